Context: an optimization exercise on an open-source flow, tuned for small area, a short achievable clock period and few clock cycles. The choices shown serve that exercise and are no tape-out recipe.
At most, simulation tests tie the RTL to the original design; equivalence was not proved.
The runs stand in the order in which they began. Some may have run side by side, so a run need not build on the results above it, and the first need not be the original design.
The series may have gaps, and a smaller design here may also do less where the tests do not look.
Function not checked in runs 2 and 4 to 7: the RTL went through the layout flow alone.
Power and IR drop assume default switching activity.

### flow/config.mk
export PLATFORM = sky130hd
export DESIGN_NAME = icache_dm
export DESIGN_NICKNAME = icache_dm
export VERILOG_FILES = /design/flow/design.v
export SDC_FILE = /design/flow/constraint.sdc
export NUM_CORES = 4
export LEC_CHECK = 0
export CAP_MARGIN = 20
export CORE_MARGIN = 2
export CORE_UTILIZATION = 40
export SLEW_MARGIN = 20
### flow/constraint.sdc
create_clock -name core_clock -period 5.0 [get_ports {clk}]
set_input_delay 1.0000 -clock core_clock [delete_from_list [all_inputs] [get_ports {clk}]]
set_output_delay 1.0000 -clock core_clock [all_outputs]
set_load 0.01 [all_outputs]
### flow/design.v
module icache_dm #(
    parameter int NUM_LINES = 64
) (
    input  logic        clk,
    input  logic        reset,
    input  logic [31:0] ifetch,
    input  logic [31:0] instraddress,
    input  logic        iready,
    output logic [31:0] instruction,
    output logic        hit,
    output logic        miss,
    output logic [31:0] fetchaddr
);
    localparam int INDEX_W = $clog2(NUM_LINES);
    localparam int TAG_W   = 30 - INDEX_W;
    typedef enum logic {LOOKUP, REFILL} state_t;
    state_t               state;
    logic [31:2]          miss_addr;
    logic [NUM_LINES-1:0] valid;
    logic [TAG_W-1:0]     tag_array  [NUM_LINES];
    logic [31:0]          data_array [NUM_LINES];
    logic [INDEX_W-1:0]   cur_index;
    logic [TAG_W-1:0]     cur_tag;
    logic [INDEX_W-1:0]   miss_index;
    logic [TAG_W-1:0]     miss_tag;
    logic                 match;
    logic                 unused_offset;
    assign cur_index  = instraddress[INDEX_W+1:2];
    assign cur_tag    = instraddress[31:INDEX_W+2];
    assign miss_index = miss_addr[INDEX_W+1:2];
    assign miss_tag   = miss_addr[31:INDEX_W+2];
    assign match      = valid[cur_index] && (tag_array[cur_index] == cur_tag);
    assign unused_offset = ^instraddress[1:0];
    always_ff @(posedge clk) begin
        if (reset) begin
            state       <= LOOKUP;
            valid       <= '0;
            miss_addr   <= '0;
            hit         <= 1'b0;
            miss        <= 1'b0;
            instruction <= '0;
            fetchaddr   <= '0;
        end else begin
            case (state)
                LOOKUP: begin
                    if (match) begin
                        hit         <= 1'b1;
                        miss        <= 1'b0;
                        instruction <= data_array[cur_index];
                    end else begin
                        hit       <= 1'b0;
                        miss      <= 1'b1;
                        miss_addr <= instraddress[31:2];
                        fetchaddr <= {instraddress[31:2], 2'b00};
                        state     <= REFILL;
                    end
                end
                REFILL: begin
                    hit <= 1'b0;
                    if (iready) begin
                        data_array[miss_index] <= ifetch;
                        tag_array[miss_index]  <= miss_tag;
                        valid[miss_index]      <= 1'b1;
                        instruction            <= ifetch;
                        miss                   <= 1'b0;
                        state                  <= LOOKUP;
                    end else begin
                        miss <= 1'b1;
                    end
                end
                default: state <= LOOKUP;
            endcase
        end
    end
endmodule
### flow/run.sh
#!/bin/bash
# synth_recipe.tcl (not shown) runs the flow's synth.tcl, then flattens the netlist and writes it again
# the make line also repeats each setting of config.mk as NAME=value (left out here)
make -C /OpenROAD-flow-scripts/flow DESIGN_CONFIG=/design/flow/config.mk WORK_HOME=/design/flow/orfs CLKGATE_MAP_FILE= SYNTH_SCRIPT=/design/flow/synth_recipe.tcl finish
==> run summary, run 1 <==
Setup Skew=106 ps; Post-synth top cells=edfxtp_1 (3584), mux4_2 (996), mux2i_1 (247); fin crit share=slightly below 100%; Rows=219; WL/cell=~36 um; Netlist cell types=slightly below 80; worst r2r src=tag_array[15][15]; GRT Util Overall=23.4%; post-synthesis register bit count=between 3000 and 4000; Slew @ Worst Pin=around 1200 ps; Netlist Area Pre-Place=between 0.1 and 0.15 mm2; post-CTS setup buffers=0; clock tree root buffer cell=clkbuf_16; largest net degree at the start of global routing=140; 1st-pass router iterations=8; net count reported at finish=about 7100; CP Capture Type=flop; min cycle time layout=4860 ps; worst setup path startpoint=instraddress[2]; Initial Util=around 40%; number of hold buffers added after cts=0; first-pass GRT wire length=roughly 590000 um; Setup Crit Path Kind=input pin to flop; worst-path maximum fanout=13; register area=approximately 0.11 mm2; vias per inst=approximately 6.1; Final Hold Vio Count=0; Worst EP arrival=about 5700 ps; max-cap violation count=0; Slew HR=19.2%; Placed Cells=approximately 11000; clk slew on worst S/H paths=around 60 ps; depth of the worst hold-timing path=1; largest area contributor in the netlist=edfxtp_1; endpoints failing setup=0; # DRC=0; vias in the first global route=a little over 70000; post-synth top area share=75.0%; core footprint=approximately 0.36 mm2; Clk network pwr share=between 40% and 50%; Syn. warnings=1; reg2reg path depth=15; syn_area_per_cell=~22 um2; Crit path required time=just under 6000 ps; post-route cell area=approximately 0.17 mm2; Hold Crit Class=input pin to flop; remaining antenna violation count=0; Multi-input gate area=between 0.03 and 0.04 mm2; Post-synth EDFFs=between 3000 and 4000; Peak VDD IR=around 0.28 mV; Num CTS Buffers=between 300 and 400; top cells by area, synth=edfxtp_1 (75%), mux4_2 (16%), dfxtp_1 (1.8%); sw power=14.2 mW; ys async rst share=0%; Post-Synthesis Cells=approximately 6400; CTS tree=done; P_leak=roughly 52 nW; fillcell total=a little under 30000; gr ovfl total=0; Worst Hold Launch=ifetch[20]; fmax=slightly above 200 MHz; vias=between 70000 and 80000; outcome=finished clean; RSZ-0062 raised after global routing=no; Flop pwr share=a little over half; Detail Placement HPWL=around 230000 um; die area=around 0.36 mm2; initial antenna violation count=20; CTS resizes=0; H-tree levels=5; total wire length=between 400000 and 500000 um; DP Area=0.154 mm2; count leader, synth=edfxtp_1; io pins=133; Pins Over Slew Limit=0; pwr dens=395 mW/mm2; dominant synthesized flop cell=edfxtp_1; Clock Tree Buf Depth=4; sw frac=~22%; Die Height=603 um; CTS sink count=3712; Area Overhead vs Synth=15.9%; combinational fraction of design power=5.4%; clock latency on the worst-skew pair=a little under 1000 ps; Initial DRC Count=11446; Seq/Total Area, Yosys=76.8%; port buffer count=~130; final non-filler cell total=12115; Int Pwr=between 50 and 60 mW; Die Span X=about 600 um; fraction of final layout cells sized beyond drive strength 1=between 20% and 30%; global placement routability congestion=between 0.8 and 0.9; startpoint types=input pin
metal layers:
layer | up-vias | track usage [%] | part of all wire [%]
met5 | - | 0 | 0.0093
met4 | 6 | 7.77 | 3.7
met3 | 781 | 3.98 | 9.5
met2 | 4120 | 37.9 | 48
met1 | 40020 | 32.5 | 39
li1 | 28599 | - | -
worst paths after layout:
| check | end | slack, ps |
|---|---|---|
| min | data_array[31][20] | 440 |
| max | hit | 140 |
| min reg2reg | valid[56] | 470 |
| max reg2reg | instruction[18] | 580 |
layout make-up:
class / count / area share, %
flip-flops and latches: 3712 / 66.3
multi-input cells: 2319 / 19.2
clock buffers: 496 / 6.16
repair buffers: 631 / 3.71
well taps: 4751 / 3.58
clock inverters: 196 / 1.05
inverters: 6 / 0.0211
diodes: 4 / 0.00602
placed cells by master, fill, tap and decap left out, types with 84 or more instances in the layout:
cell type        instances
nand2_1                 91
mux2i_1                247
dfxtp_1                103
edfxtp_1              3584
buf_4                  415
a31oi_1                 84
buf_12                  98
nor2_1                 113
clkbuf_16              389
mux4_2                 996
nand3_1                 97
clkbuf_1                97
clkdlybuf4s50_1         88
registers in the layout (all words and copies together) (netlist names):
name / flops
hit: 1
instruction: 32
data_array: 2048
miss_addr: 30
tag_array: 1536
miss: 1
valid: 64
cells by family (layout without fill, tap and decap cells):
logic type	count (synthesis)	in the layout	share of synthesized area [%]
and+or+nand+nor	621	621	2.26
xor gates and xnor gates	19	19	0.116
DFF	3712	3712	76.8
AOI/OAI and AO/OA	411	411	1.89
buffers and inverters	384	1329	1.35
muxes	1262	1262	17.5
other	1	6	0.00261
adders and majority gates	4	4	0.0349
metrics by stage:
| stage | power, mW | setup slack [ps] | util, % | setup TNS (ps) | hold slack, ps |
|---|---|---|---|---|---|
| 2_1_floorplan | 37.0 | 245 | - | 0 | 431 |
| 3_3_place_gp | 38.5 | -770 | 43.2 | -20750 | 442 |
| 3_5_place_dp | 38.6 | -777 | 43.2 | -22240 | 454 |
| 4_1_cts | 66.0 | 180 | 46.6 | 0 | 383 |
| 5_1_grt | 67.4 | 109 | 46.6 | 0 | 413 |
| 6_report | 65.7 | 141 | 46.6 | 0 | 443 |
worst max-delay path: stages:
cell       delay (ps)
buf_16            160
buf_12            220
buf_12            200
buf_4             240
mux4_2            250
mux2i_1            70
mux4_2            520
o21ai_0           550
xor2_1            300
a2111oi_0         380
buf_4             180
nand4_1            80
nor4_1            330
buf_4             190
nand3b_1          320
buf_4             300
nor2_1            300
power groups by stage:
stage	clock, mW	combinational [mW]	sequential (mW)
2_1_floorplan	0	1.84	35.1
3_3_place_gp	0	3.46	35.1
3_5_place_dp	0	3.51	35.1
4_1_cts	28.1	3.52	34.4
5_1_grt	29.2	3.70	34.4
6_report	27.7	3.52	34.4
Testbench counts, summed over its fixed seeds: cycles 49,670.
==> run 2, diff against run 1 <==
==> flow/design.v (replaced) <==
module icache_dm #(
    parameter int NUM_LINES = 64
) (
    input  logic        clk,
    input  logic        reset,
    input  logic [31:0] ifetch,
    input  logic [31:0] instraddress,
    input  logic        iready,
    output logic [31:0] instruction,
    output logic        hit,
    output logic        miss,
    output logic [31:0] fetchaddr
);
    localparam int INDEX_W = $clog2(NUM_LINES);
    localparam int TAG_W   = 30 - INDEX_W;
    localparam int PF_AHEAD = 32;    
    localparam int PF_KEEP  = 64;    
    localparam int DW       = 10;    
    logic [NUM_LINES-1:0] valid;
    logic [TAG_W-1:0]     tag_array  [NUM_LINES];
    logic [31:0]          data_array [NUM_LINES];
    logic                 busy;       
    logic [29:0]          out_addr;   
    logic [29:0]          pf_ptr;     
    logic [29:0]          addr;
    logic [INDEX_W-1:0]   cur_index;
    logic [TAG_W-1:0]     cur_tag;
    logic [INDEX_W-1:0]   out_index;
    logic                 present;
    logic                 answer;
    logic                 bypass;
    logic                 lookup_hit;
    logic                 mem_free;
    logic [DW-1:0]        pf_dist;
    logic                 restart;
    logic [29:0]          pf_eff;
    logic                 pf_want;
    logic                 unused_offset;
    assign addr       = instraddress[31:2];
    assign cur_index  = addr[INDEX_W-1:0];
    assign cur_tag    = addr[29:INDEX_W];
    assign out_index  = out_addr[INDEX_W-1:0];
    assign present    = valid[cur_index] && (tag_array[cur_index] == cur_tag);
    assign answer     = busy && iready;
    assign bypass     = answer && (out_addr == addr);
    assign lookup_hit = present || bypass;
    assign mem_free   = !busy || iready;
    assign unused_offset = ^instraddress[1:0];
    assign pf_dist    = pf_ptr[DW-1:0] - addr[DW-1:0];
    assign restart = (pf_dist == '0) || (pf_dist > DW'(PF_KEEP));
    assign pf_eff  = restart ? addr + 30'd1 : pf_ptr;
    assign pf_want = restart || (pf_dist <= DW'(PF_AHEAD));
    assign fetchaddr = {out_addr, 2'b00};
    always_ff @(posedge clk) begin
        instruction <= bypass ? ifetch : data_array[cur_index];
    end
    always_ff @(posedge clk) begin
        if (answer && !reset) begin
            data_array[out_index] <= ifetch;
            tag_array[out_index]  <= out_addr[29:INDEX_W];
        end
    end
    always_ff @(posedge clk) begin
        if (reset) begin
            valid    <= '0;
            busy     <= 1'b0;
            hit      <= 1'b0;
            miss     <= 1'b0;
            out_addr <= '0;
            pf_ptr   <= '0;
        end else begin
            hit <= lookup_hit;
            if (answer) valid[out_index] <= 1'b1;
            if (mem_free) begin
                if (!lookup_hit) begin
                    busy     <= 1'b1;
                    miss     <= 1'b1;
                    out_addr <= addr;
                    pf_ptr   <= addr + 30'd1;
                end else if (pf_want) begin
                    busy     <= 1'b1;
                    miss     <= 1'b1;
                    out_addr <= pf_eff;
                    pf_ptr   <= pf_eff + 30'd1;
                end else begin
                    busy     <= 1'b0;
                    miss     <= 1'b0;
                    pf_ptr   <= pf_eff;
                end
            end
        end
    end
endmodule
==> run 2 against run 1 <==
Effect of this change: clock-buffer cell count shrank 6; global-route usage grew 0.82 points; maximum frequency grew 6.4%; cell area grew 4.6%; combinational power grew 22%.
==> run summary, run 2 <==
Hold Crit Class=flop to flop; pwr dens=390 mW/mm2 (-1.2%); Pins Over Slew Limit=0 (unchanged); Area Overhead vs Synth=18.0%; global placement routability congestion=0.892 (+9.3%); Setup Crit Path Kind=input pin to flop; Cell Chain, Critical Path=buf_8 -> buf_12 -> buf_4 -> mux2i_1 -> a22oi_1 -> a211oi_1 -> buf_4 -> a2111oi_0 -> buf_4 -> nand4_1 -> xnor2_1 -> o2111ai_1 -> buf_4 -> nor2_1 -> buf_4 -> a21oi_2 -> buf_4 -> nor3_1 -> a311o_1; clk slew on worst S/H paths=60 ps (about the same); Detail Placement HPWL=261000 um (+11%); vias=79654 (+8.3%); Slew @ Worst Pin=1150 ps (-62.4 ps); 1st-pass router iterations=5 (-3); total wire length=459000 um (+6.3%); worst-path maximum fanout=14 (+1); Post-Synthesis Cells=7006 (+9.2%); Num CTS Buffers=388 (+1.3%); Setup Skew=61.9 ps (-44.5 ps); endpoints failing setup=0 (unchanged); clock latency on the worst-skew pair=980 ps (about the same); Final Hold Vio Count=0 (unchanged); Clock Tree Buf Depth=4 (unchanged); crit-path most repeated cell=buf_4; net count reported at finish=7971 (+12%); ys async rst share=0% (unchanged); total power=67.9 mW (+3.4%); H-tree levels=5 (unchanged); reg2reg setup slack=580 ps (about the same); fin crit share=91.3% (-5.9 points); RSZ-0062 raised after global routing=no; Seq/Total Area, Yosys=75.2% (-1.7 points); port buffer count=128 (unchanged); most common cell after layout, fill and taps aside=edfxtp_1; reg-to-reg endpoint=pf_ptr[26]; largest area contributor in the netlist=edfxtp_1; min cycle time layout=4560 ps (-294 ps); worst r2r src=pf_ptr[0]; vias per inst=6.11 (+0.71%); Largest regs=data_array x2048, tag_array x1536, valid x64; CP Capture Type=flop; Netlist cell types=94 (+21%); largest net degree at the start of global routing=139 (-0.71%); WL/cell=35.2 um (-1.2%); Syn. warnings=1 (unchanged); max-cap violation count=0 (unchanged); Worst Hold Launch=valid[42]; final core occ=47.5% (+0.85 points); Die Height=611 um (+1.4%); Rows=222 (+1.4%); reg2reg path depth=20 (+5); first-pass GRT wire length=630000 um (+6.4%); Multi-input gate area=0.0351 mm2 (+10%); Peak VDD IR=0.319 mV (+16%); Crit path required time=5840 ps (+40 ps); fillcell total=29855 (+2.8%); count leader, synth=edfxtp_1; Initial Util=40.2% (about the same); syn_area_per_cell=21.0 um2 (-5.9%); dominant synthesized flop cell=edfxtp_1; Initial DRC Count=12630 (+10%); fmax=219 MHz (+6.4%); post-CTS setup buffers=0 (unchanged); top cells by area, synth=edfxtp_1 (73%), mux4_2 (15%), dfxtp_1 (2.1%); Worst EP arrival=5400 ps (-260 ps); final non-filler cell total=13032 (+7.6%); Die Span X=611 um (+1.4%); Slew HR=23.1% (+3.9 points); Crit path largest cell delay=540 ps (about the same); io pins=133 (unchanged); CTS sink count=3742 (+0.81%); Slowest-stage cell, CP=a2111oi_0; CTS resizes=0 (unchanged); CP Buf/Inv Count=8 (+1); Netlist Area Pre-Place=0.147 mm2 (+2.8%); gr ovfl total=0 (unchanged); number of hold buffers added after cts=0 (unchanged); max FFs per register=2048 (unchanged); fraction of final layout cells sized beyond drive strength 1=31.3% (+1.6 points); CTS tree=done; outcome=finished clean; Post-synth top cells=edfxtp_1 (3584), mux4_2 (1003), nand2_1 (278); Post-synth EDFFs=3584 (unchanged); depth of the worst hold-timing path=2 (+1); vias in the first global route=77912 (+7.7%); hold worst-path end=valid[42]; Largest Register=data_array; initial antenna violation count=27 (+35%); clock tree root buffer cell=clkbuf_16; P_leak=56.4 nW (+8.5%); # DRC=0 (unchanged); die area=0.373 mm2 (+2.8%); register area=0.111 mm2 (+0.53%); crit-path leading delay family=compound AO/OA/AOI/OAI gates; GRT Util Overall=24.3% (+0.82 points); core footprint=0.366 mm2 (+2.8%); remaining antenna violation count=0 (unchanged); post-synth top area share=73.0% (-2.0 points); startpoint types=input pin; commonest cells after routing, fill and taps aside=edfxtp_1 (3584), mux4_2 (1003), buf_4 (596); Placed Cells=12314 (+7.9%); post-synthesis register bit count=3742 (+0.81%)
## run 2: changes by cell type after synthesis, moves of 28 or more
cell and change:
xnor2_1 +52, xor2_1 +41, nor3_1 +34, or4b_1 -28, dfxtp_1 +30, mux2i_1 -32, nor2_1 +69, clkbuf_1 +31
nand2b_1 -56, a21oi_1 +33, nand2_1 +186, a31oi_1 -40, inv_1 +48
## run 2: report_power, final
part           internal [mW]  switching, mW
clock network           16.7           12.3
registers               34.5          0.104
logic                   1.73           2.57
## run 2: kinds of logic after synthesis
| logic type | Yosys count | share of synthesized area (%) |
|---|---|---|
| AND/OR/NAND/NOR | 853 | 2.68 |
| adder cells (fa/ha/maj) | 16 | 0.141 |
| XOR/XNOR | 112 | 0.665 |
| buffers and inverters | 458 | 1.50 |
| other | 1 | 0.00254 |
| multiplexers | 1249 | 17.0 |
| AO/OA/AOI/OAI | 575 | 2.84 |
| flip-flops | 3742 | 75.2 |
## run 2: how the worst max path moves through the flow
stage	from	endpoint	slack [ps]	cells after the start
after global routing	pf_ptr[0]	pf_ptr[26]	240	20
after CTS	instraddress[3]	out_addr[3]	560	14
after floorplan	instraddress[6]	pf_ptr[18]	-240	26
final	instraddress[3]	pf_ptr[20]	440	19
after detailed placement	instraddress[3]	pf_ptr[20]	-440	19
after global placement	instraddress[3]	pf_ptr[20]	-590	19
## run 2: routing by layer
layer / up-vias / track usage [%] / wire [um] / share of wire (%)
li1: 31221 / - / - / -
met5: - / 0 / 83 / 0.018
met4: 16 / 8.28 / 17000 / 3.7
met3: 831 / 4.43 / 44500 / 9.7
met1: 42990 / 34.4 / 184000 / 40
met2: 4596 / 37.9 / 214000 / 47
## run 2: final cells by class
class	instances	share of cell area (%)
Sequential cell	3742	63.7
Antenna cell	8	0.0115
Inverter	56	0.144
Multi-Input combinational cell	2807	20.2
Timing Repair Buffer	893	5.21
Tap cell	4816	3.46
Clock buffer	490	5.98
Clock inverter	220	1.32
## run 2: worst reg2reg max path: cells and delay by family, from the launching register on
family | cells | cell delay, ps
simple gates | 7 | 1290
mux | 1 | 190
fa+ha+maj | 3 | 880
compound gates | 5 | 1110
xor+xnor | 1 | 100
buf+inv | 3 | 320
flops | 1 | 420
## run 2: stage by stage
stage	area (um2)	worst slack, ps	hold slack [ps]	setup TNS (ps)
finish	174000	435	467	0
global route	174000	237	496	0
CTS	174000	555	465	0
detailed placement	161000	-443	451	-18380
global placement	161000	-586	441	-24450
floorplan	148000	-237	431	-1440
==> run 3, diff against run 2 <==
--- a/flow/design.v
+++ b/flow/design.v
@@ -13,4 +13,4 @@
 );
-    localparam int INDEX_W = $clog2(NUM_LINES);
-    localparam int TAG_W   = 30 - INDEX_W;
+    localparam int INDEX_W  = $clog2(NUM_LINES);
+    localparam int TAG_W    = 30 - INDEX_W;
     localparam int PF_AHEAD = 32;    
@@ -24,2 +24,3 @@
     logic [29:0]          pf_ptr;     
+    logic [29:0]          next_addr;  
     logic [29:0]          addr;
@@ -33,6 +34,7 @@
     logic                 mem_free;
-    logic [DW-1:0]        pf_dist;
-    logic                 restart;
+    logic                 seq;
+    logic                 demand;
     logic [29:0]          pf_eff;
     logic                 pf_want;
+    logic                 pf_skip;
     logic                 unused_offset;
@@ -42,15 +44,53 @@
     assign out_index  = out_addr[INDEX_W-1:0];
-    assign present    = valid[cur_index] && (tag_array[cur_index] == cur_tag);
     assign answer     = busy && iready;
     assign bypass     = answer && (out_addr == addr);
-    assign lookup_hit = present || bypass;
     assign mem_free   = !busy || iready;
     assign unused_offset = ^instraddress[1:0];
-    assign pf_dist    = pf_ptr[DW-1:0] - addr[DW-1:0];
-    assign restart = (pf_dist == '0) || (pf_dist > DW'(PF_KEEP));
-    assign pf_eff  = restart ? addr + 30'd1 : pf_ptr;
-    assign pf_want = restart || (pf_dist <= DW'(PF_AHEAD));
+    logic [7:0]           dec_lo, dec_hi;
+    logic [NUM_LINES-1:0] sel;
+    logic [31:0]          rd_data;
+    logic [TAG_W-1:0]     rd_tag;
+    logic                 rd_valid;
+    always_comb begin
+        for (int k = 0; k < 8; k++) begin
+            dec_lo[k] = (cur_index[2:0] == 3'(k));
+            dec_hi[k] = (cur_index[5:3] == 3'(k));
+        end
+        for (int i = 0; i < NUM_LINES; i++)
+            sel[i] = dec_hi[i / 8] & dec_lo[i % 8];
+        rd_data  = '0;
+        rd_tag   = '0;
+        rd_valid = 1'b0;
+        for (int i = 0; i < NUM_LINES; i++) begin
+            rd_data  = rd_data  | (data_array[i] & {32{sel[i]}});
+            rd_tag   = rd_tag   | (tag_array[i]  & {TAG_W{sel[i]}});
+            rd_valid = rd_valid | (valid[i] & sel[i]);
+        end
+    end
+    assign present = rd_valid && (rd_tag == cur_tag);
+    assign lookup_hit = present || bypass;
+    assign seq     = hit && (addr == next_addr);
+    assign demand  = !seq && !bypass;
+    logic [DW-1:0] dist_s, dist_b;
+    logic          restart_s, restart_b, want_s, want_b;
+    logic [29:0]   eff_s, eff_b, eff1_s, eff1_b, pf_next;
+    assign dist_s    = pf_ptr[DW-1:0] - next_addr[DW-1:0];
+    assign dist_b    = pf_ptr[DW-1:0] - out_addr[DW-1:0];
+    assign restart_s = dist_s > DW'(PF_KEEP);
+    assign restart_b = dist_b > DW'(PF_KEEP);
+    assign want_s    = restart_s || (dist_s <= DW'(PF_AHEAD));
+    assign want_b    = restart_b || (dist_b <= DW'(PF_AHEAD));
+    assign eff_s     = restart_s ? next_addr + 30'd1 : pf_ptr;
+    assign eff_b     = restart_b ? out_addr + 30'd1 : pf_ptr;
+    assign eff1_s    = restart_s ? next_addr + 30'd2 : pf_ptr + 30'd1;
+    assign eff1_b    = restart_b ? out_addr + 30'd2 : pf_ptr + 30'd1;
+    assign pf_eff  = seq ? eff_s : eff_b;
+    assign pf_want = seq ? want_s : want_b;
+    assign pf_next = seq ? (want_s ? eff1_s : eff_s) : (want_b ? eff1_b : eff_b);
+    assign pf_skip = seq ? (!restart_s && dist_s == '0 && present)
+                         : (!restart_b && dist_b == '0);
     assign fetchaddr = {out_addr, 2'b00};
     always_ff @(posedge clk) begin
-        instruction <= bypass ? ifetch : data_array[cur_index];
+        instruction <= bypass ? ifetch : rd_data;
+        next_addr   <= addr + 30'd1;
     end
@@ -74,16 +114,12 @@
             if (mem_free) begin
-                if (!lookup_hit) begin
-                    busy     <= 1'b1;
-                    miss     <= 1'b1;
+                if (demand) begin
+                    busy     <= !lookup_hit;
+                    miss     <= !lookup_hit;
                     out_addr <= addr;
                     pf_ptr   <= addr + 30'd1;
-                end else if (pf_want) begin
-                    busy     <= 1'b1;
-                    miss     <= 1'b1;
+                end else begin
+                    busy     <= pf_want && !pf_skip;
+                    miss     <= pf_want && !pf_skip;
                     out_addr <= pf_eff;
-                    pf_ptr   <= pf_eff + 30'd1;
-                end else begin
-                    busy     <= 1'b0;
-                    miss     <= 1'b0;
-                    pf_ptr   <= pf_eff;
+                    pf_ptr   <= pf_next;
                 end
--- a/flow/config.mk
+++ b/flow/config.mk
@@ -10,2 +10,3 @@
 export CORE_UTILIZATION = 40
+export SETUP_SLACK_MARGIN = 1.5
 export SLEW_MARGIN = 20
==> run 3 against run 2 <==
Effect of this change: die area decreased by 1.0%; final cell count grew 21%; non-clock buffer count increased by 488; clock-buffer cell count fell by 23; synthesized cell count grew 36%; clock power down 2%; sequential power hardly changed; utilization rose by 1.8 points; critical endpoint is now busy; largest cell class unchanged; largest power group unchanged; highest routed layer unchanged.
==> run summary, run 3 <==
Hold Crit Class=input pin to flop; Int Pwr=52.0 mW (-1.7%); Clk network pwr share=41.7% (-0.9 points); largest area contributor in the netlist=edfxtp_1; Peak VDD IR=0.360 mV (+13%); Syn. warnings=1 (unchanged); number of hold buffers added after cts=0 (unchanged); Setup Crit Path Kind=input pin to flop; Clock Tree Buf Depth=4 (unchanged); post-synthesis compound-gate area fraction=9.44% (+6.6 points); sw frac=22.9% (+0.92 points); Die Span X=608 um (-0.53%); Largest Register=data_array; fraction of final layout cells sized beyond drive strength 1=21.7% (-9.6 points); io pins=133 (unchanged); initial antenna violation count=33 (+22%); final core occ=49.2% (+1.8 points); clock latency on the worst-skew pair=950 ps (-30 ps); CTS tree=done; combinational fraction of design power=6.5% (+0.2 points); Initial Util=40.2% (about the same); RSZ-0062 raised after global routing=yes; top cells by area, synth=edfxtp_1 (74%), a22oi_1 (5.5%), nand3_1 (3.1%); setup TNS=0 ps (unchanged); Netlist cell types=90 (-4.3%); outcome=finished clean; Area Overhead vs Synth=22.5%; Crit path required time=5750 ps (-90 ps); Slew @ Worst Pin=1220 ps (+75.2 ps); Placed Cells=14859 (+21%); P_leak=59.6 nW (+5.7%); clk slew on worst S/H paths=60 ps (about the same); Detail Placement HPWL=377000 um (+45%); worst-path maximum fanout=12 (-2); vias in the first global route=97859 (+26%); post-synthesis xor/xnor area fraction=1.57% (+0.91 points); fin crit share=82.2% (-9.1 points); Seq/Total Area, Yosys=76.4% (+1.2 points); Final Hold Vio Count=0 (unchanged); Worst EP arrival=4860 ps (-540 ps); final non-filler cell total=15718 (+21%); 1st-pass router iterations=8 (+3); largest net degree at the start of global routing=104 (-25%); fmax=243 MHz (+11%); syn_area_per_cell=15.3 um2 (-27%); Post-Synthesis Cells=9522 (+36%); WL/cell=39.9 um (+13%); startpoint types=input pin; Post-synth EDFFs=3584 (unchanged); post-synthesis mux area share=0.746% (-16 points); port buffer count=128 (unchanged); first-pass GRT wire length=838000 um (+33%); simple-gate area share of the yosys netlist=9.61% (+6.9 points); min cycle time layout=4110 ps (-453 ps); sw power=15.5 mW (+3.6%); die area=0.370 mm2 (-1.0%); Netlist Area Pre-Place=0.146 mm2 (-1.1%); largest family of logic cells by synthesized area=simple AND/OR/NAND/NOR gates; core footprint=0.363 mm2 (-0.98%); gr ovfl total=0 (unchanged); Pins Over Slew Limit=0 (unchanged); Num CTS Buffers=378 (-2.6%); count leader, synth=edfxtp_1; post-synth top area share=73.8% (+0.78 points); Die Height=608 um (-0.53%); post-synthesis adder-cell area fraction=0.336% (+0.20 points); ys async rst share=0% (unchanged); Post-synth top cells=edfxtp_1 (3584), a22oi_1 (1073), nand3_1 (899); Largest regs=data_array x2048, tag_array x1536, valid x64; CTS sink count=3772 (+0.80%); H-tree levels=5 (unchanged); max-cap violation count=0 (unchanged); vias=105016 (+32%); total power=67.5 mW (-0.55%); Rows=221 (-0.45%); global placement routability congestion=0.967 (+8.3%); total wire length=626000 um (+37%); net count reported at finish=10706 (+34%); # DRC=0 (unchanged); most common cell after layout, fill and taps aside=edfxtp_1; Slew HR=18.1% (-5.0 points); remaining antenna violation count=0 (unchanged); endpoints failing setup=0 (unchanged); Setup Skew=50.1 ps (-11.8 ps); dominant synthesized flop cell=edfxtp_1; clock tree root buffer cell=clkbuf_16; pwr dens=378 mW/mm2 (-3.2%); post-synthesis register bit count=3772 (+0.80%); Worst Hold Slack=354 ps (-113 ps); GRT Util Overall=32.7% (+8.5 points); Flop pwr share=51.8% (+0.8 points); commonest cells after routing, fill and taps aside=edfxtp_1 (3584), a22oi_1 (1047), buf_4 (934); max FFs per register=2048 (unchanged); Initial DRC Count=20429 (+62%); vias per inst=6.68 (+9.3%); CP Capture Type=flop
[run 3: cell count changes after synthesis, sizes merged, moves of 102 or more]
cell / previous run / this run
a22o: 7 / 115
a22oi: 79 / 1073
mux4: 1003 / 1
nand4: 27 / 367
nand2: 278 / 563
mux2i: 215 / 57
nor4: 28 / 165
clkbuf: 202 / 476
nor2: 246 / 348
nand3: 74 / 900
[run 3: timing repair]
action,4_1_cts,5_1_grt
gates cloned,8,7
setup endpoints to repair,103,393
setup buffers,54,86
pin swaps,80,168
gates resized for setup,286,274
[run 3: through the flow]
step | setup slack (ps) | instance area (um2)
2_1_floorplan | 1210 | 146000
5_1_grt | 891 | 179000
3_5_place_dp | -1440 | 162000
6_report | 888 | 179000
4_1_cts | 995 | 176000
3_3_place_gp | -1820 | 162000
[run 3: final timing paths]
check	start	end	slack [ps]	cells past startpoint
worst max-delay path	instraddress[3]	busy	890	16
worst min-delay path	instraddress[2]	next_addr[0]	350	2
worst max register to register	pf_ptr[0]	pf_ptr[18]	1450	15
worst min register to register	valid[13]	valid[13]	470	2
[run 3: routing by layer]
metal	up-vias	track usage [%]	share of wire [%]
met5	-	0	0.018
met4	16	18.9	7.2
met3	1842	7.78	14
met2	9380	49.2	44
met1	53364	43.5	35
li1	40414	-	-
[run 3: power groups by stage]
stage               logic, mW  clock network [mW]  registers [mW]
CTS                      3.95                28.2            34.9
floorplan                1.39                   0            35.6
global route             4.44                29.4            34.9
detailed placement       3.65                   0            35.6
finish                   4.37                28.2            34.9
global placement         3.61                   0            35.6
[run 3: final cells by class]
type,instances,area [um2]
Fill cell,30355,184000
Tap cell,4794,6000
Timing Repair Buffer,1381,14200
Inverter,39,163
Sequential cell,3772,111000
Clock buffer,467,10100
Antenna cell,17,42.5
Multi-Input combinational cell,5029,34700
Clock inverter,219,1950
[run 3: worst max-delay path, stage by stage]
cell       delay, ps
buf_12           120
buf_6            110
buf_6            110
ha_4             170
ha_4             220
and4b_2          270
buf_4            130
buf_4            190
a221oi_1         310
and3_1           360
nand4_1          400
or3_1            450
a2111oi_1        470
nand4_1          200
o21bai_1         220
a21oi_1          100
[run 3: cell families (layout without fill, tap and decap cells)]
group	after synthesis	after routing
AO/OA/AOI/OAI	1872	1872
XOR/XNOR	262	262
adder cells (fa/ha/maj)	38	38
buffers and inverters	724	2106
flip-flops	3772	3772
multiplexers	102	102
other	1	19
AND/OR/NAND/NOR	2751	2753
Testbench counts for the RTL of run 3, summed over its fixed seeds: cycles 38,060.
==> run 4, diff against run 3 <==
--- a/flow/design.v
+++ b/flow/design.v
@@ -1 +1,63 @@
+module icache_dm_dec (
+    input  logic [5:0]  index,
+    output logic [63:0] sel
+);
+    logic [7:0] lo, hi;
+    always_comb begin
+        for (int k = 0; k < 8; k++) begin
+            lo[k] = (index[2:0] == 3'(k));
+            hi[k] = (index[5:3] == 3'(k));
+        end
+        for (int i = 0; i < 64; i++)
+            sel[i] = hi[i / 8] & lo[i % 8];
+    end
+endmodule
+module icache_dm_aoi22 (
+    input  logic a1, a2, b1, b2,
+    output logic y
+);
+    assign y = ~((a1 & a2) | (b1 & b2));
+endmodule
+module icache_dm_nand4 (
+    input  logic a, b, c, d,
+    output logic y
+);
+    assign y = ~(a & b & c & d);
+endmodule
+module icache_dm_nor2 (
+    input  logic a, b,
+    output logic y
+);
+    assign y = ~(a | b);
+endmodule
+module icache_dm_rd (
+    input  logic [63:0] sel,
+    input  logic [63:0] bits,
+    output logic        q
+);
+    logic [31:0] l1;    
+    logic [7:0]  l2;    
+    logic [3:0]  l3;    
+    for (genvar k = 0; k < 32; k++) begin : g_l1
+        icache_dm_aoi22 u (.a1(sel[2*k]), .a2(bits[2*k]), .b1(sel[2*k+1]), .b2(bits[2*k+1]),
+                           .y(l1[k]));
+    end
+    for (genvar k = 0; k < 8; k++) begin : g_l2
+        icache_dm_nand4 u (.a(l1[4*k]), .b(l1[4*k+1]), .c(l1[4*k+2]), .d(l1[4*k+3]), .y(l2[k]));
+    end
+    for (genvar k = 0; k < 4; k++) begin : g_l3
+        icache_dm_nor2 u (.a(l2[2*k]), .b(l2[2*k+1]), .y(l3[k]));
+    end
+    icache_dm_nand4 u_l4 (.a(l3[0]), .b(l3[1]), .c(l3[2]), .d(l3[3]), .y(q));
+endmodule
+module icache_dm_cmp #(
+    parameter int W = 24
+) (
+    input  logic         valid,
+    input  logic [W-1:0] a,
+    input  logic [W-1:0] b,
+    output logic         match
+);
+    assign match = valid && (a == b);
+endmodule
 module icache_dm #(
@@ -13,3 +75,3 @@
 );
-    localparam int INDEX_W  = $clog2(NUM_LINES);
+    localparam int INDEX_W  = 6;
     localparam int TAG_W    = 30 - INDEX_W;
@@ -23,2 +85,3 @@
     logic [29:0]          out_addr;   
+    logic [29:0]          req_addr;   
     logic [29:0]          pf_ptr;     
@@ -39,2 +102,3 @@
     logic                 pf_skip;
+    logic                 issue;
     logic                 unused_offset;
@@ -48,3 +112,2 @@
     assign unused_offset = ^instraddress[1:0];
-    logic [7:0]           dec_lo, dec_hi;
     logic [NUM_LINES-1:0] sel;
@@ -53,22 +116,22 @@
     logic                 rd_valid;
-    always_comb begin
-        for (int k = 0; k < 8; k++) begin
-            dec_lo[k] = (cur_index[2:0] == 3'(k));
-            dec_hi[k] = (cur_index[5:3] == 3'(k));
+    icache_dm_dec u_dec (.index(cur_index), .sel(sel));
+    for (genvar b = 0; b < 32; b++) begin : g_rd_data
+        logic [NUM_LINES-1:0] col;
+        for (genvar i = 0; i < NUM_LINES; i++) begin : g_col
+            assign col[i] = data_array[i][b];
         end
-        for (int i = 0; i < NUM_LINES; i++)
-            sel[i] = dec_hi[i / 8] & dec_lo[i % 8];
-        rd_data  = '0;
-        rd_tag   = '0;
-        rd_valid = 1'b0;
-        for (int i = 0; i < NUM_LINES; i++) begin
-            rd_data  = rd_data  | (data_array[i] & {32{sel[i]}});
-            rd_tag   = rd_tag   | (tag_array[i]  & {TAG_W{sel[i]}});
-            rd_valid = rd_valid | (valid[i] & sel[i]);
+        icache_dm_rd u_rd (.sel(sel), .bits(col), .q(rd_data[b]));
+    end
+    for (genvar b = 0; b < TAG_W; b++) begin : g_rd_tag
+        logic [NUM_LINES-1:0] col;
+        for (genvar i = 0; i < NUM_LINES; i++) begin : g_col
+            assign col[i] = tag_array[i][b];
         end
+        icache_dm_rd u_rd (.sel(sel), .bits(col), .q(rd_tag[b]));
     end
-    assign present = rd_valid && (rd_tag == cur_tag);
+    icache_dm_rd u_rd_valid (.sel(sel), .bits(valid), .q(rd_valid));
+    icache_dm_cmp #(.W(TAG_W)) u_cmp (.valid(rd_valid), .a(rd_tag), .b(cur_tag), .match(present));
     assign lookup_hit = present || bypass;
-    assign seq     = hit && (addr == next_addr);
-    assign demand  = !seq && !bypass;
+    assign seq    = hit && (addr == next_addr);
+    assign demand = !seq && !bypass;
     logic [DW-1:0] dist_s, dist_b;
@@ -91,3 +154,4 @@
                          : (!restart_b && dist_b == '0);
-    assign fetchaddr = {out_addr, 2'b00};
+    assign issue   = demand ? !lookup_hit : (pf_want && !pf_skip);
+    assign fetchaddr = {req_addr, 2'b00};
     always_ff @(posedge clk) begin
@@ -111,8 +175,8 @@
         end else begin
-            hit <= lookup_hit;
+            hit  <= lookup_hit;
+            miss <= mem_free && issue;
             if (answer) valid[out_index] <= 1'b1;
             if (mem_free) begin
+                busy <= issue;
                 if (demand) begin
-                    busy     <= !lookup_hit;
-                    miss     <= !lookup_hit;
                     out_addr <= addr;
@@ -120,4 +184,2 @@
                 end else begin
-                    busy     <= pf_want && !pf_skip;
-                    miss     <= pf_want && !pf_skip;
                     out_addr <= pf_eff;
@@ -128,2 +190,6 @@
     end
+    always_ff @(posedge clk) begin
+        if (mem_free)
+            req_addr <= demand ? addr : pf_eff;
+    end
 endmodule
--- a/flow/config.mk
+++ b/flow/config.mk
@@ -10,3 +10,5 @@
 export CORE_UTILIZATION = 40
-export SETUP_SLACK_MARGIN = 1.5
+export SETUP_SLACK_MARGIN = 2.0
 export SLEW_MARGIN = 20
+export SYNTH_HIERARCHICAL = 1
+export SYNTH_MINIMUM_KEEP_SIZE = 0
==> run 4 against run 3 <==
Effect of this change: die area is 3.2% higher; via count down 14%; register-to-register slack hardly changed; combinational power shrank 3%; highest routed layer unchanged; critical path depth rose by 9; clock-buffer cell count is 33 higher; clock power is essentially flat; flip-flop and latch count up 31; cell area up 5.2%; hold slack better by 80 ps; synthesized cell count shrank 13%; critical path type unchanged; largest cell class unchanged; sequential power up 1%.
==> run summary, run 4 <==
outcome=finished clean; Rows=225 (+1.8%); Num CTS Buffers=393 (+4.0%); clk slew on worst S/H paths=60 ps (about the same); dominant synthesized flop cell=edfxtp_1; fin crit share=81.0% (-1.2 points); top cells by area, synth=edfxtp_1 (72%), a22oi_2 (15%), dfxtp_1 (2.5%); Placed Cells=14259 (-4.0%); Int Pwr=52.7 mW (+1.3%); Post-Synthesis Cells=8323 (-13%); reg-to-reg endpoint=out_addr[1]; GRT Util Overall=23.4% (-9.3 points); syn_area_per_cell=18.1 um2 (+18%); reg2reg path depth=19 (+4); DP Area=0.168 mm2 (+3.4%); max FFs per register=2048 (unchanged); Post-synth EDFFs=3614 (+0.84%); initial antenna violation count=28 (-15%); Crit path required time=5750 ps (about the same); final core occ=50.1% (+0.87 points); gr ovfl total=0 (unchanged); largest area contributor in the netlist=edfxtp_1; remaining antenna violation count=0 (unchanged); commonest cells after routing, fill and taps aside=edfxtp_1 (3614), a22oi_2 (1826), buf_4 (994); Crit path largest cell delay=310 ps (-160 ps); endpoints failing setup=0 (unchanged); clock tree root buffer cell=clkbuf_16; Largest Register=data_array; P_leak=59.0 nW (-1.0%); sw frac=22.4% (-0.57 points); H-tree levels=5 (unchanged); core footprint=0.375 mm2 (+3.4%); min cycle time layout=4050 ps (-61.7 ps); total wire length=459000 um (-27%); CTS tree=done; Worst path depth=25 (+9); Clk network pwr share=41.8% (about the same); post-synthesis register bit count=3803 (+0.82%); worst-path maximum fanout=5 (-7); worst setup path startpoint=instraddress[4]; Initial DRC Count=10312 (-50%); Slew HR=23.9% (+5.7 points); startpoint types=input pin; fillcell total=30656 (+0.99%); Slowest-stage cell, CP=nor4_4; worst r2r src=out_addr[1]; Flop pwr share=52.0% (+0.2 points); Worst Setup EP=busy; WL/cell=29.7 um (-25%); Netlist Area Pre-Place=0.151 mm2 (+3.2%); Hold Crit Class=input pin to flop; io pins=133 (unchanged); ys async rst share=0% (unchanged); combinational fraction of design power=6.2% (-0.3 points); crit-path leading delay family=simple AND/OR/NAND/NOR gates; final non-filler cell total=15419 (-1.9%); CTS sink count=3803 (+0.82%); Setup Skew=95.5 ps (+45.5 ps); Largest regs=data_array x2048, tag_array x1536, valid x64; die area=0.381 mm2 (+3.2%); # DRC=0 (unchanged); global placement routability congestion=0.933 (-3.5%); Peak VDD IR=0.297 mV (-17%); Setup Crit Path Kind=input pin to flop; Detail Placement HPWL=286000 um (-24%); fraction of final layout cells sized beyond drive strength 1=42.2% (+20 points); Slew @ Worst Pin=1140 ps (-86.3 ps); Die Height=617 um (+1.6%); reg2reg setup slack=1440 ps (about the same); Die Span X=617 um (+1.6%); sw power=15.2 mW (-1.9%); Syn. warnings=8 (+7); post-synth top area share=72.1% (-1.7 points); vias per inst=5.85 (-12%); vias=90239 (-14%); Seq/Total Area, Yosys=74.6% (-1.7 points); net count reported at finish=10195 (-4.8%); pwr dens=361 mW/mm2 (-4.4%); most common cell after layout, fill and taps aside=edfxtp_1; crit-path most repeated cell=buf_4; fmax=247 MHz (+1.5%); post-route cell area=0.188 mm2 (+5.2%); clock latency on the worst-skew pair=990 ps (+40 ps); Post-synth top cells=edfxtp_1 (3614), a22oi_2 (1825), nor2_1 (595); Area Overhead vs Synth=24.9%; largest net degree at the start of global routing=77 (-26%); RSZ-0062 raised after global routing=yes; Netlist cell types=91 (+1.1%); Initial Util=40.1% (-0.067 points); Pins Over Slew Limit=0 (unchanged); vias in the first global route=89519 (-8.5%); CP Capture Type=flop; Worst EP arrival=4800 ps (-60 ps); Clock Tree Buf Depth=4 (unchanged); port buffer count=128 (unchanged); 1st-pass router iterations=6 (-2); first-pass GRT wire length=649000 um (-23%); count leader, synth=edfxtp_1; Final Hold Vio Count=0 (unchanged); CP Buf/Inv Count=10 (+5); max-cap violation count=0 (unchanged)
-- run 4: cell types whose count changed after synthesis, sizes merged, moves of 203 or more --
cell / previous run / this run
nand3: 900 / 90
a22oi: 1073 / 1827
clkbuf: 476 / 138
nand4: 367 / 570
nor2: 348 / 597
nand2: 563 / 264
-- run 4: how the worst min path moves through the flow --
stage,startpoint,to,slack [ps],cells after the start
after floorplan,valid[10],valid[10],450,2
after global placement,valid[28],valid[28],470,2
after detailed placement,valid[62],valid[62],480,2
after CTS,ifetch[30],data_array[36][30],390,1
after global routing,ifetch[30],data_array[36][30],400,1
final,ifetch[30],data_array[36][30],430,1
-- run 4: logic make-up after synthesis --
family,count (synthesis),share of synthesized area (%)
XOR/XNOR,267,1.55
flip-flops,3803,74.6
AND/OR/NAND/NOR,1701,5.63
buffers and inverters,224,0.618
multiplexers,28,0.196
other,1,0.00249
adder cells (fa/ha/maj),33,0.284
AO/OA/AOI/OAI,2266,17.1
-- run 4: stage by stage --
stage               TNS, ps  hold slack, ps  setup slack (ps)  power (mW)
global route              0             405               906        69.7
CTS                       0             387              1040        68.1
detailed placement    -1790             480              -726        39.2
finish                    0             435               949        67.9
global placement      -1840             473              -740        39.1
floorplan                 0             455               396        37.3
-- run 4: timing repair --
action / CTS / global route
pin swaps: 243 / 119
resized for setup: 629 / 167
gates cloned: 30 / 2
endpoints found under the setup margin: 1141 / 1705
hold buffers: 0 / 0
setup buffers: 272 / 129
-- run 4: power by group through the flow --
stage               Combinational, mW  Clock (mW)  Sequential, mW
floorplan                        1.34           0            36.0
global placement                 3.20           0            35.9
detailed placement               3.26           0            35.9
CTS                              4.00        28.8            35.3
global route                     4.39        30.0            35.3
finish                           4.23        28.4            35.3
-- run 4: layer usage --
layer	GRT usage (%)	wire, um
met5	0	13
met3	3.59	36200
met2	37.0	212000
met4	7.70	16700
met1	33.3	194000
-- run 4: layout make-up --
type | instances | area, um2 | share of cell area [%]
flip-flops and latches | 3803 | 112000 | 59.8
multi-input cells | 4298 | 40300 | 21.4
repair buffers | 1563 | 16400 | 8.75
clock buffers | 500 | 10500 | 5.56
well taps | 4994 | 6250 | 3.32
clock inverters | 219 | 1960 | 1.04
inverters | 36 | 154 | 0.0819
diodes | 6 | 15.0 | 0.00799
-- run 4: per-module statistics from Yosys, one instance, submodules excluded, excerpt --
module	copies in the design	cells	flip-flops and latches	area, um2
icache_dm_dec	1	95	0	469
icache_dm_aoi22	1824	1	0	12.5
icache_dm_nor2	228	1	0	3.75
icache_dm_nand4	513	1	0	6.26
icache_dm	1	5630	3803	123000
==> run 5, diff against run 4 <==
--- a/flow/design.v
+++ b/flow/design.v
@@ -14,7 +14,13 @@
 endmodule
-module icache_dm_aoi22 (
-    input  logic a1, a2, b1, b2,
-    output logic y
-);
-    assign y = ~((a1 & a2) | (b1 & b2));
+module icache_dm_or8 (         
+    input  logic [7:0] s,
+    input  logic [7:0] d,
+    output logic       y
+);
+    logic [3:0] n;
+    assign n[0] = ~((s[0] & d[0]) | (s[1] & d[1]));
+    assign n[1] = ~((s[2] & d[2]) | (s[3] & d[3]));
+    assign n[2] = ~((s[4] & d[4]) | (s[5] & d[5]));
+    assign n[3] = ~((s[6] & d[6]) | (s[7] & d[7]));
+    assign y = ~(n[0] & n[1] & n[2] & n[3]);
 endmodule
@@ -26,2 +32,14 @@
 endmodule
+module icache_dm_nand3 (
+    input  logic a, b, c,
+    output logic y
+);
+    assign y = ~(a & b & c);
+endmodule
+module icache_dm_nor3 (
+    input  logic a, b, c,
+    output logic y
+);
+    assign y = ~(a | b | c);
+endmodule
 module icache_dm_nor2 (
@@ -31,2 +49,8 @@
     assign y = ~(a | b);
+endmodule
+module icache_dm_xnor2 (
+    input  logic a, b,
+    output logic y
+);
+    assign y = ~(a ^ b);
 endmodule
@@ -37,11 +61,6 @@
 );
-    logic [31:0] l1;    
     logic [7:0]  l2;    
     logic [3:0]  l3;    
-    for (genvar k = 0; k < 32; k++) begin : g_l1
-        icache_dm_aoi22 u (.a1(sel[2*k]), .a2(bits[2*k]), .b1(sel[2*k+1]), .b2(bits[2*k+1]),
-                           .y(l1[k]));
-    end
     for (genvar k = 0; k < 8; k++) begin : g_l2
-        icache_dm_nand4 u (.a(l1[4*k]), .b(l1[4*k+1]), .c(l1[4*k+2]), .d(l1[4*k+3]), .y(l2[k]));
+        icache_dm_or8 u (.s(sel[8*k +: 8]), .d(bits[8*k +: 8]), .y(l2[k]));
     end
@@ -52,11 +71,35 @@
 endmodule
-module icache_dm_cmp #(
-    parameter int W = 24
-) (
-    input  logic         valid,
-    input  logic [W-1:0] a,
-    input  logic [W-1:0] b,
-    output logic         match
-);
-    assign match = valid && (a == b);
+module icache_dm_cmp (
+    input  logic        valid,
+    input  logic [23:0] a,
+    input  logic [23:0] b,
+    output logic        match_n
+);
+    logic [23:0] e;
+    logic [5:0]  g;
+    logic [1:0]  h;
+    for (genvar k = 0; k < 24; k++) begin : g_e
+        icache_dm_xnor2 u (.a(a[k]), .b(b[k]), .y(e[k]));
+    end
+    for (genvar k = 0; k < 6; k++) begin : g_g
+        icache_dm_nand4 u (.a(e[4*k]), .b(e[4*k+1]), .c(e[4*k+2]), .d(e[4*k+3]), .y(g[k]));
+    end
+    for (genvar k = 0; k < 2; k++) begin : g_h
+        icache_dm_nor3 u (.a(g[3*k]), .b(g[3*k+1]), .c(g[3*k+2]), .y(h[k]));
+    end
+    icache_dm_nand3 u_m (.a(h[0]), .b(h[1]), .c(valid), .y(match_n));
+endmodule
+module icache_dm_dec_d (
+    input  logic [5:0]  index,
+    output logic [63:0] sel
+);
+    logic [7:0] lo, hi;
+    always_comb begin
+        for (int k = 0; k < 8; k++) begin
+            lo[k] = (index[2:0] == 3'(k));
+            hi[k] = (index[5:3] == 3'(k));
+        end
+        for (int i = 0; i < 64; i++)
+            sel[i] = hi[i / 8] & lo[i % 8];
+    end
 endmodule
@@ -113,2 +156,4 @@
     logic [NUM_LINES-1:0] sel;
+    logic [NUM_LINES-1:0] sel_d;
+    logic                 present_n;
     logic [31:0]          rd_data;
@@ -116,3 +161,4 @@
     logic                 rd_valid;
-    icache_dm_dec u_dec (.index(cur_index), .sel(sel));
+    icache_dm_dec   u_dec   (.index(cur_index), .sel(sel));
+    icache_dm_dec_d u_dec_d (.index(cur_index), .sel(sel_d));
     for (genvar b = 0; b < 32; b++) begin : g_rd_data
@@ -122,3 +168,3 @@
         end
-        icache_dm_rd u_rd (.sel(sel), .bits(col), .q(rd_data[b]));
+        icache_dm_rd u_rd (.sel(sel_d), .bits(col), .q(rd_data[b]));
     end
@@ -132,3 +178,4 @@
     icache_dm_rd u_rd_valid (.sel(sel), .bits(valid), .q(rd_valid));
-    icache_dm_cmp #(.W(TAG_W)) u_cmp (.valid(rd_valid), .a(rd_tag), .b(cur_tag), .match(present));
+    icache_dm_cmp u_cmp (.valid(rd_valid), .a(rd_tag), .b(cur_tag), .match_n(present_n));
+    assign present = !present_n;
     assign lookup_hit = present || bypass;
==> run 5 against run 4 <==
Effect of this change: cell area fell by 4.8%; first-iteration DRC count rose by 25%; register-to-register slack got worse by 160 ps; sequential share of layout area rose by 3.0 points; power fell by 0.13%; area after synthesis fell by 5.7%; die area fell by 5.7%; wire length rose by 11%; maximum frequency rose by 4.6%; critical path type unchanged; largest power group unchanged; highest routed layer unchanged.
==> run summary, run 5 <==
outcome=finished clean; first-pass GRT wire length=698000 um (+7.6%); max-cap violation count=0 (unchanged); largest area contributor in the netlist=edfxtp_1; Slew @ Worst Pin=1150 ps (+15.9 ps); io pins=133 (unchanged); Detail Placement HPWL=288000 um (+0.84%); vias=93003 (+3.1%); Worst Hold Launch=ifetch[1]; max FFs per register=2048 (unchanged); Slew HR=23.0% (-0.85 points); CTS sink count=3803 (unchanged); syn_area_per_cell=17.1 um2 (-5.4%); CP Capture Type=flop; commonest cells after routing, fill and taps aside=edfxtp_1 (3614), a22oi_1 (1816), buf_4 (769); P_leak=57.2 nW (-3.0%); fraction of final layout cells sized beyond drive strength 1=24.8% (-17 points); depth of the worst hold-timing path=1 (unchanged); post-synth top area share=76.5% (+4.4 points); min cycle time layout=3870 ps (-177 ps); final non-filler cell total=14974 (-2.9%); dominant synthesized flop cell=edfxtp_1; register area=0.112 mm2 (about the same); Worst EP arrival=4710 ps (-90 ps); gr ovfl total=0 (unchanged); post-synthesis compound-gate area fraction=11.7% (-5.4 points); # DRC=0 (unchanged); post-synthesis register bit count=3803 (unchanged); worst-path maximum fanout=20 (+15); reg-to-reg endpoint=req_addr[28]; ys async rst share=0% (unchanged); count leader, synth=edfxtp_1; Setup Skew=54.5 ps (-41.1 ps); post-synthesis adder-cell area fraction=0.302% (+0.017 points); number of hold buffers added after cts=0 (unchanged); total wire length=509000 um (+11%); Rows=218 (-3.1%); RSZ-0062 raised after global routing=yes; startpoint types=input pin; core footprint=0.353 mm2 (-5.9%); global placement routability congestion=0.954 (+2.3%); vias per inst=6.21 (+6.1%); reg2reg setup slack=1280 ps (-160 ps); pwr dens=379 mW/mm2 (+4.9%); worst r2r src=pf_ptr[0]; Final Hold Vio Count=0 (unchanged); initial antenna violation count=19 (-32%); clock latency on the worst-skew pair=970 ps (-20 ps); fin crit share=77.5% (-3.5 points); Syn. warnings=9 (+1); 1st-pass router iterations=6 (unchanged); final core occ=50.7% (+0.55 points); Die Height=600 um (-2.9%); Largest Register=data_array; endpoints failing setup=0 (unchanged); total power=67.8 mW (-0.13%); Initial Util=40.2% (+0.066 points); Peak VDD IR=0.358 mV (+21%); fillcell total=28653 (-6.5%); CTS tree=done; Crit path required time=5830 ps (+80 ps); top cells by area, synth=edfxtp_1 (76%), a22oi_1 (9.7%), dfxtp_1 (2.7%); H-tree levels=5 (unchanged); GRT Util Overall=27.6% (+4.2 points); vias in the first global route=88429 (-1.2%); simple-gate area share of the yosys netlist=6.04% (+0.41 points); largest net degree at the start of global routing=73 (-5.2%); clk slew on worst S/H paths=60 ps (about the same); remaining antenna violation count=0 (unchanged); Multi-input gate area=0.0331 mm2 (-18%); reg2reg path depth=18 (-1); Placed Cells=13622 (-4.5%); port buffer count=128 (unchanged); net count reported at finish=10017 (-1.7%); clock tree root buffer cell=clkbuf_16; Largest regs=data_array x2048, tag_array x1536, valid x64; die area=0.360 mm2 (-5.7%); Seq/Total Area, Yosys=79.1% (+4.5 points); Initial DRC Count=12918 (+25%); Num CTS Buffers=385 (-2.0%); Clock Tree Buf Depth=4 (unchanged); fmax=258 MHz (+4.6%); post-synthesis xor/xnor area fraction=1.62% (+0.063 points); Post-Synthesis Cells=8295 (-0.34%); Area Overhead vs Synth=26.0%; post-synthesis mux area share=0.511% (+0.31 points); Hold Crit Class=input pin to flop; Post-synth EDFFs=3614 (unchanged); WL/cell=34.0 um (+14%); Setup Crit Path Kind=input pin to flop; Netlist Area Pre-Place=0.142 mm2 (-5.7%); hold worst-path end=data_array[47][1]; largest family of logic cells by synthesized area=compound AO/OA/AOI/OAI gates; Post-synth top cells=edfxtp_1 (3614), a22oi_1 (1828), nor2_1 (589); Pins Over Slew Limit=0 (unchanged); Netlist cell types=100 (+9.9%); most common cell after layout, fill and taps aside=edfxtp_1; Die Span X=600 um (-2.9%)
[run 5: changes by cell type after synthesis, sizes merged, moves of 10 or more]
cell	previous run	this run
mux2	6	43
o21ai	103	90
a21o	2	12
a221o	4	19
o211a	4	14
nand2	264	157
o32ai	19	5
a211oi	65	20
a221oi	1	11
[run 5: area by class of cell]
class / count / share of cell area [%]
Clock buffer: 482 / 5.77
Antenna cell: 6 / 0.00840
Sequential cell: 3803 / 62.8
Clock inverter: 226 / 1.06
Inverter: 39 / 0.0903
Tap cell: 4730 / 3.31
Multi-Input combinational cell: 4334 / 18.5
Timing Repair Buffer: 1354 / 8.44
[run 5: worst max-delay path by stage]
| stage | from | to | slack (ps) | cells past startpoint |
|---|---|---|---|---|
| detailed placement | instraddress[7] | miss | -570 | 21 |
| global placement | instraddress[7] | miss | -540 | 21 |
| global route | instraddress[7] | miss | 1070 | 23 |
| floorplan | instraddress[6] | busy | 1460 | 16 |
| finish | instraddress[7] | miss | 1130 | 20 |
| CTS | instraddress[6] | miss | 1360 | 23 |
[run 5: per-layer routing]
metal | wire length (um) | GRT usage, % | part of all wire, %
met1 | 188000 | 36.2 | 37
met2 | 235000 | 43.7 | 46
met3 | 53900 | 5.37 | 11
met4 | 32500 | 14.8 | 6.4
met5 | 69 | 0 | 0.014
[run 5: per-stage QoR]
stage / setup slack (ps) / instance area [um2] / hold slack (ps) / setup TNS, ps
3_3_place_gp: -544 / 157000 / 451 / -1360
2_1_floorplan: 1460 / 144000 / 437 / 0
4_1_cts: 1360 / 177000 / 233 / 0
3_5_place_dp: -569 / 157000 / 458 / -1380
6_report: 1130 / 179000 / 287 / 0
5_1_grt: 1070 / 179000 / 264 / 0
[run 5: worst max-delay path, stage by stage]
cell           delay, ps
dlygate4sd2_1        260
buf_12               150
or2_4                270
buf_4                210
nor2_4               580
buf_4                280
a22oi_1               90
nand4_1              250
nor2_1               100
nand4_1               90
xnor2_1              140
nand4_1              160
nor3_2               220
nand3_2              170
nand2_1              110
nand2_1               80
a21oi_2              150
o32a_1               200
buf_4                130
nor2_1                30
[run 5: per-module statistics from Yosys, one instance, submodules excluded, a selection]
module           copies in the design  cells inside  flops+latches  cell area [um2]
icache_dm                           1          5507           3803           123000
icache_dm_dec                       1            95              0              469
icache_dm_dec_d                     1            95              0              469
icache_dm_or8                     456             5              0             36.3
icache_dm_nor3                      2             1              0             10.0
icache_dm_xnor2                    24             1              0             8.76
icache_dm_nand4                    63             1              0             6.26
icache_dm_nand3                     1             1              0             5.00
icache_dm_nor2                    228             1              0             3.75
[run 5: report_power, final]
part           internal [mW]  switching [mW]
Clock                   15.9            12.2
Combinational           1.58            2.87
Sequential              35.1           0.178
[run 5: logic make-up after synthesis]
logic type / after synthesis
AOI/OAI and AO/OA: 2249
xor gates and xnor gates: 262
other: 1
adders and majority gates: 33
muxes: 67
buffers and inverters: 231
DFF: 3803
and+or+nand+nor: 1649
[run 5: repair_timing]
action	4_1_cts	5_1_grt
cloned	93	2
endpoints found under the setup margin	912	767
pin swaps	293	149
setup buffers	440	103
gates resized for setup	567	193
==> run 6, diff against run 5 <==
==> flow/design.v (replaced) <==
module icache_dm_or8 (         
    input  logic [7:0] s,
    input  logic [7:0] d,
    output logic       y
);
    logic [3:0] n;
    assign n[0] = ~((s[0] & d[0]) | (s[1] & d[1]));
    assign n[1] = ~((s[2] & d[2]) | (s[3] & d[3]));
    assign n[2] = ~((s[4] & d[4]) | (s[5] & d[5]));
    assign n[3] = ~((s[6] & d[6]) | (s[7] & d[7]));
    assign y = ~(n[0] & n[1] & n[2] & n[3]);
endmodule
module icache_dm_nand4 (
    input  logic a, b, c, d,
    output logic y
);
    assign y = ~(a & b & c & d);
endmodule
module icache_dm_nor2 (
    input  logic a, b,
    output logic y
);
    assign y = ~(a | b);
endmodule
module icache_dm_mux2 (        
    input  logic s, a, b,
    output logic y
);
    assign y = s ? a : b;
endmodule
module icache_dm_rd (
    input  logic [63:0] sel,
    input  logic [63:0] bits,
    output logic        q
);
    logic [7:0]  l2;    
    logic [3:0]  l3;    
    for (genvar k = 0; k < 8; k++) begin : g_l2
        icache_dm_or8 u (.s(sel[8*k +: 8]), .d(bits[8*k +: 8]), .y(l2[k]));
    end
    for (genvar k = 0; k < 4; k++) begin : g_l3
        icache_dm_nor2 u (.a(l2[2*k]), .b(l2[2*k+1]), .y(l3[k]));
    end
    icache_dm_nand4 u_l4 (.a(l3[0]), .b(l3[1]), .c(l3[2]), .d(l3[3]), .y(q));
endmodule
module icache_dm_lmatch (
    input  logic        valid,
    input  logic [23:0] a,
    input  logic [23:0] b,
    output logic        match_n
);
    logic [23:0] e;
    logic [5:0]  g;
    logic [1:0]  h;
    always_comb begin
        e = ~(a ^ b);
        for (int k = 0; k < 6; k++)
            g[k] = ~(e[4*k] & e[4*k+1] & e[4*k+2] & e[4*k+3]);
        for (int k = 0; k < 2; k++)
            h[k] = ~(g[3*k] | g[3*k+1] | g[3*k+2]);
    end
    assign match_n = ~(h[0] & h[1] & valid);
endmodule
module icache_dm_hit8 (
    input  logic [7:0] s_n,
    input  logic [7:0] m_n,
    output logic       y_n
);
    logic [3:0] p;
    assign p[0] = ~((s_n[0] | m_n[0]) & (s_n[1] | m_n[1]));
    assign p[1] = ~((s_n[2] | m_n[2]) & (s_n[3] | m_n[3]));
    assign p[2] = ~((s_n[4] | m_n[4]) & (s_n[5] | m_n[5]));
    assign p[3] = ~((s_n[6] | m_n[6]) & (s_n[7] | m_n[7]));
    assign y_n = ~(p[0] | p[1] | p[2] | p[3]);
endmodule
module icache_dm_dec_n (
    input  logic [5:0]  index,
    output logic [63:0] sel_n
);
    logic [7:0] lo, hi;
    always_comb begin
        for (int k = 0; k < 8; k++) begin
            lo[k] = (index[2:0] == 3'(k));
            hi[k] = (index[5:3] == 3'(k));
        end
        for (int i = 0; i < 64; i++)
            sel_n[i] = ~(hi[i / 8] & lo[i % 8]);
    end
endmodule
module icache_dm_dec_d (
    input  logic [5:0]  index,
    output logic [63:0] sel
);
    logic [7:0] lo, hi;
    always_comb begin
        for (int k = 0; k < 8; k++) begin
            lo[k] = (index[2:0] == 3'(k));
            hi[k] = (index[5:3] == 3'(k));
        end
        for (int i = 0; i < 64; i++)
            sel[i] = hi[i / 8] & lo[i % 8];
    end
endmodule
module icache_dm #(
    parameter int NUM_LINES = 64
) (
    input  logic        clk,
    input  logic        reset,
    input  logic [31:0] ifetch,
    input  logic [31:0] instraddress,
    input  logic        iready,
    output logic [31:0] instruction,
    output logic        hit,
    output logic        miss,
    output logic [31:0] fetchaddr
);
    localparam int INDEX_W  = 6;
    localparam int TAG_W    = 30 - INDEX_W;
    localparam int PF_AHEAD = 32;
    logic [NUM_LINES-1:0] valid;
    logic [TAG_W-1:0]     tag_array  [NUM_LINES];
    logic [31:0]          data_array [NUM_LINES];
    logic                 busy;       
    logic [29:0]          out_addr;   
    logic [29:0]          req_addr;   
    logic [29:0]          pf_ptr;     
    logic [29:0]          next_addr;  
    logic [6:0]           pf_d;
    logic [29:0]          sv_ptr;
    logic [6:0]           sv_d;
    logic                 sv_valid;
    logic [29:0]          addr;
    logic [INDEX_W-1:0]   cur_index;
    logic [TAG_W-1:0]     cur_tag;
    logic [INDEX_W-1:0]   out_index;
    logic                 present_n;
    logic                 answer;
    logic                 bypass;
    logic                 mem_free;
    logic                 seq;
    logic                 demand;
    logic                 unused_offset;
    assign addr       = instraddress[31:2];
    assign cur_index  = addr[INDEX_W-1:0];
    assign cur_tag    = addr[29:INDEX_W];
    assign out_index  = out_addr[INDEX_W-1:0];
    assign answer     = busy && iready;
    assign bypass     = answer && (out_addr == addr);
    assign mem_free   = !busy || iready;
    assign unused_offset = ^instraddress[1:0];
    logic [NUM_LINES-1:0] sel_d;
    logic [31:0]          rd_data;
    icache_dm_dec_d u_dec_d (.index(cur_index), .sel(sel_d));
    for (genvar b = 0; b < 32; b++) begin : g_rd_data
        logic [NUM_LINES-1:0] col;
        for (genvar i = 0; i < NUM_LINES; i++) begin : g_col
            assign col[i] = data_array[i][b];
        end
        icache_dm_rd u_rd (.sel(sel_d), .bits(col), .q(rd_data[b]));
    end
    logic [NUM_LINES-1:0] sel_n;
    logic [NUM_LINES-1:0] match_n;
    logic [7:0]           grp_n;     
    logic [1:0]           half;      
    icache_dm_dec_n u_dec_n (.index(cur_index), .sel_n(sel_n));
    for (genvar i = 0; i < NUM_LINES; i++) begin : g_match
        icache_dm_lmatch u_m (.valid(valid[i]), .a(tag_array[i]), .b(cur_tag),
                              .match_n(match_n[i]));
    end
    for (genvar k = 0; k < 8; k++) begin : g_hit8
        icache_dm_hit8 u_h (.s_n(sel_n[8*k +: 8]), .m_n(match_n[8*k +: 8]), .y_n(grp_n[k]));
    end
    icache_dm_nand4 u_half0 (.a(grp_n[0]), .b(grp_n[1]), .c(grp_n[2]), .d(grp_n[3]), .y(half[0]));
    icache_dm_nand4 u_half1 (.a(grp_n[4]), .b(grp_n[5]), .c(grp_n[6]), .d(grp_n[7]), .y(half[1]));
    icache_dm_nor2  u_pres  (.a(half[0]), .b(half[1]), .y(present_n));
    assign seq    = hit && (addr == next_addr);
    assign demand = !seq && !bypass;
    logic        restore;
    logic [29:0] ptr;         
    logic [6:0]  ptr_d;        
    logic        d_far, d_zero, want_s;
    logic [29:0] cand;        
    logic [29:0] ptr_next;    
    logic [6:0]  d_next;
    logic        issue_a;     
    logic        issue_p;     
    assign restore = sv_valid && hit && !sv_d[6];
    assign ptr     = restore ? sv_ptr : pf_ptr;
    assign ptr_d    = restore ? sv_d : pf_d;
    assign d_far  = ptr_d[6];
    assign d_zero = (ptr_d == 7'd0);
    assign want_s = d_far || (ptr_d <= 7'(PF_AHEAD));
    always_comb begin
        if (demand) begin
            cand     = addr;
            ptr_next = addr + 30'd1;
        end else if (seq && d_far) begin
            cand     = next_addr + 30'd1;
            ptr_next = next_addr + 30'd2;
        end else begin
            cand     = ptr;
            ptr_next = (seq && !want_s) ? ptr : ptr + 30'd1;
        end
        if (mem_free) begin
            if (demand)
                d_next = 7'd0;
            else if (seq && !d_far)
                d_next = want_s ? ptr_d : ptr_d - 7'd1;
            else
                d_next = 7'd1;
        end else begin
            if (seq)
                d_next = d_far ? 7'h7f : ptr_d - 7'd1;
            else
                d_next = pf_ptr[6:0] + ~addr[6:0];    
        end
    end
    assign issue_a = !seq || want_s;
    assign issue_p = !demand && (!seq || (want_s && !d_zero));
    logic hit_a, hit_p, busy_a, busy_p, miss_a, miss_p;
    assign hit_a  = !reset && bypass;
    assign hit_p  = !reset;
    assign busy_a = !reset && (mem_free ? issue_a : busy);
    assign busy_p = !reset && (mem_free ? issue_p : busy);
    assign miss_a = !reset && mem_free && issue_a;
    assign miss_p = !reset && mem_free && issue_p;
    logic hit_d, busy_d, miss_d;
    icache_dm_mux2 u_hit  (.s(present_n), .a(hit_a),  .b(hit_p),  .y(hit_d));
    icache_dm_mux2 u_busy (.s(present_n), .a(busy_a), .b(busy_p), .y(busy_d));
    icache_dm_mux2 u_miss (.s(present_n), .a(miss_a), .b(miss_p), .y(miss_d));
    assign fetchaddr = {req_addr, 2'b00};
    always_ff @(posedge clk) begin
        hit         <= hit_d;
        busy        <= busy_d;
        miss        <= miss_d;
        instruction <= bypass ? ifetch : rd_data;
        next_addr   <= addr + 30'd1;
    end
    always_ff @(posedge clk) begin
        if (answer && !reset) begin
            data_array[out_index] <= ifetch;
            tag_array[out_index]  <= out_addr[29:INDEX_W];
        end
    end
    always_ff @(posedge clk) begin
        if (reset) begin
            valid <= '0;
            pf_d  <= 7'h7f;
        end else begin
            if (answer) valid[out_index] <= 1'b1;
            pf_d <= d_next;
        end
    end
    always_ff @(posedge clk) begin
        if (mem_free) begin
            req_addr <= cand;
            pf_ptr   <= ptr_next;
        end
        sv_ptr <= ptr;
        sv_d   <= ptr[6:0] + ~addr[6:0];              
    end
    always_ff @(posedge clk) begin
        if (reset)
            sv_valid <= 1'b0;
        else
            sv_valid <= mem_free && demand;
    end
    always_ff @(posedge clk) begin
        if (reset)
            out_addr <= '0;
        else if (mem_free)
            out_addr <= cand;
    end
endmodule
--- a/flow/config.mk
+++ b/flow/config.mk
@@ -9,4 +9,4 @@
 export CORE_MARGIN = 2
-export CORE_UTILIZATION = 40
-export SETUP_SLACK_MARGIN = 2.0
+export CORE_UTILIZATION = 55
+export SETUP_SLACK_MARGIN = 1.0
 export SLEW_MARGIN = 20
==> run 6 against run 5 <==
Effect of this change: flip-flop and latch count up 45; hold slack better by 180 ps; critical path depth down 9; final cell count down 8.4%; cell area down 3.1%; clock skew down 12 ps; sequential power up 2%; synthesized cell count up 8.1%; die area down 23%; wire length down 13%; critical path type unchanged; critical endpoint is now instruction[10]; highest routed layer is now met4.
==> run summary, run 6 <==
first-pass GRT wire length=623000 um (-11%); setup TNS=0 ps (unchanged); commonest cells after routing, fill and taps aside=edfxtp_1 (3644), a22oi_1 (1042), xnor2_1 (949); Placed Cells=13000 (-4.6%); Hold Crit Class=input pin to flop; Initial DRC Count=10308 (-20%); count leader, synth=edfxtp_1; GRT Util Overall=31.5% (+3.9 points); Setup Crit Path Kind=input pin to flop; CTS tree=done; Die Span X=526 um (-12%); global placement routability congestion=0.914 (-4.2%); clk slew on worst S/H paths=60 ps (about the same); Setup Skew=42.8 ps (-11.7 ps); port buffer count=128 (unchanged); Post-synth EDFFs=3644 (+0.83%); total power=67.9 mW (+0.11%); vias=86609 (-6.9%); pre-CTS setup slack=415 ps (+984 ps); clock latency on the worst-skew pair=950 ps (-20 ps); Largest regs=data_array x2048, tag_array x1536, valid x64; number of hold buffers added after cts=0 (unchanged); most common cell after layout, fill and taps aside=edfxtp_1; post-CTS setup buffers=0 (-100%); total wire length=441000 um (-13%); max-cap violation count=0 (unchanged); syn_area_per_cell=16.7 um2 (-2.4%); largest net degree at the start of global routing=66 (-9.6%); Detail Placement HPWL=265000 um (-7.9%); 1st-pass router iterations=6 (unchanged); Netlist Area Pre-Place=0.150 mm2 (+5.5%); WL/cell=32.2 um (-5.4%); RSZ-0062 raised after global routing=no; initial antenna violation count=9 (-10); Crit path required time=5860 ps (+30 ps); Seq/Total Area, Yosys=75.8% (-3.3 points); pwr dens=392 mW/mm2 (+3.4%); Area Overhead vs Synth=15.8%; Netlist cell types=77 (-23%); ys async rst share=0% (unchanged); remaining antenna violation count=0 (unchanged); Pins Over Slew Limit=0 (unchanged); min cycle time layout=3720 ps (-157 ps); io pins=133 (unchanged); Final Hold Vio Count=0 (unchanged); worst-path maximum fanout=17 (-15%); core footprint=0.271 mm2 (-23%); H-tree levels=5 (unchanged); fin crit share=74.3% (-3.1 points); Setup WS post-layout=1280 ps (+157 ps); Syn. warnings=10 (+1); Initial Util=55.3% (+15 points); fraction of final layout cells sized beyond drive strength 1=13.2% (-12 points); top cells by area, synth=edfxtp_1 (73%), xnor2_1 (5.6%), a22oi_1 (5.2%); Worst EP arrival=4580 ps (-130 ps); Die Height=526 um (-12%); dominant synthesized flop cell=edfxtp_1; max FFs per register=2048 (unchanged); Post-synth top cells=edfxtp_1 (3644), a22oi_1 (1042), xnor2_1 (949); # DRC=0 (unchanged); Slew @ Worst Pin=1190 ps (+34.1 ps); Peak VDD IR=0.385 mV (+7.4%); vias in the first global route=85162 (-3.7%); startpoint types=input pin; Rows=191 (-12%); post-synthesis register bit count=3848 (+1.2%); gr ovfl total=0 (unchanged); CTS resizes=0 (-100%); largest area contributor in the netlist=edfxtp_1; outcome=finished clean; endpoints failing setup=0 (unchanged); Largest Register=data_array; net count reported at finish=9914 (-1.0%); vias per inst=6.31 (+1.6%); post-synth top area share=73.1% (-3.4 points); Slew HR=20.8% (-2.3 points); clock tree root buffer cell=clkbuf_16; fmax=269 MHz (+4.2%); Clock Tree Buf Depth=4 (unchanged); die area=0.276 mm2 (-23%); Post-Synthesis Cells=8963 (+8.1%); CTS sink count=3848 (+1.2%); CP Capture Type=flop; P_leak=55.1 nW (-3.8%); Num CTS Buffers=389 (+1.0%); final non-filler cell total=13720 (-8.4%)
run 6: cell types whose count changed in the layout (fill, tap and decap cells not counted), moves of 170 or more:
cell / change
nor4_1: +177
buf_4: -379
xor2_1: +676
nor2_4: -170
xnor2_1: +796
a22oi_1: -774
run 6: area by class of cell:
cell class                      instances  area, um2
Tap cell                             3570       4470
Clock inverter                        214       2100
Inverter                               45        171
Multi-Input combinational cell       4924      36100
Fill cell                           19377      97500
Timing Repair Buffer                  616       6330
Clock buffer                          496      10400
Sequential cell                      3848     114000
Antenna cell                            7       17.5
run 6: path summary, 6_finish.rpt:
check / startpoint / endpoint / slack (ps) / cells after the start
max reg2reg: hit / pf_ptr[24] / 1390 / 10
min: ifetch[25] / data_array[0][25] / 470 / 1
min reg2reg: valid[30] / valid[30] / 470 / 2
max: instraddress[5] / instruction[10] / 1280 / 11
run 6: logic make-up after synthesis:
logic type	synth area share [%]
and+or+nand+nor	6.31
AOI/OAI and AO/OA	6.45
xor gates and xnor gates	10.1
DFF	75.8
buffers and inverters	0.544
other	0.00251
muxes	0.543
adders and majority gates	0.202
run 6: layer usage:
layer | up-vias | wire (um) | global-route usage [%]
li1 | 37235 | - | -
met1 | 44724 | 172000 | 42.2
met2 | 3918 | 215000 | 52.2
met3 | 732 | 31700 | 3.80
met4 | 0 | 22000 | 14.1
met5 | - | 0 | 0
run 6: modules after synthesis (local to each module, per instance), a selection:
module,flip-flops and latches,cells,cell area [um2],copies in the design
icache_dm_dec_d,0,95,469,1
icache_dm_dec_n,0,95,503,1
icache_dm_hit8,0,5,37.5,8
icache_dm_mux2,0,1,15.0,3
icache_dm_nand4,0,1,6.26,34
icache_dm_nor2,0,1,3.75,129
run 6: worst max-delay path: stages:
cell,delay (ps)
clkdlybuf4s50_1,510
buf_12,180
or4b_4,640
nor2_2,830
buf_4,430
a22oi_1,110
nand4_1,210
nor2_1,190
buf_4,180
nand4_1,80
mux2_2,140
run 6: stage by stage:
stage          hold WS, ps  utilization, %  cell area (um2)
2_1_floorplan          437               -           150000
3_3_place_gp           447            59.3           161000
3_5_place_dp           455            59.3           161000
4_1_cts                395            63.9           173000
5_1_grt                446            64.0           173000
6_report               468            64.0           173000
run 6: power breakdown:
part,switching [mW],internal [mW]
Clock,12.2,16.5
Combinational,2.27,1.04
Sequential,0.363,35.5
Total,14.8,53.1
==> run 7, diff against run 6 <==
--- a/flow/design.v
+++ b/flow/design.v
@@ -1 +1,15 @@
+module icache_dm_dec (
+    input  logic [5:0]  index,
+    output logic [63:0] sel
+);
+    logic [7:0] lo, hi;
+    always_comb begin
+        for (int k = 0; k < 8; k++) begin
+            lo[k] = (index[2:0] == 3'(k));
+            hi[k] = (index[5:3] == 3'(k));
+        end
+        for (int i = 0; i < 64; i++)
+            sel[i] = hi[i / 8] & lo[i % 8];
+    end
+endmodule
 module icache_dm_or8 (         
@@ -18,2 +32,14 @@
 endmodule
+module icache_dm_nand3 (
+    input  logic a, b, c,
+    output logic y
+);
+    assign y = ~(a & b & c);
+endmodule
+module icache_dm_nor3 (
+    input  logic a, b, c,
+    output logic y
+);
+    assign y = ~(a | b | c);
+endmodule
 module icache_dm_nor2 (
@@ -29,2 +55,8 @@
     assign y = s ? a : b;
+endmodule
+module icache_dm_xnor2 (
+    input  logic a, b,
+    output logic y
+);
+    assign y = ~(a ^ b);
 endmodule
@@ -45,3 +77,3 @@
 endmodule
-module icache_dm_lmatch (
+module icache_dm_cmp (
     input  logic        valid,
@@ -54,36 +86,12 @@
     logic [1:0]  h;
-    always_comb begin
-        e = ~(a ^ b);
-        for (int k = 0; k < 6; k++)
-            g[k] = ~(e[4*k] & e[4*k+1] & e[4*k+2] & e[4*k+3]);
-        for (int k = 0; k < 2; k++)
-            h[k] = ~(g[3*k] | g[3*k+1] | g[3*k+2]);
-    end
-    assign match_n = ~(h[0] & h[1] & valid);
-endmodule
-module icache_dm_hit8 (
-    input  logic [7:0] s_n,
-    input  logic [7:0] m_n,
-    output logic       y_n
-);
-    logic [3:0] p;
-    assign p[0] = ~((s_n[0] | m_n[0]) & (s_n[1] | m_n[1]));
-    assign p[1] = ~((s_n[2] | m_n[2]) & (s_n[3] | m_n[3]));
-    assign p[2] = ~((s_n[4] | m_n[4]) & (s_n[5] | m_n[5]));
-    assign p[3] = ~((s_n[6] | m_n[6]) & (s_n[7] | m_n[7]));
-    assign y_n = ~(p[0] | p[1] | p[2] | p[3]);
-endmodule
-module icache_dm_dec_n (
-    input  logic [5:0]  index,
-    output logic [63:0] sel_n
-);
-    logic [7:0] lo, hi;
-    always_comb begin
-        for (int k = 0; k < 8; k++) begin
-            lo[k] = (index[2:0] == 3'(k));
-            hi[k] = (index[5:3] == 3'(k));
-        end
-        for (int i = 0; i < 64; i++)
-            sel_n[i] = ~(hi[i / 8] & lo[i % 8]);
-    end
+    for (genvar k = 0; k < 24; k++) begin : g_e
+        icache_dm_xnor2 u (.a(a[k]), .b(b[k]), .y(e[k]));
+    end
+    for (genvar k = 0; k < 6; k++) begin : g_g
+        icache_dm_nand4 u (.a(e[4*k]), .b(e[4*k+1]), .c(e[4*k+2]), .d(e[4*k+3]), .y(g[k]));
+    end
+    for (genvar k = 0; k < 2; k++) begin : g_h
+        icache_dm_nor3 u (.a(g[3*k]), .b(g[3*k+1]), .c(g[3*k+2]), .y(h[k]));
+    end
+    icache_dm_nand3 u_m (.a(h[0]), .b(h[1]), .c(valid), .y(match_n));
 endmodule
@@ -150,4 +158,8 @@
     assign unused_offset = ^instraddress[1:0];
+    logic [NUM_LINES-1:0] sel;
     logic [NUM_LINES-1:0] sel_d;
     logic [31:0]          rd_data;
+    logic [TAG_W-1:0]     rd_tag;
+    logic                 rd_valid;
+    icache_dm_dec   u_dec   (.index(cur_index), .sel(sel));
     icache_dm_dec_d u_dec_d (.index(cur_index), .sel(sel_d));
@@ -160,17 +172,11 @@
     end
-    logic [NUM_LINES-1:0] sel_n;
-    logic [NUM_LINES-1:0] match_n;
-    logic [7:0]           grp_n;     
-    logic [1:0]           half;      
-    icache_dm_dec_n u_dec_n (.index(cur_index), .sel_n(sel_n));
-    for (genvar i = 0; i < NUM_LINES; i++) begin : g_match
-        icache_dm_lmatch u_m (.valid(valid[i]), .a(tag_array[i]), .b(cur_tag),
-                              .match_n(match_n[i]));
-    end
-    for (genvar k = 0; k < 8; k++) begin : g_hit8
-        icache_dm_hit8 u_h (.s_n(sel_n[8*k +: 8]), .m_n(match_n[8*k +: 8]), .y_n(grp_n[k]));
-    end
-    icache_dm_nand4 u_half0 (.a(grp_n[0]), .b(grp_n[1]), .c(grp_n[2]), .d(grp_n[3]), .y(half[0]));
-    icache_dm_nand4 u_half1 (.a(grp_n[4]), .b(grp_n[5]), .c(grp_n[6]), .d(grp_n[7]), .y(half[1]));
-    icache_dm_nor2  u_pres  (.a(half[0]), .b(half[1]), .y(present_n));
+    for (genvar b = 0; b < TAG_W; b++) begin : g_rd_tag
+        logic [NUM_LINES-1:0] col;
+        for (genvar i = 0; i < NUM_LINES; i++) begin : g_col
+            assign col[i] = tag_array[i][b];
+        end
+        icache_dm_rd u_rd (.sel(sel), .bits(col), .q(rd_tag[b]));
+    end
+    icache_dm_rd u_rd_valid (.sel(sel), .bits(valid), .q(rd_valid));
+    icache_dm_cmp u_cmp (.valid(rd_valid), .a(rd_tag), .b(cur_tag), .match_n(present_n));
     assign seq    = hit && (addr == next_addr);
==> run 7 against run 6 <==
Effect of this change: combinational power is about 20% lower; non-clock buffer count up 70; final cell count decreased by 8.4%; highest routed layer is now met5; utilization rose by 0.54 points; worst setup slack got worse by 300 ps; critical endpoint is now hit; power fell by 2.8%; area after synthesis is 6.1% lower; clock-buffer cell count is 5 higher.
==> run summary, run 7 <==
outcome=finished clean; setup TNS=0 ps (unchanged); ys async rst share=0% (unchanged); Detail Placement HPWL=249000 um (-6.3%); P_leak=51.6 nW (-6.3%); endpoints failing setup=0 (unchanged); CTS tree=done; clk slew on worst S/H paths=70 ps (about the same); Crit path largest cell delay=670 ps (-160 ps); Area Overhead vs Synth=16.7%; Die Height=510 um (-3.1%); max FFs per register=2048 (unchanged); vias per inst=6.60 (+4.6%); Largest Register=data_array; clock latency on the worst-skew pair=970 ps (+20 ps); Cell Chain, Critical Path=buf_2 -> buf_4 -> or4b_1 -> nor2_4 -> buf_4 -> a22oi_1 -> nand4_1 -> nor2_4 -> buf_4 -> nand4_1 -> xnor2_1 -> nand4_1 -> nor3_2 -> nand3_2 -> buf_4 -> mux2_4; Hold Crit Class=input pin to flop; gr ovfl total=0 (unchanged); Initial DRC Count=10806 (+4.8%); remaining antenna violation count=0 (unchanged); net count reported at finish=9003 (-9.2%); RSZ-0062 raised after global routing=yes; Placed Cells=11874 (-8.7%); Rows=185 (-3.1%); dominant synthesized flop cell=edfxtp_1; startpoint types=input pin; pwr dens=403 mW/mm2 (+2.7%); die area=0.260 mm2 (-6.0%); H-tree levels=5 (unchanged); fin crit share=80.3% (+6.0 points); Largest regs=data_array x2048, tag_array x1536, valid x64; io pins=133 (unchanged); Num CTS Buffers=394 (+1.3%); crit-path most repeated cell=buf_4; Slew @ Worst Pin=1230 ps (+44.4 ps); post-synthesis register bit count=3848 (unchanged); Post-synth EDFFs=3644 (unchanged); first-pass GRT wire length=581000 um (-6.7%); initial antenna violation count=12 (+3); total wire length=411000 um (-6.8%); CTS sink count=3848 (unchanged); GRT Util Overall=31.4% (-0.17 points); post-route cell area=0.164 mm2 (-5.3%); Netlist Area Pre-Place=0.141 mm2 (-6.1%); core footprint=0.254 mm2 (-6.1%); Crit path required time=5820 ps (-40 ps); post-synth top area share=77.9% (+4.7 points); count leader, synth=edfxtp_1; Slowest-stage cell, CP=or4b_1; pre-CTS setup slack=-546 ps (-961 ps); worst-path maximum fanout=13 (-4); fraction of final layout cells sized beyond drive strength 1=15.2% (+2.0 points); Worst Hold Slack=354 ps (-114 ps); Die Span X=510 um (-3.1%); largest area contributor in the netlist=edfxtp_1; number of hold buffers added after cts=0 (unchanged); vias in the first global route=80083 (-6.0%); clock tree root buffer cell=clkbuf_16; Initial Util=55.3% (about the same); final core occ=64.5% (+0.54 points); largest net degree at the start of global routing=86 (+30%); max-cap violation count=0 (unchanged); 1st-pass router iterations=6 (unchanged); Worst EP arrival=4840 ps (+260 ps); commonest cells after routing, fill and taps aside=edfxtp_1 (3644), a22oi_1 (1843), nand4_1 (562); Final Hold Vio Count=0 (unchanged); Post-synth top cells=edfxtp_1 (3644), a22oi_1 (1843), nand4_1 (562); Setup WS post-layout=986 ps (-298 ps); Syn. warnings=9 (-1); vias=83027 (-4.1%); Slew HR=17.6% (-3.2 points); min cycle time layout=4010 ps (+298 ps); Pins Over Slew Limit=0 (unchanged); fmax=249 MHz (-7.4%); Setup Crit Path Kind=input pin to flop; Post-Synthesis Cells=7974 (-11%); syn_area_per_cell=17.6 um2 (+5.6%); WL/cell=32.7 um (+1.7%); global placement routability congestion=0.986 (+7.8%); Setup Skew=55.5 ps (+12.7 ps); final non-filler cell total=12574 (-8.4%); most common cell after layout, fill and taps aside=edfxtp_1; Netlist cell types=76 (-1.3%); DP Area=0.152 mm2 (-5.7%); CP Capture Type=flop; # DRC=0 (unchanged); top cells by area, synth=edfxtp_1 (78%), a22oi_1 (9.8%), dfxtp_1 (2.9%); Peak VDD IR=0.357 mV (-7.3%); Seq/Total Area, Yosys=80.8% (+4.9 points); total power=66.0 mW (-2.8%); port buffer count=128 (unchanged); Clock Tree Buf Depth=4 (unchanged)
==> run 7: changes by cell type in the layout (fill, tap and decap cells not counted), sizes merged, moves of 8 or more <==
cell           delta
clkdlybuf4s50    +23
xor2            -708
nor3             -51
o221ai            -8
nor4            -189
nand4            -43
bufinv           -11
nand2           -131
clkinv           -14
buf              +46
o22ai            -32
a22oi           +801
xnor2           -802
nor2            +163
==> run 7: cells by family after synthesis <==
family          share of synthesized area, %
xor+xnor                                1.35
compound gates                          11.0
buf+inv                                0.580
flops                                   80.8
mux                                    0.547
fa+ha+maj                              0.215
other cells                          0.00267
simple gates                            5.56
==> run 7: power by group <==
part	leakage [nW]	switching (mW)	total (mW)	internal, mW
Combinational	10.6	1.89	2.64	0.741
Clock	5.87	11.7	27.7	16.0
Sequential	35.1	0.162	35.7	35.5
Total	51.6	13.7	66.0	52.3
==> run 7: area by class of cell <==
| type | instances | area, um2 |
|---|---|---|
| clock inverters | 184 | 1510 |
| repair buffers | 686 | 6380 |
| fillers | 17851 | 90200 |
| flip-flops and latches | 3848 | 114000 |
| well taps | 3366 | 4210 |
| inverters | 47 | 179 |
| diodes | 6 | 15.0 |
| multi-input cells | 3936 | 27600 |
| clock buffers | 501 | 10500 |
==> run 7: final timing paths <==
path	start	end	slack (ps)	depth (start not counted)
min reg2reg	valid[11]	valid[11]	480	2
max	instraddress[6]	hit	990	16
max reg2reg	hit	pf_ptr[26]	1250	11
min	ifetch[22]	data_array[34][22]	350	1
==> run 7: repair_timing <==
action                     in CTS  in global routing
setup endpoints to repair       3                  5
gates resized for setup        40                 16
pin swaps                       2                 10
setup buffers                   0                  6
gates cloned                    0                  1
==> run 7: routing by layer <==
metal | up-vias | track usage, % | part of all wire [%]
met1 | 42518 | 42.9 | 39
li1 | 35412 | - | -
met4 | 2 | 15.4 | 5.5
met2 | 4283 | 49.9 | 47
met5 | - | 0 | 0.0032
met3 | 812 | 4.59 | 8.4
==> run 7: worst max-delay path, delay by kind of cell <==
kind                   cells  cell delay (ps)
AO/OA/AOI/OAI              1              110
XOR/XNOR                   1              120
multiplexers               1              290
buffers and inverters      5             1090
AND/OR/NAND/NOR            8             2180
==> run 7: Yosys stat by module (local to each module, per instance), a selection <==
module | times used | cell area (um2)
icache_dm_nand3 | 1 | 5.00
icache_dm_dec_d | 1 | 469
icache_dm_nand4 | 63 | 6.26
icache_dm_dec | 1 | 469
icache_dm_nor2 | 228 | 3.75
icache_dm_mux2 | 3 | 15.0
icache_dm_nor3 | 2 | 10.0
icache_dm_xnor2 | 24 | 8.76
icache_dm_or8 | 456 | 36.3
icache_dm | 1 | 122000
==> run 8, diff against run 7 <==
--- a/flow/design.v
+++ b/flow/design.v
@@ -1,15 +1 @@
-module icache_dm_dec (
-    input  logic [5:0]  index,
-    output logic [63:0] sel
-);
-    logic [7:0] lo, hi;
-    always_comb begin
-        for (int k = 0; k < 8; k++) begin
-            lo[k] = (index[2:0] == 3'(k));
-            hi[k] = (index[5:3] == 3'(k));
-        end
-        for (int i = 0; i < 64; i++)
-            sel[i] = hi[i / 8] & lo[i % 8];
-    end
-endmodule
 module icache_dm_or8 (         
@@ -38,2 +24,8 @@
 endmodule
+module icache_dm_nand2 (
+    input  logic a, b,
+    output logic y
+);
+    assign y = ~(a & b);
+endmodule
 module icache_dm_nor3 (
@@ -44,2 +36,8 @@
 endmodule
+module icache_dm_xnor2 (
+    input  logic a, b,
+    output logic y
+);
+    assign y = ~(a ^ b);
+endmodule
 module icache_dm_nor2 (
@@ -55,8 +53,2 @@
     assign y = s ? a : b;
-endmodule
-module icache_dm_xnor2 (
-    input  logic a, b,
-    output logic y
-);
-    assign y = ~(a ^ b);
 endmodule
@@ -77,3 +69,3 @@
 endmodule
-module icache_dm_cmp (
+module icache_dm_lmatch (
     input  logic        valid,
@@ -97,2 +89,41 @@
 endmodule
+module icache_dm_hit8 (
+    input  logic [7:0] s_n,
+    input  logic [7:0] m_n,
+    output logic       y_n
+);
+    logic [3:0] p;
+    assign p[0] = ~((s_n[0] | m_n[0]) & (s_n[1] | m_n[1]));
+    assign p[1] = ~((s_n[2] | m_n[2]) & (s_n[3] | m_n[3]));
+    assign p[2] = ~((s_n[4] | m_n[4]) & (s_n[5] | m_n[5]));
+    assign p[3] = ~((s_n[6] | m_n[6]) & (s_n[7] | m_n[7]));
+    assign y_n = ~(p[0] | p[1] | p[2] | p[3]);
+endmodule
+module icache_dm_pre3 (
+    input  logic [2:0] a,
+    output logic [7:0] y
+);
+    always_comb
+        for (int k = 0; k < 8; k++)
+            y[k] = (a == 3'(k));
+endmodule
+module icache_dm_pre3_n (
+    input  logic [2:0] a,
+    output logic [7:0] y_n
+);
+    always_comb
+        for (int k = 0; k < 8; k++)
+            y_n[k] = (a != 3'(k));
+endmodule
+module icache_dm_dec_n (
+    input  logic [5:0]  index,
+    output logic [63:0] sel_n
+);
+    logic [7:0] lo, hi;
+    icache_dm_pre3 u_lo (.a(index[2:0]), .y(lo));
+    icache_dm_pre3 u_hi (.a(index[5:3]), .y(hi));
+    for (genvar i = 0; i < 64; i++) begin : g_sel
+        icache_dm_nand2 u (.a(hi[i / 8]), .b(lo[i % 8]), .y(sel_n[i]));
+    end
+endmodule
 module icache_dm_dec_d (
@@ -101,10 +132,7 @@
 );
-    logic [7:0] lo, hi;
-    always_comb begin
-        for (int k = 0; k < 8; k++) begin
-            lo[k] = (index[2:0] == 3'(k));
-            hi[k] = (index[5:3] == 3'(k));
-        end
-        for (int i = 0; i < 64; i++)
-            sel[i] = hi[i / 8] & lo[i % 8];
+    logic [7:0] lo_n, hi_n;
+    icache_dm_pre3_n u_lo (.a(index[2:0]), .y_n(lo_n));
+    icache_dm_pre3_n u_hi (.a(index[5:3]), .y_n(hi_n));
+    for (genvar i = 0; i < 64; i++) begin : g_sel
+        icache_dm_nor2 u (.a(hi_n[i / 8]), .b(lo_n[i % 8]), .y(sel[i]));
     end
@@ -138,3 +166,3 @@
     logic [6:0]           sv_d;
-    logic                 sv_valid;
+    logic                 restore;
     logic [29:0]          addr;
@@ -158,8 +186,4 @@
     assign unused_offset = ^instraddress[1:0];
-    logic [NUM_LINES-1:0] sel;
     logic [NUM_LINES-1:0] sel_d;
     logic [31:0]          rd_data;
-    logic [TAG_W-1:0]     rd_tag;
-    logic                 rd_valid;
-    icache_dm_dec   u_dec   (.index(cur_index), .sel(sel));
     icache_dm_dec_d u_dec_d (.index(cur_index), .sel(sel_d));
@@ -172,14 +196,19 @@
     end
-    for (genvar b = 0; b < TAG_W; b++) begin : g_rd_tag
-        logic [NUM_LINES-1:0] col;
-        for (genvar i = 0; i < NUM_LINES; i++) begin : g_col
-            assign col[i] = tag_array[i][b];
-        end
-        icache_dm_rd u_rd (.sel(sel), .bits(col), .q(rd_tag[b]));
-    end
-    icache_dm_rd u_rd_valid (.sel(sel), .bits(valid), .q(rd_valid));
-    icache_dm_cmp u_cmp (.valid(rd_valid), .a(rd_tag), .b(cur_tag), .match_n(present_n));
+    logic [NUM_LINES-1:0] sel_n;
+    logic [NUM_LINES-1:0] match_n;
+    logic [7:0]           grp_n;     
+    logic [1:0]           half;      
+    icache_dm_dec_n u_dec_n (.index(cur_index), .sel_n(sel_n));
+    for (genvar i = 0; i < NUM_LINES; i++) begin : g_match
+        icache_dm_lmatch u_m (.valid(valid[i]), .a(tag_array[i]), .b(cur_tag),
+                              .match_n(match_n[i]));
+    end
+    for (genvar k = 0; k < 8; k++) begin : g_hit8
+        icache_dm_hit8 u_h (.s_n(sel_n[8*k +: 8]), .m_n(match_n[8*k +: 8]), .y_n(grp_n[k]));
+    end
+    icache_dm_nand4 u_half0 (.a(grp_n[0]), .b(grp_n[1]), .c(grp_n[2]), .d(grp_n[3]), .y(half[0]));
+    icache_dm_nand4 u_half1 (.a(grp_n[4]), .b(grp_n[5]), .c(grp_n[6]), .d(grp_n[7]), .y(half[1]));
+    icache_dm_nor2  u_pres  (.a(half[0]), .b(half[1]), .y(present_n));
     assign seq    = hit && (addr == next_addr);
     assign demand = !seq && !bypass;
-    logic        restore;
     logic [29:0] ptr;         
@@ -192,3 +221,2 @@
     logic        issue_p;     
-    assign restore = sv_valid && hit && !sv_d[6];
     assign ptr     = restore ? sv_ptr : pf_ptr;
@@ -232,3 +260,8 @@
     assign miss_p = !reset && mem_free && issue_p;
+    logic [6:0] sv_d_next;
+    logic       restore_p, restore_d;
+    assign sv_d_next = ptr[6:0] + ~addr[6:0];           
+    assign restore_p = !reset && mem_free && demand && !sv_d_next[6];
     logic hit_d, busy_d, miss_d;
+    icache_dm_nor2 u_rest (.a(present_n), .b(!restore_p), .y(restore_d));
     icache_dm_mux2 u_hit  (.s(present_n), .a(hit_a),  .b(hit_p),  .y(hit_d));
@@ -264,10 +297,5 @@
         end
-        sv_ptr <= ptr;
-        sv_d   <= ptr[6:0] + ~addr[6:0];              
-    end
-    always_ff @(posedge clk) begin
-        if (reset)
-            sv_valid <= 1'b0;
-        else
-            sv_valid <= mem_free && demand;
+        sv_ptr  <= ptr;
+        sv_d    <= sv_d_next;
+        restore <= restore_d;
     end
--- a/flow/config.mk
+++ b/flow/config.mk
@@ -10,3 +10,3 @@
 export CORE_UTILIZATION = 55
-export SETUP_SLACK_MARGIN = 1.0
+export SETUP_SLACK_MARGIN = 1.5
 export SLEW_MARGIN = 20
==> run 8 against run 7 <==
Effect of this change: die area is 6.8% higher; utilization is 0.55 points lower; wire length is 11% higher; non-clock buffer count is 83 lower; flip-flop and latch count stayed put; clock skew is 2.2 ps lower; clock power is 2% higher; global-route usage is 1.1 points higher.
==> run summary, run 8 <==
clk slew on worst S/H paths=60 ps (about the same); post-synthesis adder-cell area fraction=0.210% (-0.0055 points); hold worst-path end=valid[31]; fin crit share=70.4% (-9.9 points); Syn. warnings=9 (unchanged); Setup Crit Path Kind=input pin to flop; post-synthesis register bit count=3848 (unchanged); simple-gate area share of the yosys netlist=6.49% (+0.93 points); endpoints failing setup=0 (unchanged); final core occ=64.0% (-0.55 points); ys async rst share=0% (unchanged); clock latency on the worst-skew pair=950 ps (-20 ps); Slew HR=23.2% (+5.6 points); 1st-pass router iterations=10 (+4); Largest regs=data_array x2048, tag_array x1536, valid x64; top cells by area, synth=edfxtp_1 (73%), xnor2_1 (9.7%), a22oi_1 (5.2%); total wire length=456000 um (+11%); reg-to-reg endpoint=pf_ptr[18]; pwr dens=390 mW/mm2 (-3.1%); Seq/Total Area, Yosys=75.6% (-5.2 points); outcome=finished clean; Clock Tree Buf Depth=4 (unchanged); first-pass GRT wire length=636000 um (+9.4%); Crit path required time=5800 ps (-20 ps); io pins=133 (unchanged); min cycle time layout=3520 ps (-495 ps); Int Pwr=52.8 mW (+1.0%); global placement routability congestion=0.902 (-8.5%); Die Height=527 um (+3.3%); crit-path most repeated cell=buf_4; syn_area_per_cell=16.9 um2 (-4.3%); Rows=191 (+3.2%); setup TNS=0 ps (unchanged); Initial Util=55.4% (+0.071 points); RSZ-0062 raised after global routing=yes; Clk network pwr share=41.9% (about the same); max-cap violation count=0 (unchanged); vias=87527 (+5.4%); post-synth top area share=72.9% (-5.0 points); depth of the worst hold-timing path=2 (+1); Area Overhead vs Synth=15.5%; most common cell after layout, fill and taps aside=edfxtp_1; vias per inst=6.40 (-3.0%); largest net degree at the start of global routing=66 (-23%); P_leak=52.9 nW (+2.6%); combinational fraction of design power=5.1% (+1.1 points); fmax=284 MHz (+14%); max FFs per register=2048 (unchanged); core footprint=0.271 mm2 (+6.7%); worst r2r src=out_addr[27]; Netlist cell types=85 (+12%); startpoint types=input pin; Largest Register=data_array; Flop pwr share=53.0% (-1.1 points); WL/cell=33.4 um (+2.0%); largest area contributor in the netlist=edfxtp_1; Post-synth top cells=edfxtp_1 (3644), xnor2_1 (1658), a22oi_1 (1045); Slowest-stage cell, CP=nor3b_2; Final Hold Vio Count=0 (unchanged); Worst Hold Slack=466 ps (+112 ps); Pins Over Slew Limit=0 (unchanged); sw power=14.9 mW (+8.3%); Worst Hold Launch=valid[31]; CTS tree=done; Peak VDD IR=0.340 mV (-4.6%); Detail Placement HPWL=271000 um (+9.2%); CP Capture Type=flop; commonest cells after routing, fill and taps aside=edfxtp_1 (3644), xnor2_1 (1656), a22oi_1 (1045); H-tree levels=5 (unchanged); Worst EP arrival=4310 ps (-530 ps); Crit path largest cell delay=840 ps (+170 ps); die area=0.277 mm2 (+6.8%); reg2reg setup slack=1580 ps (+330 ps); clock tree root buffer cell=clkbuf_16; Slew @ Worst Pin=1150 ps (-82.9 ps); GRT Util Overall=32.5% (+1.1 points); worst-path maximum fanout=11 (-2); post-synthesis xor/xnor area fraction=10.0% (+8.7 points); dominant synthesized flop cell=edfxtp_1; sw frac=22.0% (+1.2 points); number of hold buffers added after cts=0 (unchanged); post-synthesis compound-gate area fraction=6.59% (-4.4 points); net count reported at finish=9868 (+9.6%); post-synthesis mux area share=0.621% (+0.075 points); largest family of logic cells by synthesized area=XOR/XNOR gates; Num CTS Buffers=390 (-1.0%); Cell Chain, Critical Path=clkdlybuf4s50_1 -> buf_4 -> buf_4 -> nor3b_2 -> buf_4 -> nand2_1 -> o22ai_1 -> nor4_2 -> nand4_1 -> nor2_1 -> buf_4 -> mux2_4; Die Span X=527 um (+3.3%); port buffer count=128 (unchanged); CTS sink count=3848 (unchanged); vias in the first global route=85126 (+6.3%); count leader, synth=edfxtp_1; Setup Skew=53.2 ps (-2.23 ps); Netlist Area Pre-Place=0.150 mm2 (+6.9%); Post-synth EDFFs=3644 (unchanged); fraction of final layout cells sized beyond drive strength 1=14.5% (-0.72 points); reg2reg path depth=9 (-2); remaining antenna violation count=0 (unchanged); initial antenna violation count=14 (+2); Initial DRC Count=10150 (-6.1%); DP Area=0.161 mm2 (+6.2%); gr ovfl total=0 (unchanged); # DRC=0 (unchanged); Hold Crit Class=flop to flop; post-route cell area=0.174 mm2 (+5.8%); Post-Synthesis Cells=8907 (+12%)
==> run 8: cells by family (layout without fill, tap and decap cells) <==
| group | after synthesis | count (layout) |
|---|---|---|
| simple gates | 1706 | 1706 |
| mux | 86 | 86 |
| other cells | 1 | 6 |
| flops | 3848 | 3848 |
| compound gates | 1352 | 1352 |
| xor+xnor | 1715 | 1715 |
| fa+ha+maj | 24 | 24 |
| buf+inv | 175 | 1360 |
==> run 8: final cells by class <==
class	instances	area (um2)
clock buffer	515	10500
clock inverter	193	1800
timing repair buffer	603	6120
sequential	3848	114000
antenna	4	10.0
multi-input combinational	4885	36800
fill	19221	97700
inverter	49	186
tap	3570	4470
==> run 8: power by group through the flow <==
stage               combinational [mW]  sequential (mW)  clock, mW
finish                            3.47             35.9       28.3
global route                      3.64             35.8       29.9
CTS                               3.42             35.9       28.6
detailed placement                3.40             36.5          0
global placement                  3.35             36.5          0
floorplan                         1.34             36.4          0
==> run 8: through the flow <==
stage                     setup slack (ps)  std cells  total power [mW]
after floorplan                       1150       8908              37.8
after global placement                 358      12946              39.9
after detailed placement               379      12948              39.9
after CTS                             1510      13656              67.9
after global routing                  1450      13664              69.4
final                                 1480      13667              67.7
==> run 8: metal layers <==
| metal | global-route usage [%] | vias up | wire length, um |
|---|---|---|---|
| met5 | 0.0866 | - | 103 |
| met4 | 12.8 | 12 | 20200 |
| met1 | 43.2 | 45299 | 175000 |
| met3 | 5.16 | 878 | 37600 |
| li1 | - | 37109 | - |
| met2 | 53.8 | 4229 | 223000 |
==> run 8: worst max path at each step <==
stage,startpoint,end
finish,instraddress[3],busy
global route,instraddress[3],pf_ptr[15]
CTS,instraddress[4],instruction[26]
floorplan,reset,data_array[15][0]
detailed placement,instraddress[7],instruction[14]
global placement,instraddress[7],instruction[8]
==> run 8: critical path, delay by kind of cell <==
kind | cells | cell delay [ps]
and+or+nand+nor | 5 | 1210
AOI/OAI and AO/OA | 1 | 250
muxes | 1 | 300
buffers and inverters | 5 | 1520
==> run 8: per-module statistics from Yosys (local to each module, per instance), excerpt <==
module / times used / flip-flops and latches / cells inside / cell area [um2]
icache_dm_nor3: 128 / 0 / 1 / 10.0
icache_dm_pre3_n: 2 / 0 / 8 / 60.1
icache_dm_nand3: 64 / 0 / 1 / 5.00
icache_dm_nand2: 64 / 0 / 1 / 3.75
icache_dm_nand4: 418 / 0 / 1 / 6.26
icache_dm: 1 / 3848 / 5148 / 122000
icache_dm_xnor2: 1536 / 0 / 1 / 8.76
icache_dm_or8: 256 / 0 / 5 / 36.3
icache_dm_mux2: 3 / 0 / 1 / 15.0
icache_dm_hit8: 8 / 0 / 5 / 37.5
icache_dm_nor2: 194 / 0 / 1 / 3.75
icache_dm_pre3: 2 / 0 / 8 / 65.1
==> run 8: what timing repair did <==
| action | 4_1_cts | 5_1_grt |
|---|---|---|
| setup buffers | 0 | 7 |
| setup endpoints to repair | 16 | 53 |
| resized for setup | 11 | 17 |
Testbench counts for the RTL of run 8, summed over its fixed seeds: cycles 37,271.
==> run 9, diff against run 8 <==
--- a/flow/design.v
+++ b/flow/design.v
@@ -24,8 +24,2 @@
 endmodule
-module icache_dm_nand2 (
-    input  logic a, b,
-    output logic y
-);
-    assign y = ~(a & b);
-endmodule
 module icache_dm_nor3 (
@@ -69,3 +63,3 @@
 endmodule
-module icache_dm_lmatch (
+module icache_dm_cmp (
     input  logic        valid,
@@ -89,22 +83,2 @@
 endmodule
-module icache_dm_hit8 (
-    input  logic [7:0] s_n,
-    input  logic [7:0] m_n,
-    output logic       y_n
-);
-    logic [3:0] p;
-    assign p[0] = ~((s_n[0] | m_n[0]) & (s_n[1] | m_n[1]));
-    assign p[1] = ~((s_n[2] | m_n[2]) & (s_n[3] | m_n[3]));
-    assign p[2] = ~((s_n[4] | m_n[4]) & (s_n[5] | m_n[5]));
-    assign p[3] = ~((s_n[6] | m_n[6]) & (s_n[7] | m_n[7]));
-    assign y_n = ~(p[0] | p[1] | p[2] | p[3]);
-endmodule
-module icache_dm_pre3 (
-    input  logic [2:0] a,
-    output logic [7:0] y
-);
-    always_comb
-        for (int k = 0; k < 8; k++)
-            y[k] = (a == 3'(k));
-endmodule
 module icache_dm_pre3_n (
@@ -117,14 +91,14 @@
 endmodule
-module icache_dm_dec_n (
+module icache_dm_dec_d (
     input  logic [5:0]  index,
-    output logic [63:0] sel_n
-);
-    logic [7:0] lo, hi;
-    icache_dm_pre3 u_lo (.a(index[2:0]), .y(lo));
-    icache_dm_pre3 u_hi (.a(index[5:3]), .y(hi));
+    output logic [63:0] sel
+);
+    logic [7:0] lo_n, hi_n;
+    icache_dm_pre3_n u_lo (.a(index[2:0]), .y_n(lo_n));
+    icache_dm_pre3_n u_hi (.a(index[5:3]), .y_n(hi_n));
     for (genvar i = 0; i < 64; i++) begin : g_sel
-        icache_dm_nand2 u (.a(hi[i / 8]), .b(lo[i % 8]), .y(sel_n[i]));
-    end
-endmodule
-module icache_dm_dec_d (
+        icache_dm_nor2 u (.a(hi_n[i / 8]), .b(lo_n[i % 8]), .y(sel[i]));
+    end
+endmodule
+module icache_dm_dec_t (
     input  logic [5:0]  index,
@@ -196,17 +170,15 @@
     end
-    logic [NUM_LINES-1:0] sel_n;
-    logic [NUM_LINES-1:0] match_n;
-    logic [7:0]           grp_n;     
-    logic [1:0]           half;      
-    icache_dm_dec_n u_dec_n (.index(cur_index), .sel_n(sel_n));
-    for (genvar i = 0; i < NUM_LINES; i++) begin : g_match
-        icache_dm_lmatch u_m (.valid(valid[i]), .a(tag_array[i]), .b(cur_tag),
-                              .match_n(match_n[i]));
-    end
-    for (genvar k = 0; k < 8; k++) begin : g_hit8
-        icache_dm_hit8 u_h (.s_n(sel_n[8*k +: 8]), .m_n(match_n[8*k +: 8]), .y_n(grp_n[k]));
-    end
-    icache_dm_nand4 u_half0 (.a(grp_n[0]), .b(grp_n[1]), .c(grp_n[2]), .d(grp_n[3]), .y(half[0]));
-    icache_dm_nand4 u_half1 (.a(grp_n[4]), .b(grp_n[5]), .c(grp_n[6]), .d(grp_n[7]), .y(half[1]));
-    icache_dm_nor2  u_pres  (.a(half[0]), .b(half[1]), .y(present_n));
+    logic [NUM_LINES-1:0] sel_t;
+    logic [TAG_W-1:0]     rd_tag;
+    logic                 rd_valid;
+    icache_dm_dec_t u_dec_t (.index(cur_index), .sel(sel_t));
+    for (genvar b = 0; b < TAG_W; b++) begin : g_rd_tag
+        logic [NUM_LINES-1:0] col;
+        for (genvar i = 0; i < NUM_LINES; i++) begin : g_col
+            assign col[i] = tag_array[i][b];
+        end
+        icache_dm_rd u_rd (.sel(sel_t), .bits(col), .q(rd_tag[b]));
+    end
+    icache_dm_rd u_rd_valid (.sel(sel_t), .bits(valid), .q(rd_valid));
+    icache_dm_cmp u_cmp (.valid(rd_valid), .a(rd_tag), .b(cur_tag), .match_n(present_n));
     assign seq    = hit && (addr == next_addr);
==> run 9 against run 8 <==
Effect of this change: synthesized cell count down 12%; sequential power barely moved; highest routed layer unchanged; maximum frequency is 2.5% lower; combinational power is about 20% lower; final cell count is 7.4% lower; utilization grew 1.8 points; largest cell class unchanged; area after synthesis decreased by 6.7%; cell area decreased by 3.9%; critical path depth is 8 higher; die area decreased by 6.6%; global-route usage shrank 0.092 points; sequential share of layout area rose by 2.6 points.
==> run summary, run 9 <==
remaining antenna violation count=0 (unchanged); post-synth top area share=78.1% (+5.2 points); crit-path leading delay family=buffers and inverters; Netlist cell types=76 (-11%); most common cell after layout, fill and taps aside=edfxtp_1; Area Overhead vs Synth=19.0%; Slew HR=20.9% (-2.3 points); sw frac=21.0% (-0.93 points); Slew @ Worst Pin=1180 ps (+33.4 ps); commonest cells after routing, fill and taps aside=edfxtp_1 (3644), a22oi_1 (1806), nand4_1 (557); Rows=185 (-3.1%); die area=0.259 mm2 (-6.6%); post-synthesis register bit count=3848 (unchanged); Slowest-stage cell, CP=nor2_2; pwr dens=400 mW/mm2 (+2.6%); GRT Util Overall=32.4% (-0.092 points); clock tree root buffer cell=clkbuf_16; net count reported at finish=9079 (-8.0%); largest area contributor in the netlist=edfxtp_1; top cells by area, synth=edfxtp_1 (78%), a22oi_1 (9.8%), dfxtp_1 (2.9%); max-cap violation count=0 (unchanged); fmax=277 MHz (-2.5%); worst setup path startpoint=instraddress[4]; clk slew on worst S/H paths=60 ps (about the same); CTS sink count=3848 (unchanged); min cycle time layout=3610 ps (+90.7 ps); Detail Placement HPWL=248000 um (-8.6%); vias in the first global route=80821 (-5.1%); CP Buf/Inv Count=9 (+4); startpoint types=input pin; # DRC=0 (unchanged); Crit path required time=5880 ps (+80 ps); Largest Register=data_array; Worst Hold Launch=ifetch[5]; ys async rst share=0% (unchanged); Crit path largest cell delay=380 ps (-460 ps); Hold Crit Class=input pin to flop; CP Capture Type=flop; RSZ-0062 raised after global routing=yes; Largest regs=data_array x2048, tag_array x1536, valid x64; clock latency on the worst-skew pair=1000 ps (+50 ps); Post-Synthesis Cells=7872 (-12%); vias per inst=6.59 (+2.8%); fin crit share=72.2% (+1.8 points); Worst EP arrival=4490 ps (+180 ps); Initial Util=55.2% (-0.13 points); worst r2r src=out_addr[4]; Post-synth EDFFs=3644 (unchanged); outcome=finished clean; fraction of final layout cells sized beyond drive strength 1=17.6% (+3.1 points); Clk network pwr share=42.4% (+0.5 points); combinational fraction of design power=4.2% (-0.9 points); endpoints failing setup=0 (unchanged); Clock Tree Buf Depth=4 (unchanged); Pins Over Slew Limit=0 (unchanged); largest net degree at the start of global routing=75 (+14%); final core occ=65.7% (+1.8 points); Post-synth top cells=edfxtp_1 (3644), a22oi_1 (1835), nand4_1 (557); Netlist Area Pre-Place=0.140 mm2 (-6.7%); Initial DRC Count=10616 (+4.6%); CTS tree=done; total wire length=424000 um (-7.2%); Syn. warnings=8 (-1); Flop pwr share=53.4% (+0.4 points); Die Span X=509 um (-3.4%); count leader, synth=edfxtp_1; setup TNS=0 ps (unchanged); io pins=133 (unchanged); Cell Chain, Critical Path=dlygate4sd2_1 -> buf_6 -> nand3b_1 -> buf_6 -> buf_4 -> buf_12 -> nor2_4 -> buf_12 -> buf_4 -> a22oi_1 -> nand4_1 -> nor2_2 -> buf_4 -> nand4_1 -> xnor2_1 -> nand4_1 -> nor3_2 -> nand3_2 -> buf_6 -> mux2_4; vias=83344 (-4.8%); core footprint=0.254 mm2 (-6.5%); syn_area_per_cell=17.8 um2 (+5.6%); WL/cell=33.5 um (+0.28%); initial antenna violation count=8 (-6); Setup Skew=56.0 ps (+2.74 ps); P_leak=52.8 nW (-0.30%); sw power=14.0 mW (-5.5%); Setup Crit Path Kind=input pin to flop; Final Hold Vio Count=0 (unchanged); first-pass GRT wire length=595000 um (-6.6%); Die Height=509 um (-3.4%); worst-path maximum fanout=13 (+2); max FFs per register=2048 (unchanged); Num CTS Buffers=395 (+1.3%); Peak VDD IR=0.400 mV (+17%); gr ovfl total=0 (unchanged); global placement routability congestion=0.980 (+8.6%); Worst Hold Slack=288 ps (-178 ps); number of hold buffers added after cts=0 (unchanged); 1st-pass router iterations=8 (-2); port buffer count=128 (unchanged); Seq/Total Area, Yosys=81.0% (+5.4 points); Int Pwr=52.7 mW (-0.20%); dominant synthesized flop cell=edfxtp_1; H-tree levels=5 (unchanged)
run 9: metal layers:
| layer | GRT usage, % | up-vias | wire length, um |
|---|---|---|---|
| li1 | - | 35460 | - |
| met1 | 43.9 | 42834 | 164000 |
| met2 | 51.8 | 4241 | 202000 |
| met3 | 4.83 | 805 | 34400 |
| met4 | 15.9 | 4 | 23000 |
| met5 | 0 | - | 17 |
run 9: what timing repair did:
action / in CTS / in global routing
pin swaps: 92 / 32
endpoints found under the setup margin: 62 / 48
setup buffers: 76 / 12
gates cloned: 19 / 3
gates resized for setup: 148 / 23
run 9: final cells by class:
| cell class | instances | area (um2) |
|---|---|---|
| sequential | 3848 | 114000 |
| fill | 17529 | 86900 |
| multi-input combinational | 3866 | 27600 |
| clock buffer | 479 | 10400 |
| timing repair buffer | 834 | 8950 |
| tap | 3366 | 4210 |
| clock inverter | 211 | 1930 |
| inverter | 43 | 164 |
| antenna | 7 | 17.5 |
run 9: final timing paths:
| kind | to | slack [ps] | depth (start not counted) |
|---|---|---|---|
| worst max-delay path | hit | 1390 | 20 |
| worst min-delay path | data_array[38][5] | 290 | 1 |
| worst max register to register | pf_ptr[23] | 1610 | 8 |
| worst min register to register | valid[51] | 480 | 2 |
run 9: stage by stage:
| step | std cells | total power, mW | area, um2 | setup WS, ps |
|---|---|---|---|---|
| after detailed placement | 11844 | 39.0 | 152000 | -173 |
| final | 12654 | 66.7 | 167000 | 1390 |
| after global placement | 11840 | 38.9 | 152000 | -187 |
| after floorplan | 7873 | 37.3 | 141000 | 1170 |
| after global routing | 12649 | 68.4 | 167000 | 1360 |
| after CTS | 12629 | 67.0 | 166000 | 1530 |
run 9: cell families (layout without fill, tap and decap cells):
logic type	after synthesis	after routing	synth area share (%)
adder cells (fa/ha/maj)	24	24	0.225
multiplexers	92	92	0.712
flip-flops	3848	3848	81.0
XOR/XNOR	207	207	1.29
other	1	9	0.00268
AO/OA/AOI/OAI	2107	2107	11.0
buffers and inverters	162	1567	0.499
AND/OR/NAND/NOR	1431	1434	5.25
run 9: worst register-to-register path: cells and delay by family, from the launching register on:
family / cells / cell delay (ps)
simple gates: 4 / 1130
xor+xnor: 1 / 280
compound gates: 2 / 500
buf+inv: 1 / 320
flops: 1 / 900
run 9: power groups by stage:
stage	Combinational (mW)	Sequential, mW	Clock, mW
after floorplan	0.894	36.4	0
after global placement	2.60	36.3	0
after detailed placement	2.65	36.3	0
after CTS	2.73	35.6	28.6
after global routing	2.87	35.6	29.9
final	2.77	35.6	28.3
run 9: per-module statistics from Yosys (local to each module, per instance), a selection:
module | cells inside | flops+latches
icache_dm_nor3 | 1 | 0
icache_dm_nor2 | 1 | 0
icache_dm_nand3 | 1 | 0
icache_dm_nand4 | 1 | 0
icache_dm_pre3_n | 8 | 0
icache_dm | 5110 | 3848
Testbench counts for the RTL of run 9, summed over its fixed seeds: cycles 37,271.
==> run 10, diff against run 9 <==
--- a/flow/design.v
+++ b/flow/design.v
@@ -24,2 +24,8 @@
 endmodule
+module icache_dm_nand2 (
+    input  logic a, b,
+    output logic y
+);
+    assign y = ~(a & b);
+endmodule
 module icache_dm_nor3 (
@@ -63,3 +69,3 @@
 endmodule
-module icache_dm_cmp (
+module icache_dm_lmatch (
     input  logic        valid,
@@ -83,2 +89,38 @@
 endmodule
+module icache_dm_hit8 #(
+    parameter int K = 0
+) (
+    input  logic [5:0] index,
+    input  logic [7:0] m_n,
+    output logic       y_n
+);
+    logic [7:0] lo, s_n;
+    logic       hi;
+    icache_dm_pre3 u_lo (.a(index[2:0]), .y(lo));
+    assign hi = (index[5:3] == 3'(K));
+    for (genvar j = 0; j < 8; j++) begin : g_sel
+        icache_dm_nand2 u (.a(hi), .b(lo[j]), .y(s_n[j]));
+    end
+    icache_dm_oai8 u_or (.s_n(s_n), .m_n(m_n), .y_n(y_n));
+endmodule
+module icache_dm_oai8 (
+    input  logic [7:0] s_n,
+    input  logic [7:0] m_n,
+    output logic       y_n
+);
+    logic [3:0] p;
+    assign p[0] = ~((s_n[0] | m_n[0]) & (s_n[1] | m_n[1]));
+    assign p[1] = ~((s_n[2] | m_n[2]) & (s_n[3] | m_n[3]));
+    assign p[2] = ~((s_n[4] | m_n[4]) & (s_n[5] | m_n[5]));
+    assign p[3] = ~((s_n[6] | m_n[6]) & (s_n[7] | m_n[7]));
+    assign y_n = ~(p[0] | p[1] | p[2] | p[3]);
+endmodule
+module icache_dm_pre3 (
+    input  logic [2:0] a,
+    output logic [7:0] y
+);
+    always_comb
+        for (int k = 0; k < 8; k++)
+            y[k] = (a == 3'(k));
+endmodule
 module icache_dm_pre3_n (
@@ -102,3 +144,3 @@
 endmodule
-module icache_dm_dec_t (
+module icache_dm_dec_d2 (
     input  logic [5:0]  index,
@@ -160,5 +202,6 @@
     assign unused_offset = ^instraddress[1:0];
-    logic [NUM_LINES-1:0] sel_d;
+    logic [NUM_LINES-1:0] sel_d, sel_d2;
     logic [31:0]          rd_data;
-    icache_dm_dec_d u_dec_d (.index(cur_index), .sel(sel_d));
+    icache_dm_dec_d  u_dec_d  (.index(cur_index), .sel(sel_d));
+    icache_dm_dec_d2 u_dec_d2 (.index(cur_index), .sel(sel_d2));
     for (genvar b = 0; b < 32; b++) begin : g_rd_data
@@ -168,17 +211,17 @@
         end
-        icache_dm_rd u_rd (.sel(sel_d), .bits(col), .q(rd_data[b]));
-    end
-    logic [NUM_LINES-1:0] sel_t;
-    logic [TAG_W-1:0]     rd_tag;
-    logic                 rd_valid;
-    icache_dm_dec_t u_dec_t (.index(cur_index), .sel(sel_t));
-    for (genvar b = 0; b < TAG_W; b++) begin : g_rd_tag
-        logic [NUM_LINES-1:0] col;
-        for (genvar i = 0; i < NUM_LINES; i++) begin : g_col
-            assign col[i] = tag_array[i][b];
-        end
-        icache_dm_rd u_rd (.sel(sel_t), .bits(col), .q(rd_tag[b]));
+        icache_dm_rd u_rd (.sel(b < 16 ? sel_d : sel_d2), .bits(col), .q(rd_data[b]));
     end
-    icache_dm_rd u_rd_valid (.sel(sel_t), .bits(valid), .q(rd_valid));
-    icache_dm_cmp u_cmp (.valid(rd_valid), .a(rd_tag), .b(cur_tag), .match_n(present_n));
+    logic [NUM_LINES-1:0] match_n;
+    logic [7:0]           grp_n;     
+    logic [1:0]           half;      
+    for (genvar i = 0; i < NUM_LINES; i++) begin : g_match
+        icache_dm_lmatch u_m (.valid(valid[i]), .a(tag_array[i]), .b(cur_tag),
+                              .match_n(match_n[i]));
+    end
+    for (genvar k = 0; k < 8; k++) begin : g_hit8
+        icache_dm_hit8 #(.K(k)) u_h (.index(cur_index), .m_n(match_n[8*k +: 8]), .y_n(grp_n[k]));
+    end
+    icache_dm_nand4 u_half0 (.a(grp_n[0]), .b(grp_n[1]), .c(grp_n[2]), .d(grp_n[3]), .y(half[0]));
+    icache_dm_nand4 u_half1 (.a(grp_n[4]), .b(grp_n[5]), .c(grp_n[6]), .d(grp_n[7]), .y(half[1]));
+    icache_dm_nor2  u_pres  (.a(half[0]), .b(half[1]), .y(present_n));
     assign seq    = hit && (addr == next_addr);
==> run 10 against run 9 <==
Effect of this change: clock-buffer cell count rose by 9; clock skew fell by 8.6 ps; clock power rose by 4%; final cell count rose by 9.4%; die area rose by 7.5%; flip-flop and latch count did not move; wire length rose by 4.4%; power rose by 2.5%; largest cell class unchanged; largest power group unchanged.
==> run summary, run 10 <==
startpoint types=input pin; setup TNS=0 ps (unchanged); remaining antenna violation count=0 (unchanged); Syn. warnings=9 (+1); Slew HR=17.7% (-3.2 points); RSZ-0062 raised after global routing=yes; Largest regs=data_array x2048, tag_array x1536, valid x64; Setup Crit Path Kind=input pin to flop; worst-path maximum fanout=33 (+20); Post-synth top cells=edfxtp_1 (3644), xnor2_1 (1659), a22oi_1 (1034); largest net degree at the start of global routing=66 (-12%); sw power=14.6 mW (+4.3%); min cycle time layout=3440 ps (-170 ps); number of hold buffers added after cts=0 (unchanged); Post-synth EDFFs=3644 (unchanged); fraction of final layout cells sized beyond drive strength 1=13.9% (-3.7 points); Worst EP arrival=4250 ps (-240 ps); Die Span X=528 um (+3.7%); clock latency on the worst-skew pair=940 ps (-60 ps); commonest cells after routing, fill and taps aside=edfxtp_1 (3644), xnor2_1 (1659), a22oi_1 (1034); Netlist Area Pre-Place=0.151 mm2 (+7.6%); GRT Util Overall=31.4% (-0.93 points); top cells by area, synth=edfxtp_1 (73%), xnor2_1 (9.6%), a22oi_1 (5.1%); Num CTS Buffers=389 (-1.5%); H-tree levels=5 (unchanged); most common cell after layout, fill and taps aside=edfxtp_1; 1st-pass router iterations=6 (-2); Clk network pwr share=42.8% (+0.4 points); net count reported at finish=10010 (+10%); Int Pwr=53.8 mW (+2.0%); pre-CTS setup slack=438 ps (+610 ps); Crit path required time=5810 ps (-70 ps); Initial DRC Count=9593 (-9.6%); gr ovfl total=0 (unchanged); Final Hold Vio Count=0 (unchanged); dominant synthesized flop cell=edfxtp_1; WL/cell=31.9 um (-4.6%); vias per inst=6.28 (-4.6%); post-synthesis register bit count=3848 (unchanged); Pins Over Slew Limit=0 (unchanged); Slew @ Worst Pin=1230 ps (+46.0 ps); Clock Tree Buf Depth=4 (unchanged); P_leak=53.6 nW (+1.5%); outcome=finished clean; Seq/Total Area, Yosys=75.3% (-5.7 points); endpoints failing setup=0 (unchanged); Hold Crit Class=flop to flop; vias=86988 (+4.4%); max FFs per register=2048 (unchanged); CP Capture Type=flop; Largest Register=data_array; ys async rst share=0% (unchanged); port buffer count=128 (unchanged); post-synth top area share=72.6% (-5.5 points); global placement routability congestion=0.909 (-7.2%); total wire length=442000 um (+4.4%); fmax=291 MHz (+4.9%); sw frac=21.4% (+0.38 points); initial antenna violation count=13 (+5); largest area contributor in the netlist=edfxtp_1; first-pass GRT wire length=620000 um (+4.3%); vias in the first global route=84755 (+4.9%); Detail Placement HPWL=265000 um (+7.0%); clk slew on worst S/H paths=60 ps (about the same); # DRC=0 (unchanged); Netlist cell types=76 (unchanged); clock tree root buffer cell=clkbuf_16; Peak VDD IR=0.331 mV (-17%); io pins=133 (unchanged); Post-Synthesis Cells=9051 (+15%); Setup WS post-layout=1560 ps (+170 ps); Setup Skew=47.3 ps (-8.61 ps); count leader, synth=edfxtp_1; Flop pwr share=52.3% (-1.1 points); fillcell total=19513 (+11%); Area Overhead vs Synth=15.4%; CTS sink count=3848 (unchanged); CTS tree=done; Initial Util=55.2% (about the same); fin crit share=68.8% (-3.4 points); combinational fraction of design power=4.9% (+0.7 points); Rows=192 (+3.8%); pwr dens=393 mW/mm2 (-1.8%); syn_area_per_cell=16.7 um2 (-6.4%); core footprint=0.273 mm2 (+7.7%); die area=0.278 mm2 (+7.5%); Die Height=528 um (+3.7%); max-cap violation count=0 (unchanged)
-- run 10: power groups by stage --
stage                     sequential [mW]  combinational (mW)  clock (mW)
final                                35.8                3.33        29.3
after global placement               36.5                3.25           0
after global routing                 35.8                3.53        30.9
after floorplan                      36.4                1.35           0
after CTS                            35.8                3.33        29.7
after detailed placement             36.5                3.31           0
-- run 10: cell type report --
type,instances,area (um2),share of cell area [%]
clock buffers,488,10500,6.03
repair buffers,612,5810,3.34
well taps,3589,4490,2.58
multi-input cells,5015,37100,21.3
diodes,10,25.0,0.0144
inverters,53,201,0.116
flip-flops and latches,3848,114000,65.3
clock inverters,229,2340,1.34
-- run 10: what timing repair did --
action                                  in CTS  in global routing
endpoints found under the setup margin       3                 72
setup buffers                                0                  5
resized for setup                            1                  5
-- run 10: per-module statistics from Yosys, one instance, submodules excluded, excerpt --
module / area [um2] / cells / copies in the design
icache_dm_pre3_n: 60.1 / 8 / 4
icache_dm_nor3: 10.0 / 1 / 128
icache_dm_nor2: 3.75 / 1 / 258
icache_dm_oai8: 37.5 / 5 / 8
icache_dm_pre3: 65.1 / 8 / 8
icache_dm_mux2: 15.0 / 1 / 3
icache_dm_nand4: 6.26 / 1 / 418
icache_dm_nand2: 3.75 / 1 / 64
icache_dm: 121000 / 5156 / 1
icache_dm_xnor2: 8.76 / 1 / 1536
icache_dm_nand3: 5.00 / 1 / 64
icache_dm_or8: 36.3 / 5 / 256
-- run 10: per-layer routing --
layer / up-vias / track usage (%) / wire length [um]
met3: 706 / 4.57 / 33200
met2: 3868 / 51.4 / 213000
met4: 4 / 14.2 / 22100
li1: 37567 / - / -
met5: - / 0 / 29
met1: 44843 / 42.0 / 174000
-- run 10: logic make-up after synthesis --
family,count (synthesis),share of synthesized area [%]
buffers and inverters,189,0.517
adders and majority gates,24,0.209
xor gates and xnor gates,1720,9.99
AOI/OAI and AO/OA,1337,6.40
other,1,0.00249
DFF,3848,75.3
muxes,79,0.577
and+or+nand+nor,1853,7.03
-- run 10: critical path, stage by stage --
cell and delay [ps]:
buf_4 520, or3b_1 670, nor2_1 370, buf_4 290, a22oi_1 160, nand4_1 190, nor2_1 520, nand4_1 140
mux2_2 290
-- run 10: path summary, 6_finish.rpt --
check / from / end / slack [ps] / cells past startpoint
worst max-delay path: instraddress[2] / instruction[16] / 1560 / 9
worst min-delay path: valid[57] / valid[57] / 470 / 2
worst max register to register: out_addr[24] / pf_ptr[19] / 1790 / 9
worst min register to register: valid[57] / valid[57] / 470 / 2
-- run 10: through the flow --
step / hold slack, ps / instance area [um2] / utilization [%] / total power [mW] / std cells
2_1_floorplan: 437 / 151000 / - / 37.8 / 9052
3_3_place_gp: 448 / 161000 / 58.9 / 39.7 / 13110
3_5_place_dp: 455 / 161000 / 59.0 / 39.8 / 13111
4_1_cts: 405 / 174000 / 63.7 / 68.8 / 13828
5_1_grt: 474 / 174000 / 63.7 / 70.2 / 13836
6_report: 466 / 174000 / 63.7 / 68.4 / 13844
Testbench counts for the RTL of run 10, summed over its fixed seeds: cycles 37,271.
==> run 11, diff against run 10 <==
==> flow/design.v: back to that of run 9 <==
--- a/flow/config.mk
+++ b/flow/config.mk
@@ -10,3 +10,5 @@
 export CORE_UTILIZATION = 55
-export SETUP_SLACK_MARGIN = 1.5
+export CTS_CLUSTER_DIAMETER = 80
+export CTS_CLUSTER_SIZE = 30
+export SETUP_SLACK_MARGIN = 2.0
 export SLEW_MARGIN = 20
==> run 11 against run 10 <==
Effect of this change: maximum frequency shrank 0.27%; wire length shrank 2.8%; synthesized cell count shrank 13%; global-route usage grew 1.3 points; first-iteration DRC count grew 17%; sequential share of layout area grew 4.9 points; flip-flop and latch count is the same; highest routed layer unchanged; clock-buffer cell count shrank 284.
==> run summary, run 11 <==
remaining antenna violation count=0 (unchanged); Clock Tree Buf Depth=3 (-1); Rows=185 (-3.6%); Largest regs=data_array x2048, tag_array x1536, valid x64; clock latency on the worst-skew pair=890 ps (-50 ps); max FFs per register=2048 (unchanged); Syn. warnings=8 (-1); Post-Synthesis Cells=7872 (-13%); pwr dens=342 mW/mm2 (-13%); endpoints failing setup=0 (unchanged); Area Overhead vs Synth=15.4% (about the same); Slew @ Worst Pin=1200 ps (-26.4 ps); Num CTS Buffers=164 (-58%); Die Height=509 um (-3.6%); io pins=133 (unchanged); Die Span X=509 um (-3.6%); initial antenna violation count=11 (-2); Detail Placement HPWL=245000 um (-7.7%); vias per inst=6.76 (+7.6%); final core occ=63.7% (about the same); Netlist Area Pre-Place=0.140 mm2 (-7.1%); Netlist cell types=76 (unchanged); largest net degree at the start of global routing=66 (unchanged); post-synthesis register bit count=3848 (unchanged); Placed Cells=11725 (-11%); Worst Hold Slack=481 ps (+15.2 ps); post-synth top area share=78.1% (+5.5 points); Peak VDD IR=0.373 mV (+13%); 1st-pass router iterations=9 (+3); final non-filler cell total=12256 (-11%); Post-synth EDFFs=3644 (unchanged); first-pass GRT wire length=597000 um (-3.7%); commonest cells after routing, fill and taps aside=edfxtp_1 (3644), a22oi_1 (1777), nand4_1 (557); CTS sink count=3848 (unchanged); Setup Crit Path Kind=input pin to flop; fraction of final layout cells sized beyond drive strength 1=17.5% (+3.5 points); largest area contributor in the netlist=edfxtp_1; count leader, synth=edfxtp_1; clk slew on worst S/H paths=90 ps (+30 ps); CTS tree=done; max-cap violation count=0 (unchanged); Post-synth top cells=edfxtp_1 (3644), a22oi_1 (1835), nand4_1 (557); vias=82834 (-4.8%); Hold Crit Class=flop to flop; ys async rst share=0% (unchanged); dominant synthesized flop cell=edfxtp_1; Slew HR=19.6% (+1.9 points); Crit path required time=5750 ps (-60 ps); # DRC=0 (unchanged); Pins Over Slew Limit=0 (unchanged); vias in the first global route=78134 (-7.8%); Largest Register=data_array; total wire length=430000 um (-2.8%); GRT Util Overall=32.7% (+1.3 points); depth of the worst hold-timing path=2 (unchanged); die area=0.259 mm2 (-7.0%); RSZ-0062 raised after global routing=yes; H-tree levels=4 (-1); CP Capture Type=flop; WL/cell=35.1 um (+9.8%); core footprint=0.254 mm2 (-7.1%); port buffer count=128 (unchanged); outcome=finished clean; Final Hold Vio Count=0 (unchanged); fmax=290 MHz (-0.27%); net count reported at finish=8870 (-11%); syn_area_per_cell=17.8 um2 (+6.9%); worst-path maximum fanout=6 (-82%); clock tree root buffer cell=clkbuf_16; gr ovfl total=0 (unchanged); Worst EP arrival=4200 ps (-50 ps); most common cell after layout, fill and taps aside=edfxtp_1; Initial DRC Count=11233 (+17%); reg2reg path depth=13 (+4); top cells by area, synth=edfxtp_1 (78%), a22oi_1 (9.8%), dfxtp_1 (2.9%); global placement routability congestion=0.954 (+4.9%); min cycle time layout=3450 ps (+9.48 ps); fin crit share=69.0% (+0.19 points); setup TNS=0 ps (unchanged); Seq/Total Area, Yosys=81.0% (+5.7 points); P_leak=50.1 nW (-6.5%); Initial Util=55.2% (about the same); Setup Skew=41.9 ps (-5.42 ps); startpoint types=input pin; total power=55.4 mW (-19%)
-- run 11: layer usage --
metal	share of wire, %	track usage (%)	vias up	wire length [um]
met4	5.3	14.6	4	22700
met5	0.0077	0	-	33
li1	-	-	34838	-
met3	8.3	4.04	643	35900
met1	39	46.0	43122	168000
met2	47	51.8	4227	203000
-- run 11: kinds of logic (layout without fill, tap and decap cells) --
| logic type | count (synthesis) | in the layout | synth area share, % |
|---|---|---|---|
| AOI/OAI and AO/OA | 2107 | 2107 | 11.0 |
| DFF | 3848 | 3848 | 81.0 |
| and+or+nand+nor | 1431 | 1467 | 5.25 |
| adders and majority gates | 24 | 24 | 0.225 |
| muxes | 92 | 92 | 0.712 |
| other | 1 | 7 | 0.00268 |
| xor gates and xnor gates | 207 | 207 | 1.29 |
| buffers and inverters | 162 | 1138 | 0.499 |
-- run 11: report_power, final --
group          internal (mW)  switching (mW)
registers               35.5           0.127
logic                  0.838            2.02
clock network           6.81            10.1
-- run 11: area by class of cell --
class	instances	area [um2]
Sequential cell	3848	114000
Antenna cell	5	12.5
Clock buffer	204	4310
Timing Repair Buffer	823	9550
Tap cell	3366	4210
Fill cell	17995	92000
Inverter	43	164
Multi-Input combinational cell	3899	28900
Clock inverter	68	1000
-- run 11: through the flow --
step	setup slack [ps]	cell area, um2
finish	1550	162000
CTS	1650	161000
global route	1530	162000
detailed placement	-74.7	151000
floorplan	1410	141000
global placement	-107	151000
-- run 11: worst paths after layout --
| check | slack (ps) | start | to |
|---|---|---|---|
| worst max register to register | 2080 | restore | restore |
| worst min register to register | 480 | valid[24] | valid[24] |
| worst min-delay path | 480 | valid[24] | valid[24] |
| worst max-delay path | 1550 | instraddress[4] | busy |
-- run 11: timing repair --
item / in CTS / in global routing
setup buffers: 146 / 35
setup endpoints to repair: 558 / 408
endpoints found under the hold margin: 0 / 0
gates resized for setup: 396 / 149
pin swaps: 187 / 116
gates cloned: 60 / 10
hold buffers: 0 / 0
-- run 11: critical path: stages --
cell,delay [ps]
buf_6,120
bufbuf_16,270
or3b_4,260
buf_12,150
nor2_4,60
buf_12,140
clkbuf_16,160
a22oi_1,160
nand4_1,340
nor2_4,310
nand4_1,150
xnor2_1,160
nand4_1,120
nor3_2,230
nand3_2,120
buf_6,140
mux2_4,290
-- run 11: Yosys stat by module, one instance, submodules excluded, excerpt --
module,flip-flops and latches,area [um2],cells inside
icache_dm_mux2,0,15.0,1
icache_dm_nor3,0,10.0,1
icache_dm_nand4,0,6.26,1
icache_dm,3848,121000,5110
icache_dm_or8,0,36.3,5
icache_dm_pre3_n,0,60.1,8
icache_dm_nor2,0,3.75,1
icache_dm_nand3,0,5.00,1
Testbench counts for the RTL of run 11, summed over its fixed seeds: cycles 37,271.
==> run 12, diff against run 11 <==
==> flow/design.v: back to that of run 10 <==
==> run 12 against run 11 <==
Effect of this change: area after synthesis up 7.6%; synthesized cell count up 15%; clock skew up 14 ps; final cell count up 9.2%; wire length up 1.9%; flip-flop and latch count unchanged; first-iteration DRC count down 9.4%; critical endpoint is now instruction[11]; highest routed layer unchanged.
==> run summary, run 12 <==
outcome=finished clean; Pins Over Slew Limit=0 (unchanged); initial antenna violation count=8 (-3); largest net degree at the start of global routing=74 (+12%); net count reported at finish=9784 (+10%); Largest Register=data_array; syn_area_per_cell=16.7 um2 (-6.4%); CTS sink count=3848 (unchanged); number of hold buffers added after cts=0 (unchanged); vias per inst=6.39 (-5.5%); DP Area=0.161 mm2 (+6.0%); pwr dens=337 mW/mm2 (-1.5%); Clock Tree Buf Depth=4 (+1); GRT Util Overall=31.0% (-1.7 points); Post-synth EDFFs=3644 (unchanged); WL/cell=32.7 um (-6.7%); Clk network pwr share=30.4% (about the same); Final Hold Vio Count=0 (unchanged); setup TNS=0 ps (unchanged); Multi-input gate area=0.0374 mm2 (+29%); clock latency on the worst-skew pair=920 ps (+30 ps); fillcell total=20155 (+12%); commonest cells after routing, fill and taps aside=edfxtp_1 (3644), xnor2_1 (1652), a22oi_1 (1033); Slew HR=21.5% (+1.9 points); largest area contributor in the netlist=edfxtp_1; H-tree levels=4 (unchanged); top cells by area, synth=edfxtp_1 (73%), xnor2_1 (9.6%), a22oi_1 (5.1%); most common cell after layout, fill and taps aside=edfxtp_1; 1st-pass router iterations=6 (-3); fraction of final layout cells sized beyond drive strength 1=12.2% (-5.2 points); final non-filler cell total=13389 (+9.2%); # DRC=0 (unchanged); worst-path maximum fanout=39 (+33); Hold Crit Class=input pin to flop; clock tree root buffer cell=clkbuf_16; Initial Util=55.2% (about the same); first-pass GRT wire length=610000 um (+2.2%); Int Pwr=43.6 mW (+1.1%); Die Height=528 um (+3.7%); pre-CTS setup slack=549 ps (+624 ps); Syn. warnings=9 (+1); io pins=133 (unchanged); max-cap violation count=0 (unchanged); post-route cell area=0.167 mm2 (+3.2%); vias in the first global route=81927 (+4.9%); Placed Cells=13067 (+11%); Largest regs=data_array x2048, tag_array x1536, valid x64; core footprint=0.273 mm2 (+7.7%); dominant synthesized flop cell=edfxtp_1; Slew @ Worst Pin=1180 ps (-25.6 ps); global placement routability congestion=0.918 (-3.8%); register area=0.114 mm2 (about the same); Num CTS Buffers=174 (+6.1%); port buffer count=128 (unchanged); min cycle time layout=3060 ps (-387 ps); sw frac=22.6% (+0.45 points); Setup Skew=56.2 ps (+14.2 ps); fmax=327 MHz (+13%); Worst Hold Slack=401 ps (-80.1 ps); sw power=12.7 mW (+3.7%); Netlist cell types=76 (unchanged); total power=56.3 mW (+1.7%); total wire length=438000 um (+1.9%); ys async rst share=0% (unchanged); CTS tree=done; clk slew on worst S/H paths=110 ps (+20 ps); Netlist Area Pre-Place=0.151 mm2 (+7.6%); remaining antenna violation count=0 (unchanged); Area Overhead vs Synth=10.7%; Detail Placement HPWL=263000 um (+7.2%); Setup Crit Path Kind=input pin to flop; post-synth top area share=72.6% (-5.5 points); die area=0.278 mm2 (+7.5%); combinational fraction of design power=6.2% (+1.0 points); Peak VDD IR=0.323 mV (-13%); P_leak=50.1 nW (about the same); RSZ-0062 raised after global routing=yes; count leader, synth=edfxtp_1; final core occ=61.1% (-2.7 points); post-synthesis register bit count=3848 (unchanged); Initial DRC Count=10174 (-9.4%); Worst EP arrival=3850 ps (-350 ps); Post-Synthesis Cells=9051 (+15%); Rows=192 (+3.8%); vias=85495 (+3.2%); fin crit share=61.2% (-7.7 points); Flop pwr share=63.4% (-0.9 points); Post-synth top cells=edfxtp_1 (3644), xnor2_1 (1659), a22oi_1 (1034); Crit path required time=5790 ps (+40 ps); max FFs per register=2048 (unchanged); gr ovfl total=0 (unchanged); Seq/Total Area, Yosys=75.3% (-5.7 points); CP Capture Type=flop; Setup WS post-layout=1940 ps (+387 ps); Die Span X=528 um (+3.7%); startpoint types=input pin; endpoints failing setup=0 (unchanged)
run 12: layer usage:
metal | global-route usage (%) | vias up | wire, um
met4 | 12.2 | 2 | 20400
met5 | 0 | - | 14
li1 | - | 36827 | -
met3 | 3.60 | 606 | 31800
met2 | 51.7 | 3636 | 214000
met1 | 41.9 | 44424 | 172000
run 12: cells by family (layout without fill, tap and decap cells):
logic type	after synthesis	count (layout)	share of synthesized area, %
and+or+nand+nor	1853	1853	7.03
adders and majority gates	24	24	0.209
other	1	5	0.00249
DFF	3848	3848	75.3
xor gates and xnor gates	1720	1720	9.99
buffers and inverters	189	934	0.517
AOI/OAI and AO/OA	1337	1337	6.40
muxes	79	79	0.577
run 12: cell type report:
type | count | area share, %
Antenna cell | 3 | 0.00450
Clock buffer | 205 | 2.72
Clock inverter | 75 | 0.514
Inverter | 53 | 0.121
Multi-Input combinational cell | 5015 | 22.4
Sequential cell | 3848 | 68.1
Tap cell | 3589 | 2.69
Timing Repair Buffer | 601 | 3.41
run 12: worst max-delay path: stages:
cell and delay, ps:
buf_6 350, or3b_1 500, buf_4 240, nor2_1 60
buf_4 220, a22oi_1 200, nand4_1 250, nor2_1 470
nand4_1 140, mux2_2 300
run 12: repair_timing:
item	4_1_cts	5_1_grt
pin swaps	2	3
setup buffers	18	19
cloned	0	1
gates resized for setup	50	62
setup endpoints to repair	3623	89
run 12: path summary, 6_finish.rpt:
check | slack [ps] | endpoint | cells after the start | from
min | 400 | valid[11] | 2 | reset
max | 1940 | instruction[11] | 10 | instraddress[3]
max reg2reg | 2000 | data_array[26][22] | 5 | busy
min reg2reg | 480 | valid[29] | 2 | valid[29]
run 12: power by group through the flow:
stage	clock network, mW	logic (mW)	registers [mW]
floorplan	0	1.38	36.4
global placement	0	3.28	36.4
detailed placement	0	3.34	36.4
CTS	17.4	3.44	35.7
global route	18.4	3.68	35.7
finish	17.1	3.48	35.7
run 12: Yosys stat by module, one instance, submodules excluded, a selection:
module / cells inside / flops+latches / area, um2 / copies in the design
icache_dm_nor2: 1 / 0 / 3.75 / 258
icache_dm_xnor2: 1 / 0 / 8.76 / 1536
icache_dm_nand2: 1 / 0 / 3.75 / 64
icache_dm_nor3: 1 / 0 / 10.0 / 128
icache_dm_mux2: 1 / 0 / 15.0 / 3
icache_dm_pre3: 8 / 0 / 65.1 / 8
icache_dm_or8: 5 / 0 / 36.3 / 256
icache_dm: 5156 / 3848 / 121000 / 1
icache_dm_nand4: 1 / 0 / 6.26 / 418
icache_dm_pre3_n: 8 / 0 / 60.1 / 4
icache_dm_oai8: 5 / 0 / 37.5 / 8
icache_dm_nand3: 1 / 0 / 5.00 / 64
Testbench counts for the RTL of run 12, summed over its fixed seeds: cycles 37,271.
==> run 13, diff against run 12 <==
==> flow/design.v: back to that of run 9 <==
--- a/flow/config.mk
+++ b/flow/config.mk
@@ -12,3 +12,3 @@
 export CTS_CLUSTER_SIZE = 30
-export SETUP_SLACK_MARGIN = 2.0
+export SETUP_SLACK_MARGIN = 2.5
 export SLEW_MARGIN = 20
==> run 13 against run 12 <==
Effect of this change: power fell by 0.78%; maximum frequency fell by 14%; worst setup slack got worse by 500 ps; critical path depth rose by 7; sequential power barely moved; utilization rose by 4.8 points; sequential share of layout area fell by 0.17 points; register-to-register slack improved by 30 ps; die area fell by 7.0%; hold slack improved by 87 ps; final cell count fell by 5.0%; wire length rose by 3.1%.
==> run summary, run 13 <==
outcome=finished clean; port buffer count=128 (unchanged); # DRC=0 (unchanged); vias per inst=6.82 (+6.8%); post-synthesis register bit count=3848 (unchanged); worst r2r src=out_addr[5]; Flop pwr share=63.8% (+0.4 points); Detail Placement HPWL=251000 um (-4.6%); ys async rst share=0% (unchanged); WL/cell=35.5 um (+8.6%); core footprint=0.254 mm2 (-7.1%); Worst Hold Slack=488 ps (+86.8 ps); Slew @ Worst Pin=1120 ps (-60.4 ps); Crit path required time=5750 ps (-40 ps); sw frac=22.3% (-0.31 points); Area Overhead vs Synth=19.3%; Setup Skew=44.7 ps (-11.5 ps); RSZ-0062 raised after global routing=yes; Initial Util=55.2% (about the same); fmax=280 MHz (-14%); dominant synthesized flop cell=edfxtp_1; min cycle time layout=3570 ps (+503 ps); clk slew on worst S/H paths=100 ps (about the same); startpoint types=input pin; Clock Tree Buf Depth=3 (-1); largest area contributor in the netlist=edfxtp_1; largest net degree at the start of global routing=79 (+6.8%); net count reported at finish=9320 (-4.7%); worst-path maximum fanout=25 (-36%); Post-synth EDFFs=3644 (unchanged); gr ovfl total=0 (unchanged); total wire length=452000 um (+3.1%); Num CTS Buffers=166 (-4.6%); CP Buf/Inv Count=6 (+3); first-pass GRT wire length=623000 um (+2.2%); combinational fraction of design power=5.6% (-0.6 points); clock tree root buffer cell=clkbuf_16; Largest Register=data_array; GRT Util Overall=34.3% (+3.3 points); Pins Over Slew Limit=0 (unchanged); vias in the first global route=80971 (-1.2%); max FFs per register=2048 (unchanged); top cells by area, synth=edfxtp_1 (78%), a22oi_1 (9.8%), dfxtp_1 (2.9%); count leader, synth=edfxtp_1; Slowest-stage cell, CP=nand4_1; CP Capture Type=flop; remaining antenna violation count=0 (unchanged); Int Pwr=43.4 mW (-0.38%); syn_area_per_cell=17.8 um2 (+6.9%); pwr dens=334 mW/mm2 (-1.0%); Clk network pwr share=30.7% (+0.3 points); worst setup path startpoint=instraddress[2]; Worst EP arrival=4310 ps (+460 ps); Worst Hold Launch=valid[56]; Setup Crit Path Kind=input pin to flop; initial antenna violation count=10 (+2); Final Hold Vio Count=0 (unchanged); P_leak=52.9 nW (+5.5%); clock latency on the worst-skew pair=890 ps (-30 ps); fraction of final layout cells sized beyond drive strength 1=23.2% (+11 points); Syn. warnings=8 (-1); endpoints failing setup=0 (unchanged); io pins=133 (unchanged); H-tree levels=4 (unchanged); CTS tree=done; die area=0.259 mm2 (-7.0%); post-synth top area share=78.1% (+5.5 points); Cell Chain, Critical Path=buf_6 -> buf_8 -> nand3b_1 -> buf_4 -> nor2_2 -> buf_12 -> a22oi_1 -> nand4_1 -> nor2_2 -> buf_6 -> nand4_1 -> xnor2_1 -> nand4_1 -> nor3_2 -> nand3_1 -> buf_6 -> mux2_4; sw power=12.4 mW (-2.2%); Seq/Total Area, Yosys=81.0% (+5.7 points); commonest cells after routing, fill and taps aside=edfxtp_1 (3644), a22oi_1 (1774), buf_4 (694); crit-path leading delay family=simple AND/OR/NAND/NOR gates; Slew HR=25.5% (+4.0 points); Netlist Area Pre-Place=0.140 mm2 (-7.1%); Largest regs=data_array x2048, tag_array x1536, valid x64; final core occ=65.9% (+4.8 points); Post-Synthesis Cells=7872 (-13%); most common cell after layout, fill and taps aside=edfxtp_1; Initial DRC Count=12460 (+22%); Hold Crit Class=flop to flop; Peak VDD IR=0.367 mV (+14%); Rows=185 (-3.6%); Netlist cell types=76 (unchanged); fin crit share=71.3% (+10 points); Die Span X=509 um (-3.6%); CTS sink count=3848 (unchanged); setup TNS=0 ps (unchanged); Crit path largest cell delay=310 ps (-190 ps); max-cap violation count=0 (unchanged); vias=86710 (+1.4%); Post-synth top cells=edfxtp_1 (3644), a22oi_1 (1835), nand4_1 (557); global placement routability congestion=0.944 (+2.9%); 1st-pass router iterations=6 (unchanged); Die Height=509 um (-3.6%)
run 13: changes by cell type in the layout (fill, tap and decap cells not counted), sizes merged, moves of 27 or more:
cell / before / now
nand4: 732 / 557
nand2: 208 / 125
xnor2: 1659 / 147
a22oi: 1034 / 1835
clkdlybuf4s50: 64 / 1
o22ai: 46 / 16
buf: 530 / 1187
nand3: 123 / 54
nor2: 436 / 616
nor3: 162 / 30
clkdlybuf4s15: 0 / 31
and3b: 27 / 0
run 13: layer usage:
metal	wire length [um]	track usage (%)
met4	23300	14.7
met5	13	0
met2	209000	53.0
met3	46500	5.15
met1	173000	49.1
run 13: final timing paths:
check	endpoint	slack, ps	cells after the start
worst max-delay path	hit	1430	17
worst min-delay path	valid[56]	490	2
worst max register to register	out_addr[20]	2030	8
worst min register to register	valid[56]	490	2
run 13: Yosys stat by module (local to each module, per instance), a selection:
| module | copies in the design | area [um2] | flops+latches |
|---|---|---|---|
| icache_dm_mux2 | 3 | 15.0 | 0 |
| icache_dm_nor2 | 357 | 3.75 | 0 |
| icache_dm_nor3 | 2 | 10.0 | 0 |
| icache_dm_pre3_n | 4 | 60.1 | 0 |
| icache_dm_or8 | 456 | 36.3 | 0 |
| icache_dm_nand3 | 1 | 5.00 | 0 |
| icache_dm | 1 | 121000 | 3848 |
| icache_dm_nand4 | 63 | 6.26 | 0 |
run 13: timing repair:
item                                    in CTS  in global routing
pin swaps                                  216                108
setup buffers                              462                 79
resized for setup                          909                167
hold buffers                                 0                  0
gates cloned                                88                  8
endpoints found under the setup margin    3831                876
run 13: layout make-up:
cell class | count | area (um2)
multi-input cells | 3933 | 30000
flip-flops and latches | 3848 | 114000
diodes | 7 | 17.5
well taps | 3366 | 4210
inverters | 43 | 171
clock buffers | 204 | 4520
repair buffers | 1237 | 13900
clock inverters | 75 | 911
fillers | 17316 | 86400
run 13: worst reg2reg max path, stage by stage (launching register included):
cell and delay [ps]:
dfxtp_2 520, buf_4 210, xor2_1 80, or4_1 490, nand4bb_1 200, or4_4 570
nand2_8 220, mux2_4 400, o21ba_1 190
run 13: power groups by stage:
| stage | Clock, mW | Sequential [mW] | Combinational (mW) |
|---|---|---|---|
| after floorplan | 0 | 36.4 | 0.977 |
| after global routing | 18.3 | 35.6 | 3.19 |
| after detailed placement | 0 | 36.3 | 2.67 |
| after global placement | 0 | 36.3 | 2.62 |
| after CTS | 17.2 | 35.6 | 2.98 |
| final | 17.1 | 35.6 | 3.10 |
run 13: metrics by stage:
stage / total power, mW / instances / cell area (um2) / setup WS (ps)
CTS: 55.8 / 12619 / 166000 / 1520
finish: 55.9 / 12713 / 167000 / 1430
global route: 57.2 / 12707 / 167000 / 1370
floorplan: 37.4 / 7873 / 142000 / 1410
global placement: 39.0 / 11782 / 152000 / -227
detailed placement: 39.0 / 11790 / 152000 / -244
run 13: kinds of logic after synthesis:
group           after synthesis  synth area share [%]
fa+ha+maj                    24                 0.225
buf+inv                     162                 0.499
simple gates               1431                  5.25
other cells                   1               0.00268
compound gates             2107                  11.0
flops                      3848                  81.0
mux                          92                 0.712
xor+xnor                    207                  1.29
Testbench counts for the RTL of run 13, summed over its fixed seeds: cycles 37,271.
==> run 14, diff against run 13 <==
==> flow/design.v: back to that of run 10 <==
==> run 14 against run 13 <==
Effect of this change: die area is 7.5% higher; utilization is 3.0 points lower; largest cell class unchanged; register-to-register slack better by 270 ps; combinational power is 24% higher; maximum frequency is 28% higher; non-clock buffer count is 430 lower; area after synthesis is 7.6% higher; wire length is 0.69% higher; power is 2.1% higher; worst setup slack better by 780 ps; global-route usage is 2.6 points lower; critical endpoint unchanged; sequential share of layout area is 1.8 points lower.
==> run summary, run 14 <==
outcome=finished clean; vias in the first global route=82887 (+2.4%); Final Hold Vio Count=0 (unchanged); P_leak=53.1 nW (+0.45%); Clock Tree Buf Depth=4 (+1); Post-Synthesis Cells=9051 (+15%); count leader, synth=edfxtp_1; setup TNS=0 ps (unchanged); final core occ=62.9% (-3.0 points); Initial Util=55.2% (about the same); Syn. warnings=9 (+1); max-cap violation count=0 (unchanged); Area Overhead vs Synth=13.9%; 1st-pass router iterations=7 (+1); Netlist cell types=76 (unchanged); WL/cell=33.4 um (-6.0%); Slew HR=25.0% (-0.58 points); syn_area_per_cell=16.7 um2 (-6.4%); fillcell total=19628 (+13%); Worst EP arrival=3590 ps (-720 ps); ys async rst share=0% (unchanged); Multi-input gate area=0.0391 mm2 (+31%); post-synthesis register bit count=3848 (unchanged); Die Span X=528 um (+3.7%); largest net degree at the start of global routing=66 (-16%); dominant synthesized flop cell=edfxtp_1; remaining antenna violation count=0 (unchanged); GRT Util Overall=31.7% (-2.6 points); top cells by area, synth=edfxtp_1 (73%), xnor2_1 (9.6%), a22oi_1 (5.1%); endpoints failing setup=0 (unchanged); Largest Register=data_array; io pins=133 (unchanged); CTS tree=done; Peak VDD IR=0.347 mV (-5.5%); fin crit share=55.8% (-16 points); Rows=192 (+3.8%); worst-path maximum fanout=14 (-44%); Detail Placement HPWL=267000 um (+6.6%); fmax=358 MHz (+28%); Largest regs=data_array x2048, tag_array x1536, valid x64; CTS sink count=3848 (unchanged); number of hold buffers added after cts=0 (unchanged); Pins Over Slew Limit=0 (unchanged); vias=87091 (+0.44%); # DRC=0 (unchanged); first-pass GRT wire length=624000 um (about the same); max FFs per register=2048 (unchanged); H-tree levels=4 (unchanged); clk slew on worst S/H paths=100 ps (about the same); Post-synth EDFFs=3644 (unchanged); Die Height=528 um (+3.7%); Setup Crit Path Kind=input pin to flop; Post-synth top cells=edfxtp_1 (3644), xnor2_1 (1659), a22oi_1 (1034); Slew @ Worst Pin=1130 ps (+8.73 ps); initial antenna violation count=9 (-1); reg2reg setup slack=2300 ps (+270 ps); Crit path required time=5800 ps (+50 ps); core footprint=0.273 mm2 (+7.7%); register area=0.114 mm2 (about the same); die area=0.278 mm2 (+7.5%); Setup Skew=47.4 ps (+2.78 ps); clock latency on the worst-skew pair=940 ps (+50 ps); commonest cells after routing, fill and taps aside=edfxtp_1 (3644), xnor2_1 (1631), a22oi_1 (1027); Netlist Area Pre-Place=0.151 mm2 (+7.6%); pwr dens=332 mW/mm2 (-0.63%); Hold Crit Class=flop to flop; Seq/Total Area, Yosys=75.3% (-5.7 points); clock tree root buffer cell=clkbuf_16; most common cell after layout, fill and taps aside=edfxtp_1; Setup WS post-layout=2210 ps (+775 ps); gr ovfl total=0 (unchanged); largest area contributor in the netlist=edfxtp_1; global placement routability congestion=0.869 (-8.0%); RSZ-0062 raised after global routing=yes; Num CTS Buffers=173 (+4.2%); pre-CTS setup slack=607 ps (+851 ps); CP Capture Type=flop; net count reported at finish=9990 (+7.2%); startpoint types=input pin; post-synth top area share=72.6% (-5.5 points); total wire length=455000 um (+0.69%); vias per inst=6.40 (-6.2%); port buffer count=128 (unchanged); Initial DRC Count=10341 (-17%); fraction of final layout cells sized beyond drive strength 1=17.2% (-6.0 points); min cycle time layout=2790 ps (-775 ps)
## run 14: cell types whose count changed in the layout (fill, tap and decap cells not counted), sizes merged, moves of 30 or more
cell and change:
buf -407, a22oi -801, nand3 +70, nor3 +132, o22ai +30, xnor2 +1512
nor2 -180, nand4 +175, nand2 +83
## run 14: final cells by class
class	count	share of cell area, %
multi-input combinational	5016	22.8
sequential	3848	66.2
clock buffer	209	2.68
clock inverter	85	0.560
antenna	7	0.0102
timing repair buffer	807	5.06
inverter	53	0.128
tap	3589	2.61
## run 14: worst max-delay path: stages
cell	delay, ps
buf_8	220
buf_4	340
xnor2_1	120
nand4_1	90
nor3_2	80
nand3_1	70
o22ai_1	100
nor4_2	370
nand4_1	410
nor2_4	250
buf_12	140
mux2_4	290
## run 14: power breakdown
part           switching, mW  total [mW]  internal, mW
Combinational           2.51        3.83          1.32
Clock                   10.3        17.5          7.19
Sequential             0.221        35.7          35.5
## run 14: metal layers
| layer | up-vias | wire (um) | GRT usage (%) |
|---|---|---|---|
| li1 | 37305 | - | - |
| met1 | 45368 | 180000 | 43.6 |
| met2 | 3784 | 220000 | 52.5 |
| met3 | 634 | 35100 | 4.08 |
| met4 | 0 | 19800 | 11.2 |
| met5 | - | 0 | 0 |
## run 14: modules after synthesis, one instance, submodules excluded, excerpt
module,cells inside,flops+latches,area (um2)
icache_dm,5156,3848,121000
icache_dm_mux2,1,0,15.0
icache_dm_nand2,1,0,3.75
icache_dm_nand3,1,0,5.00
icache_dm_nand4,1,0,6.26
icache_dm_nor2,1,0,3.75
icache_dm_nor3,1,0,10.0
icache_dm_oai8,5,0,37.5
icache_dm_or8,5,0,36.3
icache_dm_pre3,8,0,65.1
icache_dm_pre3_n,8,0,60.1
icache_dm_xnor2,1,0,8.76
## run 14: cells by family after synthesis
group	share of synthesized area, %
compound gates	6.40
mux	0.577
fa+ha+maj	0.209
other cells	0.00249
buf+inv	0.517
simple gates	7.03
flops	75.3
xor+xnor	9.99
## run 14: per-stage QoR
step	instances	hold slack, ps	area (um2)	total power [mW]
finish	13614	477	172000	57.0
global route	13612	455	172000	58.5
CTS	13518	433	170000	57.1
detailed placement	13110	456	161000	39.9
global placement	13109	449	161000	39.8
floorplan	9052	437	152000	37.9
## run 14: what timing repair did
item                                    4_1_cts  5_1_grt
pin swaps                                    73      107
endpoints found under the setup margin     3844      546
resized for setup                           770      193
setup buffers                               101       69
gates cloned                                 13       20
## run 14: path summary, 6_finish.rpt
path	from	to	cells past startpoint
setup / recovery	instraddress[29]	hit	12
hold / removal	valid[16]	valid[16]	2
setup reg to reg	out_addr[6]	pf_ptr[12]	7
hold reg to reg	valid[16]	valid[16]	2
Testbench counts for the RTL of run 14, summed over its fixed seeds: cycles 37,271.

[what the ideal ports hide]
Ports are ideal in the flow. The routed layouts listed here were re-timed in OpenROAD. Step 1 (the two cells are an assumption about what drives the block):
set clk [get_ports {clk}]
set_driving_cell -lib_cell sky130_fd_sc_hd__clkbuf_16 $clk
set_driving_cell -lib_cell sky130_fd_sc_hd__buf_2 [delete_from_list [all_inputs] $clk]
Step 2 moves the port delays by t, midway between the first and last clock arrival at a register: inputs arrive t later, outputs are due t later. That takes back most of the time a late clock gives input paths. Slacks: ideal ports / drivers / drivers and shift; pairs: ideal ports / drivers.
run	t, ns	setup WS [ns]	worst setup path after step 2	cell pins on the clock port's net
run 1	1.031	0.141 / 0.172 / -0.860	input to register	1
run 2	1.048	0.435 / 0.440 / -0.608	input to register	1
run 3	1.031	0.888 / 0.955 / -0.077	input to register	1
run 4	1.045	0.949 / 0.999 / -0.046	input to register	1
run 5	1.032	1.126 / 1.143 / 0.112	input to register	1
run 6	1.032	1.284 / 1.361 / 0.329	input to register	1
run 7	1.049	0.986 / 1.070 / 0.021	input to register	1
run 8	1.023	1.480 / 1.550 / 0.527	input to register	1
run 9	1.066	1.390 / 1.455 / 0.389	input to register	1
run 10	1.012	1.560 / 1.627 / 0.615	input to register	1
run 11	0.976	1.550 / 1.622 / 0.647	input to register	1
run 12	0.989	1.938 / 1.948 / 0.964	input to register	1
run 13	0.959	1.435 / 1.472 / 0.513	input to register	1
run 14	1.012	2.210 / 2.003 / 0.991	input to register	1
Met with ideal ports but missed after step 2: setup timing in run 1, run 2, run 3 and run 4. For run 14, which loses most, drivers alone change the setup slack by -0.207 ns; drivers and shift together by -1.219 ns.
